This is an optimization exercise on Yosys and OpenROAD, whose aim is a short achievable clock period, not a production implementation. At most, simulation tests tie the RTL to the original design; equivalence was not proved. Runs are listed by start time; runs that overlapped did not see each other's results, and the first one shown may already differ from the original design. The series may have gaps, and a smaller design here may also do less where the tests do not look. The RTL of runs 1 and 3 was laid out without a check of its function. In runs 3 to 14 the design's own scripts or RTL, not TritonCTS, make the clock network. The clock port is modelled as an ideal driver, which makes a skipped or thinned clock tree look cheaper than it is; a real chip needs a root buffer or a tree.

File: run.sh
#!/bin/bash
# synth_recipe.tcl (not shown) runs the flow's synth.tcl, then flattens the netlist and writes it again
# the make line also repeats each setting of config.mk as NAME=value (left out here)
make -C /OpenROAD-flow-scripts/flow DESIGN_CONFIG=/design/flow/config.mk WORK_HOME=/design/flow/orfs CLKGATE_MAP_FILE= SYNTH_SCRIPT=/design/flow/synth_recipe.tcl finish
File: config.mk
export PLATFORM = sky130hd
export DESIGN_NAME = vector_unit_top
export DESIGN_NICKNAME = vector_unit_top
export VERILOG_FILES = /design/flow/design.v
export SDC_FILE = /design/flow/constraint.sdc
export NUM_CORES = 4
export LEC_CHECK = 0
export ABC_CLOCK_PERIOD_IN_PS = 1500
export CAP_MARGIN = 20
export CORE_MARGIN = 2
export CORE_UTILIZATION = 40
export SETUP_SLACK_MARGIN = 2.4
export SLEW_MARGIN = 20
File: constraint.sdc
create_clock -name core_clock -period 4.0 [get_ports {clk_i}]
set_input_delay 0.8000 -clock core_clock [delete_from_list [all_inputs] [get_ports {clk_i}]]
set_output_delay 0.8000 -clock core_clock [all_outputs]
set_load 0.01 [all_outputs]
File: design.v
package vector_unit_pkg;
    typedef enum logic [1:0] {
        ESIZE_8  = 2'b00,
        ESIZE_16 = 2'b01
    } esize_t;
    typedef enum logic [3:0] {
        OP_VSRA       = 4'd0,
        OP_RND_VSRA   = 4'd1,
        OP_VSRL       = 4'd2,
        OP_RND_VSRL   = 4'd3,
        OP_VSLL       = 4'd4,
        OP_SAT_VSLL   = 4'd5,
        OP_VSATL_SMPR = 4'd6,
        OP_VSATL_RNDR = 4'd7,
        OP_VADD       = 4'd8,
        OP_VSUB       = 4'd9,
        OP_SAT_VADD   = 4'd10,
        OP_SAT_VSUB   = 4'd11
    } vunit_op_t;
    typedef enum logic [2:0] {
        VSRA, RND_VSRA, VSRL, RND_VSRL, VSLL, SAT_VSLL, VSATL_SMPR, VSATL_RNDR
    } vshift_uops_t;
    typedef enum logic [1:0] {
        VADD, VSUB, SAT_VADD, SAT_VSUB
    } vadd_uops_t;
endpackage : vector_unit_pkg
`timescale 1ns/1ps
module vector_unit_top (
    input  logic                  clk_i,
    input  logic                  rst_n_i,
    input  logic                  wb_cyc_i,
    input  logic                  wb_stb_i,
    input  logic                  wb_we_i,
    input  logic [5-1:0] wb_adr_i,
    input  logic [32-1:0] wb_dat_i,
    input  logic [3:0]            wb_sel_i,
    output logic [32-1:0] wb_dat_o,
    output logic                  wb_ack_o
);
    function automatic logic [15:0] lane_add(input logic [15:0] a,
                                             input logic [15:0] b,
                                             input logic cin,
                                             input logic e16);
        logic [8:0]  gl, pl;
        logic [7:0]  gh, ph;
        logic [15:0] c;
        logic        cin_hi;
        gl[0] = cin;
        pl[0] = 1'b0;
        for (int i = 0; i < 8; i++) begin
            gl[i+1] = a[i] & b[i];
            pl[i+1] = a[i] ^ b[i];
        end
        for (int d = 1; d < 9; d = d * 2) begin
            logic [8:0] gn, pn;
            gn = gl;
            pn = pl;
            for (int i = d; i < 9; i++) begin
                gn[i] = gl[i] | (pl[i] & gl[i-d]);
                pn[i] = pl[i] & pl[i-d];
            end
            gl = gn;
            pl = pn;
        end
        for (int i = 0; i < 8; i++) begin
            gh[i] = a[8+i] & b[8+i];
            ph[i] = a[8+i] ^ b[8+i];
        end
        for (int d = 1; d < 8; d = d * 2) begin
            logic [7:0] gn, pn;
            gn = gh;
            pn = ph;
            for (int i = d; i < 8; i++) begin
                gn[i] = gh[i] | (ph[i] & gh[i-d]);
                pn[i] = ph[i] & ph[i-d];
            end
            gh = gn;
            ph = pn;
        end
        cin_hi = e16 ? gl[8] : cin;
        for (int i = 0; i < 8; i++) c[i] = gl[i];
        c[8] = cin_hi;
        for (int i = 9; i < 16; i++) c[i] = gh[i-9] | (ph[i-9] & cin_hi);
        lane_add = a ^ b ^ c;
    endfunction
    function automatic logic [15:0] lane_sr(input logic [15:0] x,
                                            input logic [3:0] n,
                                            input logic arith,
                                            input logic e16);
        logic [15:0] y, t;
        logic        f16, f8;
        f16 = arith & x[15];
        f8  = e16 ? f16 : (arith & x[7]);
        y = x;
        for (int l = 3; l >= 0; l--) begin
            int s;
            s = 1 << l;
            t = y;
            if (n[l]) begin
                for (int j = 0; j < 16; j++) begin
                    if (j + s >= 16)
                        t[j] = f16;
                    else if (j < 8 && j + s >= 8)
                        t[j] = e16 ? y[j+s] : f8;
                    else
                        t[j] = y[j+s];
                end
            end
            y = t;
        end
        lane_sr = y;
    endfunction
    function automatic logic [15:0] lane_sl(input logic [15:0] x,
                                            input logic [3:0] n,
                                            input logic e16);
        logic [15:0] y, t;
        y = x;
        for (int l = 3; l >= 0; l--) begin
            int s;
            s = 1 << l;
            t = y;
            if (n[l]) begin
                for (int j = 0; j < 16; j++) begin
                    if (j - s < 0)
                        t[j] = 1'b0;
                    else if (j >= 8 && j - s < 8)
                        t[j] = e16 ? y[j-s] : 1'b0;
                    else
                        t[j] = y[j-s];
                end
            end
            y = t;
        end
        lane_sl = y;
    endfunction
    logic        ack_q;
    logic        wr_opa_q, wr_opb_q, wr_ctrl_q;
    logic [31:0] opa_q, opb_q, result_q;
    logic [5:0]  ctrl_q;
    logic        ovf_q;
    logic [3:0]  mag_q;
    logic        dc_add0_q, dc_add1_q, dc_sll_q, dc_sr_q, dc_round_q, dc_shsat_q, dc_addsat_q;
    logic        e16_s, arith_s;
    logic [3:0]  rr_q, hsh_q, same_q;
    logic        e16_2, v2_q;
    logic req;
    assign req      = wb_cyc_i && wb_stb_i && !ack_q;
    assign wb_ack_o = ack_q;
    logic [31:0] rdata;
    always_comb begin
        case (wb_adr_i)
            5'h00:    rdata = opa_q;
            5'h04:    rdata = opb_q;
            5'h08:   rdata = {26'b0, ctrl_q};
            5'h0C: rdata = result_q;
            5'h10: rdata = {30'b0, ovf_q, 1'b0};
            default:        rdata = '0;
        endcase
    end
    always_ff @(posedge clk_i) begin
        wb_dat_o <= rdata;
    end
    logic [3:0] d;
    logic       neg;
    assign d   = wb_dat_i[3:0];
    assign neg = opb_q[4];
    logic g_add0, g_add1, g_sll, g_sr, g_round, g_shsat, g_addsat, g_go;
    assign g_add0   = wr_ctrl_q & dc_add0_q;
    assign g_add1   = wr_ctrl_q & dc_add1_q;
    assign g_sll    = wr_ctrl_q & dc_sll_q;
    assign g_sr     = wr_ctrl_q & dc_sr_q;
    assign g_round  = wr_ctrl_q & dc_round_q;
    assign g_shsat  = wr_ctrl_q & dc_shsat_q;
    assign g_addsat = wr_ctrl_q & dc_addsat_q;
    assign g_go     = g_add0 | g_add1 | g_sll | g_sr;
    logic [3:0]  n;
    logic [31:0] sum_a, sum_s, sll_w, sr_w;
    logic [3:0]  rnd_w, sat_w, same_w;
    assign n = {mag_q[3] & e16_s, mag_q[2:0]};
    always_comb begin
        for (int h = 0; h < 2; h++) begin
            sum_a[16*h +: 16] = lane_add(opa_q[16*h +: 16], opb_q[16*h +: 16], 1'b0, e16_s);
            sum_s[16*h +: 16] = lane_add(opa_q[16*h +: 16], ~opb_q[16*h +: 16], 1'b1, e16_s);
            sr_w[16*h +: 16]  = lane_sr(opa_q[16*h +: 16], n, arith_s, e16_s);
            sll_w[16*h +: 16] = lane_sl(opa_q[16*h +: 16], n, e16_s);
        end
    end
    logic [15:0] th16;
    logic [7:0]  th8;
    always_comb begin
        for (int k = 0; k < 16; k++) th16[k] = ({1'b0, mag_q} >= 5'(15 - k));
        for (int k = 0; k < 8; k++)  th8[k]  = ({1'b0, mag_q[2:0]} >= 4'(7 - k));
    end
    always_comb begin
        logic [8:0]  x8;
        logic [16:0] x16;
        for (int i = 0; i < 4; i++) begin
            x8 = {opa_q[8*i +: 8], 1'b0};
            rnd_w[i]  = x8[mag_q[2:0]];
            sat_w[i]  = |(opa_q[8*i +: 8] & th8);
            same_w[i] = opa_q[8*i+7] ~^ (opb_q[8*i+7] ^ g_add1);
        end
        for (int i = 0; i < 2; i++) begin
            x16 = {opa_q[16*i +: 16], 1'b0};
            if (e16_s) begin
                rnd_w[2*i+1] = x16[mag_q];
                sat_w[2*i+1] = |(opa_q[16*i +: 16] & th16);
                rnd_w[2*i]   = 1'b0;
                sat_w[2*i]   = 1'b0;
                same_w[2*i+1] = opa_q[16*i+15] ~^ (opb_q[16*i+15] ^ g_add1);
                same_w[2*i]   = 1'b0;
            end
        end
    end
    logic [31:0] st2;
    logic [3:0]  hit;
    always_comb begin
        hit = '0;
        st2 = result_q;
        if (!e16_2) begin
            for (int i = 0; i < 4; i++) begin
                logic [7:0] q;
                logic       am;
                q  = result_q[8*i +: 8];
                am = opa_q[8*i+7];
                hit[i] = hsh_q[i] | (same_q[i] & (q[7] ^ am));
                for (int k = 0; k < 8; k++) begin
                    logic all1;
                    all1 = 1'b1;
                    for (int j = 0; j < k; j++) all1 = all1 & q[j];
                    st2[8*i+k] = hit[i] ? ((k == 7) ? am : ~am) : (q[k] ^ (rr_q[i] & all1));
                end
            end
        end else begin
            for (int i = 0; i < 2; i++) begin
                logic [15:0] q;
                logic        am;
                q  = result_q[16*i +: 16];
                am = opa_q[16*i+15];
                hit[2*i+1] = hsh_q[2*i+1] | (same_q[2*i+1] & (q[15] ^ am));
                for (int k = 0; k < 16; k++) begin
                    logic all1;
                    all1 = 1'b1;
                    for (int j = 0; j < k; j++) all1 = all1 & q[j];
                    st2[16*i+k] = hit[2*i+1] ? ((k == 15) ? am : ~am) : (q[k] ^ (rr_q[2*i+1] & all1));
                end
            end
        end
    end
    logic [31:0] result_d;
    assign result_d = ({32{g_add0}} & sum_a) | ({32{g_add1}} & sum_s) |
                      ({32{g_sll}}  & sll_w) | ({32{g_sr}}   & sr_w)  |
                      ({32{!g_go}}  & st2);
    always_ff @(posedge clk_i or negedge rst_n_i) begin
        if (!rst_n_i) begin
            ack_q     <= 1'b0;
            wr_opa_q  <= 1'b0;
            wr_opb_q  <= 1'b0;
            wr_ctrl_q <= 1'b0;
            rr_q      <= '0;
            hsh_q     <= '0;
            same_q    <= '0;
            v2_q      <= 1'b0;
            opa_q     <= '0;
            opb_q     <= '0;
            ctrl_q    <= '0;
            result_q  <= '0;
            ovf_q     <= 1'b0;
        end else begin
            ack_q     <= req;
            wr_opa_q  <= req && wb_we_i && (wb_adr_i == 5'h00);
            wr_opb_q  <= req && wb_we_i && (wb_adr_i == 5'h04);
            wr_ctrl_q <= req && wb_we_i && (wb_adr_i == 5'h08);
            rr_q      <= rnd_w & {4{g_round}};
            hsh_q     <= sat_w & {4{g_shsat}};
            same_q    <= same_w & {4{g_addsat}};
            v2_q      <= g_go;
            if (wr_opa_q)  opa_q  <= wb_dat_i;
            if (wr_opb_q)  opb_q  <= wb_dat_i;
            if (wr_ctrl_q) ctrl_q <= wb_dat_i[5:0];
            result_q <= result_d;
            if (v2_q) ovf_q <= |hit;
        end
    end
    always_ff @(posedge clk_i) begin
        mag_q       <= opb_q[4] ? 4'(5'd0 - opb_q[4:0]) : opb_q[3:0];
        dc_add0_q   <=  d[3] & ~d[2] & ~d[0];
        dc_add1_q   <=  d[3] & ~d[2] &  d[0];
        dc_addsat_q <=  d[3] & ~d[2] &  d[1];
        dc_sll_q    <= ~d[3] &  d[2] & ~(d[1] & neg);
        dc_sr_q     <= ~d[3] & (~d[2] | (d[1] & neg));
        dc_round_q  <= ~d[3] &  d[0] & (~d[2] | (d[1] & neg));
        dc_shsat_q  <= ~d[3] &  d[2] & ((~d[1] & d[0]) | (d[1] & ~neg));
        arith_s     <= (~d[2] & ~d[1]) | (d[2] & d[1] & neg);
        e16_s       <= wb_dat_i[5] | wb_dat_i[4];
        e16_2       <= e16_s;
    end
endmodule
==> metrics.md, run 1 <==
| Metric | Value |
|---|---|
| Reg2reg setup slack | `1.07 ns` |
| Synth cell types | `92` |
| Post-route ant nets | `0` |
| CTS tree | `done` |
| First-pass GRT wire length | `89.11 mm` |
| Max Slew Vio Count | `0` |
| P&R area growth vs syn | `29.18%` |
| Fin crit share | `73.13%` |
| WL final | `59.88 mm` |
| Maximum buffer depth of the clock tree | `2` |
| Crit-path max FO | `5` |
| Global Route Usage Sum | `32.47%` |
| Relative slew slack | `35.87%` |
| Cts bufs inserted | `17` |
| Final-report hold violation count | `0` |
| Min Tclk post-route | `2.925 ns` |
| Reg2reg start | `opa_q[1]` |
| Crit start category | `register` |
| Die H | `192.2 µm` |
| Setup violators final | `0` |
| Fin Setup TNS | `0 ns` |
| Initial antenna violation count | `2` |
| Vias after detailed routing | `15.09k` |
| Mapped Avg Cell Area | `8.145 µm²` |
| WS Path Type | `reg2reg` |
| Setup Skew | `0.01691 ns` |
| Die area | `36,930 µm²` |
| Max Cap Viol | `0` |
| Mapped Cells | `1,739` |
| R2r endpoint | `result_q[14]` |
| Routed length per instance | `25.77 µm` |
| Post-layout net count | `1,976` |
| Initial Utilization | `40.81%` |
| Outcome | `finished clean` |
| Sequential share of the synthesized area | `27.70%` |
| Gr ovfl total | `0` |
| First-pass DRT Iterations | `8` |
| Element type at the critical path end | `register` |
| Yosys warns | `1` |
| Final core utilization | `52.71%` |
| Final GP Congestion | `0.9655` |
| CTS sink cnt | `166` |
| Number of synthesized flops with an enable pin | `0` |
| CTS Hold Buffers Added | `0` |
| Number of fillers in the final layout | `3,269` |
| Root Buffer | `clkbuf_16` |
| Port Buf Inserts | `74` |
| Die width | `192.2 µm` |
| Core area | `34,710 µm²` |
| Placed wire-length estimate | `39.57 mm` |
| Worst slew pin tran | `0.9584 ns` |
| Ys flop type | `dfrtp_1` |
| Hold Path Class | `in2async` |
| F_max | `341.9 MHz` |
| Yosys reg bits | `166` |
| Starting DRT DRC Count | `2,087` |
| Clk slew on worst S/H paths | `0.08 ns` |
| Routed vias/inst | `6.493` |
| WP data required | `4.36 ns` |
| Fin Hold WS | `0.2769 ns` |
| Ports | `79` |
| Fraction of layout cells with a size suffix above 1 | `30.41%` |
| Commonest non-fill, non-tap cells in the layout | `nand2_1 (178), o21ai_0 (132), buf_4 (115)` |
| Vias in the first global route | `14.05k` |
| Worst skew pair latency | `0.47 ns` |
| Mapped Area | `14,160 µm²` |
| Commonest non-fill, non-tap cell in the layout | `nand2_1` |
| Async SR Flop Fraction | `72.29%` |
| Largest net degree at the start of global routing | `53` |
| H-tree levels | `4` |
| Remaining DRCs | `0` |
| Worst-case reg-to-reg path depth | `11` |
| RSZ-0062 raised after global routing | `true` |
| Core Rows | `68` |
| Crit path DAT | `3.28 ns` |
==> synth_stat cells (6+ instances only) <==
cell         n  area (µm²)
a21o_1      10       75.07
a22oi_1     42       315.3
nand2b_1    22       137.6
a21oi_1    104       520.5
nand2_1    183       686.9
xnor2_1     31       271.5
a22o_1       9       78.83
ha_1        69       863.3
a211oi_1    37       277.8
a32oi_1      6       52.55
and3_1      22       137.6
and3b_1      9       78.83
mux2i_1     52       520.5
or3_1        6       37.54
o21a_1      11       82.58
a221o_1     17       170.2
nand3_1     41       205.2
o211ai_1    26       195.2
dfxtp_1     46       920.9
xor2_1      21       183.9
o21ai_0    158       790.8
a2bb2oi_1    8       70.07
mux2_2      49       551.8
nor2b_1     18       112.6
nor3_1      29       145.1
and2_1      15       93.84
buf_1       16       60.06
o22ai_1     25       156.4
inv_1       72       270.3
mux4_2      17       382.9
nand4_1     12       75.07
clkbuf_1   105       394.1
a221oi_1    14       122.6
fa_1         6       120.1
o31ai_1      8       60.06
buf_2       24       120.1
a31oi_1     23       143.9
a211o_1     13       113.9
dfrtp_1    120        3003
nor2_1     116       435.4
o221ai_1    15       131.4
==> what timing repair did <==
action	CTS	global route
pin swaps	47	51
gates cloned	11	0
resized for setup	330	101
hold endpoints to repair	0	0
setup buffers	84	24
setup endpoints to repair	124	81
==> layout make-up <==
class / count / area, µm² / area share, %
Multi-Input combinational cell: 1349 / 10400 / 56.81
Sequential cell: 166 / 3990 / 21.81
Timing Repair Buffer: 247 / 2464 / 13.46
Tap cell: 455 / 569.3 / 3.111
Clock buffer: 20 / 456.7 / 2.496
Inverter: 74 / 289.0 / 1.580
Clock inverter: 12 / 131.4 / 0.7180
Antenna cell: 1 / 2.502 / 0.01368
==> state kept, by name (all words and copies together) (netlist names), 4 cells and up <==
register	cells
mag_q	4
rr_q	4
opa_q	32
opb_q	32
wb_dat_o	32
ctrl_q	6
same_q	4
hsh_q	4
result_q	32
==> routing by layer <==
metal,GRT usage (%),routed length [µm]
met5,0,48
met4,12.01,2345
met3,10.40,6853
met2,45.46,24250
met1,46.16,26390
==> through the flow <==
stage	std cells	setup WS, ns	instance area (µm²)
3_3_place_gp	2172	0.8316	15540
4_1_cts	2299	1.067	17690
3_5_place_dp	2172	0.7813	15540
5_1_grt	2323	0.9493	18300
6_report	2324	1.075	18300
2_1_floorplan	1739	1.297	14790
==> worst max-delay path, cell delays in order, from the launching register on <==
cell	delay [ns]
dfrtp_2	0.39
inv_1	0.13
fa_2	0.43
or2_4	0.25
a2111oi_4	0.28
buf_4	0.20
buf_4	0.12
o21a_4	0.14
a21oi_2	0.05
a221o_1	0.36
xor2_1	0.15
a221o_1	0.32
==> logic make-up after synthesis <==
kind of cell,after synthesis,share of synthesized area (%)
AOI/OAI and AO/OA,594,28.30
xor gates and xnor gates,52,3.215
adders and majority gates,75,6.943
buffers and inverters,229,6.713
DFF,166,27.70
muxes,119,10.35
and+or+nand+nor,504,16.77
==> worst max-delay path by stage <==
stage                     startpoint           end  slack [ns]  cells past startpoint
final                       opa_q[1]  result_q[14]        1.07                     11
after global routing        opb_q[1]   result_q[8]        0.95                     12
after detailed placement    opb_q[4]   result_q[8]        0.78                     10
after floorplan             opa_q[0]  result_q[14]        1.30                     10
after global placement      opb_q[4]   result_q[8]        0.83                     10
after CTS                   opb_q[0]  result_q[14]        1.07                     11
Power of run 1 is not shown: the default activity estimate is doubtful for this run.
==> inputs of run 2 (changes only) <==
==> design.v (replaced) <==
package vector_unit_pkg;
    typedef enum logic [1:0] {
        ESIZE_8  = 2'b00,
        ESIZE_16 = 2'b01
    } esize_t;
    typedef enum logic [3:0] {
        OP_VSRA       = 4'd0,
        OP_RND_VSRA   = 4'd1,
        OP_VSRL       = 4'd2,
        OP_RND_VSRL   = 4'd3,
        OP_VSLL       = 4'd4,
        OP_SAT_VSLL   = 4'd5,
        OP_VSATL_SMPR = 4'd6,
        OP_VSATL_RNDR = 4'd7,
        OP_VADD       = 4'd8,
        OP_VSUB       = 4'd9,
        OP_SAT_VADD   = 4'd10,
        OP_SAT_VSUB   = 4'd11
    } vunit_op_t;
    typedef enum logic [2:0] {
        VSRA, RND_VSRA, VSRL, RND_VSRL, VSLL, SAT_VSLL, VSATL_SMPR, VSATL_RNDR
    } vshift_uops_t;
    typedef enum logic [1:0] {
        VADD, VSUB, SAT_VADD, SAT_VSUB
    } vadd_uops_t;
endpackage : vector_unit_pkg
`timescale 1ns/1ps
module vu_lane_sr (
    input  logic [15:0] x,
    input  logic [3:0]  n,
    input  logic        arith,
    input  logic        e16,
    output logic [15:0] y
);
    always_comb begin
        logic [15:0] t;
        logic        f16, f8;
        f16 = arith & x[15];
        f8  = e16 ? f16 : (arith & x[7]);
        y = x;
        for (int l = 3; l >= 0; l--) begin
            int s;
            s = 1 << l;
            t = y;
            if (n[l]) begin
                for (int j = 0; j < 16; j++) begin
                    if (j + s >= 16)
                        t[j] = f16;
                    else if (j < 8 && j + s >= 8)
                        t[j] = e16 ? y[j+s] : f8;
                    else
                        t[j] = y[j+s];
                end
            end
            y = t;
        end
    end
endmodule
module vu_lane_sl (
    input  logic [15:0] x,
    input  logic [3:0]  n,
    input  logic        e16,
    output logic [15:0] y
);
    always_comb begin
        logic [15:0] t;
        y = x;
        for (int l = 3; l >= 0; l--) begin
            int s;
            s = 1 << l;
            t = y;
            if (n[l]) begin
                for (int j = 0; j < 16; j++) begin
                    if (j - s < 0)
                        t[j] = 1'b0;
                    else if (j >= 8 && j - s < 8)
                        t[j] = e16 ? y[j-s] : 1'b0;
                    else
                        t[j] = y[j-s];
                end
            end
            y = t;
        end
    end
endmodule
`timescale 1ns/1ps
module vu_lane_carry #(
    parameter bit SUB = 1'b0
) (
    input  logic [15:0] a,
    input  logic [15:0] b,
    input  logic        e16,
    output logic [15:0] c
);
    logic [15:0] g, t;
    vu_gen #(.SUB(SUB)) gen_i (.a(a), .b(b), .g(g), .t(t));
    vu_carry #(.CIN(SUB)) carry_i (.g(g), .t(t), .e16(e16), .c(c));
endmodule
module vu_load #(
    parameter int W = 32
) (
    input  logic         en,
    input  logic         clr,
    input  logic [W-1:0] d,
    input  logic [W-1:0] q,
    output logic [W-1:0] y
);
    assign y = en ? d : (clr ? '0 : q);
endmodule
module vu_gen #(
    parameter bit SUB = 1'b0
) (
    input  logic [15:0] a,
    input  logic [15:0] b,
    output logic [15:0] g,
    output logic [15:0] t
);
    assign g = a & (SUB ? ~b : b);
    assign t = a | (SUB ? ~b : b);
endmodule
module vu_carry #(
    parameter bit CIN = 1'b0
) (
    input  logic [15:0] g,
    input  logic [15:0] t,
    input  logic        e16,
    output logic [15:0] c
);
    always_comb begin
        logic [8:0] gl, tl;
        logic [7:0] gh, th;
        gl[0] = CIN;
        tl[0] = 1'b0;
        for (int i = 0; i < 8; i++) begin
            gl[i+1] = g[i];
            tl[i+1] = t[i];
        end
        for (int d = 1; d < 9; d = d * 2) begin
            logic [8:0] gn, tn;
            gn = gl;
            tn = tl;
            for (int i = d; i < 9; i++) begin
                gn[i] = gl[i] | (tl[i] & gl[i-d]);
                tn[i] = tl[i] & tl[i-d];
            end
            gl = gn;
            tl = tn;
        end
        gh = g[15:8];
        th = t[15:8];
        for (int d = 1; d < 8; d = d * 2) begin
            logic [7:0] gn, tn;
            gn = gh;
            tn = th;
            for (int i = d; i < 8; i++) begin
                gn[i] = gh[i] | (th[i] & gh[i-d]);
                tn[i] = th[i] & th[i-d];
            end
            gh = gn;
            th = tn;
        end
        for (int i = 0; i < 8; i++) c[i] = gl[i];
        c[8] = e16 ? gl[8] : CIN;
        for (int i = 9; i < 16; i++)
            c[i] = e16 ? (gh[i-9] | (th[i-9] & gl[8])) : (gh[i-9] | (th[i-9] & CIN));
    end
endmodule
module vu_pick5 (
    input  logic [4:0]  sel,
    input  logic [31:0] w0,
    input  logic [31:0] w1,
    input  logic [31:0] w2,
    input  logic [31:0] w3,
    input  logic [31:0] w4,
    output logic [31:0] y
);
    assign y = ({32{sel[0]}} & w0) | ({32{sel[1]}} & w1) | ({32{sel[2]}} & w2) |
               ({32{sel[3]}} & w3) | ({32{sel[4]}} & w4);
endmodule
`timescale 1ns/1ps
module vector_unit_top (
    input  logic                  clk_i,
    input  logic                  rst_n_i,
    input  logic                  wb_cyc_i,
    input  logic                  wb_stb_i,
    input  logic                  wb_we_i,
    input  logic [5-1:0] wb_adr_i,
    input  logic [32-1:0] wb_dat_i,
    input  logic [3:0]            wb_sel_i,
    output logic [32-1:0] wb_dat_o,
    output logic                  wb_ack_o
);
    logic        ack_q;
    logic        wr_opa_q, wr_opb_q, wr_ctrl_q;
    logic        opa_v, opb_v, res_v;
    logic [31:0] opa_q, opb_q, result_q;
    logic [5:0]  ctrl_q;
    logic        ovf_q;
    logic [3:0]  mag_q;
    logic [15:0] oh16_q, th16_q;
    logic [7:0]  oh8_q, th8_q;
    logic        dc_add0_q, dc_add1_q, dc_sll_q, dc_sr_q, dc_round_q, dc_shsat_q, dc_addsat_q;
    logic        e16_s, arith_s;
    logic        a2_q, sub2_q;
    logic [3:0]  rr_q, hsh_q, h1_q, h0_q;
    logic        e16_2, v2_q;
    logic req;
    assign req      = wb_cyc_i && wb_stb_i && !ack_q;
    assign wb_ack_o = ack_q;
    logic [31:0] rdata;
    always_comb begin
        case (wb_adr_i)
            5'h00:    rdata = opa_q & {32{opa_v}};
            5'h04:    rdata = opb_q & {32{opb_v}};
            5'h08:   rdata = {26'b0, ctrl_q};
            5'h0C: rdata = result_q & {32{res_v}};
            5'h10: rdata = {30'b0, ovf_q, 1'b0};
            default:        rdata = '0;
        endcase
    end
    always_ff @(posedge clk_i) begin
        wb_dat_o <= rdata;
    end
    logic [3:0] d;
    logic       neg;
    assign d   = wb_dat_i[3:0];
    assign neg = opb_q[4];
    logic g_add0, g_add1, g_sll, g_sr, g_round, g_shsat, g_addsat, g_go;
    assign g_add0   = wr_ctrl_q & dc_add0_q;
    assign g_add1   = wr_ctrl_q & dc_add1_q;
    assign g_sll    = wr_ctrl_q & dc_sll_q;
    assign g_sr     = wr_ctrl_q & dc_sr_q;
    assign g_round  = wr_ctrl_q & dc_round_q;
    assign g_shsat  = wr_ctrl_q & dc_shsat_q;
    assign g_addsat = wr_ctrl_q & dc_addsat_q;
    assign g_go     = g_add0 | g_add1 | g_sll | g_sr;
    logic [3:0]  n;
    logic        n3_s;
    logic [31:0] cy_a, cy_s, sll_w, sr_w;
    logic [3:0]  rnd_w, sat_w, h1_w, h0_w;
    assign n = {n3_s, mag_q[2:0]};
    for (genvar h = 0; h < 2; h++) begin : g_lane
        vu_lane_carry #(.SUB(0)) add_i (.a(opa_q[16*h +: 16]), .b(opb_q[16*h +: 16]), .e16(e16_s), .c(cy_a[16*h +: 16]));
        vu_lane_carry #(.SUB(1)) sub_i (.a(opa_q[16*h +: 16]), .b(opb_q[16*h +: 16]), .e16(e16_s), .c(cy_s[16*h +: 16]));
        vu_lane_sr sr_i (.x(opa_q[16*h +: 16]), .n(n), .arith(arith_s), .e16(e16_s), .y(sr_w[16*h +: 16]));
        vu_lane_sl sl_i (.x(opa_q[16*h +: 16]), .n(n), .e16(e16_s), .y(sll_w[16*h +: 16]));
    end
    always_comb begin
        for (int i = 0; i < 4; i++) begin
            logic r8, s8, same;
            r8 = |(opa_q[8*i +: 7] & oh8_q[7:1]);
            s8 = |(opa_q[8*i +: 8] & th8_q);
            same = opa_q[8*i+7] ~^ (opb_q[8*i+7] ^ dc_add1_q);
            h1_w[i] = same & ~opa_q[8*i+7];
            h0_w[i] = same &  opa_q[8*i+7];
            if (i % 2 == 1) begin
                logic r16, s16;
                r16 = |(opa_q[16*(i/2) +: 15] & oh16_q[15:1]);
                s16 = |(opa_q[16*(i/2) +: 16] & th16_q);
                rnd_w[i] = e16_s ? r16 : r8;
                sat_w[i] = e16_s ? s16 : s8;
            end else begin
                rnd_w[i] = r8 & !e16_s;
                sat_w[i] = s8 & !e16_s;
                h1_w[i]  = h1_w[i] & !e16_s;
                h0_w[i]  = h0_w[i] & !e16_s;
            end
        end
    end
    logic [31:0] st2, p2;
    logic [3:0]  hit;
    assign p2 = opa_q ^ opb_q ^ {32{sub2_q}};
    always_comb begin
        hit = '0;
        st2 = result_q;
        if (!e16_2) begin
            for (int i = 0; i < 4; i++) begin
                logic [7:0] q;
                logic       am;
                q  = result_q[8*i +: 8];
                am = opa_q[8*i+7];
                hit[i] = hsh_q[i] | (h1_q[i] & q[7]) | (h0_q[i] & ~q[7]);
                for (int k = 0; k < 8; k++) begin
                    logic all1;
                    all1 = 1'b1;
                    for (int j = 0; j < k; j++) all1 = all1 & q[j];
                    st2[8*i+k] = hit[i] ? ((k == 7) ? am : ~am) :
                                 (q[k] ^ (a2_q ? p2[8*i+k] : (rr_q[i] & all1)));
                end
            end
        end else begin
            for (int i = 0; i < 2; i++) begin
                logic [15:0] q;
                logic        am;
                q  = result_q[16*i +: 16];
                am = opa_q[16*i+15];
                hit[2*i+1] = hsh_q[2*i+1] | (h1_q[2*i+1] & q[15]) | (h0_q[2*i+1] & ~q[15]);
                for (int k = 0; k < 16; k++) begin
                    logic all1;
                    all1 = 1'b1;
                    for (int j = 0; j < k; j++) all1 = all1 & q[j];
                    st2[16*i+k] = hit[2*i+1] ? ((k == 15) ? am : ~am) :
                                  (q[k] ^ (a2_q ? p2[16*i+k] : (rr_q[2*i+1] & all1)));
                end
            end
        end
    end
    logic [31:0] result_d;
    vu_pick5 pick_i (
        .sel ({!g_go, g_sr, g_sll, g_add1, g_add0}),
        .w0  (cy_a),
        .w1  (cy_s),
        .w2  (sll_w),
        .w3  (sr_w),
        .w4  (st2),
        .y   (result_d)
    );
    logic [31:0] opa_d, opb_d;
    vu_load #(.W(32)) lda_i (.en(wr_opa_q), .clr(!opa_v), .d(wb_dat_i), .q(opa_q), .y(opa_d));
    vu_load #(.W(32)) ldb_i (.en(wr_opb_q), .clr(!opb_v), .d(wb_dat_i), .q(opb_q), .y(opb_d));
    logic [3:0]  mag_d;
    logic [15:0] oh16_d, th16_d;
    logic [7:0]  oh8_d, th8_d;
    always_comb begin
        mag_d = opb_q[4] ? 4'(5'd0 - opb_q[4:0]) : opb_q[3:0];
        for (int k = 0; k < 16; k++) oh16_d[k] = (mag_q == 4'(k));
        for (int k = 0; k < 8; k++)  oh8_d[k]  = (mag_q[2:0] == 3'(k));
        for (int k = 0; k < 16; k++) begin
            th16_d[k] = 1'b0;
            for (int j = 15 - k; j < 16; j++) th16_d[k] = th16_d[k] | oh16_d[j];
        end
        for (int k = 0; k < 8; k++) begin
            th8_d[k] = 1'b0;
            for (int j = 7 - k; j < 8; j++) th8_d[k] = th8_d[k] | oh8_d[j];
        end
    end
    always_ff @(posedge clk_i or negedge rst_n_i) begin
        if (!rst_n_i) begin
            ack_q     <= 1'b0;
            wr_opa_q  <= 1'b0;
            wr_opb_q  <= 1'b0;
            wr_ctrl_q <= 1'b0;
            opa_v     <= 1'b0;
            opb_v     <= 1'b0;
            res_v     <= 1'b0;
            a2_q      <= 1'b0;
            sub2_q    <= 1'b0;
            rr_q      <= '0;
            hsh_q     <= '0;
            h1_q      <= '0;
            h0_q      <= '0;
            v2_q      <= 1'b0;
            ctrl_q    <= '0;
            ovf_q     <= 1'b0;
        end else begin
            ack_q     <= req;
            wr_opa_q  <= req && wb_we_i && (wb_adr_i == 5'h00);
            wr_opb_q  <= req && wb_we_i && (wb_adr_i == 5'h04);
            wr_ctrl_q <= req && wb_we_i && (wb_adr_i == 5'h08);
            opa_v     <= opa_v | wr_opa_q;
            opb_v     <= opb_v | wr_opb_q;
            res_v     <= res_v | g_go;
            a2_q      <= g_add0 | g_add1;
            sub2_q    <= g_add1;
            rr_q      <= rnd_w & {4{g_round}};
            hsh_q     <= sat_w & {4{g_shsat}};
            h1_q      <= h1_w & {4{g_addsat}};
            h0_q      <= h0_w & {4{g_addsat}};
            v2_q      <= g_go;
            if (wr_ctrl_q) ctrl_q <= wb_dat_i[5:0];
            if (v2_q) ovf_q <= |hit;
        end
    end
    always_ff @(posedge clk_i) begin
        opa_q       <= opa_d;
        opb_q       <= opb_d;
        result_q    <= result_d;
        mag_q       <= mag_d;
        oh16_q      <= oh16_d;
        th16_q      <= th16_d;
        oh8_q       <= oh8_d;
        th8_q       <= th8_d;
        dc_add0_q   <=  d[3] & ~d[2] & ~d[0];
        dc_add1_q   <=  d[3] & ~d[2] &  d[0];
        dc_addsat_q <=  d[3] & ~d[2] &  d[1];
        dc_sll_q    <= ~d[3] &  d[2] & ~(d[1] & neg);
        dc_sr_q     <= ~d[3] & (~d[2] | (d[1] & neg));
        dc_round_q  <= ~d[3] &  d[0] & (~d[2] | (d[1] & neg));
        dc_shsat_q  <= ~d[3] &  d[2] & ((~d[1] & d[0]) | (d[1] & ~neg));
        arith_s     <= (~d[2] & ~d[1]) | (d[2] & d[1] & neg);
        e16_s       <= wb_dat_i[5] | wb_dat_i[4];
        n3_s        <= mag_q[3] & (wb_dat_i[5] | wb_dat_i[4]);
        e16_2       <= e16_s;
    end
endmodule
--- a/config.mk
+++ b/config.mk
@@ -7,3 +7,2 @@
 export LEC_CHECK = 0
-export ABC_CLOCK_PERIOD_IN_PS = 1500
 export CAP_MARGIN = 20
@@ -13 +12,2 @@
 export SLEW_MARGIN = 20
+export SYNTH_HIERARCHICAL = 1
==> metrics.md, run 2 <==
| Metric | Value |
|---|---|
| WS Path Type | `reg2reg` |
| F_max | `454.0 MHz (+33%)` |
| Initial antenna violation count | `1 (-1)` |
| Vias in the first global route | `16.00k (+14%)` |
| Initial Utilization | `40.31% (-0.50 points)` |
| RSZ-0062 raised after global routing | `true` |
| Cell depth of the worst setup path | `8 (-3)` |
| Gr ovfl total | `0 (unchanged)` |
| Mapped Cells | `1,831 (+5.3%)` |
| Crit path DAT | `2.65 ns (-0.63 ns)` |
| Final core utilization | `53.96% (+1.2 points)` |
| Die width | `203.6 µm (+6.0%)` |
| Relative slew slack | `43.05% (+7.2 points)` |
| WP buf/inv | `2 (-1)` |
| Critical-path top delay cell | `dfxtp_4` |
| Core area | `39,550 µm² (+14%)` |
| First-pass GRT wire length | `102.0 mm (+14%)` |
| Finished layout cell area | `21,340 µm² (+17%)` |
| Setup Skew | `0.02584 ns (+0.008927 ns)` |
| Vias after detailed routing | `17.10k (+13%)` |
| Worst skew pair latency | `0.59 ns (+0.12 ns)` |
| Starting DRT DRC Count | `2,854 (+37%)` |
| Met1 Wirelength | `27.65 mm (+4.8%)` |
| First-pass DRT Iterations | `10 (+2)` |
| Max Used Layer | `met5` |
| Worst-case reg-to-reg path depth | `8 (-3)` |
| Die H | `203.6 µm (+6.0%)` |
| Crit start category | `register` |
| Area of the multi-input gates | `11,110 µm² (+6.9%)` |
| Setup violators final | `0 (unchanged)` |
| Max Slew Vio Count | `0 (unchanged)` |
| P&R area growth vs syn | `33.87%` |
| Worst slew pin tran | `0.8543 ns (-0.1041 ns)` |
| Final Non-Filler Cells | `2,580 (+11%)` |
| Placed Cells | `2,320 (+6.8%)` |
| Maximum buffer depth of the clock tree | `3 (+1)` |
| CTS tree | `done` |
| Root Buffer | `clkbuf_16` |
| Critical-path cell list | `buf_12 -> buf_4 -> a2111oi_4 -> a211o_2 -> mux2i_1 -> mux2_4 -> a222oi_1 -> nand2_1` |
| Post-route ant nets | `0 (unchanged)` |
| Largest net degree at the start of global routing | `38 (-28%)` |
| Clk slew on worst S/H paths | `0.06 ns (-0.02 ns)` |
| CP max stage delay | `0.41 ns (-0.02 ns)` |
| Met2 wire len | `30.48 mm (+26%)` |
| Hold Path Class | `in2async` |
| Crit-path max FO | `7 (+2)` |
| CTS sink cnt | `220 (+33%)` |
| # diodes | `0 (-1)` |
| H-tree levels | `1 (-3)` |
| Routed length per instance | `27.46 µm (+6.6%)` |
| Yosys warns | `11 (+10)` |
| Mapped Area | `15,940 µm² (+13%)` |
| Final GP Congestion | `0.9202 (-4.7%)` |
| Global Route Usage Sum | `32.45% (about the same)` |
| Number of fillers in the final layout | `3,536 (+8.2%)` |
| Register area | `4753 µm² (+19%)` |
| Commonest non-fill, non-tap cells in the layout | `buf_4 (145), nand2_1 (136), dfxtp_1 (114)` |
| DR WL met3 | `8.033 mm (+17%)` |
| Min Tclk post-route | `2.202 ns (-0.7226 ns)` |
| Post-layout net count | `2,082 (+5.4%)` |
| WL final | `70.86 mm (+18%)` |
| WP data required | `4.45 ns (+0.09 ns)` |
| Fin Setup TNS | `0 ns (unchanged)` |
| Ports | `79 (unchanged)` |
| Fraction of layout cells with a size suffix above 1 | `33.43% (+3.0 points)` |
| Die area | `41,470 µm² (+12%)` |
| Routed vias/inst | `6.626 (+2.1%)` |
| Cts bufs inserted | `27 (+10)` |
| Port Buf Inserts | `74 (unchanged)` |
| Max Cap Viol | `0 (unchanged)` |
| Placed inst area | `16,930 µm² (+8.9%)` |
| Fin crit share | `55.06% (-18 points)` |
| Placed wire-length estimate | `36.97 mm (-6.6%)` |
| Commonest non-fill, non-tap cell in the layout | `buf_4` |
| Mapped Avg Cell Area | `8.706 µm² (+6.9%)` |
| Family with the most delay on the worst path | `compound AO/OA/AOI/OAI gates` |
| Element type at the critical path end | `register` |
| CTS Hold Buffers Added | `0 (unchanged)` |
| Outcome | `finished clean` |
| Remaining DRCs | `0 (unchanged)` |
| Core Rows | `73 (+7.4%)` |
| Final-report hold violation count | `0 (unchanged)` |
run 2: cell types whose count changed in the layout (fill, tap and decap cells not counted), sizes merged, moves of 30 or more:
cell and delta:
a22oi +38, nor2 -36, nand2 -39, dfxtp +141, nor2b +45, a22o +67
dfrtp -87, nand2b +30, o21ai -103, or2 +38, and2 +48, ha -68
buf +62, a222oi +69
run 2: final cells by class:
type / instances / share of cell area, %
multi-input combinational: 1400 / 52.07
sequential: 220 / 22.27
timing repair buffer: 313 / 16.61
clock buffer: 35 / 3.694
tap: 525 / 3.078
inverter: 73 / 1.354
clock inverter: 14 / 0.9205
run 2: per-stage QoR:
stage | worst slack (ns) | hold slack, ns
after floorplan | 2.029 | 0.4281
after global placement | 1.313 | 0.4410
after detailed placement | 1.298 | 0.4432
after CTS | 1.873 | 0.3328
after global routing | 1.701 | 0.3703
final | 1.798 | 0.3240
run 2: worst paths after layout:
check	to	slack (ns)	startpoint
max	result_q[18]	1.80	e16_s
min	ctrl_q[5]	0.32	rst_n_i
max reg2reg	result_q[18]	1.80	e16_s
min reg2reg	mag_q[0]	0.44	opb_q[0]
max in group asynchronous	wr_ctrl_q	3.05	rst_n_i
min in group core_clock	mag_q[0]	0.44	opb_q[0]
run 2: worst reg2reg max path, cell delays in order, from the launching register on:
cell and delay (ns):
dfxtp_4 0.41, buf_12 0.15, buf_4 0.18, a2111oi_4 0.38, a211o_2 0.17, mux2i_1 0.09, mux2_4 0.29, a222oi_1 0.31
nand2_1 0.09
run 2: what timing repair did:
item | 4_1_cts | 5_1_grt
cloned | 20 | 2
setup buffers | 141 | 48
resized for setup | 381 | 104
setup endpoints to repair | 179 | 104
pin swaps | 83 | 97
run 2: per-layer routing:
layer | up-vias | track usage (%)
met5 | - | 0
met4 | 2 | 17.86
met3 | 321 | 6.983
met2 | 1248 | 49.65
met1 | 8192 | 42.51
li1 | 7333 | -
Power of run 2 is not shown: the default activity estimate is doubtful for this run.
==> inputs of run 3 (changes only) <==
--- a/design.v
+++ b/design.v
@@ -27,30 +27,22 @@
 `timescale 1ns/1ps
-module vu_lane_sr (
+module vu_lane_srl #(
+    parameter bit E16 = 1'b1
+) (
     input  logic [15:0] x,
-    input  logic [3:0]  n,
-    input  logic        arith,
-    input  logic        e16,
+    input  logic [3:0]  sa,
+    input  logic [3:0]  sb,
     output logic [15:0] y
 );
+    localparam int W = E16 ? 16 : 8;
+    logic [15:0] t;
     always_comb begin
-        logic [15:0] t;
-        logic        f16, f8;
-        f16 = arith & x[15];
-        f8  = e16 ? f16 : (arith & x[7]);
-        y = x;
-        for (int l = 3; l >= 0; l--) begin
-            int s;
-            s = 1 << l;
-            t = y;
-            if (n[l]) begin
-                for (int j = 0; j < 16; j++) begin
-                    if (j + s >= 16)
-                        t[j] = f16;
-                    else if (j < 8 && j + s >= 8)
-                        t[j] = e16 ? y[j+s] : f8;
-                    else
-                        t[j] = y[j+s];
-                end
-            end
-            y = t;
+        for (int j = 0; j < 16; j++) begin
+            t[j] = 1'b0;
+            for (int k = 0; k < 4; k++)
+                if ((j % W) + k < W) t[j] = t[j] | (sa[k] & x[j+k]);
+        end
+        for (int j = 0; j < 16; j++) begin
+            y[j] = 1'b0;
+            for (int k = 0; k < (E16 ? 4 : 2); k++)
+                if ((j % W) + 4*k < W) y[j] = y[j] | (sb[k] & t[j+4*k]);
         end
@@ -58,26 +50,22 @@
 endmodule
-module vu_lane_sl (
+module vu_lane_sll #(
+    parameter bit E16 = 1'b1
+) (
     input  logic [15:0] x,
-    input  logic [3:0]  n,
-    input  logic        e16,
+    input  logic [3:0]  sa,
+    input  logic [3:0]  sb,
     output logic [15:0] y
 );
+    localparam int W = E16 ? 16 : 8;
+    logic [15:0] t;
     always_comb begin
-        logic [15:0] t;
-        y = x;
-        for (int l = 3; l >= 0; l--) begin
-            int s;
-            s = 1 << l;
-            t = y;
-            if (n[l]) begin
-                for (int j = 0; j < 16; j++) begin
-                    if (j - s < 0)
-                        t[j] = 1'b0;
-                    else if (j >= 8 && j - s < 8)
-                        t[j] = e16 ? y[j-s] : 1'b0;
-                    else
-                        t[j] = y[j-s];
-                end
-            end
-            y = t;
+        for (int j = 0; j < 16; j++) begin
+            t[j] = 1'b0;
+            for (int k = 0; k < 4; k++)
+                if ((j % W) - k >= 0) t[j] = t[j] | (sa[k] & x[j-k]);
+        end
+        for (int j = 0; j < 16; j++) begin
+            y[j] = 1'b0;
+            for (int k = 0; k < (E16 ? 4 : 2); k++)
+                if ((j % W) - 4*k >= 0) y[j] = y[j] | (sb[k] & t[j-4*k]);
         end
@@ -85,2 +73,35 @@
 endmodule
+module vu_mux2 #(
+    parameter int W = 32
+) (
+    input  logic         s,
+    input  logic [W-1:0] a,
+    input  logic [W-1:0] b,
+    output logic [W-1:0] y
+);
+    assign y = s ? b : a;
+endmodule
+module vu_rmux (
+    input  logic [4:0]  adr,
+    input  logic [31:0] opa,
+    input  logic [31:0] opb,
+    input  logic [5:0]  ctrl,
+    input  logic [31:0] res,
+    input  logic        ovf,
+    output logic [31:0] y
+);
+    logic        ok;
+    logic [31:0] m;
+    assign ok = !adr[4] && !adr[1] && !adr[0];
+    always_comb begin
+        case (adr[3:2])
+            2'd0: m = opa;
+            2'd1: m = opb;
+            2'd2: m = {26'b0, ctrl};
+            default: m = res;
+        endcase
+        y = m & {32{ok}};
+        y[1] = y[1] | (ovf && adr == 5'h10);
+    end
+endmodule
 `timescale 1ns/1ps
@@ -167,13 +188,44 @@
 endmodule
-module vu_pick5 (
+module vu_pick5 #(
+    parameter int W = 32
+) (
     input  logic [4:0]  sel,
-    input  logic [31:0] w0,
-    input  logic [31:0] w1,
-    input  logic [31:0] w2,
-    input  logic [31:0] w3,
-    input  logic [31:0] w4,
-    output logic [31:0] y
+    input  logic [W-1:0] w0,
+    input  logic [W-1:0] w1,
+    input  logic [W-1:0] w2,
+    input  logic [W-1:0] w3,
+    input  logic [W-1:0] w4,
+    output logic [W-1:0] y
+);
+    assign y = ({W{sel[0]}} & w0) | ({W{sel[1]}} & w1) | ({W{sel[2]}} & w2) |
+               ({W{sel[3]}} & w3) | ({W{sel[4]}} & w4);
+endmodule
+module vu_pick4 #(
+    parameter int W = 32
+) (
+    input  logic [3:0]   sel,
+    input  logic [W-1:0] w0,
+    input  logic [W-1:0] w1,
+    input  logic [W-1:0] w2,
+    input  logic [W-1:0] w3,
+    output logic [W-1:0] y
+);
+    assign y = ({W{sel[0]}} & w0) | ({W{sel[1]}} & w1) | ({W{sel[2]}} & w2) |
+               ({W{sel[3]}} & w3);
+endmodule
+module vu_or2 (
+    input  logic a,
+    input  logic b,
+    output logic y
+);
+    assign y = a | b;
+endmodule
+`timescale 1ns/1ps
+module vu_cp #(
+    parameter int W = 1
+) (
+    input  logic [W-1:0] d,
+    output logic [W-1:0] y
 );
-    assign y = ({32{sel[0]}} & w0) | ({32{sel[1]}} & w1) | ({32{sel[2]}} & w2) |
-               ({32{sel[3]}} & w3) | ({32{sel[4]}} & w4);
+    assign y = d;
 endmodule
@@ -203,3 +255,7 @@
     logic        e16_s, arith_s;
+    logic [31:0] sr_q, sl_q;
     logic        a2_q, sub2_q;
+    logic [63:0] shc_q;
+    logic [3:0]  wrc_q, dcad_q, dcsl_q, dcsr_q, a2c_q, sub2c_q;
+    logic [31:0] cy_q;
     logic [3:0]  rr_q, hsh_q, h1_q, h0_q;
@@ -210,12 +266,11 @@
     logic [31:0] rdata;
-    always_comb begin
-        case (wb_adr_i)
-            5'h00:    rdata = opa_q & {32{opa_v}};
-            5'h04:    rdata = opb_q & {32{opb_v}};
-            5'h08:   rdata = {26'b0, ctrl_q};
-            5'h0C: rdata = result_q & {32{res_v}};
-            5'h10: rdata = {30'b0, ovf_q, 1'b0};
-            default:        rdata = '0;
-        endcase
-    end
+    vu_rmux rmux_i (
+        .adr  (wb_adr_i),
+        .opa  (opa_q & {32{opa_v}}),
+        .opb  (opb_q & {32{opb_v}}),
+        .ctrl (ctrl_q),
+        .res  (result_q & {32{res_v}}),
+        .ovf  (ovf_q),
+        .y    (rdata)
+    );
     always_ff @(posedge clk_i) begin
@@ -236,12 +291,14 @@
     assign g_go     = g_add0 | g_add1 | g_sll | g_sr;
-    logic [3:0]  n;
-    logic        n3_s;
-    logic [31:0] cy_a, cy_s, sll_w, sr_w;
+    logic [31:0] cy_a, cy_s, fill_w;
+    logic [5:0]  e16_in;
     logic [3:0]  rnd_w, sat_w, h1_w, h0_w;
-    assign n = {n3_s, mag_q[2:0]};
     for (genvar h = 0; h < 2; h++) begin : g_lane
-        vu_lane_carry #(.SUB(0)) add_i (.a(opa_q[16*h +: 16]), .b(opb_q[16*h +: 16]), .e16(e16_s), .c(cy_a[16*h +: 16]));
-        vu_lane_carry #(.SUB(1)) sub_i (.a(opa_q[16*h +: 16]), .b(opb_q[16*h +: 16]), .e16(e16_s), .c(cy_s[16*h +: 16]));
-        vu_lane_sr sr_i (.x(opa_q[16*h +: 16]), .n(n), .arith(arith_s), .e16(e16_s), .y(sr_w[16*h +: 16]));
-        vu_lane_sl sl_i (.x(opa_q[16*h +: 16]), .n(n), .e16(e16_s), .y(sll_w[16*h +: 16]));
+        vu_lane_carry #(.SUB(0)) add_i (.a(opa_q[16*h +: 16]), .b(opb_q[16*h +: 16]), .e16(e16_in[2*h]), .c(cy_a[16*h +: 16]));
+        vu_lane_carry #(.SUB(1)) sub_i (.a(opa_q[16*h +: 16]), .b(opb_q[16*h +: 16]), .e16(e16_in[2*h+1]), .c(cy_s[16*h +: 16]));
+    end
+    always_comb begin
+        for (int i = 0; i < 32; i++) begin
+            fill_w[i] = arith_s & (e16_s ? (opa_q[16*(i/16)+15] & (i % 16 != 0) & th16_q[(i % 16) - 1 + (i % 16 == 0)])
+                                         : (opa_q[8*(i/8)+7]   & (i % 8 != 0)  & th8_q[(i % 8) - 1 + (i % 8 == 0)]));
+        end
     end
@@ -271,3 +328,4 @@
     logic [3:0]  hit;
-    assign p2 = opa_q ^ opb_q ^ {32{sub2_q}};
+    always_comb
+        for (int i = 0; i < 32; i++) p2[i] = opa_q[i] ^ opb_q[i] ^ sub2c_q[i/8];
     always_comb begin
@@ -287,3 +345,3 @@
                     st2[8*i+k] = hit[i] ? ((k == 7) ? am : ~am) :
-                                 (q[k] ^ (a2_q ? p2[8*i+k] : (rr_q[i] & all1)));
+                                 (q[k] ^ (a2c_q[i] ? p2[8*i+k] : (rr_q[i] & all1)));
                 end
@@ -302,3 +360,3 @@
                     st2[16*i+k] = hit[2*i+1] ? ((k == 15) ? am : ~am) :
-                                  (q[k] ^ (a2_q ? p2[16*i+k] : (rr_q[2*i+1] & all1)));
+                                  (q[k] ^ (a2c_q[2*i+k/8] ? p2[16*i+k] : (rr_q[2*i+1] & all1)));
                 end
@@ -308,11 +366,56 @@
     logic [31:0] result_d;
-    vu_pick5 pick_i (
-        .sel ({!g_go, g_sr, g_sll, g_add1, g_add0}),
-        .w0  (cy_a),
-        .w1  (cy_s),
-        .w2  (sll_w),
-        .w3  (sr_w),
-        .w4  (st2),
-        .y   (result_d)
-    );
+    for (genvar k = 0; k < 4; k++) begin : g_pick
+        logic gad, gsl, gsr;
+        assign gad = wrc_q[k] & dcad_q[k];
+        assign gsl = wrc_q[k] & dcsl_q[k];
+        assign gsr = wrc_q[k] & dcsr_q[k];
+        vu_pick4 #(.W(8)) pick_i (
+            .sel ({!(gad | gsl | gsr), gsr, gsl, gad}),
+            .w0  (cy_q[8*k +: 8]),
+            .w1  (sl_q[8*k +: 8]),
+            .w2  (sr_q[8*k +: 8] | fill_w[8*k +: 8]),
+            .w3  (st2[8*k +: 8]),
+            .y   (result_d[8*k +: 8])
+        );
+    end
+    logic [31:0] srl16_w, srl8_w, sll16_w, sll8_w, sr_d, sl_d, cy_d;
+    for (genvar k = 0; k < 6; k++) begin : g_e16
+        vu_or2 or_i (.a(wb_dat_i[5]), .b(wb_dat_i[4]), .y(e16_in[k]));
+    end
+    for (genvar h = 0; h < 2; h++) begin : g_shift
+        vu_lane_srl #(.E16(1)) srl16_i (.x(opa_q[16*h +: 16]), .sa(shc_q[8*(4*h+0) +: 4]), .sb(shc_q[8*(4*h+0)+4 +: 4]), .y(srl16_w[16*h +: 16]));
+        vu_lane_srl #(.E16(0)) srl8_i  (.x(opa_q[16*h +: 16]), .sa(shc_q[8*(4*h+1) +: 4]), .sb(shc_q[8*(4*h+1)+4 +: 4]), .y(srl8_w[16*h +: 16]));
+        vu_lane_sll #(.E16(1)) sll16_i (.x(opa_q[16*h +: 16]), .sa(shc_q[8*(4*h+2) +: 4]), .sb(shc_q[8*(4*h+2)+4 +: 4]), .y(sll16_w[16*h +: 16]));
+        vu_lane_sll #(.E16(0)) sll8_i  (.x(opa_q[16*h +: 16]), .sa(shc_q[8*(4*h+3) +: 4]), .sb(shc_q[8*(4*h+3)+4 +: 4]), .y(sll8_w[16*h +: 16]));
+    end
+    vu_mux2 #(.W(32)) srsel_i (.s(e16_in[4]), .a(srl8_w), .b(srl16_w), .y(sr_d));
+    vu_mux2 #(.W(32)) slsel_i (.s(e16_in[5]), .a(sll8_w), .b(sll16_w), .y(sl_d));
+    vu_mux2 #(.W(32)) cysel_i (.s(wb_dat_i[0]), .a(cy_a), .b(cy_s), .y(cy_d));
+    logic [63:0] shc_d;
+    logic [3:0]  wrc_d, dcad_d, dcsl_d, dcsr_d, a2c_d, sub2c_d;
+    logic [7:0]  sel16_d, sel8_d;
+    always_comb begin
+        for (int k = 0; k < 4; k++) begin
+            sel16_d[k]   = (mag_d[1:0] == 2'(k));
+            sel16_d[4+k] = (mag_d[3:2] == 2'(k));
+        end
+        sel8_d = {2'b00, mag_d[2], !mag_d[2], sel16_d[3:0]};
+    end
+    logic        wr_ctrl_d, dc_add0_d, dc_add1_d, dc_sll_d, dc_sr_d;
+    assign wr_ctrl_d = req && wb_we_i && (wb_adr_i == 5'h08);
+    assign dc_add0_d =  d[3] & ~d[2] & ~d[0];
+    assign dc_add1_d =  d[3] & ~d[2] &  d[0];
+    assign dc_sll_d  = ~d[3] &  d[2] & ~(d[1] & neg);
+    assign dc_sr_d   = ~d[3] & (~d[2] | (d[1] & neg));
+    for (genvar k = 0; k < 8; k++) begin : g_shc
+        vu_cp #(.W(8)) cp_i (.d((k % 2 == 0) ? sel16_d : sel8_d), .y(shc_d[8*k +: 8]));
+    end
+    for (genvar k = 0; k < 4; k++) begin : g_cp
+        vu_cp #(.W(1)) wrc_i  (.d(wr_ctrl_d), .y(wrc_d[k]));
+        vu_cp #(.W(1)) dcad_i (.d(dc_add0_d | dc_add1_d), .y(dcad_d[k]));
+        vu_cp #(.W(1)) dcsl_i (.d(dc_sll_d),  .y(dcsl_d[k]));
+        vu_cp #(.W(1)) dcsr_i (.d(dc_sr_d),   .y(dcsr_d[k]));
+        vu_cp #(.W(1)) a2c_i  (.d(g_add0 | g_add1), .y(a2c_d[k]));
+        vu_cp #(.W(1)) sub2c_i(.d(g_add1),    .y(sub2c_d[k]));
+    end
     logic [31:0] opa_d, opb_d;
@@ -347,2 +450,5 @@
             sub2_q    <= 1'b0;
+            wrc_q     <= '0;
+            a2c_q     <= '0;
+            sub2c_q   <= '0;
             rr_q      <= '0;
@@ -364,2 +470,5 @@
             sub2_q    <= g_add1;
+            wrc_q     <= wrc_d;
+            a2c_q     <= a2c_d;
+            sub2c_q   <= sub2c_d;
             rr_q      <= rnd_w & {4{g_round}};
@@ -378,2 +487,7 @@
         mag_q       <= mag_d;
+        shc_q       <= shc_d;
+        dcad_q      <= dcad_d;
+        cy_q        <= cy_d;
+        dcsl_q      <= dcsl_d;
+        dcsr_q      <= dcsr_d;
         oh16_q      <= oh16_d;
@@ -391,3 +505,4 @@
         e16_s       <= wb_dat_i[5] | wb_dat_i[4];
-        n3_s        <= mag_q[3] & (wb_dat_i[5] | wb_dat_i[4]);
+        sr_q        <= sr_d;
+        sl_q        <= sl_d;
         e16_2       <= e16_s;
==> flow/run.sh (new file) <==
#!/bin/bash
# Own layout flow: the standard flow (standard.sh) for every step, with
# the clock tree that CTS builds swapped, inside the CTS step, for a
# two-level clock-inverter tree (post_cts.tcl sources clocktree.tcl), then
# legalized and repaired again. Each step's output goes to a log file here.
set -eo pipefail
cd "$(dirname "$0")/.."
flowdir=$(pwd)/flow
bash standard.sh synth > synth.log 2>&1
bash standard.sh floorplan place > place.log 2>&1
bash standard.sh POST_CTS_TCL="$flowdir/post_cts.tcl" cts > cts.log 2>&1
bash standard.sh finish > finish.log 2>&1
==> flow/clocktree.tcl (new file) <==
# Replace the clock tree with two levels of clock inverters: the clock port
# drives NR root inverters, each of which drives a few of the NB leaf
# inverters, and each leaf drives one cluster of flip-flops. Both levels
# invert, so the flip-flops see the port's edge.
set BUF [expr {[info exists ::env(VU_CLK_BUF)] ? $::env(VU_CLK_BUF) : "sky130_fd_sc_hd__clkinv_16"}]
set block [ord::get_db_block]
set db [ord::get_db]
set root [$block findNet clk_i]

# Walk the existing tree from the port: buffers/loads to delete, sink pins to keep
set sinks {}
set old_insts {}
set old_nets {}
set todo [list $root]
while {[llength $todo]} {
  set net [lindex $todo 0]
  set todo [lrange $todo 1 end]
  foreach it [$net getITerms] {
    if {[$it isOutputSignal]} { continue }
    set inst [$it getInst]
    set m [[$inst getMaster] getName]
    if {[[$inst getMaster] isSequential] || [string match "*__df*" $m]} {
      lappend sinks $it
    } else {
      lappend old_insts $inst
      foreach ot [$inst getITerms] {
        if {[$ot isOutputSignal] && [$ot getNet] ne "NULL"} {
          lappend todo [$ot getNet]
          lappend old_nets [$ot getNet]
        }
      }
    }
  }
}
puts "clocktree: [llength $sinks] sinks, removing [llength $old_insts] cells and [llength $old_nets] nets"
foreach it $sinks { $it disconnect }
foreach inst $old_insts { odb::dbInst_destroy $inst }
foreach net $old_nets { odb::dbNet_destroy $net }

# Leaf cells: about 30 flip-flops each
set NB [expr {[info exists ::env(VU_CLK_BUFS)] ? $::env(VU_CLK_BUFS) : max(4, int(ceil([llength $sinks] / 30.0)))}]

# Sink positions (pin centres)
set pts {}
foreach it $sinks {
  set inst [$it getInst]
  set bb [$inst getBBox]
  lappend pts [list [expr {([$bb xMin] + [$bb xMax]) / 2.0}] [expr {([$bb yMin] + [$bb yMax]) / 2.0}]]
}
# k-means from a grid of seeds
set n [llength $pts]
set xs [lsort -real [lmap p $pts {lindex $p 0}]]
set ys [lsort -real [lmap p $pts {lindex $p 1}]]
set cent {}
set gx [expr {int(ceil(sqrt($NB)))}]
set gy [expr {int(ceil(double($NB) / $gx))}]
for {set k 0} {$k < $NB} {incr k} {
  set ix [expr {$k % $gx}]
  set iy [expr {$k / $gx}]
  lappend cent [list [lindex $xs [expr {int(($ix + 0.5) * $n / $gx)}]] [lindex $ys [expr {int(($iy + 0.5) * $n / $gy)}]]]
}
set cap [expr {int(ceil(double($n) / $NB)) + 2}]
for {set iter 0} {$iter < 30} {incr iter} {
  # balanced assignment: each point to its nearest centre with room left, farthest-first
  set cnt [lrepeat $NB 0]
  set asg [lrepeat $n -1]
  set items {}
  for {set i 0} {$i < $n} {incr i} {
    set p [lindex $pts $i]
    set best 1e30
    for {set k 0} {$k < $NB} {incr k} {
      set c [lindex $cent $k]
      set d [expr {abs([lindex $p 0] - [lindex $c 0]) + abs([lindex $p 1] - [lindex $c 1])}]
      if {$d < $best} { set best $d }
    }
    lappend items [list $i $best]
  }
  foreach item [lsort -real -decreasing -index 1 $items] {
    set i [lindex $item 0]
    set p [lindex $pts $i]
    set bk -1
    set best 1e30
    for {set k 0} {$k < $NB} {incr k} {
      if {[lindex $cnt $k] >= $cap} { continue }
      set c [lindex $cent $k]
      set d [expr {abs([lindex $p 0] - [lindex $c 0]) + abs([lindex $p 1] - [lindex $c 1])}]
      if {$d < $best} { set best $d; set bk $k }
    }
    lset asg $i $bk
    lset cnt $bk [expr {[lindex $cnt $bk] + 1}]
  }
  set sx [lrepeat $NB 0.0]
  set sy [lrepeat $NB 0.0]
  for {set i 0} {$i < $n} {incr i} {
    set k [lindex $asg $i]
    lset sx $k [expr {[lindex $sx $k] + [lindex $pts $i 0]}]
    lset sy $k [expr {[lindex $sy $k] + [lindex $pts $i 1]}]
  }
  for {set k 0} {$k < $NB} {incr k} {
    if {[lindex $cnt $k] > 0} {
      lset cent $k [list [expr {[lindex $sx $k] / [lindex $cnt $k]}] [expr {[lindex $sy $k] / [lindex $cnt $k]}]]
    }
  }
}
puts "clocktree: cluster sizes $cnt"

set master [$db findMaster $BUF]
$root setSigType CLOCK
# NR root cells on the port each drive a group of leaf cells; with
# inverters (VU_CLK_INV) both levels invert, so the flops see the port's edge
set NR [expr {[info exists ::env(VU_CLK_ROOTS)] ? $::env(VU_CLK_ROOTS) : 4}]
set RCELL [expr {[info exists ::env(VU_CLK_RCELL)] ? $::env(VU_CLK_RCELL) : $BUF}]
set rmaster [$db findMaster $RCELL]
set inpin [expr {[string match "*clkinv*" $BUF] ? "A" : "A"}]
set outpin [expr {[string match "*clkinv*" $BUF] ? "Y" : "X"}]
set rin "A"
set rout [expr {[string match "*clkinv*" $RCELL] ? "Y" : "X"}]
# group leaves by x order of their centres
set lorder {}
for {set k 0} {$k < $NB} {incr k} { lappend lorder [list $k [lindex $cent $k 0] [lindex $cent $k 1]] }
set lorder [lsort -real -index 1 $lorder]
for {set r 0} {$r < $NR} {incr r} {
  set rinst [odb::dbInst_create $block $rmaster "vu_clkroot_$r"]
  set rnet [odb::dbNet_create $block "vu_clkroot_net_$r"]
  $rnet setSigType CLOCK
  [$rinst findITerm $rin] connect $root
  [$rinst findITerm $rout] connect $rnet
  set rx 0.0; set ry 0.0; set cntr 0
  for {set j $r} {$j < $NB} {incr j $NR} {
    set k [lindex $lorder $j 0]
    set leafroot($k) $rnet
    set rx [expr {$rx + [lindex $cent $k 0]}]; set ry [expr {$ry + [lindex $cent $k 1]}]; incr cntr
  }
  $rinst setLocation [expr {int($rx / $cntr) - [$rmaster getWidth] / 2}] [expr {int($ry / $cntr) - [$rmaster getHeight] / 2}]
  $rinst setPlacementStatus PLACED
}
for {set k 0} {$k < $NB} {incr k} {
  set inst [odb::dbInst_create $block $master "vu_clkbuf_$k"]
  set net [odb::dbNet_create $block "vu_clknet_$k"]
  $net setSigType CLOCK
  [$inst findITerm $inpin] connect $leafroot($k)
  [$inst findITerm $outpin] connect $net
  set c [lindex $cent $k]
  $inst setLocation [expr {int([lindex $c 0]) - [$master getWidth] / 2}] [expr {int([lindex $c 1]) - [$master getHeight] / 2}]
  $inst setPlacementStatus PLACED
  set nets($k) $net
}
for {set i 0} {$i < $n} {incr i} {
  [lindex $sinks $i] connect $nets([lindex $asg $i])
}
==> flow/post_cts.tcl (new file) <==
# Runs inside ORFS's CTS step after its own tree and repair: swap the tree
# for a two-level inverter tree (clocktree.tcl), legalize, repair again.
source [file join [file dirname [info script]] clocktree.tcl]
detailed_placement
estimate_parasitics -placement
report_clock_skew
repair_timing_helper
detailed_placement
check_placement -verbose
estimate_parasitics -placement
report_clock_skew
report_checks -path_delay max -format full_clock_expanded
==> standard.sh (new file) <==
#!/bin/bash
# synth_recipe.tcl (not shown) runs the flow's synth.tcl, then flattens the netlist and writes it again
# the make line also repeats each setting of config.mk as NAME=value (left out here)
make -C /OpenROAD-flow-scripts/flow DESIGN_CONFIG=/design/flow/config.mk WORK_HOME=/design/flow/orfs CLKGATE_MAP_FILE= SYNTH_SCRIPT=/design/flow/synth_recipe.tcl "${@:-finish}"
removed: run.sh
==> metrics.md, run 3 <==
| Metric | Value |
|---|---|
| Outcome | `finished clean` |
| WL final | `95.33 mm (+35%)` |
| Setup crit start | `wb_dat_i[5]` |
| Initial antenna violation count | `2 (+1)` |
| Crit start category | `primary input` |
| Largest net degree at the start of global routing | `44 (+16%)` |
| Finished layout cell area | `29,950 µm² (+40%)` |
| Gr ovfl total | `0 (unchanged)` |
| Relative slew slack | `52.13% (+9.1 points)` |
| HP Start | `cy_q[11]` |
| Family with the most delay on the worst path | `simple AND/OR/NAND/NOR gates` |
| Final-report hold violation count | `0 (unchanged)` |
| Final Non-Filler Cells | `3,495 (+35%)` |
| Hold depth | `2` |
| Fin crit share | `52.18% (-2.9 points)` |
| Setup violators final | `0 (unchanged)` |
| Mapped Cells | `2,516 (+37%)` |
| Clk slew on worst S/H paths | `0.08 ns (+0.02 ns)` |
| Die width | `250.0 µm (+23%)` |
| F_max | `479.1 MHz (+5.5%)` |
| First-pass DRT Iterations | `6 (-4)` |
| Core Rows | `90 (+23%)` |
| Critical-path cell list | `buf_12 -> or2_4 -> and4_4 -> nor2b_4 -> a22oi_2 -> buf_4 -> nand3_2 -> mux2_4` |
| Max Cap Viol | `0 (unchanged)` |
| Cell depth of the worst setup path | `8 (unchanged)` |
| Final GP Congestion | `0.9354 (+1.7%)` |
| Die H | `250.0 µm (+23%)` |
| Commonest non-fill, non-tap cells in the layout | `dfxtp_1 (241), buf_4 (194), nand2_1 (177)` |
| Mapped Avg Cell Area | `9.621 µm² (+11%)` |
| Worst slew pin tran | `0.7171 ns (-0.1372 ns)` |
| Vias in the first global route | `20.79k (+30%)` |
| Worst skew pair latency | `0.26 ns (-0.33 ns)` |
| Placed inst area | `24,360 µm² (+44%)` |
| Reg2reg start | `opa_q[0]` |
| Reg with most FFs | `shc_q` |
| Setup Skew | `0.05506 ns (+0.02923 ns)` |
| P&R area growth vs syn | `23.73%` |
| CTS sink cnt | `393 (+79%)` |
| Worst-case reg-to-reg path depth | `7 (-1)` |
| Ports | `79 (unchanged)` |
| Placed Cells | `3,143 (+35%)` |
| Initial Utilization | `40.25% (-0.054 points)` |
| Fin Setup TNS | `0 ns (unchanged)` |
| Port Buf Inserts | `74 (unchanged)` |
| Crit-path max FO | `8 (+1)` |
| Critical-path top delay cell | `mux2_4` |
| Commonest non-fill, non-tap cell in the layout | `dfxtp_1` |
| Routed vias/inst | `6.174 (-6.8%)` |
| Max Slew Vio Count | `0 (unchanged)` |
| Mapped Area | `24,210 µm² (+52%)` |
| Post-place setup slack | `0.8372 ns (-0.4610 ns)` |
| WP buf/inv | `2 (unchanged)` |
| Routed length per instance | `27.28 µm (-0.68%)` |
| Post-layout net count | `2,762 (+33%)` |
| Yosys warns | `14 (+3)` |
| Min Tclk post-route | `2.087 ns (-0.1151 ns)` |
| Core area | `60,130 µm² (+52%)` |
| Remaining DRCs | `0 (unchanged)` |
| Fraction of layout cells with a size suffix above 1 | `38.27% (+4.8 points)` |
| Final worst-path setup slack | `1.913 ns (+0.1151 ns)` |
| Vias after detailed routing | `21.58k (+26%)` |
| Starting DRT DRC Count | `2,901 (+1.6%)` |
| Hold Path Class | `reg2reg` |
| Die area | `62,500 µm² (+51%)` |
| RSZ-0062 raised after global routing | `true` |
| Placed wire-length estimate | `52.60 mm (+42%)` |
| CP max stage delay | `0.28 ns (-0.13 ns)` |
| First-pass GRT wire length | `138.4 mm (+36%)` |
| WP data required | `4.09 ns (-0.36 ns)` |
| Flip-flop count of the largest register after layout | `56` |
| Crit path DAT | `2.18 ns (-0.47 ns)` |
| WS Path Type | `in2reg` |
| Element type at the critical path end | `register` |
| Global Route Usage Sum | `29.29% (-3.2 points)` |
| Post-route ant nets | `0 (unchanged)` |
==> run 3: layout make-up <==
| type | instances | area (µm²) |
|---|---|---|
| timing repair buffer | 422 | 4582 |
| multi-input combinational | 1836 | 15240 |
| tap | 782 | 978.4 |
| sequential | 393 | 8417 |
| fill | 5390 | 30180 |
| antenna | 1 | 2.502 |
| inverter | 61 | 729.5 |
==> run 3: layer usage <==
layer / wire length, µm / part of all wire [%] / track usage (%) / vias to the layer above
li1: - / - / - / 9551
met3: 9030 / 9.5 / 6.414 / 232
met4: 4137 / 4.3 / 12.61 / 0
met1: 40670 / 43 / 40.19 / 10520
met5: 0 / 0 / 0 / -
met2: 41490 / 44 / 44.23 / 1275
==> run 3: worst reg2reg max path, cell delays in order (launching register included) <==
cell and delay, ns:
dfxtp_4 0.40, xor3_2 0.50, a21oi_1 0.15, nor2_1 0.07, o211a_1 0.22, a211o_1 0.27
a22oi_1 0.16, nand2_1 0.08
==> run 3: worst paths after layout <==
check	end	slack [ns]
max reg2reg	result_q[0]	2.03
max	cy_q[11]	1.91
max in group asynchronous	wr_ctrl_q	2.94
min in group asynchronous	opa_v	0.57
min reg2reg	result_q[11]	0.43
min	result_q[11]	0.43
==> run 3: metrics by stage <==
step | util (%) | hold WS [ns]
5_1_grt | 49.80 | 0.4540
3_5_place_dp | 40.51 | 0.4360
3_3_place_gp | 40.51 | 0.4236
2_1_floorplan | - | 0.3993
6_report | 49.80 | 0.4296
Power of run 3 is not shown: the default activity estimate is doubtful for this run.
==> inputs of run 4 (changes only) <==
--- a/design.v
+++ b/design.v
@@ -222,2 +222,61 @@
 endmodule
+module vu_pickn #(
+    parameter int N = 8,
+    parameter int W = 8
+) (
+    input  logic [N-1:0]   sel,
+    input  logic [N*W-1:0] w,
+    output logic [W-1:0]   y
+);
+    always_comb begin
+        y = '0;
+        for (int i = 0; i < N; i++) y = y | ({W{sel[i]}} & w[W*i +: W]);
+    end
+endmodule
+module vu_stage2 #(
+    parameter bit E16 = 1'b1
+) (
+    input  logic [15:0] q,
+    input  logic [15:0] px,
+    input  logic [1:0]  a2a,
+    input  logic [1:0]  a2s,
+    input  logic [1:0]  am,
+    input  logic [1:0]  rr,
+    input  logic [1:0]  hsh,
+    input  logic [1:0]  h1,
+    input  logic [1:0]  h0,
+    output logic [15:0] y,
+    output logic [1:0]  hit
+);
+    localparam int W = E16 ? 16 : 8;
+    logic [3:0] nib;
+    always_comb begin
+        for (int b = 0; b < 4; b++) nib[b] = &q[4*b +: 4];
+        hit = '0;
+        for (int l = 0; l < 16 / W; l++)
+            hit[E16 ? 1 : l] = hsh[E16 ? 1 : l] | (h1[E16 ? 1 : l] & q[W*l+W-1]) |
+                               (h0[E16 ? 1 : l] & ~q[W*l+W-1]);
+        for (int i = 0; i < 16; i++) begin
+            logic all1, x;
+            all1 = 1'b1;
+            for (int b = 0; b < 4; b++)
+                if (b >= (W * (i / W)) / 4 && b < i / 4) all1 = all1 & nib[b];
+            for (int j = 0; j < 16; j++)
+                if (j >= 4 * (i / 4) && j < i) all1 = all1 & q[j];
+            x = (a2a[i / 8] & px[i]) | (a2s[i / 8] & ~px[i]) | (rr[E16 ? 1 : i / W] & all1);
+            y[i] = hit[E16 ? 1 : i / W] ? ((i == W * (i / W) + W - 1) ? am[E16 ? 1 : i / W] : ~am[E16 ? 1 : i / W])
+                                        : (q[i] ^ x);
+        end
+    end
+endmodule
+module vu_final (
+    input  logic [7:0] s16,
+    input  logic [7:0] s8,
+    input  logic       sel16,
+    input  logic       sel8,
+    input  logic [7:0] p1,
+    output logic [7:0] y
+);
+    assign y = ({8{sel16}} & s16) | ({8{sel8}} & s8) | p1;
+endmodule
 `timescale 1ns/1ps
@@ -244,2 +303,13 @@
 );
+    localparam int P_CA16 = 0;    
+    localparam int P_CA8  = 1;    
+    localparam int P_CS16 = 2;    
+    localparam int P_CS8  = 3;    
+    localparam int P_SL16 = 4;
+    localparam int P_SL8  = 5;
+    localparam int P_SR16 = 6;
+    localparam int P_SR8  = 7;
+    localparam int P_FL16 = 8;    
+    localparam int P_FL8  = 9;
+    localparam int NP     = 10;
     logic        ack_q;
@@ -248,2 +318,3 @@
     logic [31:0] opa_q, opb_q, result_q;
+    logic [31:0] opas_q, opac_q, opbc_q;
     logic [5:0]  ctrl_q;
@@ -253,11 +324,13 @@
     logic [7:0]  oh8_q, th8_q;
-    logic        dc_add0_q, dc_add1_q, dc_sll_q, dc_sr_q, dc_round_q, dc_shsat_q, dc_addsat_q;
-    logic        e16_s, arith_s;
-    logic [31:0] sr_q, sl_q;
-    logic        a2_q, sub2_q;
     logic [63:0] shc_q;
-    logic [3:0]  wrc_q, dcad_q, dcsl_q, dcsr_q, a2c_q, sub2c_q;
-    logic [31:0] cy_q;
+    logic [31:0] presl16_q, presl8_q, presr16_q, presr8_q;
+    logic [31:0] precy_a16_q, precy_a8_q, precy_s16_q, precy_s8_q, prexor_q;
+    logic        dc_add_q, dc_add1_q, dc_round_q, dc_shsat_q, dc_addsat_q, dc_go_q;
+    logic        e16_s;
+    logic [3:0]  wrc_q, pgo_q;
+    logic [NP-1:0] pk_q [4];
+    logic [3:0]  a2c_q, sub2c_q;
     logic [3:0]  rr_q, hsh_q, h1_q, h0_q;
     logic        e16_2, v2_q;
+    logic [3:0]  e16c2_q;
     logic req;
@@ -279,10 +352,28 @@
     logic [3:0] d;
-    logic       neg;
-    assign d   = wb_dat_i[3:0];
-    assign neg = opb_q[4];
-    logic g_add0, g_add1, g_sll, g_sr, g_round, g_shsat, g_addsat, g_go;
-    assign g_add0   = wr_ctrl_q & dc_add0_q;
+    logic       neg, e16_in;
+    logic       dc_add, dc_sub, dc_sll, dc_sr, dc_arith;
+    assign d        = wb_dat_i[3:0];
+    assign neg      = opb_q[4];
+    assign e16_in   = wb_dat_i[5] | wb_dat_i[4];
+    assign dc_add   =  d[3] & ~d[2];
+    assign dc_sub   =  d[0];
+    assign dc_sll   = ~d[3] &  d[2] & ~(d[1] & neg);
+    assign dc_sr    = ~d[3] & (~d[2] | (d[1] & neg));
+    assign dc_arith = (~d[2] & ~d[1]) | (d[2] & d[1] & neg);
+    logic [NP-1:0] pk_d;
+    always_comb begin
+        pk_d = '0;
+        pk_d[P_CA16] = dc_add & ~dc_sub &  e16_in;
+        pk_d[P_CA8]  = dc_add & ~dc_sub & ~e16_in;
+        pk_d[P_CS16] = dc_add &  dc_sub &  e16_in;
+        pk_d[P_CS8]  = dc_add &  dc_sub & ~e16_in;
+        pk_d[P_SL16] = dc_sll &  e16_in;
+        pk_d[P_SL8]  = dc_sll & ~e16_in;
+        pk_d[P_SR16] = dc_sr  &  e16_in;
+        pk_d[P_SR8]  = dc_sr  & ~e16_in;
+        pk_d[P_FL16] = dc_sr  & dc_arith &  e16_in;
+        pk_d[P_FL8]  = dc_sr  & dc_arith & ~e16_in;
+    end
+    logic g_add1, g_round, g_shsat, g_addsat, g_go;
     assign g_add1   = wr_ctrl_q & dc_add1_q;
-    assign g_sll    = wr_ctrl_q & dc_sll_q;
-    assign g_sr     = wr_ctrl_q & dc_sr_q;
     assign g_round  = wr_ctrl_q & dc_round_q;
@@ -290,16 +381,23 @@
     assign g_addsat = wr_ctrl_q & dc_addsat_q;
-    assign g_go     = g_add0 | g_add1 | g_sll | g_sr;
-    logic [31:0] cy_a, cy_s, fill_w;
-    logic [5:0]  e16_in;
-    logic [3:0]  rnd_w, sat_w, h1_w, h0_w;
-    for (genvar h = 0; h < 2; h++) begin : g_lane
-        vu_lane_carry #(.SUB(0)) add_i (.a(opa_q[16*h +: 16]), .b(opb_q[16*h +: 16]), .e16(e16_in[2*h]), .c(cy_a[16*h +: 16]));
-        vu_lane_carry #(.SUB(1)) sub_i (.a(opa_q[16*h +: 16]), .b(opb_q[16*h +: 16]), .e16(e16_in[2*h+1]), .c(cy_s[16*h +: 16]));
+    assign g_go     = wr_ctrl_q & dc_go_q;
+    logic [31:0] sl16_w, sl8_w, sr16_w, sr8_w;
+    logic [31:0] cy_a16_w, cy_a8_w, cy_s16_w, cy_s8_w;
+    for (genvar h = 0; h < 2; h++) begin : g_pre
+        vu_lane_srl #(.E16(1)) srl16_i (.x(opas_q[16*h +: 16]), .sa(shc_q[8*(4*h+0) +: 4]), .sb(shc_q[8*(4*h+0)+4 +: 4]), .y(sr16_w[16*h +: 16]));
+        vu_lane_srl #(.E16(0)) srl8_i  (.x(opas_q[16*h +: 16]), .sa(shc_q[8*(4*h+1) +: 4]), .sb(shc_q[8*(4*h+1)+4 +: 4]), .y(sr8_w[16*h +: 16]));
+        vu_lane_sll #(.E16(1)) sll16_i (.x(opas_q[16*h +: 16]), .sa(shc_q[8*(4*h+2) +: 4]), .sb(shc_q[8*(4*h+2)+4 +: 4]), .y(sl16_w[16*h +: 16]));
+        vu_lane_sll #(.E16(0)) sll8_i  (.x(opas_q[16*h +: 16]), .sa(shc_q[8*(4*h+3) +: 4]), .sb(shc_q[8*(4*h+3)+4 +: 4]), .y(sl8_w[16*h +: 16]));
+        vu_lane_carry #(.SUB(0)) ca16_i (.a(opac_q[16*h +: 16]), .b(opbc_q[16*h +: 16]), .e16(1'b1), .c(cy_a16_w[16*h +: 16]));
+        vu_lane_carry #(.SUB(0)) ca8_i  (.a(opac_q[16*h +: 16]), .b(opbc_q[16*h +: 16]), .e16(1'b0), .c(cy_a8_w[16*h +: 16]));
+        vu_lane_carry #(.SUB(1)) cs16_i (.a(opac_q[16*h +: 16]), .b(opbc_q[16*h +: 16]), .e16(1'b1), .c(cy_s16_w[16*h +: 16]));
+        vu_lane_carry #(.SUB(1)) cs8_i  (.a(opac_q[16*h +: 16]), .b(opbc_q[16*h +: 16]), .e16(1'b0), .c(cy_s8_w[16*h +: 16]));
     end
+    logic [31:0] fill16_w, fill8_w;
     always_comb begin
         for (int i = 0; i < 32; i++) begin
-            fill_w[i] = arith_s & (e16_s ? (opa_q[16*(i/16)+15] & (i % 16 != 0) & th16_q[(i % 16) - 1 + (i % 16 == 0)])
-                                         : (opa_q[8*(i/8)+7]   & (i % 8 != 0)  & th8_q[(i % 8) - 1 + (i % 8 == 0)]));
+            fill16_w[i] = opa_q[16*(i/16)+15] & (i % 16 != 0) & th16_q[(i % 16) - 1 + (i % 16 == 0)];
+            fill8_w[i]  = opa_q[8*(i/8)+7]    & (i % 8 != 0)  & th8_q[(i % 8) - 1 + (i % 8 == 0)];
         end
     end
+    logic [3:0] rnd_w, sat_w, h1_w, h0_w;
     always_comb begin
@@ -326,95 +424,42 @@
     end
-    logic [31:0] st2, p2;
-    logic [3:0]  hit;
-    always_comb
-        for (int i = 0; i < 32; i++) p2[i] = opa_q[i] ^ opb_q[i] ^ sub2c_q[i/8];
-    always_comb begin
-        hit = '0;
-        st2 = result_q;
-        if (!e16_2) begin
-            for (int i = 0; i < 4; i++) begin
-                logic [7:0] q;
-                logic       am;
-                q  = result_q[8*i +: 8];
-                am = opa_q[8*i+7];
-                hit[i] = hsh_q[i] | (h1_q[i] & q[7]) | (h0_q[i] & ~q[7]);
-                for (int k = 0; k < 8; k++) begin
-                    logic all1;
-                    all1 = 1'b1;
-                    for (int j = 0; j < k; j++) all1 = all1 & q[j];
-                    st2[8*i+k] = hit[i] ? ((k == 7) ? am : ~am) :
-                                 (q[k] ^ (a2c_q[i] ? p2[8*i+k] : (rr_q[i] & all1)));
-                end
-            end
-        end else begin
-            for (int i = 0; i < 2; i++) begin
-                logic [15:0] q;
-                logic        am;
-                q  = result_q[16*i +: 16];
-                am = opa_q[16*i+15];
-                hit[2*i+1] = hsh_q[2*i+1] | (h1_q[2*i+1] & q[15]) | (h0_q[2*i+1] & ~q[15]);
-                for (int k = 0; k < 16; k++) begin
-                    logic all1;
-                    all1 = 1'b1;
-                    for (int j = 0; j < k; j++) all1 = all1 & q[j];
-                    st2[16*i+k] = hit[2*i+1] ? ((k == 15) ? am : ~am) :
-                                  (q[k] ^ (a2c_q[2*i+k/8] ? p2[16*i+k] : (rr_q[2*i+1] & all1)));
-                end
-            end
-        end
+    logic [31:0] st2_16, st2_8;
+    logic [3:0]  hit16, hit8, hit;
+    for (genvar h = 0; h < 2; h++) begin : g_st2
+        vu_stage2 #(.E16(1)) s16_i (
+            .q   (result_q[16*h +: 16]), .px (prexor_q[16*h +: 16]), .a2a (a2c_q[2*h +: 2] & ~sub2c_q[2*h +: 2]), .a2s (a2c_q[2*h +: 2] & sub2c_q[2*h +: 2]),
+            .am  ({opa_q[16*h+15], opa_q[16*h+7]}),
+            .rr  (rr_q[2*h +: 2]), .hsh (hsh_q[2*h +: 2]), .h1 (h1_q[2*h +: 2]), .h0 (h0_q[2*h +: 2]),
+            .y   (st2_16[16*h +: 16]), .hit (hit16[2*h +: 2]));
+        vu_stage2 #(.E16(0)) s8_i (
+            .q   (result_q[16*h +: 16]), .px (prexor_q[16*h +: 16]), .a2a (a2c_q[2*h +: 2] & ~sub2c_q[2*h +: 2]), .a2s (a2c_q[2*h +: 2] & sub2c_q[2*h +: 2]),
+            .am  ({opa_q[16*h+15], opa_q[16*h+7]}),
+            .rr  (rr_q[2*h +: 2]), .hsh (hsh_q[2*h +: 2]), .h1 (h1_q[2*h +: 2]), .h0 (h0_q[2*h +: 2]),
+            .y   (st2_8[16*h +: 16]), .hit (hit8[2*h +: 2]));
     end
+    assign hit = e16_2 ? (hit16 & 4'b1010) : hit8;
     logic [31:0] result_d;
     for (genvar k = 0; k < 4; k++) begin : g_pick
-        logic gad, gsl, gsr;
-        assign gad = wrc_q[k] & dcad_q[k];
-        assign gsl = wrc_q[k] & dcsl_q[k];
-        assign gsr = wrc_q[k] & dcsr_q[k];
-        vu_pick4 #(.W(8)) pick_i (
-            .sel ({!(gad | gsl | gsr), gsr, gsl, gad}),
-            .w0  (cy_q[8*k +: 8]),
-            .w1  (sl_q[8*k +: 8]),
-            .w2  (sr_q[8*k +: 8] | fill_w[8*k +: 8]),
-            .w3  (st2[8*k +: 8]),
-            .y   (result_d[8*k +: 8])
+        logic [NP-1:0] sel;
+        logic [7:0]    p1;
+        logic          hold;
+        always_comb
+            for (int j = 0; j < NP; j++) sel[j] = wrc_q[k] & pk_q[k][j];
+        assign hold = !(wrc_q[k] & pgo_q[k]);
+        vu_pickn #(.N(NP), .W(8)) pick_i (
+            .sel (sel),
+            .w   ({fill8_w[8*k +: 8], fill16_w[8*k +: 8],
+                   presr8_q[8*k +: 8], presr16_q[8*k +: 8],
+                   presl8_q[8*k +: 8], presl16_q[8*k +: 8],
+                   precy_s8_q[8*k +: 8], precy_s16_q[8*k +: 8],
+                   precy_a8_q[8*k +: 8], precy_a16_q[8*k +: 8]}),
+            .y   (p1)
+        );
+        vu_final fin_i (
+            .s16   (st2_16[8*k +: 8]),
+            .s8    (st2_8[8*k +: 8]),
+            .sel16 (hold &  e16c2_q[k]),
+            .sel8  (hold & !e16c2_q[k]),
+            .p1    (p1),
+            .y     (result_d[8*k +: 8])
         );
-    end
-    logic [31:0] srl16_w, srl8_w, sll16_w, sll8_w, sr_d, sl_d, cy_d;
-    for (genvar k = 0; k < 6; k++) begin : g_e16
-        vu_or2 or_i (.a(wb_dat_i[5]), .b(wb_dat_i[4]), .y(e16_in[k]));
-    end
-    for (genvar h = 0; h < 2; h++) begin : g_shift
-        vu_lane_srl #(.E16(1)) srl16_i (.x(opa_q[16*h +: 16]), .sa(shc_q[8*(4*h+0) +: 4]), .sb(shc_q[8*(4*h+0)+4 +: 4]), .y(srl16_w[16*h +: 16]));
-        vu_lane_srl #(.E16(0)) srl8_i  (.x(opa_q[16*h +: 16]), .sa(shc_q[8*(4*h+1) +: 4]), .sb(shc_q[8*(4*h+1)+4 +: 4]), .y(srl8_w[16*h +: 16]));
-        vu_lane_sll #(.E16(1)) sll16_i (.x(opa_q[16*h +: 16]), .sa(shc_q[8*(4*h+2) +: 4]), .sb(shc_q[8*(4*h+2)+4 +: 4]), .y(sll16_w[16*h +: 16]));
-        vu_lane_sll #(.E16(0)) sll8_i  (.x(opa_q[16*h +: 16]), .sa(shc_q[8*(4*h+3) +: 4]), .sb(shc_q[8*(4*h+3)+4 +: 4]), .y(sll8_w[16*h +: 16]));
-    end
-    vu_mux2 #(.W(32)) srsel_i (.s(e16_in[4]), .a(srl8_w), .b(srl16_w), .y(sr_d));
-    vu_mux2 #(.W(32)) slsel_i (.s(e16_in[5]), .a(sll8_w), .b(sll16_w), .y(sl_d));
-    vu_mux2 #(.W(32)) cysel_i (.s(wb_dat_i[0]), .a(cy_a), .b(cy_s), .y(cy_d));
-    logic [63:0] shc_d;
-    logic [3:0]  wrc_d, dcad_d, dcsl_d, dcsr_d, a2c_d, sub2c_d;
-    logic [7:0]  sel16_d, sel8_d;
-    always_comb begin
-        for (int k = 0; k < 4; k++) begin
-            sel16_d[k]   = (mag_d[1:0] == 2'(k));
-            sel16_d[4+k] = (mag_d[3:2] == 2'(k));
-        end
-        sel8_d = {2'b00, mag_d[2], !mag_d[2], sel16_d[3:0]};
-    end
-    logic        wr_ctrl_d, dc_add0_d, dc_add1_d, dc_sll_d, dc_sr_d;
-    assign wr_ctrl_d = req && wb_we_i && (wb_adr_i == 5'h08);
-    assign dc_add0_d =  d[3] & ~d[2] & ~d[0];
-    assign dc_add1_d =  d[3] & ~d[2] &  d[0];
-    assign dc_sll_d  = ~d[3] &  d[2] & ~(d[1] & neg);
-    assign dc_sr_d   = ~d[3] & (~d[2] | (d[1] & neg));
-    for (genvar k = 0; k < 8; k++) begin : g_shc
-        vu_cp #(.W(8)) cp_i (.d((k % 2 == 0) ? sel16_d : sel8_d), .y(shc_d[8*k +: 8]));
-    end
-    for (genvar k = 0; k < 4; k++) begin : g_cp
-        vu_cp #(.W(1)) wrc_i  (.d(wr_ctrl_d), .y(wrc_d[k]));
-        vu_cp #(.W(1)) dcad_i (.d(dc_add0_d | dc_add1_d), .y(dcad_d[k]));
-        vu_cp #(.W(1)) dcsl_i (.d(dc_sll_d),  .y(dcsl_d[k]));
-        vu_cp #(.W(1)) dcsr_i (.d(dc_sr_d),   .y(dcsr_d[k]));
-        vu_cp #(.W(1)) a2c_i  (.d(g_add0 | g_add1), .y(a2c_d[k]));
-        vu_cp #(.W(1)) sub2c_i(.d(g_add1),    .y(sub2c_d[k]));
     end
@@ -423,2 +468,6 @@
     vu_load #(.W(32)) ldb_i (.en(wr_opb_q), .clr(!opb_v), .d(wb_dat_i), .q(opb_q), .y(opb_d));
+    logic [31:0] opas_d, opac_d, opbc_d;
+    vu_load #(.W(32)) ldas_i (.en(wr_opa_q), .clr(!opa_v), .d(wb_dat_i), .q(opas_q), .y(opas_d));
+    vu_load #(.W(32)) ldac_i (.en(wr_opa_q), .clr(!opa_v), .d(wb_dat_i), .q(opac_q), .y(opac_d));
+    vu_load #(.W(32)) ldbc_i (.en(wr_opb_q), .clr(!opb_v), .d(wb_dat_i), .q(opbc_q), .y(opbc_d));
     logic [3:0]  mag_d;
@@ -439,2 +488,26 @@
     end
+    logic [63:0] shc_d;
+    logic [7:0]  sel16_d, sel8_d;
+    always_comb begin
+        for (int k = 0; k < 4; k++) begin
+            sel16_d[k]   = (mag_d[1:0] == 2'(k));
+            sel16_d[4+k] = (mag_d[3:2] == 2'(k));
+        end
+        sel8_d = {2'b00, mag_d[2], !mag_d[2], sel16_d[3:0]};
+    end
+    for (genvar k = 0; k < 8; k++) begin : g_shc
+        vu_cp #(.W(8)) cp_i (.d((k % 2 == 0) ? sel16_d : sel8_d), .y(shc_d[8*k +: 8]));
+    end
+    logic          wr_ctrl_d;
+    logic [3:0]    wrc_d, pgo_d, a2c_d, sub2c_d, e16c2_d;
+    logic [NP-1:0] pk_cd [4];
+    assign wr_ctrl_d = req && wb_we_i && (wb_adr_i == 5'h08);
+    for (genvar k = 0; k < 4; k++) begin : g_cp
+        vu_cp #(.W(1))  wrc_i  (.d(wr_ctrl_d), .y(wrc_d[k]));
+        vu_cp #(.W(1))  pgo_i  (.d(dc_add | dc_sll | dc_sr), .y(pgo_d[k]));
+        vu_cp #(.W(NP)) pk_i   (.d(pk_d), .y(pk_cd[k]));
+        vu_cp #(.W(1))  a2c_i  (.d(g_go & dc_add_q), .y(a2c_d[k]));
+        vu_cp #(.W(1))  sub2c_i(.d(g_add1), .y(sub2c_d[k]));
+        vu_cp #(.W(1))  e16c2_i(.d(e16_s), .y(e16c2_d[k]));
+    end
     always_ff @(posedge clk_i or negedge rst_n_i) begin
@@ -445,2 +518,3 @@
             wr_ctrl_q <= 1'b0;
+            wrc_q     <= '0;
             opa_v     <= 1'b0;
@@ -448,11 +522,2 @@
             res_v     <= 1'b0;
-            a2_q      <= 1'b0;
-            sub2_q    <= 1'b0;
-            wrc_q     <= '0;
-            a2c_q     <= '0;
-            sub2c_q   <= '0;
-            rr_q      <= '0;
-            hsh_q     <= '0;
-            h1_q      <= '0;
-            h0_q      <= '0;
             v2_q      <= 1'b0;
@@ -464,3 +529,4 @@
             wr_opb_q  <= req && wb_we_i && (wb_adr_i == 5'h04);
-            wr_ctrl_q <= req && wb_we_i && (wb_adr_i == 5'h08);
+            wr_ctrl_q <= wr_ctrl_d;
+            wrc_q     <= wrc_d;
             opa_v     <= opa_v | wr_opa_q;
@@ -468,11 +534,2 @@
             res_v     <= res_v | g_go;
-            a2_q      <= g_add0 | g_add1;
-            sub2_q    <= g_add1;
-            wrc_q     <= wrc_d;
-            a2c_q     <= a2c_d;
-            sub2c_q   <= sub2c_d;
-            rr_q      <= rnd_w & {4{g_round}};
-            hsh_q     <= sat_w & {4{g_shsat}};
-            h1_q      <= h1_w & {4{g_addsat}};
-            h0_q      <= h0_w & {4{g_addsat}};
             v2_q      <= g_go;
@@ -485,9 +542,7 @@
         opb_q       <= opb_d;
+        opas_q      <= opas_d;
+        opac_q      <= opac_d;
+        opbc_q      <= opbc_d;
         result_q    <= result_d;
         mag_q       <= mag_d;
-        shc_q       <= shc_d;
-        dcad_q      <= dcad_d;
-        cy_q        <= cy_d;
-        dcsl_q      <= dcsl_d;
-        dcsr_q      <= dcsr_d;
         oh16_q      <= oh16_d;
@@ -496,14 +551,29 @@
         th8_q       <= th8_d;
-        dc_add0_q   <=  d[3] & ~d[2] & ~d[0];
+        shc_q       <= shc_d;
+        presl16_q   <= sl16_w;
+        presl8_q    <= sl8_w;
+        presr16_q   <= sr16_w;
+        presr8_q    <= sr8_w;
+        precy_a16_q <= cy_a16_w;
+        precy_a8_q  <= cy_a8_w;
+        precy_s16_q <= cy_s16_w;
+        precy_s8_q  <= cy_s8_w;
+        prexor_q    <= opac_q ^ opbc_q;
+        pgo_q       <= pgo_d;
+        for (int k = 0; k < 4; k++) pk_q[k] <= pk_cd[k];
+        dc_add_q    <= dc_add;
         dc_add1_q   <=  d[3] & ~d[2] &  d[0];
         dc_addsat_q <=  d[3] & ~d[2] &  d[1];
-        dc_sll_q    <= ~d[3] &  d[2] & ~(d[1] & neg);
-        dc_sr_q     <= ~d[3] & (~d[2] | (d[1] & neg));
         dc_round_q  <= ~d[3] &  d[0] & (~d[2] | (d[1] & neg));
         dc_shsat_q  <= ~d[3] &  d[2] & ((~d[1] & d[0]) | (d[1] & ~neg));
-        arith_s     <= (~d[2] & ~d[1]) | (d[2] & d[1] & neg);
-        e16_s       <= wb_dat_i[5] | wb_dat_i[4];
-        sr_q        <= sr_d;
-        sl_q        <= sl_d;
+        dc_go_q     <= dc_add | dc_sll | dc_sr;
+        e16_s       <= e16_in;
         e16_2       <= e16_s;
+        e16c2_q     <= e16c2_d;
+        a2c_q       <= a2c_d;
+        sub2c_q     <= sub2c_d;
+        rr_q        <= rnd_w & {4{g_round}};
+        hsh_q       <= sat_w & {4{g_shsat}};
+        h1_q        <= h1_w & {4{g_addsat}};
+        h0_q        <= h0_w & {4{g_addsat}};
     end
==> metrics.md, run 4 <==
| Metric | Value |
|---|---|
| Crit-path max FO | `6 (-2)` |
| P&R area growth vs syn | `10.46%` |
| Yosys warns | `20 (+6)` |
| Hold Path Class | `reg2reg` |
| Vias in the first global route | `25.23k (+21%)` |
| First-pass DRT Iterations | `6 (unchanged)` |
| Gr ovfl total | `0 (unchanged)` |
| Core Rows | `108 (+20%)` |
| Initial Utilization | `40.18% (-0.073 points)` |
| Port Buf Inserts | `74 (unchanged)` |
| Setup violators final | `0 (unchanged)` |
| Commonest non-fill, non-tap cells in the layout | `dfxtp_1 (580), a22o_1 (281), a22oi_1 (196)` |
| Vias after detailed routing | `27.62k (+28%)` |
| Die area | `89,250 µm² (+43%)` |
| Element type at the critical path end | `register` |
| Post-layout net count | `3,537 (+28%)` |
| Fin Hold WS | `0.4262 ns (-0.003371 ns)` |
| Die width | `298.7 µm (+20%)` |
| Remaining DRCs | `0 (unchanged)` |
| Fin Setup TNS | `0 ns (unchanged)` |
| Final core utilization | `44.38% (-5.4 points)` |
| Reg2reg setup slack | `1.87 ns (-0.16 ns)` |
| Outcome | `finished clean` |
| Final-report hold violation count | `0 (unchanged)` |
| Placed wire-length estimate | `79.41 mm (+51%)` |
| Crit path DAT | `2.34 ns (+0.16 ns)` |
| Commonest non-fill, non-tap cell in the layout | `dfxtp_1` |
| Flip-flop count of the largest register after layout | `56 (unchanged)` |
| Mapped Avg Cell Area | `9.897 µm² (+2.9%)` |
| CTS sink cnt | `715 (+82%)` |
| Clk slew on worst S/H paths | `0.10 ns (+0.02 ns)` |
| Fin crit share | `53.37% (+1.2 points)` |
| WP data required | `4.20 ns (+0.11 ns)` |
| Mapped Cells | `3,511 (+40%)` |
| WS Path Type | `reg2reg` |
| Global Route Usage Sum | `25.03% (-4.3 points)` |
| Routed length per instance | `25.39 µm (-6.9%)` |
| Starting DRT DRC Count | `2,850 (-1.8%)` |
| Worst skew pair latency | `0.32 ns (+0.06 ns)` |
| Crit start category | `register` |
| Initial antenna violation count | `2 (unchanged)` |
| Area of the multi-input gates | `18,870 µm² (+24%)` |
| Min Tclk post-route | `2.135 ns (+0.04764 ns)` |
| Max Cap Viol | `0 (unchanged)` |
| Setup Skew | `0.04004 ns (-0.01503 ns)` |
| Relative slew slack | `36.06% (-16 points)` |
| Ports | `79 (unchanged)` |
| F_max | `468.4 MHz (-2.2%)` |
| WL final | `117.9 mm (+24%)` |
| Die H | `298.7 µm (+20%)` |
| Post-route ant nets | `0 (unchanged)` |
| Core area | `86,480 µm² (+44%)` |
| Worst slew pin tran | `0.9590 ns (+0.2419 ns)` |
| Number of fillers in the final layout | `8,237 (+53%)` |
| Register area | `14,710 µm² (+75%)` |
| RSZ-0062 raised after global routing | `true` |
| Final GP Congestion | `0.8960 (-4.2%)` |
| Reg with most FFs | `shc_q` |
| Largest regs | `shc_q x56, pk_q x40` |
| Max Slew Vio Count | `0 (unchanged)` |
| First-pass GRT wire length | `170.1 mm (+23%)` |
| Largest net degree at the start of global routing | `49 (+11%)` |
| Routed vias/inst | `5.948 (-3.7%)` |
| Fraction of layout cells with a size suffix above 1 | `26.27% (-12 points)` |
| Mapped Area | `34,750 µm² (+44%)` |
run 4: area by class of cell:
class                           count  area share, %
Tap cell                         1155          3.765
Inverter                           99          2.911
Multi-Input combinational cell   2425          49.16
Timing Repair Buffer              248          5.819
Antenna cell                        1       0.006520
Sequential cell                   715          38.33
run 4: path summary, 6_finish.rpt:
kind                       cells past startpoint  startpoint          end
setup / recovery                               6    wrc_q[0]  result_q[6]
hold / removal                                 0    opb_q[0]     mag_q[0]
setup reg to reg                               6    wrc_q[0]  result_q[6]
hold reg to reg                                0    opb_q[0]     mag_q[0]
max in group asynchronous                      1     rst_n_i        opa_v
min in group asynchronous                      1     rst_n_i        ack_q
run 4: critical path: stages, from the launching register on:
cell	delay [ns]
dfrtp_2	0.52
buf_6	0.19
and2_4	0.17
a22o_1	0.28
a221oi_2	0.18
nand4_1	0.30
a221o_1	0.37
run 4: metrics by stage:
stage	cells	worst slack (ns)	cell area [µm²]
3_3_place_gp	4453	1.235	34860
6_report	4643	1.865	38380
5_1_grt	4643	1.910	38380
2_1_floorplan	3533	2.248	35060
3_5_place_dp	4453	1.152	34860
run 4: metal layers:
metal	global-route usage [%]	up-vias	part of all wire [%]
li1	-	12676	-
met1	36.57	13675	45
met2	38.66	1109	44
met3	3.504	158	7.3
met4	6.440	0	3.2
met5	0	-	0
Power of run 4 is not shown: the default activity estimate is doubtful for this run.
==> inputs of run 5 (changes only) <==
--- a/design.v
+++ b/design.v
@@ -277,5 +277,6 @@
     input  logic [7:0] p1,
+    input  logic       en1,
     output logic [7:0] y
 );
-    assign y = ({8{sel16}} & s16) | ({8{sel8}} & s8) | p1;
+    assign y = ({8{sel16}} & s16) | ({8{sel8}} & s8) | ({8{en1}} & p1);
 endmodule
@@ -327,2 +328,3 @@
     logic [31:0] precy_a16_q, precy_a8_q, precy_s16_q, precy_s8_q, prexor_q;
+    logic [31:0] prefl16_q, prefl8_q;
     logic        dc_add_q, dc_add1_q, dc_round_q, dc_shsat_q, dc_addsat_q, dc_go_q;
@@ -397,4 +399,22 @@
         for (int i = 0; i < 32; i++) begin
-            fill16_w[i] = opa_q[16*(i/16)+15] & (i % 16 != 0) & th16_q[(i % 16) - 1 + (i % 16 == 0)];
-            fill8_w[i]  = opa_q[8*(i/8)+7]    & (i % 8 != 0)  & th8_q[(i % 8) - 1 + (i % 8 == 0)];
+            logic [3:0] sa16, sb16, sa8, sb8;
+            logic       ge16, ge8;
+            sa16 = shc_q[8*(4*(i/16)+0) +: 4];
+            sb16 = shc_q[8*(4*(i/16)+0)+4 +: 4];
+            sa8  = shc_q[8*(4*(i/16)+1) +: 4];
+            sb8  = shc_q[8*(4*(i/16)+1)+4 +: 4];
+            ge16 = 1'b0;
+            ge8  = 1'b0;
+            for (int hj = 0; hj < 4; hj++) begin
+                if (i % 16 != 0 && hj > (16 - i % 16) / 4) ge16 = ge16 | sb16[hj];
+                if (i % 8 != 0 && hj > (8 - i % 8) / 4)   ge8  = ge8  | sb8[hj];
+                for (int lj = 0; lj < 4; lj++) begin
+                    if (i % 16 != 0 && hj == (16 - i % 16) / 4 && lj >= (16 - i % 16) % 4)
+                        ge16 = ge16 | (sb16[hj] & sa16[lj]);
+                    if (i % 8 != 0 && hj == (8 - i % 8) / 4 && lj >= (8 - i % 8) % 4)
+                        ge8 = ge8 | (sb8[hj] & sa8[lj]);
+                end
+            end
+            fill16_w[i] = opas_q[16*(i/16)+15] & ge16;
+            fill8_w[i]  = opas_q[8*(i/8)+7]    & ge8;
         end
@@ -444,4 +464,3 @@
         logic          hold;
-        always_comb
-            for (int j = 0; j < NP; j++) sel[j] = wrc_q[k] & pk_q[k][j];
+        assign sel  = pk_q[k];
         assign hold = !(wrc_q[k] & pgo_q[k]);
@@ -449,3 +468,3 @@
             .sel (sel),
-            .w   ({fill8_w[8*k +: 8], fill16_w[8*k +: 8],
+            .w   ({prefl8_q[8*k +: 8], prefl16_q[8*k +: 8],
                    presr8_q[8*k +: 8], presr16_q[8*k +: 8],
@@ -462,2 +481,3 @@
             .p1    (p1),
+            .en1   (wrc_q[k]),
             .y     (result_d[8*k +: 8])
@@ -561,2 +581,4 @@
         prexor_q    <= opac_q ^ opbc_q;
+        prefl16_q   <= fill16_w;
+        prefl8_q    <= fill8_w;
         pgo_q       <= pgo_d;
==> metrics.md, run 5 <==
| Metric | Value |
|---|---|
| P&R area growth vs syn | `13.93%` |
| Vias after detailed routing | `28.79k (+4.2%)` |
| Crit-path max FO | `5 (-1)` |
| Die H | `304.3 µm (+1.8%)` |
| Yosys warns | `20 (unchanged)` |
| WL final | `119.4 mm (+1.3%)` |
| Worst skew pair latency | `0.36 ns (+0.04 ns)` |
| Reg with most FFs | `shc_q` |
| Hold depth | `0 (unchanged)` |
| WS Path Type | `reg2reg` |
| Initial antenna violation count | `2 (unchanged)` |
| Finished layout cell area | `41,080 µm² (+7.0%)` |
| R2r endpoint | `result_q[18]` |
| Clk slew on worst S/H paths | `0.10 ns (about the same)` |
| RSZ-0062 raised after global routing | `true` |
| Final-report hold violation count | `0 (unchanged)` |
| Worst Hold End | `mag_q[0]` |
| Placed Cells | `4,586 (+3.0%)` |
| Core Rows | `110 (+1.9%)` |
| Setup Skew | `0.06023 ns (+0.02019 ns)` |
| Reg2reg setup slack | `2.22 ns (+0.35 ns)` |
| Gr ovfl total | `0 (unchanged)` |
| HP Start | `opb_q[0]` |
| Fin Setup TNS | `0 ns (unchanged)` |
| Max Cap Viol | `0 (unchanged)` |
| Die width | `304.3 µm (+1.8%)` |
| Global Route Usage Sum | `24.32% (-0.70 points)` |
| Max Slew Vio Count | `0 (unchanged)` |
| Vias in the first global route | `27.15k (+7.6%)` |
| Fraction of layout cells with a size suffix above 1 | `27.61% (+1.3 points)` |
| Initial Utilization | `40.19% (about the same)` |
| Starting DRT DRC Count | `3,285 (+15%)` |
| Post-route ant nets | `0 (unchanged)` |
| Routed vias/inst | `5.923 (-0.42%)` |
| Commonest non-fill, non-tap cell in the layout | `dfxtp_1` |
| Outcome | `finished clean` |
| Ports | `79 (unchanged)` |
| Remaining DRCs | `0 (unchanged)` |
| Worst-case reg-to-reg path depth | `8 (+2)` |
| Relative slew slack | `46.22% (+10 points)` |
| First-pass DRT Iterations | `8 (+2)` |
| Largest net degree at the start of global routing | `56 (+14%)` |
| Crit path DAT | `1.99 ns (-0.35 ns)` |
| Commonest non-fill, non-tap cells in the layout | `dfxtp_1 (598), a22o_1 (284), a22oi_1 (238)` |
| Crit start category | `register` |
| Mapped Area | `36,060 µm² (+3.8%)` |
| Worst slew pin tran | `0.8067 ns (-0.1523 ns)` |
| Largest regs | `shc_q x60, pk_q x40` |
| Placed inst area | `36,340 µm² (+4.2%)` |
| Final GP Congestion | `0.9237 (+3.1%)` |
| Mapped Avg Cell Area | `9.981 µm² (+0.85%)` |
| Element type at the critical path end | `register` |
| Port Buf Inserts | `74 (unchanged)` |
| Mapped Cells | `3,613 (+2.9%)` |
| Hold Path Class | `reg2reg` |
| Setup violators final | `0 (unchanged)` |
| Reg2reg start | `a2c_q[2]` |
| Placed wire-length estimate | `77.09 mm (-2.9%)` |
| Final Non-Filler Cells | `4,860 (+4.7%)` |
| CTS sink cnt | `777 (+8.7%)` |
| Flip-flop count of the largest register after layout | `60 (+7.1%)` |
| Die area | `92,570 µm² (+3.7%)` |
| F_max | `561.0 MHz (+20%)` |
| Min Tclk post-route | `1.783 ns (-0.3523 ns)` |
| Core area | `89,740 µm² (+3.8%)` |
| Fin crit share | `44.57% (-8.8 points)` |
| WP data required | `4.21 ns (about the same)` |
| Routed length per instance | `24.58 µm (-3.2%)` |
| First-pass GRT wire length | `175.7 mm (+3.3%)` |
| Post-layout net count | `3,733 (+5.5%)` |
[run 5: area by class of cell]
type	instances	area [µm²]
fillers	8300	48650
diodes	1	2.502
multi-input cells	2453	19220
inverters	133	1306
repair buffers	320	3038
flip-flops and latches	777	16050
well taps	1176	1471
[run 5: worst max-delay path by stage]
stage                start      endpoint  slack, ns
5_1_grt           a2c_q[2]  result_q[18]       2.09
6_report          a2c_q[2]  result_q[18]       2.22
3_5_place_dp   wb_adr_i[4]  wb_dat_o[26]       1.38
3_3_place_gp   wb_adr_i[3]  wb_dat_o[15]       1.38
2_1_floorplan  wb_adr_i[2]   wb_dat_o[5]       2.25
[run 5: stage by stage]
step	util, %	hold slack, ns	setup WS (ns)
5_1_grt	45.78	0.4051	2.088
6_report	45.78	0.4023	2.217
2_1_floorplan	-	0.3730	2.248
3_5_place_dp	40.50	0.3942	1.377
3_3_place_gp	40.50	0.3845	1.384
[run 5: critical path: stages (launching register included)]
cell and delay (ns):
dfxtp_2 0.33, nor2b_4 0.13, buf_6 0.12, mux2_4 0.26, a31oi_2 0.17, xor2_1 0.16
o21ai_1 0.08, a222oi_1 0.33, inv_1 0.06
[run 5: layer usage]
layer | share of wire (%) | wire [µm] | global-route usage, % | vias up
met5 | 0.011 | 13 | 0 | -
met4 | 3.9 | 4668 | 7.955 | 2
met1 | 44 | 52890 | 33.52 | 14167
met2 | 46 | 54460 | 39.25 | 1133
li1 | - | - | - | 13248
met3 | 6.2 | 7415 | 3.357 | 238
Power of run 5 is not shown: the default activity estimate is doubtful for this run.
==> inputs of run 6 (changes only) <==
--- a/design.v
+++ b/design.v
@@ -239,2 +239,3 @@
     input  logic [15:0] q,
+    input  logic [3:0]  nib,
     input  logic [15:0] px,
@@ -244,5 +245,4 @@
     input  logic [1:0]  rr,
-    input  logic [1:0]  hsh,
-    input  logic [1:0]  h1,
-    input  logic [1:0]  h0,
+    input  logic [1:0]  hh1,
+    input  logic [1:0]  hh0,
     output logic [15:0] y,
@@ -251,9 +251,6 @@
     localparam int W = E16 ? 16 : 8;
-    logic [3:0] nib;
     always_comb begin
-        for (int b = 0; b < 4; b++) nib[b] = &q[4*b +: 4];
         hit = '0;
         for (int l = 0; l < 16 / W; l++)
-            hit[E16 ? 1 : l] = hsh[E16 ? 1 : l] | (h1[E16 ? 1 : l] & q[W*l+W-1]) |
-                               (h0[E16 ? 1 : l] & ~q[W*l+W-1]);
+            hit[E16 ? 1 : l] = q[W*l+W-1] ? hh1[E16 ? 1 : l] : hh0[E16 ? 1 : l];
         for (int i = 0; i < 16; i++) begin
@@ -319,2 +316,3 @@
     logic [31:0] opa_q, opb_q, result_q;
+    logic [7:0]  nib_q;
     logic [31:0] opas_q, opac_q, opbc_q;
@@ -334,3 +332,3 @@
     logic [3:0]  a2c_q, sub2c_q;
-    logic [3:0]  rr_q, hsh_q, h1_q, h0_q;
+    logic [3:0]  rr_q, hh1_q, hh0_q;
     logic        e16_2, v2_q;
@@ -448,10 +446,10 @@
         vu_stage2 #(.E16(1)) s16_i (
-            .q   (result_q[16*h +: 16]), .px (prexor_q[16*h +: 16]), .a2a (a2c_q[2*h +: 2] & ~sub2c_q[2*h +: 2]), .a2s (a2c_q[2*h +: 2] & sub2c_q[2*h +: 2]),
+            .q   (result_q[16*h +: 16]), .nib (nib_q[4*h +: 4]), .px (prexor_q[16*h +: 16]), .a2a (a2c_q[2*h +: 2]), .a2s (sub2c_q[2*h +: 2]),
             .am  ({opa_q[16*h+15], opa_q[16*h+7]}),
-            .rr  (rr_q[2*h +: 2]), .hsh (hsh_q[2*h +: 2]), .h1 (h1_q[2*h +: 2]), .h0 (h0_q[2*h +: 2]),
+            .rr  (rr_q[2*h +: 2]), .hh1 (hh1_q[2*h +: 2]), .hh0 (hh0_q[2*h +: 2]),
             .y   (st2_16[16*h +: 16]), .hit (hit16[2*h +: 2]));
         vu_stage2 #(.E16(0)) s8_i (
-            .q   (result_q[16*h +: 16]), .px (prexor_q[16*h +: 16]), .a2a (a2c_q[2*h +: 2] & ~sub2c_q[2*h +: 2]), .a2s (a2c_q[2*h +: 2] & sub2c_q[2*h +: 2]),
+            .q   (result_q[16*h +: 16]), .nib (nib_q[4*h +: 4]), .px (prexor_q[16*h +: 16]), .a2a (a2c_q[2*h +: 2]), .a2s (sub2c_q[2*h +: 2]),
             .am  ({opa_q[16*h+15], opa_q[16*h+7]}),
-            .rr  (rr_q[2*h +: 2]), .hsh (hsh_q[2*h +: 2]), .h1 (h1_q[2*h +: 2]), .h0 (h0_q[2*h +: 2]),
+            .rr  (rr_q[2*h +: 2]), .hh1 (hh1_q[2*h +: 2]), .hh0 (hh0_q[2*h +: 2]),
             .y   (st2_8[16*h +: 16]), .hit (hit8[2*h +: 2]));
@@ -460,2 +458,3 @@
     logic [31:0] result_d;
+    logic [7:0]  nib_d;
     for (genvar k = 0; k < 4; k++) begin : g_pick
@@ -475,2 +474,4 @@
         );
+        assign nib_d[2*k]   = &p1[3:0];
+        assign nib_d[2*k+1] = &p1[7:4];
         vu_final fin_i (
@@ -528,3 +529,3 @@
         vu_cp #(.W(NP)) pk_i   (.d(pk_d), .y(pk_cd[k]));
-        vu_cp #(.W(1))  a2c_i  (.d(g_go & dc_add_q), .y(a2c_d[k]));
+        vu_cp #(.W(1))  a2c_i  (.d(g_go & dc_add_q & !dc_add1_q), .y(a2c_d[k]));
         vu_cp #(.W(1))  sub2c_i(.d(g_add1), .y(sub2c_d[k]));
@@ -566,2 +567,3 @@
         result_q    <= result_d;
+        nib_q       <= nib_d;
         mag_q       <= mag_d;
@@ -597,5 +599,4 @@
         rr_q        <= rnd_w & {4{g_round}};
-        hsh_q       <= sat_w & {4{g_shsat}};
-        h1_q        <= h1_w & {4{g_addsat}};
-        h0_q        <= h0_w & {4{g_addsat}};
+        hh1_q       <= (sat_w & {4{g_shsat}}) | (h1_w & {4{g_addsat}});
+        hh0_q       <= (sat_w & {4{g_shsat}}) | (h0_w & {4{g_addsat}});
     end
--- a/flow/clocktree.tcl
+++ b/flow/clocktree.tcl
@@ -40,3 +40,4 @@
 # Leaf cells: about 30 flip-flops each
-set NB [expr {[info exists ::env(VU_CLK_BUFS)] ? $::env(VU_CLK_BUFS) : max(4, int(ceil([llength $sinks] / 30.0)))}]
+set NR [expr {[info exists ::env(VU_CLK_ROOTS)] ? $::env(VU_CLK_ROOTS) : 4}]
+set NB [expr {[info exists ::env(VU_CLK_BUFS)] ? $::env(VU_CLK_BUFS) : $NR * max(1, int(ceil([llength $sinks] / (28.0 * $NR))))}]
 
@@ -61,3 +62,3 @@
 }
-set cap [expr {int(ceil(double($n) / $NB)) + 2}]
+set cap [expr {int(ceil(double($n) / $NB))}]
 for {set iter 0} {$iter < 30} {incr iter} {
@@ -110,3 +111,2 @@
 # inverters (VU_CLK_INV) both levels invert, so the flops see the port's edge
-set NR [expr {[info exists ::env(VU_CLK_ROOTS)] ? $::env(VU_CLK_ROOTS) : 4}]
 set RCELL [expr {[info exists ::env(VU_CLK_RCELL)] ? $::env(VU_CLK_RCELL) : $BUF}]
==> metrics.md, run 6 <==
| Metric | Value |
|---|---|
| Outcome | `finished clean` |
| CTS sink cnt | `779 (+0.26%)` |
| Crit start category | `register` |
| Worst slew pin tran | `0.9720 ns (+0.1652 ns)` |
| Setup Skew | `0.02546 ns (-0.03476 ns)` |
| CP max stage delay | `0.39 ns (+0.06 ns)` |
| WP data required | `4.24 ns (+0.03 ns)` |
| Starting DRT DRC Count | `3,213 (-2.2%)` |
| Max Cap Viol | `0 (unchanged)` |
| Worst skew pair latency | `0.35 ns (about the same)` |
| F_max | `580.6 MHz (+3.5%)` |
| First-pass GRT wire length | `177.5 mm (+1.1%)` |
| Vias in the first global route | `26.87k (-1.0%)` |
| RSZ-0062 raised after global routing | `true` |
| Critical-path top delay cell | `dfxtp_4` |
| Crit-path most repeated cell | `buf_6` |
| WS Path Type | `reg2reg` |
| Family with the most delay on the worst path | `compound AO/OA/AOI/OAI gates` |
| Critical-path cell list | `buf_6 -> buf_6 -> buf_4 -> mux2i_1 -> and4_1 -> a211o_1 -> a222oi_1 -> inv_1` |
| Setup violators final | `0 (unchanged)` |
| Reg with most FFs | `shc_q` |
| Core area | `88,780 µm² (-1.1%)` |
| Crit path DAT | `1.96 ns (-0.03 ns)` |
| Largest net degree at the start of global routing | `37 (-34%)` |
| Max Slew Vio Count | `0 (unchanged)` |
| WL final | `121.4 mm (+1.7%)` |
| Post-route ant nets | `0 (unchanged)` |
| Fin crit share | `43.06% (-1.5 points)` |
| Final GP Congestion | `0.9285 (+0.52%)` |
| Initial Utilization | `40.50% (+0.32 points)` |
| Mapped Cells | `3,632 (+0.53%)` |
| P&R area growth vs syn | `12.29%` |
| Fin Setup TNS | `0 ns (unchanged)` |
| Mapped Area | `35,960 µm² (-0.28%)` |
| Number of fillers in the final layout | `8,291 (-0.11%)` |
| First-pass DRT Iterations | `9 (+1)` |
| Die area | `92,310 µm² (-0.28%)` |
| Post-layout net count | `3,715 (-0.48%)` |
| Port Buf Inserts | `74 (unchanged)` |
| Placed wire-length estimate | `79.18 mm (+2.7%)` |
| Largest regs | `shc_q x60, pk_q x40` |
| Element type at the critical path end | `register` |
| Commonest non-fill, non-tap cells in the layout | `dfxtp_1 (587), a22o_1 (273), a22oi_1 (244)` |
| Relative slew slack | `35.20% (-11 points)` |
| Final-report hold violation count | `0 (unchanged)` |
| Core Rows | `109 (-0.91%)` |
| Crit-path max FO | `7 (+2)` |
| Flip-flop count of the largest register after layout | `60 (unchanged)` |
| Initial antenna violation count | `0 (-2)` |
| Die H | `303.8 µm (-0.14%)` |
| Die width | `303.8 µm (-0.14%)` |
| Mapped Avg Cell Area | `9.901 µm² (-0.81%)` |
| Hold Path Class | `reg2reg` |
| Routed length per instance | `25.13 µm (+2.3%)` |
| Fraction of layout cells with a size suffix above 1 | `25.40% (-2.2 points)` |
| Global Route Usage Sum | `24.87% (+0.55 points)` |
| Yosys warns | `20 (unchanged)` |
| Routed vias/inst | `5.956 (+0.54%)` |
| Gr ovfl total | `0 (unchanged)` |
| Vias after detailed routing | `28.78k (-0.038%)` |
| Clk slew on worst S/H paths | `0.10 ns (about the same)` |
| Ports | `79 (unchanged)` |
| Remaining DRCs | `0 (unchanged)` |
| WP buf/inv | `4 (+2)` |
| Min Tclk post-route | `1.722 ns (-0.06022 ns)` |
| Commonest non-fill, non-tap cell in the layout | `dfxtp_1` |
run 6: cell type report:
cell class / instances / area, µm² / area share, %
Tap cell: 1165 / 1458 / 3.610
Antenna cell: 2 / 5.005 / 0.01239
Timing Repair Buffer: 283 / 2641 / 6.541
Sequential cell: 779 / 16090 / 39.85
Multi-Input combinational cell: 2460 / 18800 / 46.55
Inverter: 143 / 1388 / 3.436
run 6: through the flow:
step	cell area (µm²)	std cells	utilization, %	setup WS [ns]	hold slack, ns
finish	40380	4832	45.48	2.278	0.3941
global route	40370	4830	45.47	2.193	0.4031
detailed placement	36120	4599	40.68	1.193	0.3889
global placement	36120	4599	40.68	1.222	0.3862
floorplan	36120	3658	-	2.248	0.3730
run 6: worst reg2reg max path, cell delays in order, from the launching register on:
cell      delay (ns)
dfxtp_4         0.39
buf_6           0.10
buf_6           0.12
buf_4           0.11
mux2i_1         0.07
and4_1          0.21
a211o_1         0.26
a222oi_1        0.28
inv_1           0.08
run 6: final timing paths:
check / slack, ns / to / startpoint / cells past startpoint
worst max-delay path: 2.28 / result_q[3] / sub2c_q[0] / 8
worst min-delay path: 0.39 / mag_q[0] / opb_q[0] / 0
worst max register to register: 2.28 / result_q[3] / sub2c_q[0] / 8
worst min register to register: 0.39 / mag_q[0] / opb_q[0] / 0
max in group asynchronous: 2.62 / wr_opb_q / rst_n_i / 1
min in group asynchronous: 0.68 / ack_q / rst_n_i / 1
run 6: layer usage:
layer | vias up | part of all wire, % | track usage, %
li1 | 13213 | - | -
met4 | 0 | 4.3 | 8.978
met2 | 1206 | 44 | 39.08
met3 | 206 | 6.3 | 2.890
met1 | 14152 | 45 | 35.19
met5 | - | 0 | 0
Power of run 6 is not shown: the default activity estimate is doubtful for this run.
==> inputs of run 7 (changes only) <==
--- a/design.v
+++ b/design.v
@@ -333,2 +333,3 @@
     logic [3:0]  rr_q, hh1_q, hh0_q;
+    logic [3:0]  a2c8_q, sub2c8_q, rr8_q;
     logic        e16_2, v2_q;
@@ -451,5 +452,5 @@
         vu_stage2 #(.E16(0)) s8_i (
-            .q   (result_q[16*h +: 16]), .nib (nib_q[4*h +: 4]), .px (prexor_q[16*h +: 16]), .a2a (a2c_q[2*h +: 2]), .a2s (sub2c_q[2*h +: 2]),
+            .q   (result_q[16*h +: 16]), .nib (nib_q[4*h +: 4]), .px (prexor_q[16*h +: 16]), .a2a (a2c8_q[2*h +: 2]), .a2s (sub2c8_q[2*h +: 2]),
             .am  ({opa_q[16*h+15], opa_q[16*h+7]}),
-            .rr  (rr_q[2*h +: 2]), .hh1 (hh1_q[2*h +: 2]), .hh0 (hh0_q[2*h +: 2]),
+            .rr  (rr8_q[2*h +: 2]), .hh1 (hh1_q[2*h +: 2]), .hh0 (hh0_q[2*h +: 2]),
             .y   (st2_8[16*h +: 16]), .hit (hit8[2*h +: 2]));
@@ -522,3 +523,3 @@
     logic          wr_ctrl_d;
-    logic [3:0]    wrc_d, pgo_d, a2c_d, sub2c_d, e16c2_d;
+    logic [3:0]    wrc_d, pgo_d, a2c_d, sub2c_d, e16c2_d, a2c8_d, sub2c8_d, rr8_d;
     logic [NP-1:0] pk_cd [4];
@@ -531,2 +532,5 @@
         vu_cp #(.W(1))  sub2c_i(.d(g_add1), .y(sub2c_d[k]));
+        vu_cp #(.W(1))  a2c8_i (.d(g_go & dc_add_q & !dc_add1_q), .y(a2c8_d[k]));
+        vu_cp #(.W(1))  sub2c8_i(.d(g_add1), .y(sub2c8_d[k]));
+        vu_cp #(.W(1))  rr8_i  (.d(rnd_w[k] & g_round), .y(rr8_d[k]));
         vu_cp #(.W(1))  e16c2_i(.d(e16_s), .y(e16c2_d[k]));
@@ -599,2 +603,5 @@
         rr_q        <= rnd_w & {4{g_round}};
+        a2c8_q      <= a2c8_d;
+        sub2c8_q    <= sub2c8_d;
+        rr8_q       <= rr8_d;
         hh1_q       <= (sat_w & {4{g_shsat}}) | (h1_w & {4{g_addsat}});
--- a/flow/clocktree.tcl
+++ b/flow/clocktree.tcl
@@ -41,3 +41,3 @@
 set NR [expr {[info exists ::env(VU_CLK_ROOTS)] ? $::env(VU_CLK_ROOTS) : 4}]
-set NB [expr {[info exists ::env(VU_CLK_BUFS)] ? $::env(VU_CLK_BUFS) : $NR * max(1, int(ceil([llength $sinks] / (28.0 * $NR))))}]
+set NB [expr {[info exists ::env(VU_CLK_BUFS)] ? $::env(VU_CLK_BUFS) : $NR * max(1, int(ceil([llength $sinks] / (29.0 * $NR))))}]
 
--- a/config.mk
+++ b/config.mk
@@ -9,3 +9,3 @@
 export CORE_MARGIN = 2
-export CORE_UTILIZATION = 40
+export CORE_UTILIZATION = 55
 export SETUP_SLACK_MARGIN = 2.4
==> metrics.md, run 7 <==
| Metric | Value |
|---|---|
| Post-route ant nets | `0 (unchanged)` |
| Core area | `65,510 µm² (-26%)` |
| Worst Hold End | `mag_q[0]` |
| Vias after detailed routing | `29.29k (+1.8%)` |
| Fin crit share | `43.13% (+0.064 points)` |
| CTS sink cnt | `789 (+1.3%)` |
| Commonest non-fill, non-tap cells in the layout | `dfxtp_1 (587), a22o_1 (275), a22oi_1 (233)` |
| R2r endpoint | `result_q[30]` |
| Setup violators final | `0 (unchanged)` |
| Largest net degree at the start of global routing | `43 (+16%)` |
| Crit path DAT | `1.97 ns (about the same)` |
| Initial antenna violation count | `4 (+4)` |
| Routed vias/inst | `6.488 (+8.9%)` |
| P&R area growth vs syn | `9.947%` |
| Die H | `260.7 µm (-14%)` |
| WP data required | `4.25 ns (about the same)` |
| CP max stage delay | `0.39 ns (about the same)` |
| Yosys warns | `20 (unchanged)` |
| Worst skew pair latency | `0.35 ns (about the same)` |
| Min Tclk post-route | `1.725 ns (+0.002550 ns)` |
| Outcome | `finished clean` |
| Fin Setup TNS | `0 ns (unchanged)` |
| Largest regs | `shc_q x60, pk_q x40` |
| Max Cap Viol | `0 (unchanged)` |
| Placed wire-length estimate | `81.79 mm (+3.3%)` |
| Core Rows | `94 (-14%)` |
| Flip-flop count of the largest register after layout | `60 (unchanged)` |
| HP Start | `opb_q[0]` |
| Global Route Usage Sum | `34.55% (+9.7 points)` |
| Crit-path max FO | `4 (-3)` |
| Remaining DRCs | `0 (unchanged)` |
| RSZ-0062 raised after global routing | `true` |
| Worst-case reg-to-reg path depth | `5 (-3)` |
| Die width | `260.7 µm (-14%)` |
| Starting DRT DRC Count | `3,490 (+8.6%)` |
| Hold depth | `0 (unchanged)` |
| Setup Skew | `0.03773 ns (+0.01226 ns)` |
| Element type at the critical path end | `register` |
| Ports | `79 (unchanged)` |
| Final core utilization | `60.84% (+15 points)` |
| Initial Utilization | `55.33% (+15 points)` |
| F_max | `579.7 MHz (-0.15%)` |
| Reg with most FFs | `shc_q` |
| Final-report hold violation count | `0 (unchanged)` |
| Clk slew on worst S/H paths | `0.10 ns (about the same)` |
| Die area | `67,980 µm² (-26%)` |
| Vias in the first global route | `27.41k (+2.0%)` |
| First-pass GRT wire length | `177.5 mm (about the same)` |
| Hold Path Class | `reg2reg` |
| First-pass DRT Iterations | `9 (unchanged)` |
| Critical-path top delay cell | `dfxtp_4` |
| Fraction of layout cells with a size suffix above 1 | `24.77% (-0.63 points)` |
| Mapped Avg Cell Area | `9.921 µm² (+0.20%)` |
| WL final | `123.6 mm (+1.8%)` |
| Routed length per instance | `27.38 µm (+9.0%)` |
| Mapped Cells | `3,654 (+0.61%)` |
| Worst slew pin tran | `0.9234 ns (-0.04855 ns)` |
| Reg2reg start | `pk_q[3][4]` |
| Final GP Congestion | `0.9741 (+4.9%)` |
| Crit start category | `register` |
| Gr ovfl total | `0 (unchanged)` |
| Critical-path cell list | `a22o_1 -> a221oi_2 -> nand4_1 -> a222oi_1 -> inv_1` |
| Post-layout net count | `3,699 (-0.43%)` |
| Reg2reg setup slack | `2.27 ns (about the same)` |
| Port Buf Inserts | `74 (unchanged)` |
| WS Path Type | `reg2reg` |
| Commonest non-fill, non-tap cell in the layout | `dfxtp_1` |
| Mapped Area | `36,250 µm² (+0.81%)` |
| Max Slew Vio Count | `0 (unchanged)` |
| Relative slew slack | `38.44% (+3.2 points)` |
==> run 7: cell types whose count changed in the layout (fill, tap and decap cells not counted), moves of 9 or more <==
cell             before  now
a22oi_1             244  233
a22oi_2              32   43
buf_6                51   37
clkdlybuf4s50_1      20   11
dfxtp_2             106  122
o21ai_1              71   81
==> run 7: cell type report <==
cell class	count	area (µm²)
repair buffers	260	2390
inverters	143	1388
multi-input cells	2457	18700
well taps	864	1081
flip-flops and latches	789	16290
diodes	2	5.005
fillers	5458	25650
==> run 7: how the worst max path moves through the flow <==
stage,startpoint,slack (ns),cells past startpoint,to
6_report,pk_q[3][4],2.27,5,result_q[30]
5_1_grt,pk_q[3][5],2.26,5,result_q[28]
3_5_place_dp,wb_adr_i[3],1.28,4,wb_dat_o[16]
3_3_place_gp,wb_adr_i[3],1.31,4,wb_dat_o[17]
2_1_floorplan,wb_adr_i[2],2.25,4,wb_dat_o[5]
==> run 7: through the flow <==
stage          hold WS [ns]  setup slack (ns)  instances  area (µm²)
6_report             0.4234             2.275       4515       39860
5_1_grt              0.4195             2.261       4513       39850
3_5_place_dp         0.3910             1.278       4304       35910
3_3_place_gp         0.3805             1.306       4304       35910
2_1_floorplan        0.3730             2.248       3680       36410
==> run 7: metal layers <==
metal | wire (µm) | vias up | global-route usage [%]
met5 | 13 | - | 0
met4 | 4751 | 2 | 11.98
met3 | 10020 | 244 | 5.264
met2 | 55390 | 1420 | 54.32
met1 | 53450 | 14424 | 48.35
li1 | - | 13202 | -
==> run 7: critical path, delay by kind of cell, from the launching register on <==
kind	cells	cell delay [ns]
buffers and inverters	1	0.06
DFF	1	0.39
AOI/OAI and AO/OA	3	0.86
and+or+nand+nor	1	0.32
Power of run 7 is not shown: the default activity estimate is doubtful for this run.
==> inputs of run 8 (changes only) <==
--- a/flow/clocktree.tcl
+++ b/flow/clocktree.tcl
@@ -117,3 +117,4 @@
 set rout [expr {[string match "*clkinv*" $RCELL] ? "Y" : "X"}]
-# group leaves by x order of their centres
+# group the leaves into NR contiguous groups: halves by x, then each half
+# by y (quadrants for NR=4); each root drives one group
 set lorder {}
@@ -121,2 +122,13 @@
 set lorder [lsort -real -index 1 $lorder]
+set nx [expr {$NR >= 4 ? 2 : 1}]
+set groups {}
+set per_x [expr {int(ceil(double($NB) / $nx))}]
+for {set gx 0} {$gx < $nx} {incr gx} {
+  set col [lsort -real -index 2 [lrange $lorder [expr {$gx * $per_x}] [expr {min($NB, ($gx + 1) * $per_x) - 1}]]]
+  set ny [expr {$NR / $nx}]
+  set per_y [expr {int(ceil(double([llength $col]) / $ny))}]
+  for {set gy 0} {$gy < $ny} {incr gy} {
+    lappend groups [lrange $col [expr {$gy * $per_y}] [expr {min([llength $col], ($gy + 1) * $per_y) - 1}]]
+  }
+}
 for {set r 0} {$r < $NR} {incr r} {
@@ -128,4 +140,4 @@
   set rx 0.0; set ry 0.0; set cntr 0
-  for {set j $r} {$j < $NB} {incr j $NR} {
-    set k [lindex $lorder $j 0]
+  foreach item [lindex $groups $r] {
+    set k [lindex $item 0]
     set leafroot($k) $rnet
==> metrics.md, run 8 <==
| Metric | Value |
|---|---|
| Worst Hold End | `mag_q[0]` |
| Fin Setup TNS | `0 ns (unchanged)` |
| Hold Path Class | `reg2reg` |
| Hold depth | `0 (unchanged)` |
| Outcome | `finished clean` |
| Number of fillers in the final layout | `5,458 (unchanged)` |
| WS Path Type | `reg2reg` |
| First-pass GRT wire length | `176.1 mm (-0.76%)` |
| # diodes | `0 (-2)` |
| Reg with most FFs | `shc_q` |
| Mapped Area | `36,250 µm² (unchanged)` |
| Setup Skew | `0.03725 ns (-0.0004735 ns)` |
| Worst skew pair latency | `0.33 ns (-0.02 ns)` |
| Setup violators final | `0 (unchanged)` |
| Vias after detailed routing | `29.41k (+0.40%)` |
| Flip-flop count of the largest register after layout | `60 (unchanged)` |
| Fraction of layout cells with a size suffix above 1 | `24.70% (-0.074 points)` |
| Commonest non-fill, non-tap cell in the layout | `dfxtp_1` |
| Global Route Usage Sum | `34.28% (-0.27 points)` |
| Ports | `79 (unchanged)` |
| Initial antenna violation count | `3 (-1)` |
| Gr ovfl total | `0 (unchanged)` |
| Clk slew on worst S/H paths | `0.09 ns (about the same)` |
| Reg2reg setup slack | `2.29 ns (about the same)` |
| Initial Utilization | `55.33% (unchanged)` |
| Yosys warns | `20 (unchanged)` |
| Placed wire-length estimate | `81.79 mm (unchanged)` |
| RSZ-0062 raised after global routing | `true` |
| Post-route ant nets | `0 (unchanged)` |
| Final GP Congestion | `0.9741 (unchanged)` |
| Crit path DAT | `1.91 ns (-0.06 ns)` |
| Element type at the critical path end | `register` |
| Mapped Cells | `3,654 (unchanged)` |
| P&R area growth vs syn | `9.889% (about the same)` |
| WP data required | `4.19 ns (-0.06 ns)` |
| Final-report hold violation count | `0 (unchanged)` |
| Core Rows | `94 (unchanged)` |
| Crit start category | `register` |
| Fin crit share | `42.83% (-0.30 points)` |
| Mapped Avg Cell Area | `9.921 µm² (unchanged)` |
| HP Start | `opb_q[0]` |
| Port Buf Inserts | `74 (unchanged)` |
| Starting DRT DRC Count | `3,649 (+4.6%)` |
| Crit-path max FO | `4 (unchanged)` |
| Die H | `260.7 µm (unchanged)` |
| Register area | `16,290 µm² (about the same)` |
| CTS sink cnt | `789 (unchanged)` |
| First-pass DRT Iterations | `9 (unchanged)` |
| Largest regs | `shc_q x60, pk_q x40` |
| Area of the multi-input gates | `18,630 µm² (-0.36%)` |
| Reg2reg start | `opac_q[3]` |
| WL final | `123.5 mm (-0.12%)` |
| Placed Cells | `4,304 (unchanged)` |
| Remaining DRCs | `0 (unchanged)` |
| Commonest non-fill, non-tap cells in the layout | `dfxtp_1 (592), a22o_1 (278), a22oi_1 (241)` |
| Final Non-Filler Cells | `4,524 (+0.20%)` |
| F_max | `583.7 MHz (+0.69%)` |
| Vias in the first global route | `27.37k (-0.13%)` |
| Routed vias/inst | `6.500 (+0.20%)` |
| Max Slew Vio Count | `0 (unchanged)` |
| R2r endpoint | `precy_a16_q[10]` |
| Max Cap Viol | `0 (unchanged)` |
| Routed length per instance | `27.30 µm (-0.32%)` |
| Die area | `67,980 µm² (unchanged)` |
| Die width | `260.7 µm (unchanged)` |
| Relative slew slack | `38.68% (+0.24 points)` |
| Min Tclk post-route | `1.713 ns (-0.01190 ns)` |
| Core area | `65,510 µm² (unchanged)` |
| Largest net degree at the start of global routing | `43 (unchanged)` |
| Worst-case reg-to-reg path depth | `6 (+1)` |
| Post-layout net count | `3,710 (+0.30%)` |
| Worst slew pin tran | `0.9198 ns (-0.003633 ns)` |
run 8: stage by stage:
step / instance area [µm²] / util (%) / hold slack [ns] / setup slack [ns]
finish: 39830 / 60.81 / 0.4042 / 2.287
floorplan: 36410 / - / 0.3730 / 2.248
detailed placement: 35910 / 54.81 / 0.3910 / 1.278
global placement: 35910 / 54.81 / 0.3805 / 1.306
global route: 39830 / 60.81 / 0.3982 / 2.217
run 8: routing by layer:
metal  vias up  part of all wire (%)  track usage, %  wire, µm
met4         2                   3.8           11.71      4739
met5         -                0.0081               0        10
li1      13203                     -               -         -
met3       233                   7.9           4.390      9698
met2      1457                    45           54.00     55340
met1     14513                    43           48.48     53690
run 8: cell type report:
| cell class | count | area share, % |
|---|---|---|
| multi-input cells | 2457 | 46.78 |
| repair buffers | 271 | 6.125 |
| flip-flops and latches | 789 | 40.90 |
| inverters | 143 | 3.490 |
| well taps | 864 | 2.714 |
run 8: critical path: stages, from the launching register on:
cell	delay, ns
dfxtp_4	0.37
buf_6	0.12
or2_4	0.26
a21oi_4	0.20
o22ai_4	0.11
a221o_1	0.34
a21o_1	0.20
run 8: how the worst max path moves through the flow:
stage	start	endpoint	slack [ns]	cells past startpoint
floorplan	wb_adr_i[2]	wb_dat_o[5]	2.25	4
global placement	wb_adr_i[3]	wb_dat_o[17]	1.31	4
detailed placement	wb_adr_i[3]	wb_dat_o[16]	1.28	4
global route	result_q[15]	result_q[11]	2.22	6
finish	opac_q[3]	precy_a16_q[10]	2.29	6
Power of run 8 is not shown: the default activity estimate is doubtful for this run.
==> inputs of run 9 (changes only) <==
--- a/design.v
+++ b/design.v
@@ -314,3 +314,5 @@
     logic        wr_opa_q, wr_opb_q, wr_ctrl_q;
-    logic        opa_v, opb_v, res_v;
+    logic [3:0]  opa_vr, opb_vr, res_vr;
+    logic [2:0]  opa_vl, wr_opa_l;
+    logic [1:0]  opb_vl, wr_opb_l;
     logic [31:0] opa_q, opb_q, result_q;
@@ -342,6 +344,6 @@
         .adr  (wb_adr_i),
-        .opa  (opa_q & {32{opa_v}}),
-        .opb  (opb_q & {32{opb_v}}),
+        .opa  (opa_q & {{8{opa_vr[3]}}, {8{opa_vr[2]}}, {8{opa_vr[1]}}, {8{opa_vr[0]}}}),
+        .opb  (opb_q & {{8{opb_vr[3]}}, {8{opb_vr[2]}}, {8{opb_vr[1]}}, {8{opb_vr[0]}}}),
         .ctrl (ctrl_q),
-        .res  (result_q & {32{res_v}}),
+        .res  (result_q & {{8{res_vr[3]}}, {8{res_vr[2]}}, {8{res_vr[1]}}, {8{res_vr[0]}}}),
         .ovf  (ovf_q),
@@ -488,8 +490,19 @@
     logic [31:0] opa_d, opb_d;
-    vu_load #(.W(32)) lda_i (.en(wr_opa_q), .clr(!opa_v), .d(wb_dat_i), .q(opa_q), .y(opa_d));
-    vu_load #(.W(32)) ldb_i (.en(wr_opb_q), .clr(!opb_v), .d(wb_dat_i), .q(opb_q), .y(opb_d));
+    vu_load #(.W(32)) lda_i (.en(wr_opa_l[0]), .clr(!opa_vl[0]), .d(wb_dat_i), .q(opa_q), .y(opa_d));
+    vu_load #(.W(32)) ldb_i (.en(wr_opb_l[0]), .clr(!opb_vl[0]), .d(wb_dat_i), .q(opb_q), .y(opb_d));
     logic [31:0] opas_d, opac_d, opbc_d;
-    vu_load #(.W(32)) ldas_i (.en(wr_opa_q), .clr(!opa_v), .d(wb_dat_i), .q(opas_q), .y(opas_d));
-    vu_load #(.W(32)) ldac_i (.en(wr_opa_q), .clr(!opa_v), .d(wb_dat_i), .q(opac_q), .y(opac_d));
-    vu_load #(.W(32)) ldbc_i (.en(wr_opb_q), .clr(!opb_v), .d(wb_dat_i), .q(opbc_q), .y(opbc_d));
+    vu_load #(.W(32)) ldas_i (.en(wr_opa_l[1]), .clr(!opa_vl[1]), .d(wb_dat_i), .q(opas_q), .y(opas_d));
+    vu_load #(.W(32)) ldac_i (.en(wr_opa_l[2]), .clr(!opa_vl[2]), .d(wb_dat_i), .q(opac_q), .y(opac_d));
+    vu_load #(.W(32)) ldbc_i (.en(wr_opb_l[1]), .clr(!opb_vl[1]), .d(wb_dat_i), .q(opbc_q), .y(opbc_d));
+    logic       wr_opa_d, wr_opb_d;
+    logic [2:0] wr_opa_ld;
+    logic [1:0] wr_opb_ld;
+    assign wr_opa_d = req && wb_we_i && (wb_adr_i == 5'h00);
+    assign wr_opb_d = req && wb_we_i && (wb_adr_i == 5'h04);
+    for (genvar k = 0; k < 3; k++) begin : g_wra
+        vu_cp #(.W(1)) cp_i (.d(wr_opa_d), .y(wr_opa_ld[k]));
+    end
+    for (genvar k = 0; k < 2; k++) begin : g_wrb
+        vu_cp #(.W(1)) cp_i (.d(wr_opb_d), .y(wr_opb_ld[k]));
+    end
     logic [3:0]  mag_d;
@@ -544,5 +557,9 @@
             wrc_q     <= '0;
-            opa_v     <= 1'b0;
-            opb_v     <= 1'b0;
-            res_v     <= 1'b0;
+            opa_vr    <= '0;
+            opb_vr    <= '0;
+            res_vr    <= '0;
+            opa_vl    <= '0;
+            opb_vl    <= '0;
+            wr_opa_l  <= '0;
+            wr_opb_l  <= '0;
             v2_q      <= 1'b0;
@@ -556,5 +573,9 @@
             wrc_q     <= wrc_d;
-            opa_v     <= opa_v | wr_opa_q;
-            opb_v     <= opb_v | wr_opb_q;
-            res_v     <= res_v | g_go;
+            opa_vr    <= opa_vr | {4{wr_opa_q}};
+            opb_vr    <= opb_vr | {4{wr_opb_q}};
+            res_vr    <= res_vr | {4{g_go}};
+            opa_vl    <= opa_vl | {3{wr_opa_q}};
+            opb_vl    <= opb_vl | {2{wr_opb_q}};
+            wr_opa_l  <= wr_opa_ld;
+            wr_opb_l  <= wr_opb_ld;
             v2_q      <= g_go;
==> metrics.md, run 9 <==
| Metric | Value |
|---|---|
| Setup violators final | `0 (unchanged)` |
| Reg2reg setup slack | `2.26 ns (-0.02 ns)` |
| Min Tclk post-route | `1.736 ns (+0.02311 ns)` |
| F_max | `576.0 MHz (-1.3%)` |
| First-pass GRT wire length | `178.6 mm (+1.4%)` |
| P&R area growth vs syn | `9.097%` |
| Ports | `79 (unchanged)` |
| Element type at the critical path end | `register` |
| Setup Skew | `0.03526 ns (-0.001990 ns)` |
| Initial antenna violation count | `0 (-3)` |
| Largest net degree at the start of global routing | `36 (-16%)` |
| Vias after detailed routing | `29.33k (-0.26%)` |
| Crit start category | `register` |
| Met3 GRT Util | `3.589% (-0.80 points)` |
| Final-report hold violation count | `0 (unchanged)` |
| Routed vias/inst | `6.472 (-0.43%)` |
| R2r endpoint | `result_q[31]` |
| Relative slew slack | `43.28% (+4.6 points)` |
| Crit-path max FO | `7 (+3)` |
| Fraction of layout cells with a size suffix above 1 | `24.22% (-0.48 points)` |
| Core area | `66,100 µm² (+0.90%)` |
| Die H | `262.9 µm (+0.82%)` |
| Starting DRT DRC Count | `3,444 (-5.6%)` |
| WL final | `121.0 mm (-2.0%)` |
| WS Path Type | `reg2reg` |
| Hold depth | `1 (+1)` |
| Commonest non-fill, non-tap cells in the layout | `dfxtp_1 (584), a22o_1 (274), a22oi_1 (244)` |
| Port Buf Inserts | `74 (unchanged)` |
| Die area | `69,100 µm² (+1.7%)` |
| Largest regs | `shc_q x60, pk_q x40` |
| Setup crit start | `pk_q[3][8]` |
| CTS sink cnt | `808 (+2.4%)` |
| Critical-path cell list | `a22o_1 -> a221oi_2 -> nand4_1 -> a222oi_1 -> inv_1` |
| Mapped Avg Cell Area | `9.981 µm² (+0.61%)` |
| Fin Setup TNS | `0 ns (unchanged)` |
| Initial Utilization | `55.76% (+0.43 points)` |
| Reg with most FFs | `shc_q` |
| Yosys warns | `20 (unchanged)` |
| Global Route Usage Sum | `33.53% (-0.75 points)` |
| Max Cap Viol | `0 (unchanged)` |
| Worst skew pair latency | `0.33 ns (about the same)` |
| CP max stage delay | `0.40 ns (+0.03 ns)` |
| Fin crit share | `43.41% (+0.58 points)` |
| Vias in the first global route | `27.76k (+1.4%)` |
| Crit path DAT | `1.94 ns (+0.03 ns)` |
| WP data required | `4.21 ns (+0.02 ns)` |
| Placed wire-length estimate | `83.14 mm (+1.6%)` |
| Flip-flop count of the largest register after layout | `60 (unchanged)` |
| Outcome | `finished clean` |
| Reg2reg start | `pk_q[3][8]` |
| Worst slew pin tran | `0.8496 ns (-0.07017 ns)` |
| First-pass DRT Iterations | `8 (-1)` |
| Worst Hold End | `prexor_q[15]` |
| Worst-case reg-to-reg path depth | `5 (-1)` |
| Hold Path Class | `reg2reg` |
| Final GP Congestion | `0.9264 (-4.9%)` |
| Routed length per instance | `26.70 µm (-2.2%)` |
| Number of fillers in the final layout | `5,519 (+1.1%)` |
| RSZ-0062 raised after global routing | `true` |
| Gr ovfl total | `0 (unchanged)` |
| Critical-path top delay cell | `dfxtp_4` |
| Mapped Area | `36,860 µm² (+1.7%)` |
| Commonest non-fill, non-tap cell in the layout | `dfxtp_1` |
| Global routing's busiest layer | `met2` |
| Max Slew Vio Count | `0 (unchanged)` |
| Clk slew on worst S/H paths | `0.09 ns (about the same)` |
| Die width | `262.9 µm (+0.82%)` |
| Mapped Cells | `3,693 (+1.1%)` |
| Post-route ant nets | `0 (unchanged)` |
| GR Layer Usage met2 | `54.05% (about the same)` |
| Remaining DRCs | `0 (unchanged)` |
| HP Start | `opac_q[15]` |
| Core Rows | `94 (unchanged)` |
| Met1 Usage GRT | `47.48% (-1.0 points)` |
| Post-layout net count | `3,716 (+0.16%)` |
## run 9: metrics by stage
step | cells | util [%] | hold WS (ns) | setup slack [ns] | cell area (µm²)
after global placement | 4352 | 55.28 | 0.4293 | 1.325 | 36540
after detailed placement | 4352 | 55.28 | 0.4383 | 1.270 | 36540
after floorplan | 3719 | - | 0.3804 | 2.248 | 37030
final | 4532 | 60.84 | 0.4568 | 2.264 | 40210
after global routing | 4530 | 60.83 | 0.4764 | 2.246 | 40210
## run 9: worst max-delay path: cells and delay by family, from the launching register on
| kind | cells | cell delay [ns] |
|---|---|---|
| AOI/OAI and AO/OA | 3 | 0.78 |
| DFF | 1 | 0.40 |
| and+or+nand+nor | 1 | 0.36 |
| buffers and inverters | 1 | 0.08 |
## run 9: area by class of cell
class                   count  area [µm²]  share of cell area, %
flip-flops and latches    808       16780                  41.72
diodes                      2       5.005                0.01245
well taps                 864        1081                  2.688
multi-input cells        2474       18850                  46.88
inverters                 148        1399                  3.479
repair buffers            236        2100                  5.221
## run 9: how the worst max path moves through the flow
stage / to / depth (start not counted) / slack, ns
after detailed placement: pk_q[2][2] / 5 / 1.27
after global routing: result_q[2] / 6 / 2.25
after floorplan: wb_dat_o[5] / 4 / 2.25
final: result_q[31] / 5 / 2.26
after global placement: pk_q[3][3] / 5 / 1.32
## run 9: layer usage
metal	part of all wire (%)	vias to the layer above
li1	-	13253
met2	46	1402
met3	7.1	212
met5	0	-
met4	3.3	0
met1	44	14465
Power of run 9 is not shown: the default activity estimate is doubtful for this run.
==> inputs of run 10 (changes only) <==
--- a/design.v
+++ b/design.v
@@ -115,5 +115,5 @@
 );
-    logic [15:0] g, t;
-    vu_gen #(.SUB(SUB)) gen_i (.a(a), .b(b), .g(g), .t(t));
-    vu_carry #(.CIN(SUB)) carry_i (.g(g), .t(t), .e16(e16), .c(c));
+    logic [15:0] gn, tn;
+    vu_gen #(.SUB(SUB)) gen_i (.a(a), .b(b), .gn(gn), .tn(tn));
+    vu_carry #(.CIN(SUB)) carry_i (.gn(gn), .tn(tn), .e16(e16), .c(c));
 endmodule
@@ -135,7 +135,7 @@
     input  logic [15:0] b,
-    output logic [15:0] g,
-    output logic [15:0] t
+    output logic [15:0] gn,
+    output logic [15:0] tn
 );
-    assign g = a & (SUB ? ~b : b);
-    assign t = a | (SUB ? ~b : b);
+    assign gn = ~(a & (SUB ? ~b : b));
+    assign tn = ~(a | (SUB ? ~b : b));
 endmodule
@@ -144,4 +144,4 @@
 ) (
-    input  logic [15:0] g,
-    input  logic [15:0] t,
+    input  logic [15:0] gn,
+    input  logic [15:0] tn,
     input  logic        e16,
@@ -149,2 +149,5 @@
 );
+    logic [15:0] g, t;
+    assign g = ~gn;
+    assign t = ~tn;
     always_comb begin
@@ -279,2 +282,76 @@
 endmodule
+module vu_g_oai21 (input logic a, input logic b, input logic c, output logic y);
+    assign y = ~(a & (b | c));
+endmodule
+module vu_g_aoi21 (input logic a, input logic b, input logic c, output logic y);
+    assign y = ~(a | (b & c));
+endmodule
+module vu_g_nor2 (input logic a, input logic b, output logic y);
+    assign y = ~(a | b);
+endmodule
+module vu_g_nand2 (input logic a, input logic b, output logic y);
+    assign y = ~(a & b);
+endmodule
+module vu_g_inv (input logic a, output logic y);
+    assign y = ~a;
+endmodule
+module vu_ks #(
+    parameter int N = 8
+) (
+    input  logic [N-1:0] gn,
+    input  logic [N-1:0] tn,
+    output logic [N-1:0] g,
+    output logic [N-1:0] t
+);
+    localparam int L = (N > 8) ? 4 : (N > 4) ? 3 : (N > 2) ? 2 : 1;
+    logic [N-1:0] gv [L+1];
+    logic [N-1:0] tv [L+1];
+    assign gv[0] = gn;
+    assign tv[0] = tn;
+    for (genvar l = 0; l < L; l++) begin : g_lvl
+        localparam int D = 1 << l;
+        for (genvar i = 0; i < N; i++) begin : g_pos
+            if (i >= D) begin : g_node
+                if (l % 2 == 0) begin : g_oai
+                    vu_g_oai21 gg_i (.a(gv[l][i]), .b(tv[l][i]), .c(gv[l][i-D]), .y(gv[l+1][i]));
+                    vu_g_nor2  tt_i (.a(tv[l][i]), .b(tv[l][i-D]), .y(tv[l+1][i]));
+                end else begin : g_aoi
+                    vu_g_aoi21 gg_i (.a(gv[l][i]), .b(tv[l][i]), .c(gv[l][i-D]), .y(gv[l+1][i]));
+                    vu_g_nand2 tt_i (.a(tv[l][i]), .b(tv[l][i-D]), .y(tv[l+1][i]));
+                end
+            end else begin : g_pass
+                vu_g_inv gi_i (.a(gv[l][i]), .y(gv[l+1][i]));
+                vu_g_inv ti_i (.a(tv[l][i]), .y(tv[l+1][i]));
+            end
+        end
+    end
+    assign g = gv[L];
+    assign t = tv[L];
+endmodule
+module vu_lane_carry2 #(
+    parameter bit SUB = 1'b0,
+    parameter bit E16 = 1'b1
+) (
+    input  logic [15:0] a,
+    input  logic [15:0] b,
+    output logic [15:0] c
+);
+    logic [15:0] gn, tn;
+    logic [7:0]  gnl, gl, tl, gh, th;
+    vu_gen #(.SUB(SUB)) gen_i (.a(a), .b(b), .gn(gn), .tn(tn));
+    assign gnl = {gn[7:1], SUB ? tn[0] : gn[0]};
+    vu_ks #(.N(8)) ksl_i (.gn(gnl), .tn(tn[7:0]), .g(gl), .t(tl));
+    vu_ks #(.N(8)) ksh_i (.gn(gn[15:8]), .tn(tn[15:8]), .g(gh), .t(th));
+    always_comb begin
+        c[0] = SUB;
+        for (int i = 1; i < 8; i++) c[i] = gl[i-1];
+        if (E16) begin
+            c[8] = gl[7];
+            for (int i = 9; i < 16; i++) c[i] = gh[i-9] | (th[i-9] & gl[7]);
+        end else begin
+            c[8] = SUB;
+            for (int i = 9; i < 16; i++) c[i] = gh[i-9] | (th[i-9] & SUB);
+        end
+    end
+endmodule
 `timescale 1ns/1ps
@@ -392,6 +469,6 @@
         vu_lane_sll #(.E16(0)) sll8_i  (.x(opas_q[16*h +: 16]), .sa(shc_q[8*(4*h+3) +: 4]), .sb(shc_q[8*(4*h+3)+4 +: 4]), .y(sl8_w[16*h +: 16]));
-        vu_lane_carry #(.SUB(0)) ca16_i (.a(opac_q[16*h +: 16]), .b(opbc_q[16*h +: 16]), .e16(1'b1), .c(cy_a16_w[16*h +: 16]));
-        vu_lane_carry #(.SUB(0)) ca8_i  (.a(opac_q[16*h +: 16]), .b(opbc_q[16*h +: 16]), .e16(1'b0), .c(cy_a8_w[16*h +: 16]));
-        vu_lane_carry #(.SUB(1)) cs16_i (.a(opac_q[16*h +: 16]), .b(opbc_q[16*h +: 16]), .e16(1'b1), .c(cy_s16_w[16*h +: 16]));
-        vu_lane_carry #(.SUB(1)) cs8_i  (.a(opac_q[16*h +: 16]), .b(opbc_q[16*h +: 16]), .e16(1'b0), .c(cy_s8_w[16*h +: 16]));
+        vu_lane_carry2 #(.SUB(0), .E16(1)) ca16_i (.a(opac_q[16*h +: 16]), .b(opbc_q[16*h +: 16]), .c(cy_a16_w[16*h +: 16]));
+        vu_lane_carry2 #(.SUB(0), .E16(0)) ca8_i  (.a(opac_q[16*h +: 16]), .b(opbc_q[16*h +: 16]), .c(cy_a8_w[16*h +: 16]));
+        vu_lane_carry2 #(.SUB(1), .E16(1)) cs16_i (.a(opac_q[16*h +: 16]), .b(opbc_q[16*h +: 16]), .c(cy_s16_w[16*h +: 16]));
+        vu_lane_carry2 #(.SUB(1), .E16(0)) cs8_i  (.a(opac_q[16*h +: 16]), .b(opbc_q[16*h +: 16]), .c(cy_s8_w[16*h +: 16]));
     end
@@ -507,3 +584,4 @@
     end
-    logic [3:0]  mag_d;
+    logic [3:0]  mag_d, mag_in;
+    vu_load #(.W(4)) ldm_i (.en(wr_opb_l[1]), .clr(!opb_vl[1]), .d(mag_in), .q(mag_q), .y(mag_d));
     logic [15:0] oh16_d, th16_d;
@@ -511,3 +589,3 @@
     always_comb begin
-        mag_d = opb_q[4] ? 4'(5'd0 - opb_q[4:0]) : opb_q[3:0];
+        mag_in = wb_dat_i[4] ? 4'(5'd0 - wb_dat_i[4:0]) : wb_dat_i[3:0];
         for (int k = 0; k < 16; k++) oh16_d[k] = (mag_q == 4'(k));
@@ -527,6 +605,6 @@
         for (int k = 0; k < 4; k++) begin
-            sel16_d[k]   = (mag_d[1:0] == 2'(k));
-            sel16_d[4+k] = (mag_d[3:2] == 2'(k));
+            sel16_d[k]   = (mag_q[1:0] == 2'(k));
+            sel16_d[4+k] = (mag_q[3:2] == 2'(k));
         end
-        sel8_d = {2'b00, mag_d[2], !mag_d[2], sel16_d[3:0]};
+        sel8_d = {2'b00, mag_q[2], !mag_q[2], sel16_d[3:0]};
     end
==> metrics.md, run 10 <==
| Metric | Value |
|---|---|
| Element type at the critical path end | `register` |
| Starting DRT DRC Count | `3,228 (-6.3%)` |
| Relative slew slack | `43.32% (about the same)` |
| Commonest non-fill, non-tap cell in the layout | `dfxtp_1` |
| Core Rows | `95 (+1.1%)` |
| Final GP Congestion | `0.9399 (+1.5%)` |
| Outcome | `finished clean` |
| Max Slew Vio Count | `0 (unchanged)` |
| Placed wire-length estimate | `85.93 mm (+3.4%)` |
| Placed inst area | `36,780 µm² (+0.68%)` |
| P&R area growth vs syn | `7.078%` |
| Worst slew pin tran | `0.8503 ns (+0.0006326 ns)` |
| Crit start category | `register` |
| Final core utilization | `59.27% (-1.6 points)` |
| CTS sink cnt | `808 (unchanged)` |
| Fin crit share | `45.61% (+2.2 points)` |
| Initial antenna violation count | `6 (+6)` |
| Vias in the first global route | `28.71k (+3.4%)` |
| Initial Utilization | `55.35% (-0.41 points)` |
| Core area | `67,040 µm² (+1.4%)` |
| Worst skew pair latency | `0.32 ns (about the same)` |
| Post-route ant nets | `0 (unchanged)` |
| Crit path DAT | `2.03 ns (+0.09 ns)` |
| Mapped Area | `37,110 µm² (+0.67%)` |
| Final-report hold violation count | `0 (unchanged)` |
| WS Path Type | `reg2reg` |
| Fraction of layout cells with a size suffix above 1 | `19.92% (-4.3 points)` |
| Mapped Avg Cell Area | `9.519 µm² (-4.6%)` |
| Hold Path Class | `in2async` |
| Setup violators final | `0 (unchanged)` |
| Critical-path cell list | `buf_6 -> a22o_1 -> a221oi_2 -> nand4_1 -> a222oi_1 -> inv_1` |
| Flip-flop count of the largest register after layout | `60 (unchanged)` |
| Crit-path max FO | `5 (-2)` |
| Mapped Cells | `3,898 (+5.6%)` |
| First-pass GRT wire length | `182.4 mm (+2.1%)` |
| Min Tclk post-route | `1.824 ns (+0.08803 ns)` |
| Reg2reg setup slack | `2.18 ns (-0.09 ns)` |
| First-pass DRT Iterations | `8 (unchanged)` |
| Ports | `79 (unchanged)` |
| Largest net degree at the start of global routing | `43 (+19%)` |
| Reg2reg start | `pk_q[1][8]` |
| Yosys warns | `27 (+35%)` |
| Port Buf Inserts | `74 (unchanged)` |
| Remaining DRCs | `0 (unchanged)` |
| Setup Skew | `0.02628 ns (-0.008979 ns)` |
| Routed length per instance | `25.87 µm (-3.1%)` |
| Fin Setup TNS | `0 ns (unchanged)` |
| RSZ-0062 raised after global routing | `true` |
| Global Route Usage Sum | `34.02% (+0.50 points)` |
| Post-layout net count | `3,885 (+4.5%)` |
| Max Cap Viol | `0 (unchanged)` |
| CP max stage delay | `0.40 ns (about the same)` |
| Reg with most FFs | `shc_q` |
| Largest regs | `shc_q x60, pk_q x40` |
| F_max | `548.2 MHz (-4.8%)` |
| WP data required | `4.20 ns (about the same)` |
| Critical-path top delay cell | `dfxtp_4` |
| Finished layout cell area | `39,730 µm² (-1.2%)` |
| Commonest non-fill, non-tap cells in the layout | `dfxtp_1 (618), nand2_1 (288), a22o_1 (281)` |
| Clk slew on worst S/H paths | `0.09 ns (about the same)` |
| Routed vias/inst | `6.353 (-1.8%)` |
| Die area | `69,560 µm² (+0.66%)` |
| WL final | `121.9 mm (+0.75%)` |
| Setup crit start | `pk_q[1][8]` |
| Gr ovfl total | `0 (unchanged)` |
| Die width | `263.7 µm (+0.33%)` |
| Vias after detailed routing | `29.93k (+2.0%)` |
| Die H | `263.7 µm (+0.33%)` |
==> run 10: changes by cell type in the layout (fill, tap and decap cells not counted), sizes merged, moves of 15 or more <==
cell	before	now
or2	112	67
nand2b	98	83
o21ai	162	275
buf	199	183
nand2	204	291
and2	225	161
a22oi	276	256
a21oi	98	135
a21o	70	36
inv	116	231
nor2	78	212
nand3	64	30
==> run 10: final timing paths <==
path,endpoint,depth (start not counted)
min,ctrl_q[5],1
max in group asynchronous,opa_vl[1],2
min reg2reg,prexor_q[31],1
min in group core_clock,prexor_q[31],1
max,result_q[13],6
max reg2reg,result_q[13],6
==> run 10: worst max-delay path: cells and delay by family (launching register included) <==
family / cells / cell delay [ns]
simple gates: 1 / 0.32
buf+inv: 2 / 0.20
compound gates: 3 / 0.80
flops: 1 / 0.40
==> run 10: metrics by stage <==
stage	hold WS, ns	setup WS [ns]	instances
after floorplan	0.4201	2.248	3912
after global placement	0.4264	1.444	4556
after detailed placement	0.4288	1.420	4556
after global routing	0.4849	2.109	4710
final	0.4539	2.176	4712
==> run 10: layout make-up <==
class,instances,area (µm²)
Fill cell,5734,27310
Multi-Input combinational cell,2545,18190
Sequential cell,808,16620
Timing Repair Buffer,218,1964
Inverter,265,1851
Tap cell,873,1092
Antenna cell,3,7.507
==> run 10: per-layer routing <==
metal	wire length, µm	track usage (%)	up-vias
li1	-	-	13643
met1	54620	48.61	14695
met2	54770	53.70	1400
met3	8852	4.754	195
met4	3669	9.843	0
met5	0	0	-
Power of run 10 is not shown: the default activity estimate is doubtful for this run.
==> inputs of run 11 (changes only) <==
--- a/design.v
+++ b/design.v
@@ -115,5 +115,5 @@
 );
-    logic [15:0] gn, tn;
-    vu_gen #(.SUB(SUB)) gen_i (.a(a), .b(b), .gn(gn), .tn(tn));
-    vu_carry #(.CIN(SUB)) carry_i (.gn(gn), .tn(tn), .e16(e16), .c(c));
+    logic [15:0] g, t;
+    vu_gen #(.SUB(SUB)) gen_i (.a(a), .b(b), .g(g), .t(t));
+    vu_carry #(.CIN(SUB)) carry_i (.g(g), .t(t), .e16(e16), .c(c));
 endmodule
@@ -135,7 +135,7 @@
     input  logic [15:0] b,
-    output logic [15:0] gn,
-    output logic [15:0] tn
+    output logic [15:0] g,
+    output logic [15:0] t
 );
-    assign gn = ~(a & (SUB ? ~b : b));
-    assign tn = ~(a | (SUB ? ~b : b));
+    assign g = a & (SUB ? ~b : b);
+    assign t = a | (SUB ? ~b : b);
 endmodule
@@ -144,4 +144,4 @@
 ) (
-    input  logic [15:0] gn,
-    input  logic [15:0] tn,
+    input  logic [15:0] g,
+    input  logic [15:0] t,
     input  logic        e16,
@@ -149,5 +149,2 @@
 );
-    logic [15:0] g, t;
-    assign g = ~gn;
-    assign t = ~tn;
     always_comb begin
@@ -282,76 +279,11 @@
 endmodule
-module vu_g_oai21 (input logic a, input logic b, input logic c, output logic y);
-    assign y = ~(a & (b | c));
+module vu_g_aoi22 (input logic a0, input logic b0, input logic a1, input logic b1, output logic y);
+    assign y = ~((a0 & b0) | (a1 & b1));
 endmodule
-module vu_g_aoi21 (input logic a, input logic b, input logic c, output logic y);
-    assign y = ~(a | (b & c));
+module vu_g_nand3 (input logic a, input logic b, input logic c, output logic y);
+    assign y = ~(a & b & c);
 endmodule
-module vu_g_nor2 (input logic a, input logic b, output logic y);
-    assign y = ~(a | b);
-endmodule
-module vu_g_nand2 (input logic a, input logic b, output logic y);
+module vu_g_nand2p (input logic a, input logic b, output logic y);
     assign y = ~(a & b);
 endmodule
-module vu_g_inv (input logic a, output logic y);
-    assign y = ~a;
-endmodule
-module vu_ks #(
-    parameter int N = 8
-) (
-    input  logic [N-1:0] gn,
-    input  logic [N-1:0] tn,
-    output logic [N-1:0] g,
-    output logic [N-1:0] t
-);
-    localparam int L = (N > 8) ? 4 : (N > 4) ? 3 : (N > 2) ? 2 : 1;
-    logic [N-1:0] gv [L+1];
-    logic [N-1:0] tv [L+1];
-    assign gv[0] = gn;
-    assign tv[0] = tn;
-    for (genvar l = 0; l < L; l++) begin : g_lvl
-        localparam int D = 1 << l;
-        for (genvar i = 0; i < N; i++) begin : g_pos
-            if (i >= D) begin : g_node
-                if (l % 2 == 0) begin : g_oai
-                    vu_g_oai21 gg_i (.a(gv[l][i]), .b(tv[l][i]), .c(gv[l][i-D]), .y(gv[l+1][i]));
-                    vu_g_nor2  tt_i (.a(tv[l][i]), .b(tv[l][i-D]), .y(tv[l+1][i]));
-                end else begin : g_aoi
-                    vu_g_aoi21 gg_i (.a(gv[l][i]), .b(tv[l][i]), .c(gv[l][i-D]), .y(gv[l+1][i]));
-                    vu_g_nand2 tt_i (.a(tv[l][i]), .b(tv[l][i-D]), .y(tv[l+1][i]));
-                end
-            end else begin : g_pass
-                vu_g_inv gi_i (.a(gv[l][i]), .y(gv[l+1][i]));
-                vu_g_inv ti_i (.a(tv[l][i]), .y(tv[l+1][i]));
-            end
-        end
-    end
-    assign g = gv[L];
-    assign t = tv[L];
-endmodule
-module vu_lane_carry2 #(
-    parameter bit SUB = 1'b0,
-    parameter bit E16 = 1'b1
-) (
-    input  logic [15:0] a,
-    input  logic [15:0] b,
-    output logic [15:0] c
-);
-    logic [15:0] gn, tn;
-    logic [7:0]  gnl, gl, tl, gh, th;
-    vu_gen #(.SUB(SUB)) gen_i (.a(a), .b(b), .gn(gn), .tn(tn));
-    assign gnl = {gn[7:1], SUB ? tn[0] : gn[0]};
-    vu_ks #(.N(8)) ksl_i (.gn(gnl), .tn(tn[7:0]), .g(gl), .t(tl));
-    vu_ks #(.N(8)) ksh_i (.gn(gn[15:8]), .tn(tn[15:8]), .g(gh), .t(th));
-    always_comb begin
-        c[0] = SUB;
-        for (int i = 1; i < 8; i++) c[i] = gl[i-1];
-        if (E16) begin
-            c[8] = gl[7];
-            for (int i = 9; i < 16; i++) c[i] = gh[i-9] | (th[i-9] & gl[7]);
-        end else begin
-            c[8] = SUB;
-            for (int i = 9; i < 16; i++) c[i] = gh[i-9] | (th[i-9] & SUB);
-        end
-    end
-endmodule
 `timescale 1ns/1ps
@@ -391,5 +323,3 @@
     logic        wr_opa_q, wr_opb_q, wr_ctrl_q;
-    logic [3:0]  opa_vr, opb_vr, res_vr;
-    logic [2:0]  opa_vl, wr_opa_l;
-    logic [1:0]  opb_vl, wr_opb_l;
+    logic        opa_v, opb_v, res_v;
     logic [31:0] opa_q, opb_q, result_q;
@@ -421,6 +351,6 @@
         .adr  (wb_adr_i),
-        .opa  (opa_q & {{8{opa_vr[3]}}, {8{opa_vr[2]}}, {8{opa_vr[1]}}, {8{opa_vr[0]}}}),
-        .opb  (opb_q & {{8{opb_vr[3]}}, {8{opb_vr[2]}}, {8{opb_vr[1]}}, {8{opb_vr[0]}}}),
+        .opa  (opa_q & {32{opa_v}}),
+        .opb  (opb_q & {32{opb_v}}),
         .ctrl (ctrl_q),
-        .res  (result_q & {{8{res_vr[3]}}, {8{res_vr[2]}}, {8{res_vr[1]}}, {8{res_vr[0]}}}),
+        .res  (result_q & {32{res_v}}),
         .ovf  (ovf_q),
@@ -469,6 +399,6 @@
         vu_lane_sll #(.E16(0)) sll8_i  (.x(opas_q[16*h +: 16]), .sa(shc_q[8*(4*h+3) +: 4]), .sb(shc_q[8*(4*h+3)+4 +: 4]), .y(sl8_w[16*h +: 16]));
-        vu_lane_carry2 #(.SUB(0), .E16(1)) ca16_i (.a(opac_q[16*h +: 16]), .b(opbc_q[16*h +: 16]), .c(cy_a16_w[16*h +: 16]));
-        vu_lane_carry2 #(.SUB(0), .E16(0)) ca8_i  (.a(opac_q[16*h +: 16]), .b(opbc_q[16*h +: 16]), .c(cy_a8_w[16*h +: 16]));
-        vu_lane_carry2 #(.SUB(1), .E16(1)) cs16_i (.a(opac_q[16*h +: 16]), .b(opbc_q[16*h +: 16]), .c(cy_s16_w[16*h +: 16]));
-        vu_lane_carry2 #(.SUB(1), .E16(0)) cs8_i  (.a(opac_q[16*h +: 16]), .b(opbc_q[16*h +: 16]), .c(cy_s8_w[16*h +: 16]));
+        vu_lane_carry #(.SUB(0)) ca16_i (.a(opac_q[16*h +: 16]), .b(opbc_q[16*h +: 16]), .e16(1'b1), .c(cy_a16_w[16*h +: 16]));
+        vu_lane_carry #(.SUB(0)) ca8_i  (.a(opac_q[16*h +: 16]), .b(opbc_q[16*h +: 16]), .e16(1'b0), .c(cy_a8_w[16*h +: 16]));
+        vu_lane_carry #(.SUB(1)) cs16_i (.a(opac_q[16*h +: 16]), .b(opbc_q[16*h +: 16]), .e16(1'b1), .c(cy_s16_w[16*h +: 16]));
+        vu_lane_carry #(.SUB(1)) cs8_i  (.a(opac_q[16*h +: 16]), .b(opbc_q[16*h +: 16]), .e16(1'b0), .c(cy_s8_w[16*h +: 16]));
     end
@@ -540,48 +470,40 @@
     for (genvar k = 0; k < 4; k++) begin : g_pick
-        logic [NP-1:0] sel;
-        logic [7:0]    p1;
-        logic          hold;
-        assign sel  = pk_q[k];
-        assign hold = !(wrc_q[k] & pgo_q[k]);
-        vu_pickn #(.N(NP), .W(8)) pick_i (
-            .sel (sel),
-            .w   ({prefl8_q[8*k +: 8], prefl16_q[8*k +: 8],
-                   presr8_q[8*k +: 8], presr16_q[8*k +: 8],
-                   presl8_q[8*k +: 8], presl16_q[8*k +: 8],
-                   precy_s8_q[8*k +: 8], precy_s16_q[8*k +: 8],
-                   precy_a8_q[8*k +: 8], precy_a16_q[8*k +: 8]}),
-            .y   (p1)
-        );
-        assign nib_d[2*k]   = &p1[3:0];
-        assign nib_d[2*k+1] = &p1[7:4];
-        vu_final fin_i (
-            .s16   (st2_16[8*k +: 8]),
-            .s8    (st2_8[8*k +: 8]),
-            .sel16 (hold &  e16c2_q[k]),
-            .sel8  (hold & !e16c2_q[k]),
-            .p1    (p1),
-            .en1   (wrc_q[k]),
-            .y     (result_d[8*k +: 8])
-        );
+        logic [NP-1:0]   sel;
+        logic [8*NP-1:0] w;
+        logic            hold, sel16, sel8, en1;
+        logic [7:0]      pa, pb;
+        assign sel   = pk_q[k];
+        assign hold  = !(wrc_q[k] & pgo_q[k]);
+        assign sel16 = hold &  e16c2_q[k];
+        assign sel8  = hold & !e16c2_q[k];
+        assign en1   = wrc_q[k];
+        assign w     = {prefl8_q[8*k +: 8], prefl16_q[8*k +: 8],
+                        presr8_q[8*k +: 8], presr16_q[8*k +: 8],
+                        presl8_q[8*k +: 8], presl16_q[8*k +: 8],
+                        precy_s8_q[8*k +: 8], precy_s16_q[8*k +: 8],
+                        precy_a8_q[8*k +: 8], precy_a16_q[8*k +: 8]};
+        for (genvar b = 0; b < 8; b++) begin : g_bit
+            logic [4:0] t;
+            logic [2:0] z;
+            for (genvar j = 0; j < 5; j++) begin : g_t
+                vu_g_aoi22 t_i (.a0(sel[2*j]), .b0(w[8*(2*j)+b]), .a1(sel[2*j+1]), .b1(w[8*(2*j+1)+b]), .y(t[j]));
+            end
+            vu_g_nand3  pa_i (.a(t[0]), .b(t[1]), .c(t[2]), .y(pa[b]));
+            vu_g_nand2p pb_i (.a(t[3]), .b(t[4]), .y(pb[b]));
+            vu_g_aoi22  z0_i (.a0(sel16), .b0(st2_16[8*k+b]), .a1(sel8), .b1(st2_8[8*k+b]), .y(z[0]));
+            vu_g_nand2p z1_i (.a(en1), .b(pa[b]), .y(z[1]));
+            vu_g_nand2p z2_i (.a(en1), .b(pb[b]), .y(z[2]));
+            vu_g_nand3  y_i  (.a(z[0]), .b(z[1]), .c(z[2]), .y(result_d[8*k+b]));
+        end
+        assign nib_d[2*k]   = &(pa[3:0] | pb[3:0]);
+        assign nib_d[2*k+1] = &(pa[7:4] | pb[7:4]);
     end
     logic [31:0] opa_d, opb_d;
-    vu_load #(.W(32)) lda_i (.en(wr_opa_l[0]), .clr(!opa_vl[0]), .d(wb_dat_i), .q(opa_q), .y(opa_d));
-    vu_load #(.W(32)) ldb_i (.en(wr_opb_l[0]), .clr(!opb_vl[0]), .d(wb_dat_i), .q(opb_q), .y(opb_d));
+    vu_load #(.W(32)) lda_i (.en(wr_opa_q), .clr(!opa_v), .d(wb_dat_i), .q(opa_q), .y(opa_d));
+    vu_load #(.W(32)) ldb_i (.en(wr_opb_q), .clr(!opb_v), .d(wb_dat_i), .q(opb_q), .y(opb_d));
     logic [31:0] opas_d, opac_d, opbc_d;
-    vu_load #(.W(32)) ldas_i (.en(wr_opa_l[1]), .clr(!opa_vl[1]), .d(wb_dat_i), .q(opas_q), .y(opas_d));
-    vu_load #(.W(32)) ldac_i (.en(wr_opa_l[2]), .clr(!opa_vl[2]), .d(wb_dat_i), .q(opac_q), .y(opac_d));
-    vu_load #(.W(32)) ldbc_i (.en(wr_opb_l[1]), .clr(!opb_vl[1]), .d(wb_dat_i), .q(opbc_q), .y(opbc_d));
-    logic       wr_opa_d, wr_opb_d;
-    logic [2:0] wr_opa_ld;
-    logic [1:0] wr_opb_ld;
-    assign wr_opa_d = req && wb_we_i && (wb_adr_i == 5'h00);
-    assign wr_opb_d = req && wb_we_i && (wb_adr_i == 5'h04);
-    for (genvar k = 0; k < 3; k++) begin : g_wra
-        vu_cp #(.W(1)) cp_i (.d(wr_opa_d), .y(wr_opa_ld[k]));
-    end
-    for (genvar k = 0; k < 2; k++) begin : g_wrb
-        vu_cp #(.W(1)) cp_i (.d(wr_opb_d), .y(wr_opb_ld[k]));
-    end
-    logic [3:0]  mag_d, mag_in;
-    vu_load #(.W(4)) ldm_i (.en(wr_opb_l[1]), .clr(!opb_vl[1]), .d(mag_in), .q(mag_q), .y(mag_d));
+    vu_load #(.W(32)) ldas_i (.en(wr_opa_q), .clr(!opa_v), .d(wb_dat_i), .q(opas_q), .y(opas_d));
+    vu_load #(.W(32)) ldac_i (.en(wr_opa_q), .clr(!opa_v), .d(wb_dat_i), .q(opac_q), .y(opac_d));
+    vu_load #(.W(32)) ldbc_i (.en(wr_opb_q), .clr(!opb_v), .d(wb_dat_i), .q(opbc_q), .y(opbc_d));
+    logic [3:0]  mag_d;
     logic [15:0] oh16_d, th16_d;
@@ -589,3 +511,3 @@
     always_comb begin
-        mag_in = wb_dat_i[4] ? 4'(5'd0 - wb_dat_i[4:0]) : wb_dat_i[3:0];
+        mag_d = opb_q[4] ? 4'(5'd0 - opb_q[4:0]) : opb_q[3:0];
         for (int k = 0; k < 16; k++) oh16_d[k] = (mag_q == 4'(k));
@@ -605,6 +527,6 @@
         for (int k = 0; k < 4; k++) begin
-            sel16_d[k]   = (mag_q[1:0] == 2'(k));
-            sel16_d[4+k] = (mag_q[3:2] == 2'(k));
+            sel16_d[k]   = (mag_d[1:0] == 2'(k));
+            sel16_d[4+k] = (mag_d[3:2] == 2'(k));
         end
-        sel8_d = {2'b00, mag_q[2], !mag_q[2], sel16_d[3:0]};
+        sel8_d = {2'b00, mag_d[2], !mag_d[2], sel16_d[3:0]};
     end
@@ -635,9 +557,5 @@
             wrc_q     <= '0;
-            opa_vr    <= '0;
-            opb_vr    <= '0;
-            res_vr    <= '0;
-            opa_vl    <= '0;
-            opb_vl    <= '0;
-            wr_opa_l  <= '0;
-            wr_opb_l  <= '0;
+            opa_v     <= 1'b0;
+            opb_v     <= 1'b0;
+            res_v     <= 1'b0;
             v2_q      <= 1'b0;
@@ -651,9 +569,5 @@
             wrc_q     <= wrc_d;
-            opa_vr    <= opa_vr | {4{wr_opa_q}};
-            opb_vr    <= opb_vr | {4{wr_opb_q}};
-            res_vr    <= res_vr | {4{g_go}};
-            opa_vl    <= opa_vl | {3{wr_opa_q}};
-            opb_vl    <= opb_vl | {2{wr_opb_q}};
-            wr_opa_l  <= wr_opa_ld;
-            wr_opb_l  <= wr_opb_ld;
+            opa_v     <= opa_v | wr_opa_q;
+            opb_v     <= opb_v | wr_opb_q;
+            res_v     <= res_v | g_go;
             v2_q      <= g_go;
==> metrics.md, run 11 <==
| Metric | Value |
|---|---|
| Reg with most FFs | `shc_q` |
| Starting DRT DRC Count | `3,142 (-2.7%)` |
| Fin crit share | `42.15% (-3.5 points)` |
| Port Buf Inserts | `74 (unchanged)` |
| Die area | `69,280 µm² (-0.40%)` |
| Final-report hold violation count | `0 (unchanged)` |
| Mapped Area | `36,960 µm² (-0.40%)` |
| F_max | `593.2 MHz (+8.2%)` |
| Largest regs | `shc_q x60, pk_q x40` |
| Max Cap Viol | `0 (unchanged)` |
| Post-route ant nets | `0 (unchanged)` |
| Max Slew Vio Count | `0 (unchanged)` |
| Global Route Usage Sum | `33.90% (-0.12 points)` |
| Number of fillers in the final layout | `5,547 (-3.3%)` |
| Remaining DRCs | `0 (unchanged)` |
| Element type at the critical path end | `register` |
| Fin Setup TNS | `0 ns (unchanged)` |
| First-pass DRT Iterations | `8 (unchanged)` |
| Flip-flop count of the largest register after layout | `60 (unchanged)` |
| Mapped Avg Cell Area | `9.950 µm² (+4.5%)` |
| Core area | `66,800 µm² (-0.35%)` |
| Final core utilization | `60.84% (+1.6 points)` |
| Yosys warns | `19 (-30%)` |
| Hold Path Class | `reg2reg` |
| Min Tclk post-route | `1.686 ns (-0.1384 ns)` |
| Initial Utilization | `55.32% (about the same)` |
| Die width | `263.2 µm (-0.20%)` |
| Commonest non-fill, non-tap cells in the layout | `dfxtp_1 (621), nand2_1 (297), a22o_1 (246)` |
| Ports | `79 (unchanged)` |
| Clk slew on worst S/H paths | `0.09 ns (about the same)` |
| CTS sink cnt | `789 (-2.4%)` |
| WP data required | `4.20 ns (about the same)` |
| Post-layout net count | `3,793 (-2.4%)` |
| Largest net degree at the start of global routing | `34 (-21%)` |
| WS Path Type | `in2reg` |
| Setup violators final | `0 (unchanged)` |
| Routed length per instance | `26.46 µm (+2.3%)` |
| Final GP Congestion | `0.9759 (+3.8%)` |
| Worst slew pin tran | `0.8696 ns (+0.01932 ns)` |
| Worst skew pair latency | `0.31 ns (about the same)` |
| Placed wire-length estimate | `81.92 mm (-4.7%)` |
| Mapped Cells | `3,714 (-4.7%)` |
| Core Rows | `95 (unchanged)` |
| Outcome | `finished clean` |
| P&R area growth vs syn | `9.981%` |
| Fraction of layout cells with a size suffix above 1 | `26.74% (+6.8 points)` |
| Vias in the first global route | `27.95k (-2.6%)` |
| First-pass GRT wire length | `179.9 mm (-1.4%)` |
| Crit start category | `primary input` |
| Commonest non-fill, non-tap cell in the layout | `dfxtp_1` |
| Setup Skew | `0.02221 ns (-0.004071 ns)` |
| Relative slew slack | `42.03% (-1.3 points)` |
| Crit path DAT | `1.88 ns (-0.15 ns)` |
| Initial antenna violation count | `6 (unchanged)` |
| Vias after detailed routing | `29.75k (-0.60%)` |
| WL final | `122.1 mm (+0.19%)` |
| Crit-path max FO | `5 (unchanged)` |
| RSZ-0062 raised after global routing | `true` |
| Gr ovfl total | `0 (unchanged)` |
| Routed vias/inst | `6.444 (+1.4%)` |
| Die H | `263.2 µm (-0.20%)` |
-- run 11: cell count changes in the layout (fill, tap and decap cells not counted), sizes merged, moves of 32 or more --
cell	delta
inv	-155
nor2	-125
a22oi	+116
o21ai	-113
nand3	+97
and2	+61
a22o	-40
a21oi	-38
a221oi	-38
or2	+35
a21o	+33
a222oi	-32
-- run 11: per-stage QoR --
stage	std cells	hold slack [ns]	setup WS, ns	instance area, µm²
floorplan	3740	0.3730	2.248	37120
finish	4617	0.4017	2.314	40640
detailed placement	4420	0.3938	1.028	36910
global route	4616	0.4019	2.277	40640
global placement	4420	0.3913	1.073	36910
-- run 11: path summary, 6_finish.rpt --
check                             from  slack [ns]               to  cells past startpoint
max                        wb_adr_i[4]        2.31         wrc_q[2]                      4
min                           opb_q[0]        0.40         mag_q[0]                      0
max reg2reg                 opbc_q[19]        2.33  precy_a16_q[26]                      6
min reg2reg                   opb_q[0]        0.40         mag_q[0]                      0
max in group asynchronous      rst_n_i        2.64            res_v                      2
min in group asynchronous      rst_n_i        0.71        ctrl_q[4]                      1
-- run 11: cell type report --
| cell class | instances | area, µm² | area share [%] |
|---|---|---|---|
| Inverter | 111 | 1271 | 3.128 |
| Sequential cell | 789 | 16230 | 39.93 |
| Multi-Input combinational cell | 2596 | 19730 | 48.54 |
| Antenna cell | 1 | 2.502 | 0.006157 |
| Timing Repair Buffer | 247 | 2320 | 5.707 |
| Tap cell | 873 | 1092 | 2.687 |
-- run 11: critical path: stages --
cell,delay [ns]
buf_8,0.10
nor4b_4,0.49
nand2_2,0.16
nor3b_4,0.32
-- run 11: routing by layer --
layer,vias up,GRT usage (%),wire length [µm]
met5,-,0,0
met4,0,9.498,3665
met3,188,5.238,9948
met2,1378,50.71,52670
met1,14754,50.52,55870
li1,13433,-,-
Power of run 11 is not shown: the default activity estimate is doubtful for this run.
==> inputs of run 12 (changes only) <==
--- a/design.v
+++ b/design.v
@@ -115,5 +115,5 @@
 );
-    logic [15:0] g, t;
-    vu_gen #(.SUB(SUB)) gen_i (.a(a), .b(b), .g(g), .t(t));
-    vu_carry #(.CIN(SUB)) carry_i (.g(g), .t(t), .e16(e16), .c(c));
+    logic [15:0] gn, tn;
+    vu_gen #(.SUB(SUB)) gen_i (.a(a), .b(b), .gn(gn), .tn(tn));
+    vu_carry #(.CIN(SUB)) carry_i (.gn(gn), .tn(tn), .e16(e16), .c(c));
 endmodule
@@ -135,7 +135,7 @@
     input  logic [15:0] b,
-    output logic [15:0] g,
-    output logic [15:0] t
+    output logic [15:0] gn,
+    output logic [15:0] tn
 );
-    assign g = a & (SUB ? ~b : b);
-    assign t = a | (SUB ? ~b : b);
+    assign gn = ~(a & (SUB ? ~b : b));
+    assign tn = ~(a | (SUB ? ~b : b));
 endmodule
@@ -144,4 +144,4 @@
 ) (
-    input  logic [15:0] g,
-    input  logic [15:0] t,
+    input  logic [15:0] gn,
+    input  logic [15:0] tn,
     input  logic        e16,
@@ -149,2 +149,5 @@
 );
+    logic [15:0] g, t;
+    assign g = ~gn;
+    assign t = ~tn;
     always_comb begin
@@ -279,2 +282,76 @@
 endmodule
+module vu_g_oai21 (input logic a, input logic b, input logic c, output logic y);
+    assign y = ~(a & (b | c));
+endmodule
+module vu_g_aoi21 (input logic a, input logic b, input logic c, output logic y);
+    assign y = ~(a | (b & c));
+endmodule
+module vu_g_nor2 (input logic a, input logic b, output logic y);
+    assign y = ~(a | b);
+endmodule
+module vu_g_nand2 (input logic a, input logic b, output logic y);
+    assign y = ~(a & b);
+endmodule
+module vu_g_inv (input logic a, output logic y);
+    assign y = ~a;
+endmodule
+module vu_ks #(
+    parameter int N = 8
+) (
+    input  logic [N-1:0] gn,
+    input  logic [N-1:0] tn,
+    output logic [N-1:0] g,
+    output logic [N-1:0] t
+);
+    localparam int L = (N > 8) ? 4 : (N > 4) ? 3 : (N > 2) ? 2 : 1;
+    logic [N-1:0] gv [L+1];
+    logic [N-1:0] tv [L+1];
+    assign gv[0] = gn;
+    assign tv[0] = tn;
+    for (genvar l = 0; l < L; l++) begin : g_lvl
+        localparam int D = 1 << l;
+        for (genvar i = 0; i < N; i++) begin : g_pos
+            if (i >= D) begin : g_node
+                if (l % 2 == 0) begin : g_oai
+                    vu_g_oai21 gg_i (.a(gv[l][i]), .b(tv[l][i]), .c(gv[l][i-D]), .y(gv[l+1][i]));
+                    vu_g_nor2  tt_i (.a(tv[l][i]), .b(tv[l][i-D]), .y(tv[l+1][i]));
+                end else begin : g_aoi
+                    vu_g_aoi21 gg_i (.a(gv[l][i]), .b(tv[l][i]), .c(gv[l][i-D]), .y(gv[l+1][i]));
+                    vu_g_nand2 tt_i (.a(tv[l][i]), .b(tv[l][i-D]), .y(tv[l+1][i]));
+                end
+            end else begin : g_pass
+                vu_g_inv gi_i (.a(gv[l][i]), .y(gv[l+1][i]));
+                vu_g_inv ti_i (.a(tv[l][i]), .y(tv[l+1][i]));
+            end
+        end
+    end
+    assign g = gv[L];
+    assign t = tv[L];
+endmodule
+module vu_lane_carry2 #(
+    parameter bit SUB = 1'b0,
+    parameter bit E16 = 1'b1
+) (
+    input  logic [15:0] a,
+    input  logic [15:0] b,
+    output logic [15:0] c
+);
+    logic [15:0] gn, tn;
+    logic [7:0]  gnl, gl, tl, gh, th;
+    vu_gen #(.SUB(SUB)) gen_i (.a(a), .b(b), .gn(gn), .tn(tn));
+    assign gnl = {gn[7:1], SUB ? tn[0] : gn[0]};
+    vu_ks #(.N(8)) ksl_i (.gn(gnl), .tn(tn[7:0]), .g(gl), .t(tl));
+    vu_ks #(.N(8)) ksh_i (.gn(gn[15:8]), .tn(tn[15:8]), .g(gh), .t(th));
+    always_comb begin
+        c[0] = SUB;
+        for (int i = 1; i < 8; i++) c[i] = gl[i-1];
+        if (E16) begin
+            c[8] = gl[7];
+            for (int i = 9; i < 16; i++) c[i] = gh[i-9] | (th[i-9] & gl[7]);
+        end else begin
+            c[8] = SUB;
+            for (int i = 9; i < 16; i++) c[i] = gh[i-9] | (th[i-9] & SUB);
+        end
+    end
+endmodule
 module vu_g_aoi22 (input logic a0, input logic b0, input logic a1, input logic b1, output logic y);
@@ -321,3 +398,3 @@
     localparam int NP     = 10;
-    logic        ack_q;
+    logic        ack_q, ack_i;
     logic        wr_opa_q, wr_opb_q, wr_ctrl_q;
@@ -346,4 +423,6 @@
     logic req;
-    assign req      = wb_cyc_i && wb_stb_i && !ack_q;
+    assign req      = wb_cyc_i && wb_stb_i && !ack_i;
     assign wb_ack_o = ack_q;
+    logic ack_d;
+    vu_cp #(.W(1)) ackcp_i (.d(req), .y(ack_d));
     logic [31:0] rdata;
@@ -399,6 +478,6 @@
         vu_lane_sll #(.E16(0)) sll8_i  (.x(opas_q[16*h +: 16]), .sa(shc_q[8*(4*h+3) +: 4]), .sb(shc_q[8*(4*h+3)+4 +: 4]), .y(sl8_w[16*h +: 16]));
-        vu_lane_carry #(.SUB(0)) ca16_i (.a(opac_q[16*h +: 16]), .b(opbc_q[16*h +: 16]), .e16(1'b1), .c(cy_a16_w[16*h +: 16]));
-        vu_lane_carry #(.SUB(0)) ca8_i  (.a(opac_q[16*h +: 16]), .b(opbc_q[16*h +: 16]), .e16(1'b0), .c(cy_a8_w[16*h +: 16]));
-        vu_lane_carry #(.SUB(1)) cs16_i (.a(opac_q[16*h +: 16]), .b(opbc_q[16*h +: 16]), .e16(1'b1), .c(cy_s16_w[16*h +: 16]));
-        vu_lane_carry #(.SUB(1)) cs8_i  (.a(opac_q[16*h +: 16]), .b(opbc_q[16*h +: 16]), .e16(1'b0), .c(cy_s8_w[16*h +: 16]));
+        vu_lane_carry2 #(.SUB(0), .E16(1)) ca16_i (.a(opac_q[16*h +: 16]), .b(opbc_q[16*h +: 16]), .c(cy_a16_w[16*h +: 16]));
+        vu_lane_carry2 #(.SUB(0), .E16(0)) ca8_i  (.a(opac_q[16*h +: 16]), .b(opbc_q[16*h +: 16]), .c(cy_a8_w[16*h +: 16]));
+        vu_lane_carry2 #(.SUB(1), .E16(1)) cs16_i (.a(opac_q[16*h +: 16]), .b(opbc_q[16*h +: 16]), .c(cy_s16_w[16*h +: 16]));
+        vu_lane_carry2 #(.SUB(1), .E16(0)) cs8_i  (.a(opac_q[16*h +: 16]), .b(opbc_q[16*h +: 16]), .c(cy_s8_w[16*h +: 16]));
     end
@@ -553,2 +632,3 @@
             ack_q     <= 1'b0;
+            ack_i     <= 1'b0;
             wr_opa_q  <= 1'b0;
@@ -564,3 +644,4 @@
         end else begin
-            ack_q     <= req;
+            ack_q     <= ack_d;
+            ack_i     <= req;
             wr_opa_q  <= req && wb_we_i && (wb_adr_i == 5'h00);
==> metrics.md, run 12 <==
| Metric | Value |
|---|---|
| Setup violators final | `0 (unchanged)` |
| CTS sink cnt | `790 (+0.13%)` |
| Initial antenna violation count | `3 (-3)` |
| Die area | `69,610 µm² (+0.47%)` |
| Die width | `263.8 µm (+0.23%)` |
| Routed length per instance | `25.61 µm (-3.2%)` |
| Commonest non-fill, non-tap cell in the layout | `dfxtp_1` |
| Port Buf Inserts | `74 (unchanged)` |
| Clk slew on worst S/H paths | `0.09 ns (about the same)` |
| Mapped Avg Cell Area | `9.477 µm² (-4.8%)` |
| Max Slew Vio Count | `0 (unchanged)` |
| First-pass DRT Iterations | `6 (-2)` |
| Area of the multi-input gates | `18,990 µm² (-3.7%)` |
| Final-report hold violation count | `0 (unchanged)` |
| Placed inst area | `37,020 µm² (+0.30%)` |
| P&R area growth vs syn | `6.537%` |
| Fin Setup TNS | `0 ns (unchanged)` |
| Max Cap Viol | `0 (unchanged)` |
| WP buf/inv | `1 (unchanged)` |
| Yosys warns | `26 (+7)` |
| Crit start category | `register` |
| Die H | `263.8 µm (+0.23%)` |
| Worst skew pair latency | `0.32 ns (about the same)` |
| Critical-path top delay cell | `dfrtp_2` |
| Remaining DRCs | `0 (unchanged)` |
| Placed wire-length estimate | `82.86 mm (+1.1%)` |
| Ports | `79 (unchanged)` |
| Crit path DAT | `0.93 ns (-0.95 ns)` |
| Gr ovfl total | `0 (unchanged)` |
| Hold Path Class | `reg2reg` |
| Number of fillers in the final layout | `5,782 (+4.2%)` |
| Core area | `67,040 µm² (+0.36%)` |
| Flip-flop count of the largest register after layout | `60 (unchanged)` |
| Routed vias/inst | `6.362 (-1.3%)` |
| Fin crit share | `43.23% (+1.1 points)` |
| Setup Skew | `0.02778 ns (+0.005568 ns)` |
| Post-layout net count | `3,901 (+2.8%)` |
| Initial Utilization | `55.39% (+0.067 points)` |
| Family with the most delay on the worst path | `flip-flops` |
| Mapped Cells | `3,918 (+5.5%)` |
| CP max stage delay | `0.47 ns (-0.02 ns)` |
| Register area | `16,150 µm² (-0.49%)` |
| Largest regs | `shc_q x60, pk_q x40` |
| Core Rows | `95 (unchanged)` |
| WS Path Type | `reg2out` |
| Commonest non-fill, non-tap cells in the layout | `dfxtp_1 (635), nand2_1 (399), a22o_1 (246)` |
| Element type at the critical path end | `output port` |
| Finished layout cell area | `39,560 µm² (-2.7%)` |
| Post-route ant nets | `0 (unchanged)` |
| Mapped Area | `37,130 µm² (+0.48%)` |
| First-pass GRT wire length | `180.8 mm (+0.48%)` |
| WL final | `121.0 mm (-0.94%)` |
| Global Route Usage Sum | `33.70% (-0.20 points)` |
| Vias in the first global route | `28.72k (+2.8%)` |
| Relative slew slack | `45.52% (+3.5 points)` |
| Min Tclk post-route | `1.729 ns (+0.04331 ns)` |
| Starting DRT DRC Count | `3,492 (+11%)` |
| # diodes | `0 (-1)` |
| Reg with most FFs | `shc_q` |
| Outcome | `finished clean` |
| Largest net degree at the start of global routing | `34 (unchanged)` |
| Final core utilization | `59.01% (-1.8 points)` |
| F_max | `578.3 MHz (-2.5%)` |
| Worst slew pin tran | `0.8162 ns (-0.05342 ns)` |
| Crit-path max FO | `1 (-4)` |
| Final GP Congestion | `0.9559 (-2.0%)` |
| RSZ-0062 raised after global routing | `true` |
| WP data required | `3.20 ns (-1.00 ns)` |
| Fraction of layout cells with a size suffix above 1 | `21.60% (-5.1 points)` |
| Vias after detailed routing | `30.06k (+1.0%)` |
| Critical-path cell list | `buf_6` |
==> run 12: path summary, 6_finish.rpt <==
| kind | from | to | slack (ns) | depth (start not counted) |
|---|---|---|---|---|
| max in group asynchronous | rst_n_i | opb_v | 2.94 | 1 |
| hold / removal | opac_q[31] | prexor_q[31] | 0.46 | 1 |
| setup reg to reg | wr_ctrl_q | rr8_q[2] | 2.38 | 3 |
| hold reg to reg | opac_q[31] | prexor_q[31] | 0.46 | 1 |
| setup / recovery | ack_q | wb_ack_o | 2.27 | 1 |
| min in group asynchronous | rst_n_i | ctrl_q[3] | 0.58 | 1 |
==> run 12: cell type report <==
| cell class | count | area share [%] |
|---|---|---|
| Sequential cell | 790 | 40.83 |
| Tap cell | 873 | 2.761 |
| Inverter | 230 | 4.343 |
| Multi-Input combinational cell | 2669 | 48.00 |
| Timing Repair Buffer | 162 | 4.067 |
==> run 12: through the flow <==
| step | hold slack (ns) | cells | setup slack (ns) |
|---|---|---|---|
| 2_1_floorplan | 0.3730 | 3932 | 2.248 |
| 3_5_place_dp | 0.3937 | 4608 | 1.272 |
| 6_report | 0.4586 | 4724 | 2.271 |
| 5_1_grt | 0.4799 | 4724 | 2.231 |
| 3_3_place_gp | 0.3965 | 4608 | 1.323 |
==> run 12: per-layer routing <==
metal	vias up	GRT usage [%]	share of wire (%)	wire [µm]
met3	227	5.360	8.1	9791
met1	14735	47.71	44	53260
met4	0	10.73	3.3	4044
met2	1431	52.73	45	53910
li1	13662	-	-	-
met5	-	0	0	0
Power of run 12 is not shown: the default activity estimate is doubtful for this run.
==> inputs of run 13 (changes only) <==
--- a/design.v
+++ b/design.v
@@ -399,2 +399,4 @@
     logic        ack_q, ack_i;
+    logic        wsa_q, wsb_q, wsc_q;
+    logic [3:0]  wscc_q;
     logic        wr_opa_q, wr_opb_q, wr_ctrl_q;
@@ -416,2 +418,6 @@
     logic [3:0]  wrc_q, pgo_q;
+    assign wr_opa_q  = ack_i & wsa_q;
+    assign wr_opb_q  = ack_i & wsb_q;
+    assign wr_ctrl_q = ack_i & wsc_q;
+    assign wrc_q     = {4{ack_i}} & wscc_q;
     logic [NP-1:0] pk_q [4];
@@ -614,8 +620,8 @@
     end
-    logic          wr_ctrl_d;
-    logic [3:0]    wrc_d, pgo_d, a2c_d, sub2c_d, e16c2_d, a2c8_d, sub2c8_d, rr8_d;
+    logic          wsc_d;
+    logic [3:0]    wscc_d, pgo_d, a2c_d, sub2c_d, e16c2_d, a2c8_d, sub2c8_d, rr8_d;
     logic [NP-1:0] pk_cd [4];
-    assign wr_ctrl_d = req && wb_we_i && (wb_adr_i == 5'h08);
+    assign wsc_d = wb_we_i && (wb_adr_i == 5'h08);
     for (genvar k = 0; k < 4; k++) begin : g_cp
-        vu_cp #(.W(1))  wrc_i  (.d(wr_ctrl_d), .y(wrc_d[k]));
+        vu_cp #(.W(1))  wscc_i (.d(wsc_d), .y(wscc_d[k]));
         vu_cp #(.W(1))  pgo_i  (.d(dc_add | dc_sll | dc_sr), .y(pgo_d[k]));
@@ -633,6 +639,2 @@
             ack_i     <= 1'b0;
-            wr_opa_q  <= 1'b0;
-            wr_opb_q  <= 1'b0;
-            wr_ctrl_q <= 1'b0;
-            wrc_q     <= '0;
             opa_v     <= 1'b0;
@@ -646,6 +648,2 @@
             ack_i     <= req;
-            wr_opa_q  <= req && wb_we_i && (wb_adr_i == 5'h00);
-            wr_opb_q  <= req && wb_we_i && (wb_adr_i == 5'h04);
-            wr_ctrl_q <= wr_ctrl_d;
-            wrc_q     <= wrc_d;
             opa_v     <= opa_v | wr_opa_q;
@@ -659,2 +657,6 @@
     always_ff @(posedge clk_i) begin
+        wsa_q       <= wb_we_i && (wb_adr_i == 5'h00);
+        wsb_q       <= wb_we_i && (wb_adr_i == 5'h04);
+        wsc_q       <= wsc_d;
+        wscc_q      <= wscc_d;
         opa_q       <= opa_d;
==> metrics.md, run 13 <==
| Metric | Value |
|---|---|
| Outcome | `finished clean` |
| Worst slew pin tran | `0.8138 ns (-0.002307 ns)` |
| Port Buf Inserts | `74 (unchanged)` |
| Final GP Congestion | `0.9603 (+0.46%)` |
| Fin crit share | `43.98% (+0.75 points)` |
| Post-route ant nets | `0 (unchanged)` |
| Crit start category | `register` |
| Core Rows | `95 (unchanged)` |
| Max Slew Vio Count | `0 (unchanged)` |
| Mapped Cells | `3,929 (+0.28%)` |
| Routed vias/inst | `6.308 (-0.86%)` |
| Core area | `66,920 µm² (-0.18%)` |
| F_max | `568.4 MHz (-1.7%)` |
| Flip-flop count of the largest register after layout | `60 (unchanged)` |
| Final core utilization | `59.82% (+0.82 points)` |
| Die H | `263.6 µm (about the same)` |
| Setup violators final | `0 (unchanged)` |
| Largest net degree at the start of global routing | `34 (unchanged)` |
| First-pass GRT wire length | `181.5 mm (+0.39%)` |
| Mapped Area | `37,070 µm² (-0.18%)` |
| Setup Skew | `0.02140 ns (-0.006381 ns)` |
| Placed wire-length estimate | `83.24 mm (+0.45%)` |
| Gr ovfl total | `0 (unchanged)` |
| Die width | `263.6 µm (about the same)` |
| HP Start | `opb_q[0]` |
| Vias in the first global route | `28.98k (+0.91%)` |
| Remaining DRCs | `0 (unchanged)` |
| RSZ-0062 raised after global routing | `true` |
| WP data required | `4.25 ns (+1.05 ns)` |
| Post-layout net count | `3,951 (+1.3%)` |
| Mapped Avg Cell Area | `9.434 µm² (-0.46%)` |
| Reg2reg setup slack | `2.24 ns (-0.14 ns)` |
| Element type at the critical path end | `register` |
| Reg with most FFs | `shc_q` |
| P&R area growth vs syn | `8.010%` |
| Vias after detailed routing | `30.12k (+0.21%)` |
| Worst skew pair latency | `0.32 ns (about the same)` |
| Crit-path max FO | `8 (+7)` |
| Relative slew slack | `45.67% (+0.15 points)` |
| Max Cap Viol | `0 (unchanged)` |
| Ports | `79 (unchanged)` |
| Reg2reg start | `ack_i` |
| Routed length per instance | `25.55 µm (-0.23%)` |
| Crit path DAT | `2.01 ns (+1.08 ns)` |
| Global Route Usage Sum | `33.98% (+0.28 points)` |
| Min Tclk post-route | `1.759 ns (+0.03018 ns)` |
| WL final | `122.0 mm (+0.84%)` |
| Initial Utilization | `55.39% (about the same)` |
| Setup crit start | `ack_i` |
| Starting DRT DRC Count | `3,156 (-9.6%)` |
| Hold Path Class | `reg2reg` |
| Fin Setup TNS | `0 ns (unchanged)` |
| WS Path Type | `reg2reg` |
| Fraction of layout cells with a size suffix above 1 | `21.64% (+0.031 points)` |
| Die area | `69,490 µm² (-0.17%)` |
| Clk slew on worst S/H paths | `0.09 ns (about the same)` |
| Final-report hold violation count | `0 (unchanged)` |
| Commonest non-fill, non-tap cell in the layout | `dfxtp_1` |
| First-pass DRT Iterations | `6 (unchanged)` |
| Yosys warns | `26 (unchanged)` |
| Commonest non-fill, non-tap cells in the layout | `dfxtp_1 (661), nand2_1 (405), a22o_1 (251)` |
| Initial antenna violation count | `2 (-1)` |
| Largest regs | `shc_q x60, pk_q x40` |
| CTS sink cnt | `790 (unchanged)` |
## run 13: cell types whose count changed in the layout (fill, tap and decap cells not counted), sizes merged, moves of 5 or more
cell	change
mux2	-7
a22oi	-12
a22o	+6
dlygate4sd2	+7
dfxtp	+7
nor2	+5
dfrtp	-7
buf	+37
nand2	+7
a221oi	+6
## run 13: per-layer routing
layer	track usage, %	vias to the layer above	part of all wire, %
met4	12.73	2	4.3
met2	56.44	1282	47
li1	-	13792	-
met5	0	-	0.0098
met3	4.050	223	6.8
met1	45.39	14820	42
## run 13: layout make-up
cell class / instances / area, µm²
fillers: 5777 / 26890
multi-input cells: 2682 / 19030
flip-flops and latches: 790 / 16070
repair buffers: 199 / 2125
inverters: 230 / 1715
well taps: 873 / 1092
diodes: 1 / 2.502
## run 13: critical path: stages (launching register included)
cell and delay, ns:
dfrtp_4 0.49, buf_6 0.14, buf_6 0.11, and2_4 0.16, buf_12 0.13, buf_16 0.17, nor2_4 0.16, clkbuf_16 0.20
a22o_1 0.12
## run 13: path summary, 6_finish.rpt
kind,to,cells past startpoint
worst max-delay path,opas_q[11],8
worst min-delay path,mag_q[0],0
worst max register to register,opas_q[11],8
worst min register to register,mag_q[0],0
max in group asynchronous,res_v,1
min in group asynchronous,ack_q,1
## run 13: through the flow
step | setup slack (ns) | instance area (µm²) | instances | hold WS (ns)
floorplan | 2.230 | 37200 | 3943 | 0.3639
global placement | 1.314 | 37030 | 4628 | 0.3957
detailed placement | 1.286 | 37030 | 4628 | 0.3917
global route | 2.237 | 40030 | 4774 | 0.4145
finish | 2.241 | 40030 | 4775 | 0.4119
Power of run 13 is not shown: the default activity estimate is doubtful for this run.
==> inputs of run 14 (changes only) <==
--- a/design.v
+++ b/design.v
@@ -365,2 +365,29 @@
 endmodule
+module vu_g_nor3 (input logic a, input logic b, input logic c, output logic y);
+    assign y = ~(a | b | c);
+endmodule
+module vu_wrdec (
+    input  logic       cyc,
+    input  logic       stb,
+    input  logic       we,
+    input  logic       ack,
+    input  logic [4:0] adr,
+    output logic       wr_opa,
+    output logic       wr_opb,
+    output logic       wr_ctrl
+);
+    logic m1, m2a, m3a, m2b, m3b, m2c, na, nb, nc;
+    vu_g_nand3  m1_i  (.a(cyc), .b(stb), .c(we), .y(m1));
+    vu_g_nor3   m2a_i (.a(adr[4]), .b(adr[3]), .c(adr[2]), .y(m2a));
+    vu_g_nor3   m3a_i (.a(adr[1]), .b(adr[0]), .c(ack), .y(m3a));
+    vu_g_nor3   m2b_i (.a(adr[4]), .b(adr[3]), .c(adr[1]), .y(m2b));
+    vu_g_nor2   m3b_i (.a(adr[0]), .b(ack), .y(m3b));
+    vu_g_nor3   m2c_i (.a(adr[4]), .b(adr[2]), .c(adr[1]), .y(m2c));
+    vu_g_nand2p na_i  (.a(m2a), .b(m3a), .y(na));
+    vu_g_nand3  nb_i  (.a(m2b), .b(m3b), .c(adr[2]), .y(nb));
+    vu_g_nand3  nc_i  (.a(m2c), .b(m3b), .c(adr[3]), .y(nc));
+    vu_g_nor2   a_i   (.a(m1), .b(na), .y(wr_opa));
+    vu_g_nor2   b_i   (.a(m1), .b(nb), .y(wr_opb));
+    vu_g_nor2   c_i   (.a(m1), .b(nc), .y(wr_ctrl));
+endmodule
 `timescale 1ns/1ps
@@ -398,5 +425,3 @@
     localparam int NP     = 10;
-    logic        ack_q, ack_i;
-    logic        wsa_q, wsb_q, wsc_q;
-    logic [3:0]  wscc_q;
+    logic        ack_q;
     logic        wr_opa_q, wr_opb_q, wr_ctrl_q;
@@ -418,6 +443,2 @@
     logic [3:0]  wrc_q, pgo_q;
-    assign wr_opa_q  = ack_i & wsa_q;
-    assign wr_opb_q  = ack_i & wsb_q;
-    assign wr_ctrl_q = ack_i & wsc_q;
-    assign wrc_q     = {4{ack_i}} & wscc_q;
     logic [NP-1:0] pk_q [4];
@@ -429,6 +450,4 @@
     logic req;
-    assign req      = wb_cyc_i && wb_stb_i && !ack_i;
+    assign req      = wb_cyc_i && wb_stb_i && !ack_q;
     assign wb_ack_o = ack_q;
-    logic ack_d;
-    vu_cp #(.W(1)) ackcp_i (.d(req), .y(ack_d));
     logic [31:0] rdata;
@@ -620,8 +639,12 @@
     end
-    logic          wsc_d;
-    logic [3:0]    wscc_d, pgo_d, a2c_d, sub2c_d, e16c2_d, a2c8_d, sub2c8_d, rr8_d;
+    logic          wr_ctrl_d;
+    logic [3:0]    wrc_d, pgo_d, a2c_d, sub2c_d, e16c2_d, a2c8_d, sub2c8_d, rr8_d;
     logic [NP-1:0] pk_cd [4];
-    assign wsc_d = wb_we_i && (wb_adr_i == 5'h08);
+    logic wr_opa_d, wr_opb_d;
+    vu_wrdec wrdec_i (
+        .cyc (wb_cyc_i), .stb (wb_stb_i), .we (wb_we_i), .ack (ack_q), .adr (wb_adr_i),
+        .wr_opa (wr_opa_d), .wr_opb (wr_opb_d), .wr_ctrl (wr_ctrl_d)
+    );
     for (genvar k = 0; k < 4; k++) begin : g_cp
-        vu_cp #(.W(1))  wscc_i (.d(wsc_d), .y(wscc_d[k]));
+        vu_cp #(.W(1))  wrc_i  (.d(wr_ctrl_d), .y(wrc_d[k]));
         vu_cp #(.W(1))  pgo_i  (.d(dc_add | dc_sll | dc_sr), .y(pgo_d[k]));
@@ -638,3 +661,6 @@
             ack_q     <= 1'b0;
-            ack_i     <= 1'b0;
+            wr_opa_q  <= 1'b0;
+            wr_opb_q  <= 1'b0;
+            wr_ctrl_q <= 1'b0;
+            wrc_q     <= '0;
             opa_v     <= 1'b0;
@@ -646,4 +672,7 @@
         end else begin
-            ack_q     <= ack_d;
-            ack_i     <= req;
+            ack_q     <= req;
+            wr_opa_q  <= wr_opa_d;
+            wr_opb_q  <= wr_opb_d;
+            wr_ctrl_q <= wr_ctrl_d;
+            wrc_q     <= wrc_d;
             opa_v     <= opa_v | wr_opa_q;
@@ -657,6 +686,2 @@
     always_ff @(posedge clk_i) begin
-        wsa_q       <= wb_we_i && (wb_adr_i == 5'h00);
-        wsb_q       <= wb_we_i && (wb_adr_i == 5'h04);
-        wsc_q       <= wsc_d;
-        wscc_q      <= wscc_d;
         opa_q       <= opa_d;
==> metrics.md, run 14 <==
| Metric | Value |
|---|---|
| Final GP Congestion | `0.9348 (-2.7%)` |
| Global Route Usage Sum | `34.09% (+0.11 points)` |
| Critical-path top delay cell | `dfrtp_2` |
| Commonest non-fill, non-tap cells in the layout | `dfxtp_1 (639), nand2_1 (401), a22o_1 (246)` |
| Number of fillers in the final layout | `5,795 (+0.31%)` |
| RSZ-0062 raised after global routing | `true` |
| Crit start category | `register` |
| Clk slew on worst S/H paths | `0.09 ns (about the same)` |
| Yosys warns | `26 (unchanged)` |
| WS Path Type | `reg2out` |
| Reg with most FFs | `shc_q` |
| Die width | `263.9 µm (about the same)` |
| Commonest non-fill, non-tap cell in the layout | `dfxtp_1` |
| Placed wire-length estimate | `82.52 mm (-0.86%)` |
| First-pass DRT Iterations | `12 (+6)` |
| GR Layer Usage met2 | `50.58% (-5.9 points)` |
| Post-route ant nets | `0 (unchanged)` |
| Setup violators final | `0 (unchanged)` |
| P&R area growth vs syn | `7.095%` |
| Hold Path Class | `reg2reg` |
| Global routing's busiest layer | `met1` |
| First-pass GRT wire length | `181.3 mm (-0.13%)` |
| Max Slew Vio Count | `0 (unchanged)` |
| Post-layout net count | `3,924 (-0.68%)` |
| WL final | `122.3 mm (+0.24%)` |
| Critical-path cell list | `buf_6` |
| Starting DRT DRC Count | `3,408 (+8.0%)` |
| Final core utilization | `59.33% (-0.49 points)` |
| Vias in the first global route | `28.31k (-2.3%)` |
| Final worst-path setup slack | `2.318 ns (+0.07765 ns)` |
| Flip-flop count of the largest register after layout | `60 (unchanged)` |
| Fin crit share | `42.04% (-1.9 points)` |
| Met1 Usage GRT | `50.62% (+5.2 points)` |
| Core area | `67,040 µm² (+0.18%)` |
| WP buf/inv | `1 (-4)` |
| Outcome | `finished clean` |
| Post-place setup slack | `1.273 ns (-0.01330 ns)` |
| Initial Utilization | `55.40% (about the same)` |
| Mapped Area | `37,140 µm² (+0.20%)` |
| Largest net degree at the start of global routing | `34 (unchanged)` |
| Final-report hold violation count | `0 (unchanged)` |
| Initial antenna violation count | `4 (+2)` |
| Gr ovfl total | `0 (unchanged)` |
| Vias after detailed routing | `30.04k (-0.25%)` |
| Crit path DAT | `0.88 ns (-1.13 ns)` |
| Max Cap Viol | `0 (unchanged)` |
| Family with the most delay on the worst path | `flip-flops` |
| Ports | `79 (unchanged)` |
| Setup Skew | `0.04185 ns (+0.02045 ns)` |
| Mapped Cells | `3,924 (-0.13%)` |
| WP data required | `3.20 ns (-1.05 ns)` |
| Port Buf Inserts | `74 (unchanged)` |
| Die area | `69,620 µm² (+0.19%)` |
| Die H | `263.9 µm (about the same)` |
| Worst skew pair latency | `0.32 ns (about the same)` |
| Element type at the critical path end | `output port` |
| Fin Setup TNS | `0 ns (unchanged)` |
| Crit-path max FO | `2 (-6)` |
| Relative slew slack | `45.62% (-0.052 points)` |
| Largest regs | `shc_q x60, pk_q x40` |
| Fraction of layout cells with a size suffix above 1 | `21.53% (-0.11 points)` |
| Mapped Avg Cell Area | `9.465 µm² (+0.33%)` |
| F_max | `594.6 MHz (+4.6%)` |
| Min Tclk post-route | `1.682 ns (-0.07765 ns)` |
| Remaining DRCs | `0 (unchanged)` |
| Core Rows | `95 (unchanged)` |
| Worst slew pin tran | `0.8146 ns (+0.0007799 ns)` |
| Routed vias/inst | `6.324 (+0.25%)` |
| Met3 GRT Util | `6.329% (+2.3 points)` |
| Routed length per instance | `25.75 µm (+0.75%)` |
| CTS sink cnt | `789 (-0.13%)` |
| CP max stage delay | `0.45 ns (-0.04 ns)` |
==> run 14: layer usage <==
layer  routed length, µm  up-vias
met2               52140     1371
met5                   0        -
met3               10490      192
met4                3255        0
li1                    -    13734
met1               56430    14747
==> run 14: metrics by stage <==
stage	area [µm²]	std cells	hold slack (ns)
2_1_floorplan	37230	3938	0.3730
3_3_place_gp	37090	4626	0.3874
3_5_place_dp	37090	4626	0.3958
5_1_grt	39770	4748	0.4239
6_report	39770	4751	0.4039
==> run 14: final timing paths <==
kind / from / endpoint / cells after the start / slack (ns)
setup / recovery: ack_q / wb_ack_o / 1 / 2.32
hold / removal: opb_q[0] / mag_q[0] / 0 / 0.40
setup reg to reg: prexor_q[15] / result_q[15] / 5 / 2.39
hold reg to reg: opb_q[0] / mag_q[0] / 0 / 0.40
max in group asynchronous: rst_n_i / wr_opa_q / 1 / 3.10
min in group asynchronous: rst_n_i / wrc_q[0] / 1 / 0.45
==> run 14: final cells by class <==
type,count,area [µm²],share of cell area (%)
Multi-Input combinational cell,2677,18980,47.73
Timing Repair Buffer,177,1810,4.552
Inverter,231,1722,4.329
Sequential cell,789,16160,40.62
Tap cell,873,1092,2.746
Antenna cell,4,10.01,0.02517
Power of run 14 is not shown: the default activity estimate is doubtful for this run.

## separate check: timing with driven ports
No port has a modelled driver above. Below, the same layouts with a new extraction and two added sets of constraints. Step 1, drivers: a clkbuf_16 drives clk_i and a buf_2 each remaining input, both assumed. Step 2 adds t to the input delays and takes it off the output delays; t is the mean of the earliest and latest rising clock arrival at the registers after step 1. Input paths then give back, and output paths get back, about the clock's delay inside the block. a / b / c = ideal / step 1 / step 2; a / b = the first two.
| run | t, ns | slack for setup (ns) | pins driven straight from the clock port |
|---|---|---|---|
| run 1 | 0.512 | 1.075 / 1.075 / 1.075 | 1 |
| run 2 | 0.627 | 1.798 / 1.798 / 1.606 | 1 |
| run 3 | 0.448 | 1.913 / 2.030 / 1.627 | 4 |
| run 4 | 0.526 | 1.865 / 1.865 / 1.865 | 4 |
| run 5 | 0.551 | 2.217 / 2.129 / 2.022 | 4 |
| run 6 | 0.569 | 2.278 / 2.097 / 2.033 | 4 |
| run 7 | 0.569 | 2.275 / 2.071 / 2.004 | 4 |
| run 8 | 0.564 | 2.287 / 2.100 / 2.040 | 4 |
| run 9 | 0.578 | 2.264 / 2.097 / 2.038 | 4 |
| run 10 | 0.585 | 2.176 / 2.087 / 2.017 | 4 |
| run 11 | 0.573 | 2.314 / 2.100 / 1.954 | 4 |
| run 12 | 0.574 | 2.271 / 2.003 / 2.016 | 4 |
| run 13 | 0.573 | 2.241 / 2.121 / 2.017 | 4 |
| run 14 | 0.568 | 2.318 / 2.048 / 2.020 | 4 |
After both steps setup and hold are still met in every run listed. The setup slack of run 11, which loses most, moves by -0.214 ns with the drivers and by -0.360 ns with both steps.
